Background: an optimization exercise with open tools, aiming at small area, a short achievable clock period and few clock cycles. Do not read the settings as production practice. At most, simulation tests tie the RTL to the original design; equivalence was not proved. The runs stand in the order in which they began. Some may have run side by side, so a run need not build on the results above it, and the first need not be the original design. Some runs may be left out. An edit can pass the tests and still lose a function that they never use. The RTL of runs 1 to 3 was laid out without a check of its function. Power is estimated from default activity; no workload was simulated.

--- flow/design.v ---
`default_nettype none
package l2CachePkg;
  localparam int AddrWidth   = 32;
  localparam int ByteSelBits = 6;    
  localparam int IndexBits   = 4;
  localparam int NumSets     = 2 ** IndexBits;
  localparam int NumWays     = 4;
  localparam int NumLines    = NumSets * NumWays;
  localparam int TagBits     = AddrWidth - IndexBits - ByteSelBits;
  localparam int AgeBits     = 5;    
  localparam logic [1:0] StM = 2'd0, StE = 2'd1, StS = 2'd2, StI = 2'd3;
  localparam logic [1:0] BusNone = 2'd0, BusRead = 2'd1, BusRfo = 2'd2, BusInval = 2'd3;
  localparam logic [1:0] SnMiss = 2'd0, SnHit = 2'd1, SnHitM = 2'd2;
  localparam logic [4:0] AgeCodeInit = 5'd24;
  function automatic logic [4:0] ageTouch(input logic [4:0] code, input logic [1:0] u);
    case ({code, u})
      7'd0: ageTouch = 5'd24;
      7'd1: ageTouch = 5'd0;
      7'd2: ageTouch = 5'd2;
      7'd3: ageTouch = 5'd3;
      7'd4: ageTouch = 5'd16;
      7'd5: ageTouch = 5'd1;
      7'd6: ageTouch = 5'd2;
      7'd7: ageTouch = 5'd3;
      7'd8: ageTouch = 5'd25;
      7'd9: ageTouch = 5'd0;
      7'd10: ageTouch = 5'd2;
      7'd11: ageTouch = 5'd5;
      7'd12: ageTouch = 5'd17;
      7'd13: ageTouch = 5'd1;
      7'd14: ageTouch = 5'd4;
      7'd15: ageTouch = 5'd3;
      7'd16: ageTouch = 5'd8;
      7'd17: ageTouch = 5'd0;
      7'd18: ageTouch = 5'd4;
      7'd19: ageTouch = 5'd5;
      7'd20: ageTouch = 5'd9;
      7'd21: ageTouch = 5'd1;
      7'd22: ageTouch = 5'd4;
      7'd23: ageTouch = 5'd5;
      7'd24: ageTouch = 5'd8;
      7'd25: ageTouch = 5'd0;
      7'd26: ageTouch = 5'd4;
      7'd27: ageTouch = 5'd5;
      7'd28: ageTouch = 5'd9;
      7'd29: ageTouch = 5'd1;
      7'd30: ageTouch = 5'd4;
      7'd31: ageTouch = 5'd5;
      7'd32: ageTouch = 5'd8;
      7'd33: ageTouch = 5'd26;
      7'd34: ageTouch = 5'd10;
      7'd35: ageTouch = 5'd11;
      7'd36: ageTouch = 5'd9;
      7'd37: ageTouch = 5'd18;
      7'd38: ageTouch = 5'd10;
      7'd39: ageTouch = 5'd11;
      7'd40: ageTouch = 5'd8;
      7'd41: ageTouch = 5'd28;
      7'd42: ageTouch = 5'd10;
      7'd43: ageTouch = 5'd13;
      7'd44: ageTouch = 5'd9;
      7'd45: ageTouch = 5'd20;
      7'd46: ageTouch = 5'd12;
      7'd47: ageTouch = 5'd11;
      7'd48: ageTouch = 5'd8;
      7'd49: ageTouch = 5'd0;
      7'd50: ageTouch = 5'd12;
      7'd51: ageTouch = 5'd13;
      7'd52: ageTouch = 5'd9;
      7'd53: ageTouch = 5'd1;
      7'd54: ageTouch = 5'd12;
      7'd55: ageTouch = 5'd13;
      7'd56: ageTouch = 5'd8;
      7'd57: ageTouch = 5'd0;
      7'd58: ageTouch = 5'd12;
      7'd59: ageTouch = 5'd13;
      7'd60: ageTouch = 5'd9;
      7'd61: ageTouch = 5'd1;
      7'd62: ageTouch = 5'd12;
      7'd63: ageTouch = 5'd13;
      7'd64: ageTouch = 5'd16;
      7'd65: ageTouch = 5'd18;
      7'd66: ageTouch = 5'd27;
      7'd67: ageTouch = 5'd19;
      7'd68: ageTouch = 5'd17;
      7'd69: ageTouch = 5'd18;
      7'd70: ageTouch = 5'd10;
      7'd71: ageTouch = 5'd19;
      7'd72: ageTouch = 5'd16;
      7'd73: ageTouch = 5'd18;
      7'd74: ageTouch = 5'd29;
      7'd75: ageTouch = 5'd21;
      7'd76: ageTouch = 5'd17;
      7'd77: ageTouch = 5'd20;
      7'd78: ageTouch = 5'd12;
      7'd79: ageTouch = 5'd19;
      7'd80: ageTouch = 5'd16;
      7'd81: ageTouch = 5'd20;
      7'd82: ageTouch = 5'd2;
      7'd83: ageTouch = 5'd21;
      7'd84: ageTouch = 5'd17;
      7'd85: ageTouch = 5'd20;
      7'd86: ageTouch = 5'd4;
      7'd87: ageTouch = 5'd21;
      7'd88: ageTouch = 5'd16;
      7'd89: ageTouch = 5'd20;
      7'd90: ageTouch = 5'd2;
      7'd91: ageTouch = 5'd21;
      7'd92: ageTouch = 5'd17;
      7'd93: ageTouch = 5'd20;
      7'd94: ageTouch = 5'd4;
      7'd95: ageTouch = 5'd21;
      7'd96: ageTouch = 5'd24;
      7'd97: ageTouch = 5'd26;
      7'd98: ageTouch = 5'd27;
      7'd99: ageTouch = 5'd19;
      7'd100: ageTouch = 5'd25;
      7'd101: ageTouch = 5'd26;
      7'd102: ageTouch = 5'd27;
      7'd103: ageTouch = 5'd11;
      7'd104: ageTouch = 5'd24;
      7'd105: ageTouch = 5'd26;
      7'd106: ageTouch = 5'd29;
      7'd107: ageTouch = 5'd21;
      7'd108: ageTouch = 5'd25;
      7'd109: ageTouch = 5'd28;
      7'd110: ageTouch = 5'd27;
      7'd111: ageTouch = 5'd13;
      7'd112: ageTouch = 5'd24;
      7'd113: ageTouch = 5'd28;
      7'd114: ageTouch = 5'd29;
      7'd115: ageTouch = 5'd3;
      7'd116: ageTouch = 5'd25;
      7'd117: ageTouch = 5'd28;
      7'd118: ageTouch = 5'd29;
      7'd119: ageTouch = 5'd5;
      7'd120: ageTouch = 5'd24;
      7'd121: ageTouch = 5'd28;
      7'd122: ageTouch = 5'd29;
      7'd123: ageTouch = 5'd3;
      7'd124: ageTouch = 5'd25;
      7'd125: ageTouch = 5'd28;
      7'd126: ageTouch = 5'd29;
      7'd127: ageTouch = 5'd5;
      default: ageTouch = 5'd0;
    endcase
  endfunction
endpackage
`default_nettype wire
`timescale 1ns/1ps
`default_nettype none
module tagStore (
  input  logic                                  clk,
  input  logic                                  clr,       
  input  logic [l2CachePkg::IndexBits-1:0]      rdIdx,
  input  logic [l2CachePkg::IndexBits-1:0]      wrIdx,
  input  logic                                  wrEn,
  input  logic [l2CachePkg::NumWays-1:0]        wrLine,    
  input  logic                                  wrAge,
  input  logic [l2CachePkg::TagBits-1:0]        wrTag,
  input  logic [1:0]                            wrState,
  input  logic [l2CachePkg::AgeBits-1:0]        wrAgeCode,
  output logic [l2CachePkg::NumWays-1:0][l2CachePkg::TagBits-1:0] rdTag,
  output logic [l2CachePkg::NumWays-1:0][1:0]   rdState,
  output logic [l2CachePkg::AgeBits-1:0]        rdAgeCode
);
  localparam int NumSets = l2CachePkg::NumSets;
  localparam int NumWays = l2CachePkg::NumWays;
  logic [NumSets-1:0][NumWays-1:0][l2CachePkg::TagBits-1:0] tagQ;
  logic [NumSets-1:0][NumWays-1:0][1:0]                     stateQ;
  logic [NumSets-1:0][l2CachePkg::AgeBits-1:0]              ageQ;
  for (genvar s = 0; s < NumSets; s++) begin : g_set
    logic                            setWr;
    logic [l2CachePkg::AgeBits-1:0]  age;
    assign setWr = wrEn && (wrIdx == s);
    for (genvar w = 0; w < NumWays; w++) begin : g_way
      logic [l2CachePkg::TagBits-1:0] tag;
      logic [1:0]                     state;
      always_ff @(posedge clk) begin
        if (setWr && wrLine[w]) tag <= wrTag;
      end
      always_ff @(posedge clk) begin
        if (clr)                     state <= l2CachePkg::StI;
        else if (setWr && wrLine[w]) state <= wrState;
      end
      assign tagQ[s][w]   = tag;
      assign stateQ[s][w] = state;
    end
    always_ff @(posedge clk) begin
      if (clr)                 age <= l2CachePkg::AgeCodeInit;
      else if (setWr && wrAge) age <= wrAgeCode;
    end
    assign ageQ[s] = age;
  end
  assign rdTag     = tagQ[rdIdx];
  assign rdState   = stateQ[rdIdx];
  assign rdAgeCode = ageQ[rdIdx];
endmodule
`default_nettype wire
`timescale 1ns/1ps
`default_nettype none
module wayLookup (
  input  logic [l2CachePkg::NumWays-1:0][l2CachePkg::TagBits-1:0] lineTag,
  input  logic [l2CachePkg::NumWays-1:0][1:0]   lineState,
  input  logic [l2CachePkg::AgeBits-1:0]        ageCode,
  input  logic [l2CachePkg::TagBits-1:0]        reqTag,
  input  logic                                  noLookup,   
  output logic [l2CachePkg::NumWays-1:0]        match,
  output logic [1:0]                            victimWay
);
  logic [l2CachePkg::NumWays-1:0] free;
  always_comb begin
    for (int w = 0; w < l2CachePkg::NumWays; w++) begin
      free[w]  = (lineState[w] == l2CachePkg::StI);
      match[w] = !free[w] && (lineTag[w] == reqTag) && !noLookup;
    end
  end
  always_comb begin
    if      (free[0]) victimWay = 2'd0;
    else if (free[1]) victimWay = 2'd1;
    else if (free[2]) victimWay = 2'd2;
    else if (free[3]) victimWay = 2'd3;
    else              victimWay = ageCode[4:3];
  end
endmodule
`default_nettype wire
`timescale 1ns/1ps
`default_nettype none
module mesiPolicy (
  input  logic [l2CachePkg::NumWays-1:0]       match,      
  input  logic [l2CachePkg::NumWays-1:0][1:0]  lineState,
  input  logic [1:0]                           victimWay,
  input  logic                                 opL1Read,   
  input  logic                                 opL1Write,
  input  logic                                 opSnRead,
  input  logic                                 opSnInval,
  input  logic                                 opSnRfo,
  input  logic                                 snoopInMiss,
  output logic                                 hit,
  output logic [1:0]                           useWay,
  output logic [1:0]                           newState,
  output logic [1:0]                           busOp,
  output logic [1:0]                           snoopOut,
  output logic [l2CachePkg::NumWays-1:0]       wrLine
);
  logic [1:0] hitWay;
  logic [1:0] oldState;    
  logic       oldM;
  logic       isL1;
  logic       isSnoop;
  assign hit     = |match;
  assign hitWay  = {match[2] | match[3], match[1] | match[3]};
  assign useWay  = hit ? hitWay : victimWay;
  assign isL1    = opL1Read || opL1Write;
  assign isSnoop = opSnRead || opSnInval || opSnRfo;
  always_comb begin
    oldState = 2'b00;
    for (int w = 0; w < l2CachePkg::NumWays; w++) begin
      oldState = oldState | ({2{match[w]}} & lineState[w]);
    end
  end
  assign oldM = hit && (oldState == l2CachePkg::StM);
  always_comb begin
    newState = hit ? oldState : l2CachePkg::StI;
    busOp    = l2CachePkg::BusNone;
    snoopOut = l2CachePkg::SnMiss;
    if (opL1Read) begin
      if (!hit) begin
        newState = snoopInMiss ? l2CachePkg::StE : l2CachePkg::StS;
        busOp    = l2CachePkg::BusRead;
      end
    end
    if (opL1Write) begin
      newState = l2CachePkg::StM;
      if (!hit)      busOp = l2CachePkg::BusRfo;
      else if (!oldM) busOp = l2CachePkg::BusInval;
    end
    if (opSnRead) begin
      if (hit) begin
        newState = l2CachePkg::StS;
        snoopOut = oldM ? l2CachePkg::SnHitM : l2CachePkg::SnHit;
      end
    end
    if (opSnInval) begin
      newState = l2CachePkg::StI;
      snoopOut = oldM ? l2CachePkg::SnHitM : l2CachePkg::SnMiss;
    end
    if (opSnRfo) begin
      newState = l2CachePkg::StI;
      if (hit) snoopOut = oldM ? l2CachePkg::SnHitM : l2CachePkg::SnHit;
    end
  end
  always_comb begin
    for (int w = 0; w < l2CachePkg::NumWays; w++) begin
      wrLine[w] = (isL1 && (useWay == w)) || (isSnoop && match[w]);
    end
  end
endmodule
`default_nettype wire
`timescale 1ns/1ps
`default_nettype none
module statCounters (
  input  logic         clk,
  input  logic         rst,
  input  logic         countEn,    
  input  logic         isWrite,
  input  logic         hit,
  input  logic [1:0]   countSel,
  output logic [31:0]  countData
);
  logic [31:0] hitCnt;
  logic [31:0] missCnt;
  logic [31:0] readCnt;
  logic [31:0] writeCnt;
  always_ff @(posedge clk) begin
    if (rst) begin
      hitCnt   <= '0;
      missCnt  <= '0;
      readCnt  <= '0;
      writeCnt <= '0;
    end else if (countEn) begin
      if (hit) hitCnt <= hitCnt + 1'b1;
      else     missCnt <= missCnt + 1'b1;
      if (isWrite) writeCnt <= writeCnt + 1'b1;
      else         readCnt <= readCnt + 1'b1;
    end
  end
  always_comb begin
    case (countSel)
      2'd0:    countData = hitCnt;
      2'd1:    countData = missCnt;
      2'd2:    countData = readCnt;
      default: countData = writeCnt;
    endcase
  end
endmodule
`default_nettype wire
`timescale 1ns/1ps
`default_nettype none
module apbCmdPort (
  input  logic         clk,
  input  logic         rst,
  input  logic         psel,
  input  logic         penable,
  input  logic         pwrite,
  input  logic [31:0]  paddr,
  input  logic [31:0]  pwdata,
  output logic         pready,
  output logic         pslverr,
  output logic         respValid,    
  output logic         opL1Read,     
  output logic         opL1Write,
  output logic         opSnRead,
  output logic         opSnInval,
  output logic         opSnRfo,
  output logic         opClear,
  output logic         snoopInMiss,
  output logic [1:0]   countSel
);
  logic       setup;
  logic [2:0] code;
  assign setup = psel && !penable;
  assign code  = pwdata[4:2];
  always_ff @(posedge clk) begin
    if (rst) begin
      pready    <= 1'b0;
      respValid <= 1'b0;
    end else begin
      pready    <= setup;              
      respValid <= setup && pwrite;
    end
  end
  always_ff @(posedge clk) begin
    pslverr     <= pwrite && (code == 3'd5);    
    opL1Read    <= (code == 3'd0) || (code == 3'd2);
    opL1Write   <= (code == 3'd1);
    opSnRead    <= (code == 3'd4);
    opSnInval   <= (code == 3'd3);
    opSnRfo     <= (code == 3'd6);
    opClear     <= (code == 3'd7);
    snoopInMiss <= (pwdata[1:0] == 2'd0);
    countSel    <= paddr[3:2];              
  end
endmodule
`default_nettype wire
`timescale 1ns/1ps
`default_nettype none
module l2Cache (
  input  logic         clk,
  input  logic         rst,
  input  logic         psel,
  input  logic         penable,
  input  logic         pwrite,
  input  logic [31:0]  paddr,
  input  logic [31:0]  pwdata,
  output logic         pready,
  output logic [31:0]  prdata,
  output logic         pslverr,
  output logic [8:0]   resp,
  output logic         respValid
);
  localparam int NumWays = l2CachePkg::NumWays;
  localparam int TagBits = l2CachePkg::TagBits;
  localparam int AgeBits = l2CachePkg::AgeBits;
  logic [TagBits-1:0] reqTag;
  logic [3:0]         reqIndex;
  assign reqTag   = paddr[31:10];
  assign reqIndex = paddr[9:6];
  logic opL1Read, opL1Write, opSnRead, opSnInval, opSnRfo, opClear, snoopInMiss;
  logic [1:0] countSel;
  apbCmdPort i_apbCmdPort (
    .clk         (clk),
    .rst         (rst),
    .psel        (psel),
    .penable     (penable),
    .pwrite      (pwrite),
    .paddr       (paddr),
    .pwdata      (pwdata),
    .pready      (pready),
    .pslverr     (pslverr),
    .respValid   (respValid),
    .opL1Read    (opL1Read),
    .opL1Write   (opL1Write),
    .opSnRead    (opSnRead),
    .opSnInval   (opSnInval),
    .opSnRfo     (opSnRfo),
    .opClear     (opClear),
    .snoopInMiss (snoopInMiss),
    .countSel    (countSel)
  );
  logic [NumWays-1:0][TagBits-1:0] rdTag;
  logic [NumWays-1:0][1:0]         rdState;
  logic [AgeBits-1:0]              rdAgeCode;
  logic [NumWays-1:0]              lkMatch;
  logic [1:0]                      lkVictim;
  wayLookup i_wayLookup (
    .lineTag   (rdTag),
    .lineState (rdState),
    .ageCode   (rdAgeCode),
    .reqTag    (reqTag),
    .noLookup  (pwdata[4:2] == 3'd7),
    .match     (lkMatch),
    .victimWay (lkVictim)
  );
  logic [NumWays-1:0]      match;
  logic [NumWays-1:0][1:0] lineState;
  logic [AgeBits-1:0]      ageCode;
  logic [1:0]              victimWay;
  always_ff @(posedge clk) begin
    match     <= lkMatch;
    lineState <= rdState;
    ageCode   <= rdAgeCode;
    victimWay <= lkVictim;
  end
  logic               hit;
  logic [1:0]         useWay;
  logic [1:0]         newState;
  logic [1:0]         busOp;
  logic [1:0]         snoopOut;
  logic [NumWays-1:0] wrLine;
  mesiPolicy i_mesiPolicy (
    .match       (match),
    .lineState   (lineState),
    .victimWay   (victimWay),
    .opL1Read    (opL1Read),
    .opL1Write   (opL1Write),
    .opSnRead    (opSnRead),
    .opSnInval   (opSnInval),
    .opSnRfo     (opSnRfo),
    .snoopInMiss (snoopInMiss),
    .hit         (hit),
    .useWay      (useWay),
    .newState    (newState),
    .busOp       (busOp),
    .snoopOut    (snoopOut),
    .wrLine      (wrLine)
  );
  assign resp = {hit, useWay, newState, busOp, snoopOut};
  logic isL1;
  assign isL1 = opL1Read || opL1Write;
  tagStore i_tagStore (
    .clk       (clk),
    .clr       (rst || (respValid && opClear)),
    .rdIdx     (reqIndex),
    .wrIdx     (reqIndex),
    .wrEn      (respValid),
    .wrLine    (wrLine),
    .wrAge     (isL1),
    .wrTag     (reqTag),
    .wrState   (newState),
    .wrAgeCode (l2CachePkg::ageTouch(ageCode, useWay)),
    .rdTag     (rdTag),
    .rdState   (rdState),
    .rdAgeCode (rdAgeCode)
  );
  statCounters i_statCounters (
    .clk       (clk),
    .rst       (rst),
    .countEn   (respValid && isL1),
    .isWrite   (opL1Write),
    .hit       (hit),
    .countSel  (countSel),
    .countData (prdata)
  );
endmodule
`default_nettype wire
--- flow/run.sh ---
#!/bin/bash
# synth_recipe.tcl (not shown) runs the flow's synth.tcl, then flattens the netlist and writes it again
# the make line also repeats each setting of config.mk as NAME=value (left out here)
make -C /OpenROAD-flow-scripts/flow DESIGN_CONFIG=/design/flow/config.mk WORK_HOME=/design/flow/orfs CLKGATE_MAP_FILE= SYNTH_SCRIPT=/design/flow/synth_recipe.tcl finish
--- flow/config.mk ---
export PLATFORM = sky130hd
export DESIGN_NAME = l2Cache
export DESIGN_NICKNAME = l2Cache
export VERILOG_FILES = /design/flow/design.v
export SDC_FILE = /design/flow/constraint.sdc
export NUM_CORES = 4
export LEC_CHECK = 0
export CAP_MARGIN = 20
export CORE_MARGIN = 2
export CORE_UTILIZATION = 40
export SLEW_MARGIN = 20
--- flow/constraint.sdc ---
create_clock -name core_clock -period 6.0 [get_ports {clk}]
set_input_delay 1.2000 -clock core_clock [delete_from_list [all_inputs] [get_ports {clk}]]
set_output_delay 1.2000 -clock core_clock [all_outputs]
set_load 0.01 [all_outputs]
==> flow_summary_export.csv, run 1 <==
group,metric,value,unit
min_path,hold_depth,2,
global_routing,grt_overflow,0,
placed_design,dpl_worst_slack,1435,ps
timing,fin_setup_tns,0,ps
placed_design,gp_congestion,0.8243,
drt,dr.pass1.iters,5,
worst_setup_path,worstPathCellList,"nor4_4, inv_2, a21oi_1, nor2_1, o211ai_1, clkdlybuf4s50_1",
logic_synthesis,syn_nets,4314,
worst_setup_path,required,4800,ps
drt,vias,39160,
clock_network,htree_levels,4,
logic_synthesis,synth_edf_count,1408,
die,die_y,426.4,µm
cells_and_area,final_util,45.93,%
drt,drtIter0Drc,4474,
clock_network,clk_pin_slew,60,ps
global_routing,grt_pass1_vias,39200,
clock_network,root_buffer,"clkbuf_16",
cells_and_area,seqCellArea,0.04963,mm²
worst_setup_path,critPathLaunchType,"flop",
timing,finClkSkew,83.30,ps
timing,post-route-period-util,85.12,%
die,start_util,40.14,%
cells_and_area,drive_above_1_share,22.65,%
outcome,status,"complete, no violations",
timing,setup_viol,0,
timing,slew_viol_final,0,
global_routing,antenna_found_initial,7,
drt,drcViolationCount,0,
power,peakVddDrop,0.2349,mV
clock_network,cts_setup_buffers,0,
worst_setup_path,reg2reg_depth,10,
die,core_area,0.1778,mm²
timing,finalHoldViolations,0,
die,die_w,426.4,µm
logic_synthesis,yosysWarnings,6,
drt,post_drt_wl_per_cell,26.07,µm
die,io_pins,113,
clock_network,numCtsBuffers,184,
clock_network,clock_sinks,1775,
logic_synthesis,synth_cell_types,68,
worst_setup_path,arrival,3910,ps
cells_and_area,fin_area,0.08169,mm²
worst_setup_path,crit_fanout,11,
timing,finalWorstSetupSlack,892.8,ps
cells_and_area,n_fill_cell,15140,
worst_setup_path,setup.worst_path.end_class,"output port",
timing,slew_headroom,25.09,%
worst_setup_path,cp_slowest_stage_delay,750,ps
timing,fmax,0.1958,GHz
logic_synthesis,syn_avg_cell_area,16.86,µm²
cells_and_area,syn2layout_area_growth,14.44,%
timing,holdWs,453.6,ps
timing,fin_crit,5107,ps
logic_synthesis,yosysTopAreaCell,"edfxtp_1",
logic_synthesis,async_reset_ff_share,0,%
drt,viasPerCell,5.651,
logic_synthesis,synth.cell_area,0.07138,mm²
run,drv_cap,0,
cells_and_area,multi_input_area,0.02075,mm²
worst_setup_path,timing_worst_setup_path_type,"flop to output port",
logic_synthesis,netlist_top_cells_area,"edfxtp_1 59%, mux4_2 15%, dfxtp_1 10%, nand2_1 1.6%, nor2_1 1.5%",
timing,worst_pin_slew,1121,ps
logic_synthesis,synthCells,4233,
power,p_leak,26.01,nW
clock_network,cts_resized,0,
min_path,hp-class,"flop to flop",
worst_setup_path,slowest_stage,"o211ai_1",
power,cellPowerDensity,316.0,mW/mm²
placed_design,placed_area,0.07561,mm²
logic_synthesis,yosysSeqAreaShare,69.53,%
placed_design,hpwl,106.4,mm
logic_synthesis,ys.flop_type,"edfxtp_1",
global_routing,grt_max_degree,193,
clock_network,cts_max_path_buffers,3,
clock_network,insertion_delay,850,ps
logic_synthesis,ys_ff_latch,1775,
clock_network,ctsHoldBuffers,0,
drt,wirelength,180.7,mm
cells_and_area,fin_nets,4498,
drt,ant_nets,0,
die,fp-row-count,155,
die,die-area,0.1818,mm²
placed_design,portBuffers,81,
global_routing,grt_use_total,19.97,%
logic_synthesis,yosysTopAreaCellShare,59.23,%
global_routing,grt_pass1_wl,267.4,mm
clock_network,cts_tree,"built",
timing,rsz0062_at_grt,"no",
critical path: cells and delay by family (launching register included):
family | cells | cell delay, ps
DFF | 1 | 500
buffers and inverters | 2 | 930
AOI/OAI and AO/OA | 2 | 930
and+or+nand+nor | 2 | 690
cells in the final DEF (no fill, tap or decap), drive strengths merged, types with 39 or more instances in the layout:
master	synthesis	final
o21ai	210	210
edfxtp	1408	1408
buf	131	206
o211ai	39	39
xnor2	95	95
clkdlybuf4s50	0	54
mux2i	104	104
dfxtp	367	367
a21oi	69	69
clkbuf	131	237
mux4	469	469
clkinv	4	79
nand2	311	311
nand3	191	191
xor2	100	100
nor2	282	282
nand4	43	43
final timing paths:
check	start	end	slack, ps
setup / recovery	match[3]$_DFF_P_	resp[5]	890
hold / removal	i_tagStore.g_set[14].age[0]$_SDFFE_PP0P_	i_tagStore.g_set[14].age[0]$_SDFFE_PP0P_	450
setup reg to reg	match[3]$_DFF_P_	i_tagStore.g_set[3].g_way[0].state[0]$_SDFFE_PP1P_	1820
hold reg to reg	i_tagStore.g_set[14].age[0]$_SDFFE_PP0P_	i_tagStore.g_set[14].age[0]$_SDFFE_PP0P_	450
per-stage QoR:
stage	cells	power (mW)
finish	6930	25.82
global placement	6585	14.73
floorplan	4233	14.25
CTS	6927	26.07
global route	6929	26.64
detailed placement	6585	14.74
kinds of logic (layout without fill, tap and decap cells):
group	count (synthesis)	after routing	share of synthesized area [%]
other cells	0	2	0
fa+ha+maj	12	12	0.2103
compound gates	412	412	3.413
simple gates	964	964	6.126
mux	586	586	16.46
xor+xnor	195	195	2.393
buf+inv	289	629	1.869
flops	1775	1775	69.53
synth_stat cells (all sizes together) (10+ instances only):
| master | number |
|---|---|
| edfxtp | 1408 |
| mux4 | 469 |
| dfxtp | 367 |
| nand2 | 311 |
| nor2 | 282 |
| o21ai | 210 |
| nand3 | 191 |
| buf | 131 |
| clkbuf | 131 |
| mux2i | 104 |
| xor2 | 100 |
| xnor2 | 95 |
| a21oi | 69 |
| nand4 | 43 |
| o211ai | 39 |
| and3 | 30 |
| inv | 23 |
| nor4 | 19 |
| or3 | 19 |
| a22oi | 18 |
| nor3 | 18 |
| mux2 | 13 |
| a221oi | 12 |
| a22o | 12 |
| ha | 12 |
| o22ai | 11 |
| and2 | 10 |
| and4 | 10 |
report_power, final:
group	switching (mW)	internal, mW	total, mW
logic	0.758	0.440	1.20
registers	0.00516	13.3	13.3
clock network	4.87	6.47	11.3
metal layers:
metal / track usage (%) / wire length, µm / vias up
li1: - / - / 17050
met3: 3.234 / 11790 / 250
met1: 28.87 / 79810 / 20520
met4: 4.959 / 3906 / 4
met5: 0 / 27 / -
met2: 31.64 / 85140 / 1348
registers in the layout, summed over array words and instances, names as in the netlist, 2 cells and up:
| name | flops |
|---|---|
| lineState | 8 |
| i_apbCmdPort.countSel | 2 |
| victimWay | 2 |
| i_statCounters.writeCnt | 32 |
| i_tagStore.g_set.age | 80 |
| i_tagStore.g_set.g_way.state | 128 |
| i_statCounters.missCnt | 32 |
| match | 4 |
| ageCode | 5 |
| i_statCounters.readCnt | 32 |
| i_tagStore.g_set.g_way.tag | 1408 |
| i_statCounters.hitCnt | 32 |
final cells by class:
cell class / count / area share [%]
Inverter: 27 / 0.1317
Clock buffer: 237 / 6.059
Tap cell: 2355 / 3.607
Sequential cell: 1775 / 60.75
Timing Repair Buffer: 260 / 2.703
Multi-Input combinational cell: 2169 / 25.40
Antenna cell: 2 / 0.006127
Clock inverter: 105 / 1.337
==> run 2: changes to the inputs <==
--- a/flow/design.v
+++ b/flow/design.v
@@ -146,4 +146,30 @@
     endcase
   endfunction
+  function automatic logic [4:0] ageTouchLogic(input logic [4:0] code, input logic [1:0] u);
+    logic [1:0]      v, ax, lo, hi, x, y, z, ua, nv, nx, ny, nz;
+    logic [3:0][1:0] a, b;
+    v  = code[4:3];
+    ax = (code[2:1] == 2'd3) ? 2'd2 : code[2:1];
+    lo = (ax == 2'd0) ? 2'd1 : 2'd0;
+    hi = (ax == 2'd2) ? 2'd1 : 2'd2;
+    x  = (v == 2'd0) ? 2'd1 : 2'd0;
+    y  = (v <= 2'd1) ? 2'd2 : 2'd1;
+    z  = (v == 2'd3) ? 2'd2 : 2'd3;
+    for (int w = 0; w < 4; w++) begin
+      a[w] = (w == v) ? 2'd3 :
+             (w == x) ? ax :
+             (w == y) ? (code[0] ? hi : lo) :
+                        (code[0] ? lo : hi);
+    end
+    ua = a[u];
+    for (int w = 0; w < 4; w++) begin
+      b[w] = (w == u) ? 2'd0 : (a[w] < ua) ? a[w] + 2'd1 : a[w];
+    end
+    nv = {(b[2] == 2'd3) || (b[3] == 2'd3), (b[1] == 2'd3) || (b[3] == 2'd3)};
+    nx = (nv == 2'd0) ? 2'd1 : 2'd0;
+    ny = (nv <= 2'd1) ? 2'd2 : 2'd1;
+    nz = (nv == 2'd3) ? 2'd2 : 2'd3;
+    ageTouchLogic = {nv, b[nx], b[ny] > b[nz]};
+  endfunction
 endpackage
 `default_nettype wire
@@ -206,5 +232,5 @@
   input  logic [l2CachePkg::TagBits-1:0]        reqTag,
   input  logic                                  noLookup,   
-  output logic [l2CachePkg::NumWays-1:0]        match,
+  output logic [l2CachePkg::NumWays-1:0]        match,      
   output logic [1:0]                            victimWay
 );
@@ -231,69 +257,43 @@
   input  logic [l2CachePkg::NumWays-1:0][1:0]  lineState,
   input  logic [1:0]                           victimWay,
-  input  logic                                 opL1Read,   
-  input  logic                                 opL1Write,
-  input  logic                                 opSnRead,
-  input  logic                                 opSnInval,
-  input  logic                                 opSnRfo,
-  input  logic                                 snoopInMiss,
-  output logic                                 hit,
-  output logic [1:0]                           useWay,
-  output logic [1:0]                           newState,
-  output logic [1:0]                           busOp,
-  output logic [1:0]                           snoopOut,
-  output logic [l2CachePkg::NumWays-1:0]       wrLine
+  input  logic [2:0]                           op,
+  input  logic [1:0]                           snoopIn,
+  output logic [8:0]                           resp        
 );
-  logic [1:0] hitWay;
-  logic [1:0] oldState;    
-  logic       oldM;
-  logic       isL1;
-  logic       isSnoop;
-  assign hit     = |match;
-  assign hitWay  = {match[2] | match[3], match[1] | match[3]};
-  assign useWay  = hit ? hitWay : victimWay;
-  assign isL1    = opL1Read || opL1Write;
-  assign isSnoop = opSnRead || opSnInval || opSnRfo;
-  always_comb begin
-    oldState = 2'b00;
-    for (int w = 0; w < l2CachePkg::NumWays; w++) begin
-      oldState = oldState | ({2{match[w]}} & lineState[w]);
-    end
-  end
-  assign oldM = hit && (oldState == l2CachePkg::StM);
+  localparam logic [1:0] StM = l2CachePkg::StM, StE = l2CachePkg::StE;
+  localparam logic [1:0] StS = l2CachePkg::StS, StI = l2CachePkg::StI;
+  logic [l2CachePkg::NumWays-1:0][5:0] hitResp;    
+  logic [5:0]                          missResp;
+  logic [5:0]                          pickResp;
+  logic                                hit;
+  function automatic logic [5:0] onHit(input logic [2:0] code, input logic [1:0] st);
+    logic m;
+    m = (st == StM);
+    case (code)
+      3'd1:    onHit = {StM, m ? l2CachePkg::BusNone : l2CachePkg::BusInval, l2CachePkg::SnMiss};
+      3'd4:    onHit = {StS, l2CachePkg::BusNone, m ? l2CachePkg::SnHitM : l2CachePkg::SnHit};
+      3'd3:    onHit = {StI, l2CachePkg::BusNone, m ? l2CachePkg::SnHitM : l2CachePkg::SnMiss};
+      3'd6:    onHit = {StI, l2CachePkg::BusNone, m ? l2CachePkg::SnHitM : l2CachePkg::SnHit};
+      default: onHit = {st,  l2CachePkg::BusNone, l2CachePkg::SnMiss};    
+    endcase
+  endfunction
   always_comb begin
-    newState = hit ? oldState : l2CachePkg::StI;
-    busOp    = l2CachePkg::BusNone;
-    snoopOut = l2CachePkg::SnMiss;
-    if (opL1Read) begin
-      if (!hit) begin
-        newState = snoopInMiss ? l2CachePkg::StE : l2CachePkg::StS;
-        busOp    = l2CachePkg::BusRead;
-      end
-    end
-    if (opL1Write) begin
-      newState = l2CachePkg::StM;
-      if (!hit)      busOp = l2CachePkg::BusRfo;
-      else if (!oldM) busOp = l2CachePkg::BusInval;
-    end
-    if (opSnRead) begin
-      if (hit) begin
-        newState = l2CachePkg::StS;
-        snoopOut = oldM ? l2CachePkg::SnHitM : l2CachePkg::SnHit;
-      end
-    end
-    if (opSnInval) begin
-      newState = l2CachePkg::StI;
-      snoopOut = oldM ? l2CachePkg::SnHitM : l2CachePkg::SnMiss;
-    end
-    if (opSnRfo) begin
-      newState = l2CachePkg::StI;
-      if (hit) snoopOut = oldM ? l2CachePkg::SnHitM : l2CachePkg::SnHit;
-    end
+    case (op)
+      3'd0, 3'd2: missResp = {(snoopIn == l2CachePkg::SnMiss) ? StE : StS, l2CachePkg::BusRead, l2CachePkg::SnMiss};
+      3'd1:       missResp = {StM, l2CachePkg::BusRfo, l2CachePkg::SnMiss};
+      default:    missResp = {StI, l2CachePkg::BusNone, l2CachePkg::SnMiss};    
+    endcase
   end
   always_comb begin
+    pickResp = '0;
     for (int w = 0; w < l2CachePkg::NumWays; w++) begin
-      wrLine[w] = (isL1 && (useWay == w)) || (isSnoop && match[w]);
+      hitResp[w] = onHit(op, lineState[w]);
+      pickResp   = pickResp | ({6{match[w]}} & hitResp[w]);
     end
   end
+  assign hit  = |match;
+  assign resp = {hit,
+                 hit ? {match[2] | match[3], match[1] | match[3]} : victimWay,
+                 hit ? pickResp : missResp};
 endmodule
 `default_nettype wire
@@ -326,10 +326,10 @@
     end
   end
-  always_comb begin
+  always_ff @(posedge clk) begin
     case (countSel)
-      2'd0:    countData = hitCnt;
-      2'd1:    countData = missCnt;
-      2'd2:    countData = readCnt;
-      default: countData = writeCnt;
+      2'd0:    countData <= hitCnt;
+      2'd1:    countData <= missCnt;
+      2'd2:    countData <= readCnt;
+      default: countData <= writeCnt;
     endcase
   end
@@ -344,17 +344,12 @@
   input  logic         penable,
   input  logic         pwrite,
-  input  logic [31:0]  paddr,
   input  logic [31:0]  pwdata,
   output logic         pready,
   output logic         pslverr,
   output logic         respValid,    
-  output logic         opL1Read,     
+  output logic         opL1,         
   output logic         opL1Write,
-  output logic         opSnRead,
-  output logic         opSnInval,
-  output logic         opSnRfo,
-  output logic         opClear,
-  output logic         snoopInMiss,
-  output logic [1:0]   countSel
+  output logic         opSnoop,
+  output logic         opClear
 );
   logic       setup;
@@ -372,13 +367,9 @@
   end
   always_ff @(posedge clk) begin
-    pslverr     <= pwrite && (code == 3'd5);    
-    opL1Read    <= (code == 3'd0) || (code == 3'd2);
-    opL1Write   <= (code == 3'd1);
-    opSnRead    <= (code == 3'd4);
-    opSnInval   <= (code == 3'd3);
-    opSnRfo     <= (code == 3'd6);
-    opClear     <= (code == 3'd7);
-    snoopInMiss <= (pwdata[1:0] == 2'd0);
-    countSel    <= paddr[3:2];              
+    pslverr   <= pwrite && (code == 3'd5);    
+    opL1      <= (code == 3'd0) || (code == 3'd1) || (code == 3'd2);
+    opL1Write <= (code == 3'd1);
+    opSnoop   <= (code == 3'd3) || (code == 3'd4) || (code == 3'd6);
+    opClear   <= (code == 3'd7);
   end
 endmodule
@@ -407,25 +398,19 @@
   assign reqTag   = paddr[31:10];
   assign reqIndex = paddr[9:6];
-  logic opL1Read, opL1Write, opSnRead, opSnInval, opSnRfo, opClear, snoopInMiss;
-  logic [1:0] countSel;
+  logic opL1, opL1Write, opSnoop, opClear;
   apbCmdPort i_apbCmdPort (
-    .clk         (clk),
-    .rst         (rst),
-    .psel        (psel),
-    .penable     (penable),
-    .pwrite      (pwrite),
-    .paddr       (paddr),
-    .pwdata      (pwdata),
-    .pready      (pready),
-    .pslverr     (pslverr),
-    .respValid   (respValid),
-    .opL1Read    (opL1Read),
-    .opL1Write   (opL1Write),
-    .opSnRead    (opSnRead),
-    .opSnInval   (opSnInval),
-    .opSnRfo     (opSnRfo),
-    .opClear     (opClear),
-    .snoopInMiss (snoopInMiss),
-    .countSel    (countSel)
+    .clk       (clk),
+    .rst       (rst),
+    .psel      (psel),
+    .penable   (penable),
+    .pwrite    (pwrite),
+    .pwdata    (pwdata),
+    .pready    (pready),
+    .pslverr   (pslverr),
+    .respValid (respValid),
+    .opL1      (opL1),
+    .opL1Write (opL1Write),
+    .opSnoop   (opSnoop),
+    .opClear   (opClear)
   );
   logic [NumWays-1:0][TagBits-1:0] rdTag;
@@ -434,4 +419,5 @@
   logic [NumWays-1:0]              lkMatch;
   logic [1:0]                      lkVictim;
+  logic [8:0]                      lkResp;
   wayLookup i_wayLookup (
     .lineTag   (rdTag),
@@ -443,40 +429,29 @@
     .victimWay (lkVictim)
   );
-  logic [NumWays-1:0]      match;
-  logic [NumWays-1:0][1:0] lineState;
-  logic [AgeBits-1:0]      ageCode;
-  logic [1:0]              victimWay;
+  mesiPolicy i_mesiPolicy (
+    .match     (lkMatch),
+    .lineState (rdState),
+    .victimWay (lkVictim),
+    .op        (pwdata[4:2]),
+    .snoopIn   (pwdata[1:0]),
+    .resp      (lkResp)
+  );
+  logic [AgeBits-1:0] ageCode;
   always_ff @(posedge clk) begin
-    match     <= lkMatch;
-    lineState <= rdState;
-    ageCode   <= rdAgeCode;
-    victimWay <= lkVictim;
+    resp    <= lkResp;
+    ageCode <= rdAgeCode;
   end
   logic               hit;
   logic [1:0]         useWay;
   logic [1:0]         newState;
-  logic [1:0]         busOp;
-  logic [1:0]         snoopOut;
   logic [NumWays-1:0] wrLine;
-  mesiPolicy i_mesiPolicy (
-    .match       (match),
-    .lineState   (lineState),
-    .victimWay   (victimWay),
-    .opL1Read    (opL1Read),
-    .opL1Write   (opL1Write),
-    .opSnRead    (opSnRead),
-    .opSnInval   (opSnInval),
-    .opSnRfo     (opSnRfo),
-    .snoopInMiss (snoopInMiss),
-    .hit         (hit),
-    .useWay      (useWay),
-    .newState    (newState),
-    .busOp       (busOp),
-    .snoopOut    (snoopOut),
-    .wrLine      (wrLine)
-  );
-  assign resp = {hit, useWay, newState, busOp, snoopOut};
-  logic isL1;
-  assign isL1 = opL1Read || opL1Write;
+  assign hit      = resp[8];
+  assign useWay   = resp[7:6];
+  assign newState = resp[5:4];
+  always_comb begin
+    for (int w = 0; w < NumWays; w++) begin
+      wrLine[w] = (opL1 || (opSnoop && hit)) && (useWay == w);
+    end
+  end
   tagStore i_tagStore (
     .clk       (clk),
@@ -486,8 +461,8 @@
     .wrEn      (respValid),
     .wrLine    (wrLine),
-    .wrAge     (isL1),
+    .wrAge     (opL1),
     .wrTag     (reqTag),
     .wrState   (newState),
-    .wrAgeCode (l2CachePkg::ageTouch(ageCode, useWay)),
+    .wrAgeCode (l2CachePkg::ageTouchLogic(ageCode, useWay)),
     .rdTag     (rdTag),
     .rdState   (rdState),
@@ -497,8 +472,8 @@
     .clk       (clk),
     .rst       (rst),
-    .countEn   (respValid && isL1),
+    .countEn   (respValid && opL1),
     .isWrite   (opL1Write),
     .hit       (hit),
-    .countSel  (countSel),
+    .countSel  (paddr[3:2]),
     .countData (prdata)
   );
--- a/flow/config.mk
+++ b/flow/config.mk
@@ -8,4 +8,5 @@
 export CAP_MARGIN = 20
 export CORE_MARGIN = 2
-export CORE_UTILIZATION = 40
+export CORE_UTILIZATION = 55
+export SETUP_SLACK_MARGIN = 3.0
 export SLEW_MARGIN = 20
==> run 2 against run 1 <==
Against the previous run:
- setup slack improved by 1300 ps
- sequential power about the same
- utilization is 20 points higher
- sequential share of layout area fell by 3.7 points
- non-clock buffer count increased by 193
- critical path depth is 6 higher
- total power increased by 4.1%
- cell area is 7.6% higher
- flip-flop and latch count rose by 22
- register-to-register slack better by 820 ps
- critical endpoint is now resp[4]$_DFF_P_
- largest cell class unchanged
==> flow_summary_export.csv, run 2 <==
group,metric,value,unit
power,power_frac_clock,42.4,%
timing,worst_pin_slew,1159,ps
timing,fin_setup_tns,0,ps
global_routing,grt_max_degree,129,
clock_network,clk_pin_slew,60,ps
global_routing,grt_pass1_vias,43220,
power,power_frac_comb,7.6,%
die,fp-row-count,134,
cells_and_area,fin_area,0.08787,mm²
timing,post-route-period-util,64.12,%
logic_synthesis,synth_most_common_cell,"edfxtp_1",
timing,finalWorstSetupSlack,2153,ps
logic_synthesis,synth_commonest_cells,"1,408 x edfxtp_1, 389 x dfxtp_1, 376 x mux4_2",
power,switching_power,6.138,mW
cells_and_area,regMostFlops,"i_tagStore.g_set.g_way.tag",
logic_synthesis,synth.cell_area,0.07386,mm²
worst_setup_path,rrSetupSlack,2640,ps
power,p_int,20.74,mW
placed_design,gp_congestion,0.8713,
cells_and_area,largest_register_ff_count,1408,
logic_synthesis,netlist_top_cells_area,"edfxtp_1 57%, mux4_2 11%, dfxtp_1 11%, mux2i_1 3.7%, nand2_1 1.7%",
placed_design,dpl_worst_slack,578.7,ps
logic_synthesis,yosysTopAreaCell,"edfxtp_1",
clock_network,cts_tree,"built",
global_routing,antenna_found_initial,10,
timing,rsz0062_at_grt,"yes",
cells_and_area,fin_nets,5086,
drt,ant_nets,0,
cells_and_area,top_regs,"i_tagStore.g_set.g_way.tag (1408), i_tagStore.g_set.g_way.state (128), i_tagStore.g_set.age (80)",
worst_setup_path,required,6660,ps
logic_synthesis,yosysSeqAreaShare,67.78,%
run,drv_cap,0,
worst_setup_path,critical_path.top_delay_family,"simple AND/OR/NAND/NOR gates",
worst_setup_path,critPathLaunchType,"input pin",
worst_setup_path,slowest_stage,"nor2_1",
clock_network,numCtsBuffers,185,
clock_network,cts_max_path_buffers,3,
timing,slew_headroom,22.72,%
clock_network,ctsHoldBuffers,0,
power,p_leak,29.17,nW
clock_network,clock_sinks,1797,
logic_synthesis,ys.flop_type,"edfxtp_1",
die,die-area,0.1372,mm²
timing,finalHoldViolations,0,
drt,post_drt_wl_per_cell,33.26,µm
placed_design,portBuffers,81,
logic_synthesis,synth_cell_types,94,
placed_design,hpwl,129.0,mm
cells_and_area,mostFrequentLayoutCell,"edfxtp_1",
logic_synthesis,async_reset_ff_share,0,%
timing,fmax,0.2599,GHz
power,switching_share,22.83,%
drt,vias,45530,
drt,wirelength,230.8,mm
worst_setup_path,crit_fanout,7,
worst_setup_path,path_buf_inv,4,
logic_synthesis,synth_edf_count,1408,
logic_synthesis,yosysWarnings,6,
min_path,hp-class,"flop to flop",
power,seqPwrFrac,50.0,%
drt,drtIter0Drc,6236,
logic_synthesis,yosysTopAreaCellShare,57.24,%
global_routing,grt_use_total,33.64,%
global_routing,grt_pass1_wl,323.8,mm
drt,drcViolationCount,0,
logic_synthesis,syn_avg_cell_area,16.02,µm²
timing,slew_viol_final,0,
power,cellPowerDensity,305.9,mW/mm²
die,start_util,55.35,%
worst_setup_path,setup.worst_path.end_class,"flop",
timing,finClkSkew,30.71,ps
worst_setup_path,arrival,4500,ps
clock_network,htree_levels,4,
die,die_y,370.5,µm
drt,dr.pass1.iters,5,
placed_design,placed_area,0.07787,mm²
die,die_w,370.5,µm
worst_setup_path,timing_worst_setup_path_type,"input pin to flop",
timing,fin_crit,3847,ps
timing,setup_viol,0,
clock_network,root_buffer,"clkbuf_16",
die,core_area,0.1335,mm²
cells_and_area,syn2layout_area_growth,18.96,%
global_routing,grt_overflow,0,
logic_synthesis,syn_nets,4687,
cells_and_area,drive_above_1_share,27.06,%
logic_synthesis,ys_ff_latch,1797,
worst_setup_path,cp_slowest_stage_delay,930,ps
logic_synthesis,synthCells,4612,
clock_network,insertion_delay,820,ps
cells_and_area,final_cell_mix,"1,408 x edfxtp_1, 378 x dfxtp_1, 376 x mux4_2",
drt,viasPerCell,6.560,
worst_setup_path,worstPathCellList,"buf_2, inv_1, nor2_1, a2111oi_4, nand3_1, or4b_4, nor3_4, buf_12, or4_4, buf_6, nor4_4, a211oi_2",
power,peakVddDrop,0.3143,mV
outcome,status,"complete, no violations",
die,io_pins,113,
==> run 2: changes by cell type after synthesis, sizes merged, moves of 14 or more <==
cell   delta
a22oi    +63
and3     +15
buf      +16
dfxtp    +22
mux2i   +172
mux4     -91
nand2    +17
nor2     +14
nor3     +15
o21ai    -21
xnor2    +17
xor2     -25
==> run 2: metrics by stage <==
stage	util, %	hold slack [ps]	total power, mW	std cells
6_report	65.84	473.0	26.88	6941
3_3_place_gp	58.35	448.6	15.35	6386
3_5_place_dp	58.35	451.1	15.36	6386
5_1_grt	65.84	501.2	27.55	6938
4_1_cts	65.04	470.5	26.85	6886
2_1_floorplan	-	435.4	14.69	4612
==> run 2: layout make-up <==
class | instances | area [µm²]
repair buffers | 453 | 5152
diodes | 3 | 7.507
repair inverters | 4 | 30.03
fillers | 9451 | 45590
clock buffers | 248 | 5082
clock inverters | 98 | 902.1
well taps | 1768 | 2212
flip-flops and latches | 1797 | 50100
multi-input cells | 2529 | 24180
inverters | 41 | 206.4
==> run 2: what timing repair did <==
action | CTS | global route
setup endpoints to repair | 1673 | 366
setup buffers | 96 | 45
gates resized for setup | 248 | 121
pin swaps | 80 | 38
cloned | 58 | 7
==> run 2: layer usage <==
layer	vias to the layer above	routed length [µm]	global-route usage [%]
met1	23470	91010	48.02
met5	-	27	0
met3	498	25180	7.531
li1	18980	-	-
met4	4	9993	13.25
met2	2582	104600	50.75
==> run 2: path summary, 6_finish.rpt <==
path / from / endpoint / cells after the start
setup / recovery: paddr[12] / resp[4]$_DFF_P_ / 12
hold / removal: i_tagStore.g_set[0].g_way[0].state[0]$_SDFFE_PP1P_ / i_tagStore.g_set[0].g_way[0].state[0]$_SDFFE_PP1P_ / 2
setup reg to reg: ageCode[2]$_DFF_P_ / i_tagStore.g_set[12].age[0]$_SDFFE_PP0P_ / 15
hold reg to reg: i_tagStore.g_set[0].g_way[0].state[0]$_SDFFE_PP1P_ / i_tagStore.g_set[0].g_way[0].state[0]$_SDFFE_PP1P_ / 2
==> run 2: logic make-up (layout without fill, tap and decap cells) <==
logic type | after synthesis | in the layout | share of synthesized area [%]
DFF | 1797 | 1797 | 67.78
AOI/OAI and AO/OA | 574 | 574 | 5.188
other | 0 | 3 | 0
and+or+nand+nor | 1046 | 1086 | 6.550
xor gates and xnor gates | 187 | 187 | 2.217
buffers and inverters | 326 | 844 | 2.532
adders and majority gates | 7 | 7 | 0.1152
muxes | 675 | 675 | 15.61
==> run 2: worst reg2reg max path, cell delays in order (launching register included) <==
cell and delay (ps):
dfxtp_4 380, nand2b_4 170, nor2_4 40, o32a_1 350
mux4_2 520, maj3_2 320, o21ai_2 160, nand2b_1 90
a21oi_1 140, ha_1 260, nor2b_4 140, o21ai_4 220
clkbuf_16 250, nor2_4 40, a21oi_2 110, nor2_1 50
==> run 2: power groups by stage <==
stage / sequential, mW / clock, mW / combinational [mW]
2_1_floorplan: 13.7 / 0 / 1.01
3_3_place_gp: 13.7 / 0 / 1.65
3_5_place_dp: 13.7 / 0 / 1.66
4_1_cts: 13.4 / 11.5 / 1.91
5_1_grt: 13.4 / 12.0 / 2.12
6_report: 13.4 / 11.4 / 2.05
==> run 3: changes to the inputs <==
--- a/flow/config.mk
+++ b/flow/config.mk
@@ -6,7 +6,8 @@
 export NUM_CORES = 4
 export LEC_CHECK = 0
+export ABC_CLOCK_PERIOD_IN_PS = 3000
 export CAP_MARGIN = 20
 export CORE_MARGIN = 2
 export CORE_UTILIZATION = 55
-export SETUP_SLACK_MARGIN = 3.0
+export SETUP_SLACK_MARGIN = 2.5
 export SLEW_MARGIN = 20
==> run 3 against run 2 <==
Against the previous run:
- sequential share of layout area is 0.58 points higher
- non-clock buffer count rose by 4
- largest power group unchanged
- setup slack improved by 130 ps
- utilization decreased by 0.68 points
- via count down 2.0%
- critical path depth up 5
- cell area shrank 1.0%
==> flow_summary_export.csv, run 3 <==
group,metric,value,unit
die,die_y,370.5,µm
placed_design,portBuffers,81,
global_routing,grt_overflow,0,
drt,drtIter0Drc,5500,
outcome,status,"complete, no violations",
clock_network,htree_levels,4,
cells_and_area,regMostFlops,"i_tagStore.g_set.g_way.tag",
logic_synthesis,synth_comb_area_leader,"multiplexers",
timing,setup_viol,0,
timing,fin_crit,3716,ps
min_path,hp-class,"flop to flop",
power,peakVddDrop,0.2619,mV
clock_network,clock_sinks,1797,
timing,finalHoldViolations,0,
die,fp-row-count,134,
timing,rsz0062_at_grt,"yes",
global_routing,grt_pass1_wl,308.1,mm
clock_network,clk_pin_slew,60,ps
clock_network,root_buffer,"clkbuf_16",
die,die_w,370.5,µm
logic_synthesis,netlist_top_cells_area,"edfxtp_1 57%, mux4_2 11%, dfxtp_1 11%, mux2i_1 3.7%, nand2_1 1.7%",
timing,holdWs,465.9,ps
placed_design,gp_congestion,0.8463,
logic_synthesis,synth_commonest_cells,"1,408 x edfxtp_1, 389 x dfxtp_1, 376 x mux4_2",
logic_synthesis,synth_compound_area_share,5.188,%
global_routing,antenna_found_initial,4,
logic_synthesis,syn_nets,4687,
worst_setup_path,crit_fanout,7,
clock_network,numCtsBuffers,182,
timing,fmax,0.2691,GHz
logic_synthesis,yosys.area_share.xor_xnor,2.217,%
timing,fin_setup_tns,0,ps
logic_synthesis,yosysWarnings,6,
cells_and_area,mostFrequentLayoutCell,"edfxtp_1",
min_path,hold_end,"i_tagStore.g_set[2].g_way[0].state[1]$_SDFFE_PP1P_",
timing,slew_headroom,24.72,%
worst_setup_path,timing_worst_setup_path_type,"input pin to flop",
clock_network,insertion_delay,820,ps
logic_synthesis,synth_most_common_cell,"edfxtp_1",
logic_synthesis,ys.flop_type,"edfxtp_1",
placed_design,hpwl,125.5,mm
worst_setup_path,r2r-end,"i_tagStore.g_set[11].age[0]$_SDFFE_PP0P_",
cells_and_area,final_util,65.16,%
clock_network,cts_max_path_buffers,3,
timing,worst_pin_slew,1128,ps
drt,dr.pass1.iters,6,
min_path,hold_depth,2,
worst_setup_path,critPathLaunchType,"input pin",
logic_synthesis,yosysTopAreaCell,"edfxtp_1",
run,drv_cap,0,
cells_and_area,n_fill_cell,9547,
cells_and_area,seqCellArea,0.05009,mm²
logic_synthesis,synth_cell_types,94,
worst_setup_path,r2r_start,"ageCode[2]$_DFF_P_",
logic_synthesis,async_reset_ff_share,0,%
global_routing,grt_pass1_vias,42780,
die,start_util,55.35,%
drt,wirelength,218.2,mm
drt,vias,44640,
logic_synthesis,yosysTopAreaCellShare,57.24,%
die,io_pins,113,
timing,post-route-period-util,61.93,%
die,die-area,0.1372,mm²
cells_and_area,largest_register_ff_count,1408,
logic_synthesis,synthCells,4612,
drt,post_drt_wl_per_cell,31.60,µm
power,cellPowerDensity,306.2,mW/mm²
power,finalPower,26.63,mW
min_path,worstHoldStart,"i_tagStore.g_set[2].g_way[0].state[1]$_SDFFE_PP1P_",
power,p_leak,29.11,nW
timing,slew_viol_final,0,
drt,ant_nets,0,
placed_design,dpl_worst_slack,560.7,ps
logic_synthesis,synth_edf_count,1408,
cells_and_area,final_cell_mix,"1,408 x edfxtp_1, 380 x dfxtp_1, 376 x mux4_2",
logic_synthesis,yosysSeqAreaShare,67.78,%
logic_synthesis,synth.cell_area,0.07386,mm²
cells_and_area,fin_nets,5062,
drt,drcViolationCount,0,
drt,viasPerCell,6.465,
cells_and_area,multi_input_area,0.02340,mm²
cells_and_area,drive_above_1_share,25.44,%
worst_setup_path,rrSetupSlack,2700,ps
cells_and_area,syn2layout_area_growth,17.74,%
logic_synthesis,ys_ff_latch,1797,
worst_setup_path,required,6700,ps
die,core_area,0.1335,mm²
clock_network,cts_tree,"built",
logic_synthesis,syn_avg_cell_area,16.02,µm²
global_routing,grt_max_degree,161,
logic_synthesis,synthAdderAreaFrac,0.1152,%
logic_synthesis,synth_mux_area_share,15.61,%
timing,finClkSkew,28.64,ps
logic_synthesis,yosys.area_share.simple,6.550,%
global_routing,grt_use_total,31.66,%
cells_and_area,diodes,0,
worst_setup_path,reg2reg_depth,15,
timing,finalWorstSetupSlack,2284,ps
worst_setup_path,arrival,4410,ps
cells_and_area,top_regs,"i_tagStore.g_set.g_way.tag (1408), i_tagStore.g_set.g_way.state (128), i_tagStore.g_set.age (80)",
worst_setup_path,setup.worst_path.end_class,"flop",
==> run 3: cell counts after synthesis <==
Identical to the previous run, type by type.
==> run 3: power by group <==
group	internal [mW]	switching (mW)	total [mW]	leakage [nW]
clock network	6.57	4.73	11.3	2.88
logic	0.731	1.18	1.91	10.4
registers	13.4	0.0169	13.4	15.8
total	20.7	5.92	26.6	29.1
==> run 3: what timing repair did <==
action	in CTS	in global routing
setup endpoints to repair	1057	319
gates resized for setup	169	96
hold buffers	0	0
hold endpoints to repair	0	0
pin swaps	53	39
setup buffers	93	44
cloned	37	8
==> run 3: critical path, cell delays in order <==
cell and delay (ps):
buf_16 140, buf_16 180, buf_12 150, buf_16 150
buf_4 160, mux4_2 290, o311ai_2 110, or4b_4 580
nor4_4 260, buf_4 180, o21bai_4 80, nor4_4 210
buf_4 200, or4_4 160, buf_8 140, nor3_1 50
a21o_1 150
==> run 3: cell families (layout without fill, tap and decap cells) <==
| family | Yosys count | after routing |
|---|---|---|
| adders and majority gates | 7 | 7 |
| AOI/OAI and AO/OA | 574 | 574 |
| muxes | 675 | 675 |
| DFF | 1797 | 1797 |
| and+or+nand+nor | 1046 | 1065 |
| xor gates and xnor gates | 187 | 187 |
| buffers and inverters | 326 | 832 |
==> run 3: metal layers <==
metal	part of all wire [%]	track usage [%]	wire length, µm	vias up
met5	0.047	0	103	-
met3	8.6	5.133	18750	371
met2	47	49.82	102800	2108
li1	-	-	-	18870
met4	3.2	10.27	6903	2
met1	41	45.61	89670	23290
==> run 3: final cells by class <==
cell class | count | share of cell area [%]
clock buffer | 235 | 5.597
timing repair buffer | 457 | 5.969
clock inverter | 99 | 1.173
tap | 1768 | 2.544
sequential | 1797 | 57.59
inverter | 41 | 0.2230
multi-input combinational | 2508 | 26.90
==> run 3: worst max path at each step <==
stage	cells after the start	end	start
after detailed placement	14	resp[2]$_DFF_P_	paddr[7]
final	17	resp[2]$_DFF_P_	paddr[7]
after global placement	14	resp[2]$_DFF_P_	paddr[7]
after global routing	13	resp[2]$_DFF_P_	pwdata[3]
after floorplan	14	resp[4]$_DFF_P_	paddr[6]
after CTS	6	i_tagStore.g_set[3].g_way[2].tag[7]$_DFFE_PP_	paddr[8]
==> run 3: per-stage QoR <==
stage | instance area, µm² | std cells
2_1_floorplan | 74540 | 4612
3_3_place_gp | 77500 | 6389
3_5_place_dp | 77500 | 6389
4_1_cts | 85850 | 6853
5_1_grt | 86970 | 6905
6_report | 86970 | 6905
==> run 4: changes to the inputs <==
==> flow/design.v (replaced) <==
`default_nettype none
package l2CachePkg;
  localparam int AddrWidth   = 32;
  localparam int ByteSelBits = 6;    
  localparam int IndexBits   = 4;
  localparam int NumSets     = 2 ** IndexBits;
  localparam int NumWays     = 4;
  localparam int NumLines    = NumSets * NumWays;
  localparam int TagBits     = AddrWidth - IndexBits - ByteSelBits;
  localparam logic [1:0] StM = 2'd0, StE = 2'd1, StS = 2'd2, StI = 2'd3;
  localparam logic [1:0] BusNone = 2'd0, BusRead = 2'd1, BusRfo = 2'd2, BusInval = 2'd3;
  localparam logic [1:0] SnMiss = 2'd0, SnHit = 2'd1, SnHitM = 2'd2;
  localparam int OrderBits = 6;
endpackage
`default_nettype wire
`timescale 1ns/1ps
`default_nettype none
module tagStore (
  input  logic                                  clk,
  input  logic                                  clr,       
  input  logic [l2CachePkg::IndexBits-1:0]      rdIdx,
  input  logic [l2CachePkg::IndexBits-1:0]      wrIdx,
  input  logic                                  wrEn,
  input  logic [l2CachePkg::NumWays-1:0]        wrLine,    
  input  logic                                  wrOrderEn,
  input  logic [l2CachePkg::TagBits-1:0]        wrTag,
  input  logic [1:0]                            wrState,
  input  logic [l2CachePkg::OrderBits-1:0]      wrOrder,
  output logic [l2CachePkg::NumWays-1:0][l2CachePkg::TagBits-1:0] rdTag,
  output logic [l2CachePkg::NumWays-1:0][1:0]   rdState,
  output logic [l2CachePkg::OrderBits-1:0]      rdOrder
);
  localparam int NumSets = l2CachePkg::NumSets;
  localparam int NumWays = l2CachePkg::NumWays;
  logic [NumSets-1:0][NumWays-1:0][l2CachePkg::TagBits-1:0] tagQ;
  logic [NumSets-1:0][NumWays-1:0][1:0]                     stateQ;
  logic [NumSets-1:0][l2CachePkg::OrderBits-1:0]            orderQ;
  for (genvar s = 0; s < NumSets; s++) begin : g_set
    logic                              setWr;
    logic [l2CachePkg::OrderBits-1:0]  order;
    assign setWr = wrEn && (wrIdx == s);
    for (genvar w = 0; w < NumWays; w++) begin : g_way
      logic [l2CachePkg::TagBits-1:0] tag;
      logic [1:0]                     state;
      always_ff @(posedge clk) begin
        if (setWr && wrLine[w]) tag <= wrTag;
      end
      always_ff @(posedge clk) begin
        if (clr)                     state <= l2CachePkg::StI;
        else if (setWr && wrLine[w]) state <= wrState;
      end
      assign tagQ[s][w]   = tag;
      assign stateQ[s][w] = state;
    end
    always_ff @(posedge clk) begin
      if (clr)                     order <= '0;    
      else if (setWr && wrOrderEn) order <= wrOrder;
    end
    assign orderQ[s] = order;
  end
  assign rdTag   = tagQ[rdIdx];
  assign rdState = stateQ[rdIdx];
  assign rdOrder = orderQ[rdIdx];
endmodule
`default_nettype wire
`timescale 1ns/1ps
`default_nettype none
module wayLookup (
  input  logic [l2CachePkg::NumWays-1:0][l2CachePkg::TagBits-1:0] lineTag,
  input  logic [l2CachePkg::NumWays-1:0][1:0]   lineState,
  input  logic [l2CachePkg::OrderBits-1:0]      order,
  input  logic [l2CachePkg::TagBits-1:0]        reqTag,
  input  logic                                  noLookup,   
  output logic [l2CachePkg::NumWays-1:0]        match,      
  output logic [1:0]                            victimWay
);
  logic [l2CachePkg::NumWays-1:0] free;
  logic [l2CachePkg::NumWays-1:0] oldest;    
  always_comb begin
    for (int w = 0; w < l2CachePkg::NumWays; w++) begin
      free[w]  = (lineState[w] == l2CachePkg::StI);
      match[w] = !free[w] && (lineTag[w] == reqTag) && !noLookup;
    end
  end
  assign oldest[0] =  order[0] &&  order[1] &&  order[2];
  assign oldest[1] = !order[0] &&  order[3] &&  order[4];
  assign oldest[2] = !order[1] && !order[3] &&  order[5];
  assign oldest[3] = !order[2] && !order[4] && !order[5];
  always_comb begin
    if      (free[0]) victimWay = 2'd0;
    else if (free[1]) victimWay = 2'd1;
    else if (free[2]) victimWay = 2'd2;
    else if (free[3]) victimWay = 2'd3;
    else              victimWay = {oldest[2] | oldest[3], oldest[1] | oldest[3]};
  end
endmodule
`default_nettype wire
`timescale 1ns/1ps
`default_nettype none
module mesiPolicy (
  input  logic                                 clk,
  input  logic [l2CachePkg::NumWays-1:0]       lkMatch,    
  input  logic [l2CachePkg::NumWays-1:0][1:0]  lkState,
  input  logic [1:0]                           lkVictim,
  input  logic [2:0]                           op,
  input  logic [1:0]                           snoopIn,
  output logic [8:0]                           resp,       
  output logic [l2CachePkg::NumWays-1:0]       useLine     
);
  localparam logic [1:0] StM = l2CachePkg::StM, StE = l2CachePkg::StE;
  localparam logic [1:0] StS = l2CachePkg::StS, StI = l2CachePkg::StI;
  function automatic logic [5:0] onHit(input logic [2:0] code, input logic [1:0] st);
    logic m;
    m = (st == StM);
    case (code)
      3'd1:    onHit = {StM, m ? l2CachePkg::BusNone : l2CachePkg::BusInval, l2CachePkg::SnMiss};
      3'd4:    onHit = {StS, l2CachePkg::BusNone, m ? l2CachePkg::SnHitM : l2CachePkg::SnHit};
      3'd3:    onHit = {StI, l2CachePkg::BusNone, m ? l2CachePkg::SnHitM : l2CachePkg::SnMiss};
      3'd6:    onHit = {StI, l2CachePkg::BusNone, m ? l2CachePkg::SnHitM : l2CachePkg::SnHit};
      default: onHit = {st,  l2CachePkg::BusNone, l2CachePkg::SnMiss};    
    endcase
  endfunction
  logic [l2CachePkg::NumWays-1:0][5:0] lkHitResp;
  logic [5:0]                          lkMissResp;
  always_comb begin
    for (int w = 0; w < l2CachePkg::NumWays; w++) lkHitResp[w] = onHit(op, lkState[w]);
    case (op)
      3'd0, 3'd2: lkMissResp = {(snoopIn == l2CachePkg::SnMiss) ? StE : StS, l2CachePkg::BusRead, l2CachePkg::SnMiss};
      3'd1:       lkMissResp = {StM, l2CachePkg::BusRfo, l2CachePkg::SnMiss};
      default:    lkMissResp = {StI, l2CachePkg::BusNone, l2CachePkg::SnMiss};    
    endcase
  end
  logic [l2CachePkg::NumWays-1:0]      match;
  logic [l2CachePkg::NumWays-1:0][5:0] hitResp;
  logic [5:0]                          missResp;
  logic [1:0]                          victimWay;
  always_ff @(posedge clk) begin
    match     <= lkMatch;
    hitResp   <= lkHitResp;
    missResp  <= lkMissResp;
    victimWay <= lkVictim;
  end
  logic       hit;
  logic [5:0] pick;
  always_comb begin
    hit  = |match;
    pick = {6{!hit}} & missResp;
    for (int w = 0; w < l2CachePkg::NumWays; w++) pick = pick | ({6{match[w]}} & hitResp[w]);
  end
  always_comb begin
    for (int w = 0; w < l2CachePkg::NumWays; w++) useLine[w] = match[w] || (!hit && victimWay == w);
  end
  assign resp = {hit,
                 {match[2] | match[3], match[1] | match[3]} | ({2{!hit}} & victimWay),
                 pick};
endmodule
`default_nettype wire
`timescale 1ns/1ps
`default_nettype none
module statCounters (
  input  logic         clk,
  input  logic         rst,
  input  logic         countEn,    
  input  logic         isWrite,
  input  logic         hit,
  input  logic [1:0]   countSel,
  output logic [31:0]  countData
);
  logic [31:0] hitCnt;
  logic [31:0] missCnt;
  logic [31:0] readCnt;
  logic [31:0] writeCnt;
  always_ff @(posedge clk) begin
    if (rst) begin
      hitCnt   <= '0;
      missCnt  <= '0;
      readCnt  <= '0;
      writeCnt <= '0;
    end else if (countEn) begin
      if (hit) hitCnt <= hitCnt + 1'b1;
      else     missCnt <= missCnt + 1'b1;
      if (isWrite) writeCnt <= writeCnt + 1'b1;
      else         readCnt <= readCnt + 1'b1;
    end
  end
  always_ff @(posedge clk) begin
    case (countSel)
      2'd0:    countData <= hitCnt;
      2'd1:    countData <= missCnt;
      2'd2:    countData <= readCnt;
      default: countData <= writeCnt;
    endcase
  end
endmodule
`default_nettype wire
`timescale 1ns/1ps
`default_nettype none
module apbCmdPort (
  input  logic         clk,
  input  logic         rst,
  input  logic         psel,
  input  logic         penable,
  input  logic         pwrite,
  input  logic [31:0]  pwdata,
  output logic         pready,
  output logic         pslverr,
  output logic         respValid,    
  output logic         opL1,         
  output logic         opL1Write,
  output logic         opSnoop,
  output logic         opClear
);
  logic       setup;
  logic [2:0] code;
  assign setup = psel && !penable;
  assign code  = pwdata[4:2];
  always_ff @(posedge clk) begin
    if (rst) begin
      pready    <= 1'b0;
      respValid <= 1'b0;
    end else begin
      pready    <= setup;              
      respValid <= setup && pwrite;
    end
  end
  always_ff @(posedge clk) begin
    pslverr   <= pwrite && (code == 3'd5);    
    opL1      <= (code == 3'd0) || (code == 3'd1) || (code == 3'd2);
    opL1Write <= (code == 3'd1);
    opSnoop   <= (code == 3'd3) || (code == 3'd4) || (code == 3'd6);
    opClear   <= (code == 3'd7);
  end
endmodule
`default_nettype wire
`timescale 1ns/1ps
`default_nettype none
module l2Cache (
  input  logic         clk,
  input  logic         rst,
  input  logic         psel,
  input  logic         penable,
  input  logic         pwrite,
  input  logic [31:0]  paddr,
  input  logic [31:0]  pwdata,
  output logic         pready,
  output logic [31:0]  prdata,
  output logic         pslverr,
  output logic [8:0]   resp,
  output logic         respValid
);
  localparam int NumWays = l2CachePkg::NumWays;
  localparam int TagBits = l2CachePkg::TagBits;
  localparam int OrderBits = l2CachePkg::OrderBits;
  logic [TagBits-1:0] reqTag;
  logic [3:0]         reqIndex;
  assign reqTag   = paddr[31:10];
  assign reqIndex = paddr[9:6];
  logic opL1, opL1Write, opSnoop, opClear;
  apbCmdPort i_apbCmdPort (
    .clk       (clk),
    .rst       (rst),
    .psel      (psel),
    .penable   (penable),
    .pwrite    (pwrite),
    .pwdata    (pwdata),
    .pready    (pready),
    .pslverr   (pslverr),
    .respValid (respValid),
    .opL1      (opL1),
    .opL1Write (opL1Write),
    .opSnoop   (opSnoop),
    .opClear   (opClear)
  );
  logic [NumWays-1:0][TagBits-1:0] rdTag;
  logic [NumWays-1:0][1:0]         rdState;
  logic [OrderBits-1:0]            rdOrder;
  logic [NumWays-1:0]              lkMatch;
  logic [1:0]                      lkVictim;
  wayLookup i_wayLookup (
    .lineTag   (rdTag),
    .lineState (rdState),
    .order     (rdOrder),
    .reqTag    (reqTag),
    .noLookup  (pwdata[4:2] == 3'd7),
    .match     (lkMatch),
    .victimWay (lkVictim)
  );
  mesiPolicy i_mesiPolicy (
    .clk      (clk),
    .lkMatch  (lkMatch),
    .lkState  (rdState),
    .lkVictim (lkVictim),
    .op       (pwdata[4:2]),
    .snoopIn  (pwdata[1:0]),
    .resp     (resp),
    .useLine  (useLine)
  );
  logic [OrderBits-1:0] order;
  always_ff @(posedge clk) begin
    order <= rdOrder;
  end
  logic               hit;
  logic [NumWays-1:0] useLine;
  logic [1:0]         newState;
  logic [NumWays-1:0] wrLine;
  logic [OrderBits-1:0] newOrder;
  assign hit      = resp[8];
  assign newState = resp[5:4];
  always_comb begin
    for (int w = 0; w < NumWays; w++) begin
      wrLine[w] = (opL1 || (opSnoop && hit)) && useLine[w];
    end
  end
  assign newOrder[0] = !useLine[0] && (useLine[1] || order[0]);    
  assign newOrder[1] = !useLine[0] && (useLine[2] || order[1]);    
  assign newOrder[2] = !useLine[0] && (useLine[3] || order[2]);    
  assign newOrder[3] = !useLine[1] && (useLine[2] || order[3]);    
  assign newOrder[4] = !useLine[1] && (useLine[3] || order[4]);    
  assign newOrder[5] = !useLine[2] && (useLine[3] || order[5]);    
  tagStore i_tagStore (
    .clk       (clk),
    .clr       (rst || (respValid && opClear)),
    .rdIdx     (reqIndex),
    .wrIdx     (reqIndex),
    .wrEn      (respValid),
    .wrLine    (wrLine),
    .wrOrderEn (opL1),
    .wrTag     (reqTag),
    .wrState   (newState),
    .wrOrder   (newOrder),
    .rdTag     (rdTag),
    .rdState   (rdState),
    .rdOrder   (rdOrder)
  );
  statCounters i_statCounters (
    .clk       (clk),
    .rst       (rst),
    .countEn   (respValid && opL1),
    .isWrite   (opL1Write),
    .hit       (hit),
    .countSel  (paddr[3:2]),
    .countData (prdata)
  );
endmodule
`default_nettype wire
--- a/flow/config.mk
+++ b/flow/config.mk
@@ -10,4 +10,6 @@
 export CORE_MARGIN = 2
 export CORE_UTILIZATION = 55
-export SETUP_SLACK_MARGIN = 2.5
+export CTS_CLUSTER_DIAMETER = 100
+export CTS_CLUSTER_SIZE = 30
+export SETUP_SLACK_MARGIN = 3.2
 export SLEW_MARGIN = 20
==> run 4 against run 3 <==
Against the previous run:
- fmax grew 12%
- largest power group unchanged
- count of clock-buffer cells in the layout down 116
- utilization down 1.7 points
- sequential power hardly changed
- final cell count down 5.7%
- clock power shrank 45%
- synthesized area decreased by 1.1%
- flip-flop and latch count is 37 higher
- synthesized cell count decreased by 4.5%
- setup slack improved by 390 ps
- register-to-register slack better by 550 ps
- via count fell by 6.6%
==> flow_summary_export.csv, run 4 <==
group,metric,value,unit
clock_network,insertion_delay,740,ps
logic_synthesis,yosysTopAreaCell,"edfxtp_1",
logic_synthesis,ys.flop_type,"edfxtp_1",
cells_and_area,diodes,0,
logic_synthesis,synth_commonest_cells,"1,408 x edfxtp_1, 462 x mux4_2, 426 x dfxtp_1",
power,power_frac_clock,29.2,%
clock_network,numCtsBuffers,71,
drt,wirelength,204.0,mm
cells_and_area,drive_above_1_share,25.43,%
power,finalPower,21.29,mW
cells_and_area,syn2layout_area_growth,14.47,%
logic_synthesis,yosysTopAreaCellShare,57.90,%
outcome,status,"complete, no violations",
cells_and_area,final_cell_mix,"1,408 x edfxtp_1, 462 x mux4_2, 421 x dfxtp_1",
global_routing,grt_use_total,29.86,%
worst_setup_path,r2r_start,"i_mesiPolicy.match[1]$_DFF_P_",
placed_design,dp.cells,6103,
cells_and_area,mostFrequentLayoutCell,"edfxtp_1",
die,fp-row-count,133,
global_routing,grt_pass1_wl,290.0,mm
worst_setup_path,cp_slowest_stage_delay,380,ps
die,die_y,368.4,µm
power,cellPowerDensity,254.6,mW/mm²
cells_and_area,final_util,63.50,%
timing,holdWs,464.5,ps
worst_setup_path,crit_fanout,4,
worst_setup_path,critPathLaunchType,"flop",
min_path,hp-class,"flop to flop",
min_path,hold_end,"i_tagStore.g_set[5].order[4]$_SDFFE_PP0P_",
timing,slew_headroom,30.62,%
timing,rsz0062_at_grt,"yes",
cells_and_area,top_regs,"i_tagStore.g_set.g_way.tag (1408), i_tagStore.g_set.g_way.state (128), i_tagStore.g_set.order (96)",
cells_and_area,fin_nets,4779,
worst_setup_path,path_buf_inv,3,
drt,vias,41710,
worst_setup_path,r2r-end,"i_tagStore.g_set[2].g_way[1].tag[15]$_DFFE_PP_",
cells_and_area,regMostFlops,"i_tagStore.g_set.g_way.tag",
clock_network,cts_max_path_buffers,3,
logic_synthesis,ys_ff_latch,1834,
drt,ant_nets,0,
min_path,hold_depth,2,
timing,fmax,0.3010,GHz
drt,drtIter0Drc,5308,
worst_setup_path,arrival,2120,ps
global_routing,grt_max_degree,129,
timing,post-route-period-util,55.38,%
logic_synthesis,yosysSeqAreaShare,69.58,%
logic_synthesis,syn_avg_cell_area,16.59,µm²
cells_and_area,fin_cells,6514,
drt,post_drt_wl_per_cell,31.32,µm
timing,fin_setup_tns,0,ps
logic_synthesis,netlist_top_cells_area,"edfxtp_1 58%, mux4_2 14%, dfxtp_1 12%, nor2_1 2.1%, mux2i_1 1.9%",
power,power_frac_comb,6.6,%
global_routing,grt_overflow,0,
clock_network,cts_tree,"built",
drt,viasPerCell,6.403,
worst_setup_path,reg2reg_depth,10,
die,core_area,0.1316,mm²
drt,drcViolationCount,0,
power,p_leak,26.67,nW
worst_setup_path,timing_worst_setup_path_type,"flop to output port",
worst_setup_path,rrSetupSlack,3250,ps
min_path,worstHoldStart,"i_tagStore.g_set[5].order[4]$_SDFFE_PP0P_",
logic_synthesis,yosysWarnings,6,
drt,dr.pass1.iters,5,
power,seqPwrFrac,64.1,%
die,die-area,0.1357,mm²
run,drv_cap,0,
timing,setup_viol,0,
logic_synthesis,synth_edf_count,1408,
logic_synthesis,syn_nets,4476,
logic_synthesis,async_reset_ff_share,0,%
timing,slew_viol_final,0,
die,start_util,55.48,%
timing,fin_crit,3323,ps
power,p_int,16.61,mW
die,io_pins,113,
power,switching_power,4.674,mW
cells_and_area,largest_register_ff_count,1408,
worst_setup_path,slowest_stage,"dfxtp_2",
worst_setup_path,worstPathCellList,"buf_12, nor4_4, buf_6, and2_4, or3_4, buf_6",
clock_network,root_buffer,"clkbuf_16",
logic_synthesis,synthCells,4403,
global_routing,grt_pass1_vias,40080,
power,peakVddDrop,0.2504,mV
power,switching_share,21.96,%
worst_setup_path,required,4800,ps
placed_design,hpwl,110.7,mm
clock_network,clock_sinks,1834,
worst_setup_path,critical_path.top_delay_family,"simple AND/OR/NAND/NOR gates",
logic_synthesis,synth_cell_types,73,
placed_design,portBuffers,81,
timing,worst_pin_slew,1041,ps
worst_setup_path,setup.worst_path.end_class,"output port",
die,die_w,368.4,µm
timing,finalHoldViolations,0,
global_routing,antenna_found_initial,7,
clock_network,htree_levels,3,
worst_setup_path,path_common_cell,"buf_6",
placed_design,gp_congestion,0.7960,
timing,finClkSkew,34.25,ps
clock_network,clk_pin_slew,120,ps
logic_synthesis,synth.cell_area,0.07303,mm²
logic_synthesis,synth_most_common_cell,"edfxtp_1",
-- run 4: timing repair --
action                     4_1_cts  5_1_grt
setup buffers                  164       58
gates resized for setup        278       91
hold buffers                     0        0
cloned                          52       11
setup endpoints to repair     1703      814
pin swaps                      101       72
-- run 4: cell families (layout without fill, tap and decap cells) --
kind of cell	after synthesis	after routing	share of synthesized area, %
XOR/XNOR	194	194	2.327
AO/OA/AOI/OAI	415	415	3.451
buffers and inverters	303	618	1.943
AND/OR/NAND/NOR	1050	1091	6.444
adder cells (fa/ha/maj)	4	4	0.06854
flip-flops	1834	1834	69.58
multiplexers	603	603	16.19
-- run 4: worst max path at each step --
stage	startpoint	endpoint	slack (ps)	cells after the start
2_1_floorplan	paddr[6]	i_mesiPolicy.match[1]$_DFF_P_	2700	9
6_report	i_mesiPolicy.match[2]$_DFF_P_	resp[7]	2680	6
5_1_grt	i_mesiPolicy.match[1]$_DFF_P_	resp[7]	2640	6
4_1_cts	i_mesiPolicy.match[2]$_DFF_P_	resp[6]	2680	6
3_3_place_gp	paddr[6]	i_mesiPolicy.match[2]$_DFF_P_	1340	9
3_5_place_dp	paddr[6]	i_mesiPolicy.match[2]$_DFF_P_	1280	9
-- run 4: power groups by stage --
stage | registers, mW | clock network [mW] | logic (mW)
floorplan | 13.9 | 0 | 0.797
global placement | 13.9 | 0 | 1.24
detailed placement | 13.9 | 0 | 1.24
CTS | 13.6 | 6.36 | 1.39
global route | 13.7 | 6.73 | 1.48
finish | 13.6 | 6.22 | 1.41
-- run 4: final cells by class --
class / instances / area [µm²]
flip-flops and latches: 1834 / 50820
repair inverters: 2 / 20.02
multi-input cells: 2307 / 22450
fillers: 9516 / 48040
clock inverters: 7 / 93.84
inverters: 26 / 148.9
repair buffers: 464 / 5838
clock buffers: 119 / 2021
well taps: 1755 / 2196
-- run 4: metal layers --
layer | routed length (µm) | global-route usage [%] | vias to the layer above
li1 | - | - | 17720
met1 | 86510 | 43.91 | 22160
met2 | 98350 | 48.17 | 1582
met3 | 13710 | 3.751 | 230
met4 | 5378 | 7.182 | 8
met5 | 49 | 0 | -
-- run 4: worst min-delay path: cells and delay by family (launching register included) --
family | cells | cell delay [ps]
compound gates | 1 | 50
flops | 1 | 320
simple gates | 1 | 50
-- run 4: stage by stage --
stage               cell area (µm²)  worst slack (ps)
floorplan                     74450              2700
global placement              76640              1343
detailed placement            76670              1278
CTS                           82320              2676
global route                  83590              2644
finish                        83590              2677
Testbench counts for the RTL of run 4, summed over its fixed seeds: cycles 24,000.
==> run 5: changes to the inputs <==
--- a/flow/design.v
+++ b/flow/design.v
@@ -36,4 +36,8 @@
   logic [NumSets-1:0][NumWays-1:0][1:0]                     stateQ;
   logic [NumSets-1:0][l2CachePkg::OrderBits-1:0]            orderQ;
+  logic [1:0]                       stateD;
+  logic [l2CachePkg::OrderBits-1:0] orderD;
+  assign stateD = clr ? l2CachePkg::StI : wrState;
+  assign orderD = clr ? '0 : wrOrder;
   for (genvar s = 0; s < NumSets; s++) begin : g_set
     logic                              setWr;
@@ -47,6 +51,5 @@
       end
       always_ff @(posedge clk) begin
-        if (clr)                     state <= l2CachePkg::StI;
-        else if (setWr && wrLine[w]) state <= wrState;
+        if (clr || (setWr && wrLine[w])) state <= stateD;
       end
       assign tagQ[s][w]   = tag;
@@ -54,6 +57,5 @@
     end
     always_ff @(posedge clk) begin
-      if (clr)                     order <= '0;    
-      else if (setWr && wrOrderEn) order <= wrOrder;
+      if (clr || (setWr && wrOrderEn)) order <= orderD;    
     end
     assign orderQ[s] = order;
@@ -135,14 +137,14 @@
   logic [5:0]                          missResp;
   logic [1:0]                          victimWay;
+  logic                                hit;
   always_ff @(posedge clk) begin
     match     <= lkMatch;
+    hit       <= |lkMatch;
     hitResp   <= lkHitResp;
     missResp  <= lkMissResp;
     victimWay <= lkVictim;
   end
-  logic       hit;
   logic [5:0] pick;
   always_comb begin
-    hit  = |match;
     pick = {6{!hit}} & missResp;
     for (int w = 0; w < l2CachePkg::NumWays; w++) pick = pick | ({6{match[w]}} & hitResp[w]);
@@ -177,9 +179,9 @@
       readCnt  <= '0;
       writeCnt <= '0;
-    end else if (countEn) begin
-      if (hit) hitCnt <= hitCnt + 1'b1;
-      else     missCnt <= missCnt + 1'b1;
-      if (isWrite) writeCnt <= writeCnt + 1'b1;
-      else         readCnt <= readCnt + 1'b1;
+    end else begin
+      hitCnt   <= hitCnt   + {31'd0, countEn &&  hit};
+      missCnt  <= missCnt  + {31'd0, countEn && !hit};
+      writeCnt <= writeCnt + {31'd0, countEn &&  isWrite};
+      readCnt  <= readCnt  + {31'd0, countEn && !isWrite};
     end
   end
@@ -297,6 +299,8 @@
   );
   logic [OrderBits-1:0] order;
+  logic [3:0]           wrIndex;
   always_ff @(posedge clk) begin
-    order <= rdOrder;
+    order   <= rdOrder;
+    wrIndex <= reqIndex;
   end
   logic               hit;
@@ -322,5 +326,5 @@
     .clr       (rst || (respValid && opClear)),
     .rdIdx     (reqIndex),
-    .wrIdx     (reqIndex),
+    .wrIdx     (wrIndex),
     .wrEn      (respValid),
     .wrLine    (wrLine),
--- a/flow/config.mk
+++ b/flow/config.mk
@@ -11,5 +11,5 @@
 export CORE_UTILIZATION = 55
 export CTS_CLUSTER_DIAMETER = 100
-export CTS_CLUSTER_SIZE = 30
-export SETUP_SLACK_MARGIN = 3.2
+export CTS_CLUSTER_SIZE = 20
+export SETUP_SLACK_MARGIN = 3.0
 export SLEW_MARGIN = 20
==> run 5 against run 4 <==
Against the previous run:
- sequential share of layout area up 4.7 points
- clock skew down 4.9 ps
- non-clock buffer count down 112
- flip-flop and latch count up 5
- highest routed layer is now met4
==> flow_summary_export.csv, run 5 <==
group,metric,value,unit
timing,slew_viol_final,0,
timing,setup_viol,0,
timing,finalWorstSetupSlack,2487,ps
timing,fin_crit,3513,ps
worst_setup_path,required,6620,ps
logic_synthesis,synth.cell_area,0.07250,mm²
global_routing,grt_max_degree,85,
global_routing,grt_pass1_wl,261.0,mm
logic_synthesis,synth_most_common_cell,"edfxtp_1",
timing,finClkSkew,29.37,ps
timing,fmax,0.2847,GHz
timing,finalHoldViolations,0,
clock_network,cts_max_path_buffers,3,
drt,dr.pass1.iters,6,
logic_synthesis,ys_ff_latch,1839,
cells_and_area,syn2layout_area_growth,11.92,%
power,p_leak,25.69,nW
placed_design,gp_congestion,0.8045,
logic_synthesis,yosysTopAreaCell,"edfxtp_1",
die,io_pins,113,
drt,vias,36570,
timing,slew_headroom,23.67,%
worst_setup_path,arrival,4130,ps
cells_and_area,mostFrequentLayoutCell,"edfxtp_1",
placed_design,dpl_worst_slack,776.3,ps
worst_setup_path,critPathLaunchType,"input pin",
drt,viasPerCell,6.367,
clock_network,ctsHoldBuffers,0,
timing,rsz0062_at_grt,"yes",
clock_network,insertion_delay,740,ps
power,cellPowerDensity,280.5,mW/mm²
logic_synthesis,synth_edf_count,1632,
die,die_y,367.1,µm
die,start_util,55.29,%
global_routing,grt_overflow,0,
placed_design,hpwl,103.8,mm
logic_synthesis,yosysSeqAreaShare,73.31,%
timing,worst_pin_slew,1145,ps
clock_network,clk_pin_slew,90,ps
drt,post_drt_wl_per_cell,31.54,µm
logic_synthesis,syn_nets,3782,
logic_synthesis,yosysWarnings,6,
timing,holdWs,507.4,ps
drt,drtIter0Drc,4391,
power,peakVddDrop,0.2726,mV
drt,drcViolationCount,0,
min_path,hp-class,"flop to flop",
placed_design,portBuffers,81,
clock_network,numCtsBuffers,101,
drt,ant_nets,0,
logic_synthesis,netlist_top_cells_area,"edfxtp_1 68%, mux4_2 14%, dfxtp_1 5.7%, xnor2_1 1.7%, xor2_1 1.4%",
drt,wirelength,181.2,mm
die,core_area,0.1311,mm²
global_routing,grt_use_total,26.93,%
cells_and_area,fin_nets,4032,
cells_and_area,final_cell_mix,"1,632 x edfxtp_1, 465 x mux4_2, 201 x dfxtp_1",
cells_and_area,regMostFlops,"i_tagStore.g_set.g_way.tag",
outcome,status,"complete, no violations",
logic_synthesis,yosysTopAreaCellShare,67.59,%
logic_synthesis,syn_avg_cell_area,19.57,µm²
power,finalPower,22.77,mW
cells_and_area,top_regs,"i_tagStore.g_set.g_way.tag (1408), i_tagStore.g_set.g_way.state (128), i_tagStore.g_set.order (96)",
timing,post-route-period-util,58.55,%
die,fp-row-count,133,
global_routing,antenna_found_initial,6,
clock_network,cts_tree,"built",
worst_setup_path,setup.worst_path.end_class,"flop",
worst_setup_path,crit_fanout,8,
run,drv_cap,0,
logic_synthesis,ys.flop_type,"edfxtp_1",
worst_setup_path,timing_worst_setup_path_type,"input pin to flop",
logic_synthesis,synth_commonest_cells,"1,632 x edfxtp_1, 465 x mux4_2, 217 x nor2_1",
clock_network,root_buffer,"clkbuf_16",
clock_network,clock_sinks,1839,
cells_and_area,drive_above_1_share,26.11,%
die,die-area,0.1347,mm²
logic_synthesis,synthCells,3705,
timing,fin_setup_tns,0,ps
clock_network,htree_levels,3,
cells_and_area,n_fill_cell,9346,
cells_and_area,largest_register_ff_count,1408,
global_routing,grt_pass1_vias,37640,
logic_synthesis,synth_cell_types,67,
logic_synthesis,async_reset_ff_share,0,%
die,die_w,367.1,µm
run 5: worst paths after layout:
path,startpoint,to,slack (ps),depth (start not counted)
max,paddr[6],i_mesiPolicy.hit$_DFF_P_,2490,13
min,i_statCounters.writeCnt[17]$_SDFF_PP0_,i_statCounters.writeCnt[17]$_SDFF_PP0_,510,2
max reg2reg,i_apbCmdPort.respValid$_SDFF_PP0_,i_tagStore.g_set[2].g_way[1].tag[12]$_DFFE_PP_,3030,5
min reg2reg,i_statCounters.writeCnt[17]$_SDFF_PP0_,i_statCounters.writeCnt[17]$_SDFF_PP0_,510,2
run 5: cell type report:
| cell class | instances | area, µm² | share of cell area [%] |
|---|---|---|---|
| Sequential cell | 1839 | 53170 | 65.52 |
| Multi-Input combinational cell | 1635 | 18920 | 23.31 |
| Inverter | 26 | 103.9 | 0.1280 |
| Tap cell | 1755 | 2196 | 2.706 |
| Timing Repair Buffer | 352 | 4036 | 4.974 |
| Antenna cell | 1 | 2.502 | 0.003084 |
| Clock buffer | 130 | 2679 | 3.301 |
| Clock inverter | 5 | 43.79 | 0.05397 |
run 5: metal layers:
metal / track usage (%) / vias to the layer above / part of all wire (%)
met5: 0 / - / 0
met3: 3.373 / 207 / 6.6
met1: 38.43 / 19700 / 41
met4: 6.668 / 0 / 2.4
met2: 44.76 / 1323 / 50
li1: - / 15340 / -
run 5: kinds of logic (layout without fill, tap and decap cells):
kind of cell,count (synthesis),in the layout,share of synthesized area (%)
xor+xnor,251,251,3.032
flops,1839,1839,73.31
compound gates,262,262,2.254
mux,565,565,15.89
fa+ha+maj,8,8,0.1381
simple gates,549,549,3.621
buf+inv,231,513,1.753
other cells,0,1,0
run 5: what timing repair did:
item,CTS,global route
gates resized for setup,145,65
cloned,23,4
endpoints found under the setup margin,367,41
pin swaps,21,26
setup buffers,24,40
run 5: stage by stage:
step / cells / cell area (µm²) / utilization (%)
floorplan: 3705 / 72850 / -
global route: 5743 / 81150 / 61.88
CTS: 5697 / 80310 / 61.24
detailed placement: 5515 / 76070 / 58.01
global placement: 5514 / 76060 / 58.01
finish: 5743 / 81150 / 61.88
run 5: where the power goes:
part / switching [mW] / internal, mW / leakage, nW
Clock: 3.90 / 3.12 / 1.32
Combinational: 0.968 / 0.692 / 8.05
Sequential: 0.0381 / 14.0 / 16.3
run 5: critical path, cell delays in order:
cell	delay, ps
buf_16	140
buf_12	130
buf_12	100
buf_16	140
buf_12	140
mux4_2	510
mux4_2	540
xor2_4	220
nor4_4	80
o211ai_1	160
nor4_2	70
buf_4	170
or4_1	480
Testbench counts for the RTL of run 5, summed over its fixed seeds: cycles 24,000.
==> run 6: changes to the inputs <==
--- a/flow/design.v
+++ b/flow/design.v
@@ -61,7 +61,18 @@
     assign orderQ[s] = order;
   end
-  assign rdTag   = tagQ[rdIdx];
-  assign rdState = stateQ[rdIdx];
-  assign rdOrder = orderQ[rdIdx];
+  logic [NumSets-1:0] rdSel;
+  always_comb begin
+    for (int s = 0; s < NumSets; s++) rdSel[s] = (rdIdx == s);
+  end
+  always_comb begin
+    rdTag   = '0;
+    rdState = '0;
+    rdOrder = '0;
+    for (int s = 0; s < NumSets; s++) begin
+      rdTag   = rdTag   | ({$bits(rdTag){rdSel[s]}}   & tagQ[s]);
+      rdState = rdState | ({$bits(rdState){rdSel[s]}} & stateQ[s]);
+      rdOrder = rdOrder | ({$bits(rdOrder){rdSel[s]}} & orderQ[s]);
+    end
+  end
 endmodule
 `default_nettype wire
==> run 6 against run 5 <==
Against the previous run:
- combinational power increased by 23%
- die area decreased by 1.8%
- count of clock-buffer cells in the layout increased by 2
- wire length increased by 46%
- cell area increased by 0.74%
- utilization increased by 2.0 points
- global-route usage increased by 13 points
- worst hold slack got worse by 9.9 ps
- non-clock buffer count increased by 185
- sequential power about the same
- total power increased by 2.8%
- synthesized area decreased by 1.8%
- largest cell class unchanged
==> flow_summary_export.csv, run 6 <==
group,metric,value,unit
outcome,status,"complete, no violations",
timing,setup_viol,0,
logic_synthesis,yosysTopAreaCellShare,68.86,%
drt,drtIter0Drc,7858,
timing,finalHoldViolations,0,
power,cellPowerDensity,286.2,mW/mm²
cells_and_area,top_regs,"i_tagStore.g_set.g_way.tag (1408), i_tagStore.g_set.g_way.state (128), i_tagStore.g_set.order (96)",
logic_synthesis,synth_commonest_cells,"1,632 x edfxtp_1, 394 x a22oi_1, 272 x nor2_1",
drt,ant_nets,0,
die,io_pins,113,
cells_and_area,fin_nets,4892,
worst_setup_path,setup.worst_path.end_class,"flop",
worst_setup_path,cp_slowest_stage_delay,600,ps
power,p_leak,26.37,nW
global_routing,antenna_found_initial,26,
logic_synthesis,yosysWarnings,6,
clock_network,cts_tree,"built",
logic_synthesis,syn_nets,4517,
logic_synthesis,synthCells,4440,
worst_setup_path,path_common_cell,"buf_4",
logic_synthesis,netlist_top_cells_area,"edfxtp_1 69%, dfxtp_1 5.8%, a22oi_1 4.2%, nor2_1 1.4%, mux2i_1 1.4%",
cells_and_area,regMostFlops,"i_tagStore.g_set.g_way.tag",
die,die_y,363.7,µm
timing,slew_viol_final,0,
logic_synthesis,synth_cell_types,82,
placed_design,portBuffers,81,
logic_synthesis,synth.cell_area,0.07117,mm²
timing,fmax,0.2847,GHz
worst_setup_path,arrival,4210,ps
placed_design,placed_area,0.07555,mm²
drt,post_drt_wl_per_cell,40.22,µm
logic_synthesis,synth_most_common_cell,"edfxtp_1",
placed_design,gp_congestion,0.9090,
worst_setup_path,critPathLaunchType,"input pin",
worst_setup_path,slowest_stage,"or4_4",
cells_and_area,largest_register_ff_count,1408,
logic_synthesis,yosysTopAreaCell,"edfxtp_1",
logic_synthesis,yosysSeqAreaShare,74.68,%
logic_synthesis,async_reset_ff_share,0,%
timing,finClkSkew,30.23,ps
clock_network,cts_max_path_buffers,3,
worst_setup_path,crit_fanout,31,
logic_synthesis,synth_edf_count,1632,
timing,holdWs,497.6,ps
cells_and_area,mostFrequentLayoutCell,"edfxtp_1",
cells_and_area,drive_above_1_share,20.94,%
clock_network,clk_pin_slew,90,ps
cells_and_area,fin_area,0.08175,mm²
logic_synthesis,ys_ff_latch,1839,
die,start_util,55.60,%
placed_design,hpwl,152.0,mm
clock_network,clock_sinks,1839,
worst_setup_path,required,6690,ps
clock_network,htree_levels,3,
drt,vias,46680,
drt,wirelength,265.2,mm
die,core_area,0.1280,mm²
global_routing,grt_pass1_vias,42910,
worst_setup_path,timing_worst_setup_path_type,"input pin to flop",
timing,fin_crit,3513,ps
die,fp-row-count,131,
die,die-area,0.1323,mm²
cells_and_area,final_cell_mix,"1,632 x edfxtp_1, 380 x a22oi_1, 341 x buf_4",
clock_network,insertion_delay,770,ps
die,die_w,363.7,µm
drt,viasPerCell,7.082,
timing,worst_pin_slew,1280,ps
drt,dr.pass1.iters,6,
min_path,hp-class,"flop to flop",
global_routing,grt_pass1_wl,356.1,mm
timing,rsz0062_at_grt,"yes",
logic_synthesis,syn_avg_cell_area,16.03,µm²
run,drv_cap,0,
timing,fin_setup_tns,0,ps
clock_network,numCtsBuffers,101,
global_routing,grt_overflow,0,
global_routing,grt_use_total,39.70,%
global_routing,grt_max_degree,73,
drt,drcViolationCount,0,
logic_synthesis,ys.flop_type,"edfxtp_1",
timing,slew_headroom,14.64,%
power,peakVddDrop,0.2987,mV
clock_network,root_buffer,"clkbuf_16",
cells_and_area,syn2layout_area_growth,14.87,%
worst_setup_path,worstPathCellList,"buf_8, nor2b_2, buf_4, a22oi_1, o22ai_1, or4_4, xor2_4, nor4_4, nand4_1, nor4_2, buf_4, or4_1",
timing,post-route-period-util,58.55,%
run 6: cell count changes in the layout (fill, tap and decap cells not counted), moves of 28 or more:
cell      before  now
mux4_2       465   41
a22oi_1        8  380
buf_4        193  341
nand2_1       84  164
a22o_1         8   83
mux2_2         1   70
xnor2_1      128   68
o22ai_1        3   60
nor2_1       150  193
a222oi_1       1   35
a221oi_1      11   43
nand4_1       29   60
buf_12        18   46
run 6: cell type report:
type | instances | area, µm²
Clock buffer | 132 | 2729
Antenna cell | 16 | 40.04
Fill cell | 9230 | 46260
Sequential cell | 1839 | 53170
Timing Repair Buffer | 537 | 5482
Tap cell | 1729 | 2163
Inverter | 23 | 97.59
Clock inverter | 3 | 37.54
Multi-Input combinational cell | 2313 | 18030
run 6: per-stage QoR:
stage	power, mW	std cells	utilization, %	setup slack [ps]
after detailed placement	16.12	6289	59.02	814.6
after floorplan	15.23	4440	-	2458
final	23.40	6592	63.86	2487
after CTS	23.27	6535	63.24	2628
after global routing	23.83	6582	63.84	2512
after global placement	16.10	6289	59.02	801.1
run 6: final timing paths:
path | start | endpoint | slack (ps) | depth (start not counted)
setup / recovery | paddr[7] | i_mesiPolicy.hit$_DFF_P_ | 2490 | 12
hold / removal | i_statCounters.hitCnt[31]$_SDFF_PP0_ | i_statCounters.hitCnt[31]$_SDFF_PP0_ | 500 | 2
setup reg to reg | wrIndex[0]$_DFF_P_ | i_tagStore.g_set[7].g_way[0].tag[7]$_DFFE_PP_ | 2900 | 4
hold reg to reg | i_statCounters.hitCnt[31]$_SDFF_PP0_ | i_statCounters.hitCnt[31]$_SDFF_PP0_ | 500 | 2
run 6: worst max-delay path: cells and delay by family:
| kind | cells | cell delay (ps) |
|---|---|---|
| AO/OA/AOI/OAI | 2 | 340 |
| XOR/XNOR | 1 | 190 |
| AND/OR/NAND/NOR | 6 | 1710 |
| buffers and inverters | 3 | 730 |
run 6: report_power, final:
part	switching, mW	internal (mW)
clock	4.04	3.18
combinational	1.41	0.637
sequential	0.0474	14.1
run 6: cell families after synthesis:
family | after synthesis | share of synthesized area (%)
xor gates and xnor gates | 183 | 2.252
AOI/OAI and AO/OA | 1029 | 10.59
and+or+nand+nor | 860 | 6.118
DFF | 1839 | 74.68
buffers and inverters | 292 | 2.127
adders and majority gates | 8 | 0.1407
muxes | 229 | 4.095
run 6: routing by layer:
metal,vias to the layer above,GRT usage [%],wire [µm]
met1,23680,52.37,92120
met5,-,0,237
met4,28,20.84,17780
met3,822,11.25,37170
met2,3701,60.31,117900
li1,18460,-,-
run 6: what timing repair did:
item | CTS | global route
resized for setup | 316 | 86
setup buffers | 89 | 36
cloned | 22 | 4
pin swaps | 76 | 44
setup endpoints to repair | 319 | 49
hold buffers | 0 | 0
Testbench counts for the RTL of run 6, summed over its fixed seeds: cycles 24,000.
==> run 7: changes to the inputs <==
--- a/flow/design.v
+++ b/flow/design.v
@@ -61,18 +61,7 @@
     assign orderQ[s] = order;
   end
-  logic [NumSets-1:0] rdSel;
-  always_comb begin
-    for (int s = 0; s < NumSets; s++) rdSel[s] = (rdIdx == s);
-  end
-  always_comb begin
-    rdTag   = '0;
-    rdState = '0;
-    rdOrder = '0;
-    for (int s = 0; s < NumSets; s++) begin
-      rdTag   = rdTag   | ({$bits(rdTag){rdSel[s]}}   & tagQ[s]);
-      rdState = rdState | ({$bits(rdState){rdSel[s]}} & stateQ[s]);
-      rdOrder = rdOrder | ({$bits(rdOrder){rdSel[s]}} & orderQ[s]);
-    end
-  end
+  assign rdTag   = tagQ[rdIdx];
+  assign rdState = stateQ[rdIdx];
+  assign rdOrder = orderQ[rdIdx];
 endmodule
 `default_nettype wire
@@ -184,4 +173,5 @@
   logic [31:0] readCnt;
   logic [31:0] writeCnt;
+  logic [3:0]  sel;
   always_ff @(posedge clk) begin
     if (rst) begin
@@ -198,11 +188,8 @@
   end
   always_ff @(posedge clk) begin
-    case (countSel)
-      2'd0:    countData <= hitCnt;
-      2'd1:    countData <= missCnt;
-      2'd2:    countData <= readCnt;
-      default: countData <= writeCnt;
-    endcase
+    for (int i = 0; i < 4; i++) sel[i] <= (countSel == i);
   end
+  assign countData = ({32{sel[0]}} & hitCnt)  | ({32{sel[1]}} & missCnt) |
+                     ({32{sel[2]}} & readCnt) | ({32{sel[3]}} & writeCnt);
 endmodule
 `default_nettype wire
--- a/flow/config.mk
+++ b/flow/config.mk
@@ -6,10 +6,11 @@
 export NUM_CORES = 4
 export LEC_CHECK = 0
-export ABC_CLOCK_PERIOD_IN_PS = 3000
 export CAP_MARGIN = 20
 export CORE_MARGIN = 2
 export CORE_UTILIZATION = 55
+export CTS_BUF_LIST = sky130_fd_sc_hd__clkbuf_8
 export CTS_CLUSTER_DIAMETER = 100
-export CTS_CLUSTER_SIZE = 20
+export CTS_CLUSTER_SIZE = 14
 export SETUP_SLACK_MARGIN = 3.0
 export SLEW_MARGIN = 20
+export TNS_END_PERCENT = 5
==> run 7 against run 6 <==
Against the previous run:
- critical path depth fell by 3
- total power decreased by 7.9%
- synthesized area grew 1.3%
- clock power is 14% lower
- final cell count down 11%
- via count is 20% lower
- register-to-register slack improved by 30 ps
- count of clock-buffer cells in the layout up 19
- critical endpoint unchanged
- largest cell class unchanged
==> flow_summary_export.csv, run 7 <==
group,metric,value,unit
outcome,status,"complete, no violations",
die,die_w,366.1,µm
logic_synthesis,yosysTopAreaCellShare,67.97,%
global_routing,grt_use_total,27.04,%
placed_design,gp_congestion,0.8244,
logic_synthesis,yosysWarnings,6,
drt,vias,37220,
timing,worst_pin_slew,1178,ps
timing,finalHoldViolations,0,
worst_setup_path,critPathLaunchType,"input pin",
placed_design,portBuffers,81,
logic_synthesis,ys.flop_type,"edfxtp_1",
timing,finClkSkew,47.48,ps
cells_and_area,drive_above_1_share,23.37,%
timing,slew_headroom,20.65,%
clock_network,clock_sinks,1811,
logic_synthesis,yosysSeqAreaShare,72.94,%
worst_setup_path,timing_worst_setup_path_type,"input pin to flop",
logic_synthesis,synthCells,3866,
run,drv_cap,0,
worst_setup_path,arrival,4000,ps
clock_network,root_buffer,"clkbuf_8",
clock_network,insertion_delay,930,ps
global_routing,grt_pass1_vias,38190,
logic_synthesis,syn_nets,3943,
power,peakVddDrop,0.2346,mV
timing,rsz0062_at_grt,"yes",
logic_synthesis,ys_ff_latch,1811,
timing,fmax,0.3096,GHz
cells_and_area,fin_nets,4159,
logic_synthesis,synth_commonest_cells,"1,632 x edfxtp_1, 395 x mux4_2, 227 x nor2_1",
die,start_util,55.54,%
die,io_pins,113,
global_routing,grt_pass1_wl,260.3,mm
die,die_y,366.1,µm
logic_synthesis,synth_cell_types,70,
min_path,hp-class,"flop to flop",
worst_setup_path,rrSetupSlack,2930,ps
power,cellPowerDensity,273.9,mW/mm²
logic_synthesis,syn_avg_cell_area,18.65,µm²
die,core_area,0.1298,mm²
worst_setup_path,r2r_start,"i_apbCmdPort.respValid$_SDFF_PP0_",
clock_network,htree_levels,4,
die,die-area,0.1340,mm²
cells_and_area,top_regs,"i_tagStore.g_set.g_way.tag (1408), i_tagStore.g_set.g_way.state (128), i_tagStore.g_set.order (96)",
timing,post-route-period-util,53.83,%
timing,fin_setup_tns,0,ps
min_path,hold_depth,2,
cells_and_area,mostFrequentLayoutCell,"edfxtp_1",
clock_network,cts_max_path_buffers,3,
worst_setup_path,slowest_stage,"mux4_2",
drt,drtIter0Drc,4203,
worst_setup_path,cp_slowest_stage_delay,540,ps
power,finalPower,21.56,mW
worst_setup_path,crit_fanout,16,
clock_network,cts_tree,"built",
worst_setup_path,critical_path.top_delay_family,"simple AND/OR/NAND/NOR gates",
logic_synthesis,netlist_top_cells_area,"edfxtp_1 68%, mux4_2 12%, dfxtp_1 5.0%, mux2i_1 2.5%, xnor2_1 1.5%",
cells_and_area,largest_register_ff_count,1408,
global_routing,grt_max_degree,69,
global_routing,grt_overflow,0,
placed_design,hpwl,103.7,mm
timing,setup_viol,0,
logic_synthesis,synth.cell_area,0.07211,mm²
worst_setup_path,setup.worst_path.end_class,"flop",
worst_setup_path,required,6770,ps
cells_and_area,regMostFlops,"i_tagStore.g_set.g_way.tag",
drt,viasPerCell,6.331,
worst_setup_path,reg2reg_depth,12,
logic_synthesis,yosysTopAreaCell,"edfxtp_1",
die,fp-row-count,132,
clock_network,clk_pin_slew,90,ps
worst_setup_path,worstPathCellList,"bufbuf_16, buf_4, mux4_2, xor2_1, nor4_1, a41oi_1, o31ai_1, and4bb_4, or4_1",
min_path,hold_end,"i_statCounters.missCnt[10]$_SDFF_PP0_",
logic_synthesis,async_reset_ff_share,0,%
global_routing,antenna_found_initial,16,
timing,slew_viol_final,0,
drt,post_drt_wl_per_cell,30.60,µm
cells_and_area,final_cell_mix,"1,632 x edfxtp_1, 395 x mux4_2, 178 x buf_4",
power,p_leak,25.17,nW
drt,drcViolationCount,0,
worst_setup_path,r2r-end,"i_statCounters.writeCnt[28]$_SDFF_PP0_",
logic_synthesis,synth_edf_count,1632,
clock_network,numCtsBuffers,147,
worst_setup_path,path_buf_inv,2,
drt,wirelength,179.9,mm
min_path,worstHoldStart,"i_statCounters.missCnt[10]$_SDFF_PP0_",
drt,dr.pass1.iters,6,
timing,fin_crit,3230,ps
logic_synthesis,synth_most_common_cell,"edfxtp_1",
drt,ant_nets,0,
cells_and_area,syn2layout_area_growth,9.162,%
run 7: cell count changes after synthesis, moves of 45 or more:
| cell | change |
|---|---|
| mux4_2 | +354 |
| a22oi_1 | -301 |
| a22o_1 | -81 |
| mux2i_1 | +77 |
| mux2_2 | -71 |
| xnor2_1 | +55 |
| o22ai_1 | -54 |
| a221oi_1 | -52 |
| nor2_1 | -45 |
run 7: power breakdown:
part | total (mW) | internal (mW) | switching [mW]
logic | 1.49 | 0.571 | 0.915
clock network | 6.19 | 2.31 | 3.87
registers | 13.9 | 13.9 | 0.0385
run 7: worst register-to-register path, cell delays in order (launching register included):
cell	delay (ps)
dfxtp_4	470
nand2_1	130
nor2_1	140
ha_1	280
ha_1	270
nand2_1	150
nor4_4	360
nand2_1	150
or3_4	430
nor3_2	240
and2_1	170
xnor2_1	120
nor2_1	50
run 7: kinds of logic (layout without fill, tap and decap cells):
logic type | count (synthesis) | in the layout | share of synthesized area, %
flops | 1811 | 1811 | 72.94
mux | 573 | 573 | 14.81
simple gates | 620 | 620 | 4.014
compound gates | 366 | 366 | 3.274
buf+inv | 245 | 512 | 1.878
fa+ha+maj | 8 | 8 | 0.1388
other cells | 0 | 3 | 0
xor+xnor | 243 | 243 | 2.952
run 7: how the worst max path moves through the flow:
stage | depth (start not counted) | from | end
floorplan | 10 | paddr[6] | i_mesiPolicy.hit$_DFF_P_
global placement | 9 | paddr[6] | i_mesiPolicy.hit$_DFF_P_
detailed placement | 9 | paddr[6] | i_mesiPolicy.hit$_DFF_P_
CTS | 4 | i_mesiPolicy.match[1]$_DFF_P_ | resp[3]
global route | 4 | i_mesiPolicy.match[1]$_DFF_P_ | resp[2]
finish | 9 | paddr[6] | i_mesiPolicy.hit$_DFF_P_
run 7: cell type report:
class / instances / area (µm²)
Clock buffer: 151 / 2078
Clock inverter: 49 / 237.7
Antenna cell: 3 / 7.507
Inverter: 23 / 107.6
Multi-Input combinational cell: 1810 / 18690
Sequential cell: 1811 / 52630
Tap cell: 1742 / 2180
Fill cell: 9403 / 51100
Timing Repair Buffer: 289 / 2783
run 7: timing repair:
| item | 4_1_cts | 5_1_grt |
|---|---|---|
| hold buffers | 0 | 0 |
| cloned | 8 | 1 |
| setup endpoints to repair | 168 | 68 |
| resized for setup | 189 | 32 |
| endpoints found under the hold margin | 0 | 0 |
| setup buffers | 14 | 1 |
| pin swaps | 25 | 6 |
run 7: routing by layer:
layer  part of all wire [%]  track usage, %
met4                    2.8           8.001
met1                     40           36.74
met3                    7.8           5.312
met2                     49           44.76
met5                  0.035               0
run 7: stage by stage:
step	std cells	instance area, µm²	utilization, %	setup slack, ps	hold WS (ps)
after floorplan	3866	72280	-	2405	467.0
after global placement	5650	75410	58.09	808.2	482.8
after detailed placement	5650	75410	58.09	769.6	496.9
after CTS	5872	78570	60.52	2709	510.7
after global routing	5877	78710	60.63	2691	549.2
final	5878	78710	60.63	2770	511.0
Testbench counts for the RTL of run 7, summed over its fixed seeds: cycles 24,000.
==> run 8: changes to the inputs <==
--- a/flow/design.v
+++ b/flow/design.v
@@ -137,14 +137,14 @@
   logic [5:0]                          missResp;
   logic [1:0]                          victimWay;
-  logic                                hit;
   always_ff @(posedge clk) begin
     match     <= lkMatch;
-    hit       <= |lkMatch;
     hitResp   <= lkHitResp;
     missResp  <= lkMissResp;
     victimWay <= lkVictim;
   end
+  logic       hit;
   logic [5:0] pick;
   always_comb begin
+    hit  = |match;
     pick = {6{!hit}} & missResp;
     for (int w = 0; w < l2CachePkg::NumWays; w++) pick = pick | ({6{match[w]}} & hitResp[w]);
--- a/flow/config.mk
+++ b/flow/config.mk
@@ -8,5 +8,5 @@
 export CAP_MARGIN = 20
 export CORE_MARGIN = 2
-export CORE_UTILIZATION = 55
+export CORE_UTILIZATION = 70
 export CTS_BUF_LIST = sky130_fd_sc_hd__clkbuf_8
 export CTS_CLUSTER_DIAMETER = 100
==> run 8 against run 7 <==
Against the previous run:
- die area shrank 21%
- register-to-register slack worse by 170 ps
- sequential share of layout area fell by 0.44 points
- synthesized cell count rose by 3.6%
- flip-flop and latch count is 1 lower
- global-route usage rose by 6.2 points
- fmax down 3.2%
- via count up 6.1%
- non-clock buffer count rose by 46
- cell area up 0.62%
- worst hold slack better by 2.5 ps
- count of clock-buffer cells in the layout rose by 2
- largest cell class unchanged
==> flow_summary_export.csv, run 8 <==
group,metric,value,unit
outcome,status,"complete, no violations",
die,start_util,70.35,%
worst_setup_path,required,4800,ps
logic_synthesis,yosysTopAreaCell,"edfxtp_1",
worst_setup_path,crit_fanout,3,
timing,slew_headroom,21.57,%
global_routing,busiest_layer,"met2",
cells_and_area,largest_register_ff_count,1408,
worst_setup_path,worstPathCellList,"nor4_4, buf_4, buf_6, nand2_4, nand3_4, buf_6",
worst_setup_path,arrival,2140,ps
timing,finClkSkew,35.37,ps
cells_and_area,top_regs,"i_tagStore.g_set.g_way.tag (1408), i_tagStore.g_set.g_way.state (128), i_tagStore.g_set.order (96)",
die,fp-row-count,118,
global_routing,grt_max_degree,76,
timing,holdWs,513.5,ps
timing,rsz0062_at_grt,"yes",
worst_setup_path,crit_cells,6,
global_routing,met3_usage,6.071,%
power,cellPowerDensity,273.5,mW/mm²
worst_setup_path,critPathLaunchType,"flop",
logic_synthesis,ys.flop_type,"edfxtp_1",
power,p_leak,25.68,nW
drt,viasPerCell,6.918,
global_routing,use_met1,45.76,%
worst_setup_path,slowest_stage,"dfxtp_4",
global_routing,grt_use_total,33.25,%
logic_synthesis,synth_cell_types,81,
worst_setup_path,setup.worst_path.end_class,"output port",
logic_synthesis,yosysSeqAreaShare,72.51,%
cells_and_area,final_util,76.85,%
logic_synthesis,synth_commonest_cells,"1,632 x edfxtp_1, 331 x mux4_2, 245 x nor2_1",
placed_design,hpwl,103.0,mm
global_routing,antenna_found_initial,8,
logic_synthesis,syn_avg_cell_area,18.10,µm²
logic_synthesis,yosysTopAreaCellShare,67.60,%
worst_setup_path,reg2reg_depth,3,
timing,finalHoldViolations,0,
logic_synthesis,synthCells,4006,
die,core_area,0.1031,mm²
min_path,hold_depth,2,
logic_synthesis,ys_ff_latch,1810,
clock_network,htree_levels,4,
drt,drtIter0Drc,5215,
worst_setup_path,path_common_cell,"buf_6",
die,die-area,0.1062,mm²
die,die_w,325.8,µm
timing,fmax,0.2997,GHz
min_path,hp-class,"flop to flop",
drt,wirelength,179.0,mm
timing,post-route-period-util,55.61,%
worst_setup_path,timing_worst_setup_path_type,"flop to output port",
cells_and_area,mostFrequentLayoutCell,"edfxtp_1",
clock_network,cts_max_path_buffers,3,
drt,drcViolationCount,0,
logic_synthesis,synth.cell_area,0.07250,mm²
global_routing,use_met2,54.98,%
logic_synthesis,netlist_top_cells_area,"edfxtp_1 68%, mux4_2 10%, dfxtp_1 4.9%, mux2i_1 2.7%, xnor2_1 1.6%",
clock_network,root_buffer,"clkbuf_8",
cells_and_area,regMostFlops,"i_tagStore.g_set.g_way.tag",
die,die_y,325.8,µm
clock_network,clk_pin_slew,90,ps
timing,slew_viol_final,0,
cells_and_area,final_cell_mix,"1,632 x edfxtp_1, 331 x mux4_2, 195 x mux2i_1",
clock_network,numCtsBuffers,147,
placed_design,gp_congestion,0.8577,
die,io_pins,113,
logic_synthesis,synth_most_common_cell,"edfxtp_1",
clock_network,cts_tree,"built",
clock_network,insertion_delay,880,ps
timing,worst_pin_slew,1173,ps
logic_synthesis,yosysWarnings,6,
logic_synthesis,syn_nets,4083,
power,peakVddDrop,0.2603,mV
drt,vias,39490,
cells_and_area,fin_nets,4343,
global_routing,grt_pass1_wl,254.8,mm
logic_synthesis,async_reset_ff_share,0,%
drt,post_drt_wl_per_cell,31.36,µm
drt,ant_nets,0,
timing,setup_viol,0,
global_routing,grt_overflow,0,
clock_network,clock_sinks,1810,
cells_and_area,syn2layout_area_growth,9.235,%
timing,fin_crit,3336,ps
worst_setup_path,cp_slowest_stage_delay,400,ps
worst_setup_path,critical_path.top_delay_family,"simple AND/OR/NAND/NOR gates",
cells_and_area,drive_above_1_share,23.54,%
run,drv_cap,0,
timing,fin_setup_tns,0,ps
worst_setup_path,path_buf_inv,3,
global_routing,grt_pass1_vias,39210,
drt,dr.pass1.iters,8,
logic_synthesis,synth_edf_count,1632,
placed_design,portBuffers,81,
run 8: what timing repair did:
action	CTS	global route
endpoints found under the setup margin	504	232
hold buffers	0	0
cloned	3	12
pin swaps	42	10
gates resized for setup	221	93
setup buffers	40	28
run 8: worst paths after layout:
check,startpoint,endpoint,slack (ps)
worst min-delay path,i_statCounters.missCnt[13]$_SDFF_PP0_,i_statCounters.missCnt[13]$_SDFF_PP0_,510
worst min register to register,i_statCounters.missCnt[13]$_SDFF_PP0_,i_statCounters.missCnt[13]$_SDFF_PP0_,510
worst max-delay path,i_mesiPolicy.match[0]$_DFF_P_,resp[4],2660
worst max register to register,i_apbCmdPort.respValid$_SDFF_PP0_,i_tagStore.g_set[12].order[0]$_DFFE_PP_,2760
run 8: routing by layer:
metal  part of all wire [%]  wire length, µm
met4                    3.6             6492
met5                  0.012               21
met3                     10            18410
met1                     37            65870
met2                     49            88200
run 8: logic make-up after synthesis:
group / Yosys count / synth area share (%)
AOI/OAI and AO/OA: 463 / 4.370
xor gates and xnor gates: 241 / 2.911
adders and majority gates: 8 / 0.1381
buffers and inverters: 251 / 2.057
DFF: 1810 / 72.51
muxes: 578 / 13.78
and+or+nand+nor: 655 / 4.233
run 8: stage by stage:
step	setup slack [ps]	instance area, µm²	power, mW	std cells
3_5_place_dp	1386	75170	15.66	5412
2_1_floorplan	2666	72540	15.10	4006
3_3_place_gp	1461	75160	15.59	5411
6_report	2664	79200	21.66	5708
4_1_cts	2632	78200	21.63	5663
5_1_grt	2588	79190	22.25	5707
run 8: worst min-delay path, stage by stage (launching register included):
cell and delay [ps]:
dfxtp_1 340, o21ai_0 80, a21oi_1 60
run 8: final cells by class:
cell class                 instances  area, µm²
antenna                            3      7.507
inverter                          27      112.6
multi-input combinational       1945      19130
clock inverter                    55      257.7
fill                            5725      23860
clock buffer                     153       2106
timing repair buffer             335       3253
sequential                      1810      52600
tap                             1380       1727
run 8: where the power goes:
part | switching, mW | total (mW) | leakage, nW | internal (mW)
registers | 0.0475 | 13.9 | 16.1 | 13.9
clock network | 3.80 | 6.15 | 1.37 | 2.34
logic | 0.990 | 1.60 | 8.22 | 0.613
total | 4.84 | 21.7 | 25.7 | 16.8
Testbench counts for the RTL of run 8, summed over its fixed seeds: cycles 24,000.
==> run 9: changes to the inputs <==
--- a/flow/design.v
+++ b/flow/design.v
@@ -137,14 +137,14 @@
   logic [5:0]                          missResp;
   logic [1:0]                          victimWay;
+  logic                                hit;
   always_ff @(posedge clk) begin
     match     <= lkMatch;
+    hit       <= |lkMatch;
     hitResp   <= lkHitResp;
     missResp  <= lkMissResp;
     victimWay <= lkVictim;
   end
-  logic       hit;
   logic [5:0] pick;
   always_comb begin
-    hit  = |match;
     pick = {6{!hit}} & missResp;
     for (int w = 0; w < l2CachePkg::NumWays; w++) pick = pick | ({6{match[w]}} & hitResp[w]);
==> run 9 against run 8 <==
Against the previous run:
- final cell count decreased by 3.5%
- critical path depth increased by 4
- still clean on timing, DRC and antenna
- first-iteration DRC count decreased by 5.2%
- flip-flop and latch count increased by 1
- highest routed layer unchanged
- via count decreased by 3.7%
- total power decreased by 0.82%
- register-to-register slack improved by 150 ps
- fmax increased by 4.5%
- synthesized area decreased by 0.55%
- cell area decreased by 0.33%
- worst hold slack improved by 13 ps
==> flow_summary_export.csv, run 9 <==
group,metric,value,unit
run,drv_cap,0,
timing,post-route-period-util,53.19,%
die,die_w,325.0,µm
cells_and_area,mostFrequentLayoutCell,"edfxtp_1",
outcome,status,"complete, no violations",
cells_and_area,n_fill_cell,5495,
timing,setup_viol,0,
worst_setup_path,rrSetupSlack,2910,ps
cells_and_area,top_regs,"i_tagStore.g_set.g_way.tag (1408), i_tagStore.g_set.g_way.state (128), i_tagStore.g_set.order (96)",
cells_and_area,syn2layout_area_growth,9.473,%
cells_and_area,largest_register_ff_count,1408,
placed_design,dp.cells,5249,
logic_synthesis,synth_edf_count,1632,
cells_and_area,fin_nets,4179,
worst_setup_path,critPathLaunchType,"input pin",
cells_and_area,final_cell_mix,"1,632 x edfxtp_1, 395 x mux4_2, 171 x mux2i_1",
drt,wl_met2,84.54,mm
logic_synthesis,async_reset_ff_share,0,%
timing,rsz0062_at_grt,"yes",
global_routing,grt_max_degree,97,
logic_synthesis,yosysWarnings,6,
drt,ant_nets,0,
clock_network,insertion_delay,860,ps
cells_and_area,regMostFlops,"i_tagStore.g_set.g_way.tag",
worst_setup_path,timing_worst_setup_path_type,"input pin to flop",
drt,wirelength,172.3,mm
timing,slew_headroom,22.86,%
global_routing,grt_pass1_vias,38580,
cells_and_area,fin_area,0.07894,mm²
drt,drtIter0Drc,4942,
die,io_pins,113,
logic_synthesis,syn_nets,3943,
timing,fin_crit,3191,ps
cells_and_area,drive_above_1_share,24.75,%
worst_setup_path,required,6730,ps
clock_network,cts_tree,"built",
worst_setup_path,crit_fanout,96,
timing,fin_setup_tns,0,ps
timing,fmax,0.3133,GHz
timing,finalHoldViolations,0,
clock_network,root_buffer,"clkbuf_8",
timing,holdWs,526.2,ps
power,cellPowerDensity,272.1,mW/mm²
global_routing,antenna_found_initial,7,
clock_network,cts_max_path_buffers,3,
timing,worst_pin_slew,1157,ps
die,fp-row-count,117,
logic_synthesis,ys.flop_type,"edfxtp_1",
clock_network,clock_sinks,1811,
clock_network,ctsHoldBuffers,0,
clock_network,clk_pin_slew,100,ps
drt,post_drt_wl_per_cell,31.28,µm
global_routing,grt_use_total,32.88,%
logic_synthesis,synthCells,3866,
die,core_area,0.1020,mm²
logic_synthesis,synth_most_common_cell,"edfxtp_1",
logic_synthesis,yosysSeqAreaShare,72.94,%
die,die_y,325.0,µm
drt,top_layer_used,"met5",
placed_design,placed_area,0.07482,mm²
logic_synthesis,synth_commonest_cells,"1,632 x edfxtp_1, 395 x mux4_2, 227 x nor2_1",
die,start_util,70.67,%
drt,dr.pass1.iters,7,
timing,finClkSkew,33.11,ps
placed_design,hpwl,97.87,mm
die,die-area,0.1056,mm²
placed_design,gp_congestion,0.8519,
power,peakVddDrop,0.2542,mV
logic_synthesis,yosysTopAreaCell,"edfxtp_1",
min_path,hp-class,"flop to flop",
worst_setup_path,setup.worst_path.end_class,"flop",
worst_setup_path,arrival,3920,ps
logic_synthesis,yosysTopAreaCellShare,67.97,%
logic_synthesis,synth.cell_area,0.07211,mm²
drt,wl_met1,64.15,mm
timing,slew_viol_final,0,
global_routing,grt_overflow,0,
global_routing,grt_pass1_wl,251.1,mm
drt,vias,38010,
logic_synthesis,syn_avg_cell_area,18.65,µm²
drt,viasPerCell,6.900,
logic_synthesis,netlist_top_cells_area,"edfxtp_1 68%, mux4_2 12%, dfxtp_1 5.0%, mux2i_1 2.5%, xnor2_1 1.5%",
drt,drcViolationCount,0,
clock_network,htree_levels,4,
placed_design,portBuffers,81,
logic_synthesis,ys_ff_latch,1811,
clock_network,numCtsBuffers,147,
logic_synthesis,synth_cell_types,70,
power,p_leak,25.37,nW
drt,wl_met3,17.72,mm
cells_and_area,fin_cells,5509,
-- run 9: cell count changes in the layout (fill, tap and decap cells not counted), sizes merged, moves of 21 or more --
cell    delta
a22oi     -30
mux2      -51
inv       -21
o22ai     -24
a221oi    -22
buf       -38
mux4      +64
-- run 9: what timing repair did --
item / in CTS / in global routing
endpoints found under the setup margin: 102 / 110
gates resized for setup: 259 / 86
setup buffers: 21 / 32
cloned: 13 / 6
pin swaps: 13 / 13
-- run 9: report_power, final --
group | internal [mW] | leakage (nW) | total, mW | switching (mW)
Clock | 2.32 | 1.26 | 6.06 | 3.73
Combinational | 0.616 | 8.02 | 1.54 | 0.919
Sequential | 13.9 | 16.1 | 13.9 | 0.0392
Total | 16.8 | 25.4 | 21.5 | 4.69
-- run 9: logic make-up (layout without fill, tap and decap cells) --
logic type               Yosys count  after routing  share of synthesized area, %
flip-flops                      1811           1811                         72.94
AND/OR/NAND/NOR                  620            620                         4.014
XOR/XNOR                         243            243                         2.952
adder cells (fa/ha/maj)            8              8                        0.1388
other                              0              3                             0
AO/OA/AOI/OAI                    366            366                         3.274
multiplexers                     573            573                         14.81
buffers and inverters            245            517                         1.878
-- run 9: path summary, 6_finish.rpt --
path,start,end,cells past startpoint
min,i_statCounters.writeCnt[17]$_SDFF_PP0_,i_statCounters.writeCnt[17]$_SDFF_PP0_,2
max,paddr[9],i_mesiPolicy.hit$_DFF_P_,10
min reg2reg,i_statCounters.writeCnt[17]$_SDFF_PP0_,i_statCounters.writeCnt[17]$_SDFF_PP0_,2
max reg2reg,i_mesiPolicy.hit$_DFF_P_,i_statCounters.hitCnt[30]$_SDFF_PP0_,12
-- run 9: area by class of cell --
class / instances / area [µm²] / share of cell area [%]
clock inverters: 31 / 136.4 / 0.1728
flip-flops and latches: 1811 / 52630 / 66.67
diodes: 3 / 7.507 / 0.009511
multi-input cells: 1810 / 18940 / 23.99
repair buffers: 309 / 3292 / 4.170
inverters: 23 / 102.6 / 0.1300
well taps: 1368 / 1712 / 2.168
clock buffers: 154 / 2120 / 2.685
-- run 9: critical path, stage by stage --
cell,delay (ps)
buf_4,120
buf_16,390
nand2b_1,360
o22ai_1,300
a21oi_1,100
o221ai_1,130
a21oi_1,160
nand4_1,190
and4bb_4,290
or4_1,480
-- run 9: per-stage QoR --
step	total power, mW	setup WS (ps)	util [%]
final	21.48	2809	77.36
after global routing	22.08	2776	77.36
after CTS	21.48	2797	76.60
after detailed placement	15.55	1127	73.33
after global placement	15.49	1171	73.33
after floorplan	15.05	2405	-
-- run 9: routing by layer --
layer,global-route usage (%),vias to the layer above
li1,-,15770
met1,47.72,19750
met2,52.92,2150
met3,4.500,342
met4,11.11,6
met5,0,-
Testbench counts for the RTL of run 9, summed over its fixed seeds: cycles 24,000.
==> run 10: changes to the inputs <==
--- a/flow/design.v
+++ b/flow/design.v
@@ -137,14 +137,16 @@
   logic [5:0]                          missResp;
   logic [1:0]                          victimWay;
-  logic                                hit;
+  logic [1:0]                          hitHalf;    
   always_ff @(posedge clk) begin
     match     <= lkMatch;
-    hit       <= |lkMatch;
+    hitHalf   <= {lkMatch[2] | lkMatch[3], lkMatch[0] | lkMatch[1]};
     hitResp   <= lkHitResp;
     missResp  <= lkMissResp;
     victimWay <= lkVictim;
   end
+  logic       hit;
   logic [5:0] pick;
   always_comb begin
+    hit  = |hitHalf;
     pick = {6{!hit}} & missResp;
     for (int w = 0; w < l2CachePkg::NumWays; w++) pick = pick | ({6{match[w]}} & hitResp[w]);
==> flow/flow/run.sh (new file) <==
#!/bin/bash
set -o pipefail
export BUFFER_PORTS_ARGS="-buffer_cell sky130_fd_sc_hd__buf_4"
bash standard.sh > standard.log 2>&1
==> flow/standard.sh (new file) <==
#!/bin/bash
# synth_recipe.tcl (not shown) runs the flow's synth.tcl, then flattens the netlist and writes it again
# the make line also repeats each setting of config.mk as NAME=value (left out here)
make -C /OpenROAD-flow-scripts/flow DESIGN_CONFIG=/design/flow/config.mk WORK_HOME=/design/flow/orfs CLKGATE_MAP_FILE= SYNTH_SCRIPT=/design/flow/synth_recipe.tcl "${@:-finish}"
removed: flow/run.sh
==> run 10 against run 9 <==
Against the previous run:
- still clean
- cell area shrank 1.3%
- via count is 0.75% higher
- sequential share of layout area grew 0.90 points
- first-iteration DRC count rose by 8.5%
- highest routed layer unchanged
==> flow_summary_export.csv, run 10 <==
group,metric,value,unit
clock_network,cts_tree,"built",
worst_setup_path,cp_slowest_stage_delay,420,ps
logic_synthesis,yosysSeqAreaShare,73.01,%
min_path,hp-class,"input pin to flop",
power,peakVddDrop,0.2250,mV
die,core_area,0.1019,mm²
logic_synthesis,yosysTopAreaCell,"edfxtp_1",
power,p_int,16.88,mW
global_routing,antenna_found_initial,6,
timing,fin_setup_tns,0,ps
timing,finClkSkew,30.22,ps
die,fp-row-count,117,
timing,rsz0062_at_grt,"yes",
worst_setup_path,crit_fanout,16,
clock_network,root_buffer,"clkbuf_8",
power,finalPower,21.67,mW
timing,post-route-period-util,53.39,%
cells_and_area,fin_area,0.07790,mm²
timing,worst_pin_slew,1063,ps
logic_synthesis,syn_nets,3968,
die,die-area,0.1055,mm²
logic_synthesis,ys_ff_latch,1812,
logic_synthesis,syn_avg_cell_area,18.52,µm²
logic_synthesis,synth_edf_count,1632,
clock_network,clock_sinks,1812,
logic_synthesis,yosys.area_share.xor_xnor,2.504,%
drt,vias,38300,
clock_network,clk_pin_slew,90,ps
power,switching_power,4.787,mW
clock_network,ctsHoldBuffers,0,
timing,slew_viol_final,0,
timing,fin_crit,3203,ps
logic_synthesis,yosysTopAreaCellShare,68.00,%
timing,slew_headroom,29.11,%
logic_synthesis,synth_cell_types,70,
cells_and_area,top_regs,"i_tagStore.g_set.g_way.tag (1408), i_tagStore.g_set.g_way.state (128), i_tagStore.g_set.order (96)",
worst_setup_path,path_common_cell,"buf_4",
clock_network,cts_max_path_buffers,3,
clock_network,htree_levels,4,
drt,dr.pass1.iters,6,
cells_and_area,largest_register_ff_count,1408,
global_routing,grt_max_degree,106,
global_routing,grt_pass1_wl,255.1,mm
logic_synthesis,ys.flop_type,"edfxtp_1",
global_routing,grt_use_total,33.66,%
worst_setup_path,critPathLaunchType,"input pin",
timing,setup_viol,0,
drt,post_drt_wl_per_cell,31.84,µm
global_routing,grt_pass1_vias,38580,
timing,finalHoldViolations,0,
drt,drcViolationCount,0,
die,io_pins,113,
logic_synthesis,synth_most_common_cell,"edfxtp_1",
power,p_leak,25.48,nW
cells_and_area,n_fill_cell,5656,
worst_setup_path,timing_worst_setup_path_type,"input pin to flop",
cells_and_area,fin_cells,5501,
worst_setup_path,required,6810,ps
logic_synthesis,synth_comb_area_leader,"multiplexers",
clock_network,numCtsBuffers,147,
power,switching_share,22.09,%
clock_network,insertion_delay,870,ps
timing,fmax,0.3122,GHz
logic_synthesis,yosysWarnings,6,
logic_synthesis,synth_mux_area_share,14.52,%
logic_synthesis,synthCells,3891,
cells_and_area,fin_nets,4154,
placed_design,dpl_worst_slack,863.1,ps
cells_and_area,syn2layout_area_growth,8.100,%
drt,ant_nets,0,
cells_and_area,regMostFlops,"i_tagStore.g_set.g_way.tag",
outcome,status,"complete, no violations",
worst_setup_path,arrival,4010,ps
worst_setup_path,slowest_stage,"a2111oi_1",
logic_synthesis,synth.cell_area,0.07206,mm²
logic_synthesis,yosys.area_share.simple,4.481,%
power,seqPwrFrac,64.7,%
die,die_y,324.9,µm
drt,drtIter0Drc,5364,
worst_setup_path,setup.worst_path.end_class,"flop",
drt,viasPerCell,6.962,
cells_and_area,final_cell_mix,"1,632 x edfxtp_1, 356 x mux4_2, 208 x buf_4",
worst_setup_path,critical_path.top_delay_family,"buffers and inverters",
logic_synthesis,async_reset_ff_share,0,%
placed_design,gp_congestion,0.8421,
logic_synthesis,synth_compound_area_share,3.511,%
timing,finalWorstSetupSlack,2797,ps
die,start_util,70.73,%
placed_design,dp.cells,5270,
placed_design,placed_area,0.07458,mm²
die,die_w,324.9,µm
logic_synthesis,synth_commonest_cells,"1,632 x edfxtp_1, 356 x mux4_2, 219 x nor2_1",
placed_design,portBuffers,81,
logic_synthesis,netlist_top_cells_area,"edfxtp_1 68%, mux4_2 11%, dfxtp_1 5.0%, mux2i_1 2.5%, xor2_1 1.4%",
worst_setup_path,path_buf_inv,5,
run,drv_cap,0,
drt,wirelength,175.1,mm
cells_and_area,mostFrequentLayoutCell,"edfxtp_1",
power,cellPowerDensity,278.2,mW/mm²
power,power_frac_comb,7.1,%
cells_and_area,drive_above_1_share,22.20,%
worst_setup_path,worstPathCellList,"buf_16, buf_16, nor2b_2, buf_4, nand2_1, a31o_2, a2111oi_1, buf_4, a31o_2, nand4_1, nor4_4, buf_4, or2_1",
power,power_frac_clock,28.2,%
global_routing,grt_overflow,0,
placed_design,hpwl,97.82,mm
logic_synthesis,synthAdderAreaFrac,0.1389,%
[run 10: cell count changes after synthesis, sizes merged, moves of 10 or more]
cell,change
a21oi,-16
a22oi,+23
and3,+10
clkbuf,-16
mux2,+20
mux4,-22
nand2,+47
nor2b,+10
o21ai,-14
xnor2,-34
[run 10: final cells by class]
class                      instances  area (µm²)  share of cell area [%]
sequential                      1812       52640                   67.57
clock buffer                     155        2133                   2.738
multi-input combinational       1848       18520                   23.78
clock inverter                    44       181.4                  0.2329
timing repair buffer             250        2626                   3.371
antenna                            6       15.01                 0.01927
inverter                          18       75.07                 0.09637
tap                             1368        1712                   2.197
[run 10: cell families (layout without fill, tap and decap cells)]
family / Yosys count / in the layout
adder cells (fa/ha/maj): 8 / 8
flip-flops: 1812 / 1812
multiplexers: 570 / 570
AND/OR/NAND/NOR: 688 / 688
buffers and inverters: 231 / 467
AO/OA/AOI/OAI: 376 / 376
other: 0 / 6
XOR/XNOR: 206 / 206
[run 10: layer usage]
metal / share of wire, % / GRT usage, %
met1: 37 / 47.46
met2: 49 / 54.43
met3: 11 / 5.915
met4: 3.4 / 11.65
met5: 0.015 / 0
[run 10: worst register-to-register path, stage by stage (launching register included)]
cell,delay [ps]
dfxtp_4,440
nand2_1,80
nor2_1,190
nand3_1,700
nor2_2,960
buf_4,420
[run 10: power by group through the flow]
stage,clock [mW],combinational (mW),sequential [mW]
after floorplan,0,0.946,14.3
after global placement,0,1.39,14.3
after detailed placement,0,1.44,14.3
after CTS,6.19,1.53,14.0
after global routing,6.63,1.63,14.0
final,6.12,1.54,14.0
[run 10: per-stage QoR]
| step | utilization (%) | hold slack, ps |
|---|---|---|
| 2_1_floorplan | - | 458.5 |
| 3_3_place_gp | 73.19 | 473.8 |
| 4_1_cts | 76.36 | 434.4 |
| 5_1_grt | 76.45 | 450.6 |
| 3_5_place_dp | 73.20 | 490.6 |
| 6_report | 76.46 | 496.7 |
[run 10: path summary, 6_finish.rpt]
check	start	endpoint	slack, ps	cells after the start
max	paddr[6]	i_mesiPolicy.hitHalf[1]$_DFF_P_	2800	13
max reg2reg	i_apbCmdPort.respValid$_SDFF_PP0_	i_tagStore.g_set[11].g_way[1].tag[3]$_DFFE_PP_	2900	5
min	paddr[2]	i_statCounters.sel[0]$_DFF_P_	500	2
min reg2reg	i_statCounters.writeCnt[23]$_SDFF_PP0_	i_statCounters.writeCnt[23]$_SDFF_PP0_	510	2
[run 10: what timing repair did]
item                                    4_1_cts  5_1_grt
hold endpoints to repair                      0        0
pin swaps                                     5        3
gates cloned                                 16        0
endpoints found under the setup margin      219      388
setup buffers                                 5        4
resized for setup                            80       12
Testbench counts for the RTL of run 10, summed over its fixed seeds: cycles 24,000.
==> run 11: changes to the inputs <==
--- a/flow/design.v
+++ b/flow/design.v
@@ -137,16 +137,14 @@
   logic [5:0]                          missResp;
   logic [1:0]                          victimWay;
-  logic [1:0]                          hitHalf;    
+  logic                                hit;
   always_ff @(posedge clk) begin
     match     <= lkMatch;
-    hitHalf   <= {lkMatch[2] | lkMatch[3], lkMatch[0] | lkMatch[1]};
+    hit       <= |lkMatch;
     hitResp   <= lkHitResp;
     missResp  <= lkMissResp;
     victimWay <= lkVictim;
   end
-  logic       hit;
   logic [5:0] pick;
   always_comb begin
-    hit  = |hitHalf;
     pick = {6{!hit}} & missResp;
     for (int w = 0; w < l2CachePkg::NumWays; w++) pick = pick | ({6{match[w]}} & hitResp[w]);
--- a/flow/config.mk
+++ b/flow/config.mk
@@ -8,5 +8,5 @@
 export CAP_MARGIN = 20
 export CORE_MARGIN = 2
-export CORE_UTILIZATION = 70
+export CORE_UTILIZATION = 55
 export CTS_BUF_LIST = sky130_fd_sc_hd__clkbuf_8
 export CTS_CLUSTER_DIAMETER = 100
==> run 11 against run 10 <==
Against the previous run:
- still clean
- via count shrank 3.2%
- sequential share of layout area shrank 0.60 points
- sequential power is essentially flat
- critical path depth shrank 2
- register-to-register slack gained 200 ps
- flip-flop and latch count shrank 1
- synthesized area is essentially flat
- fmax shrank 3.9%
- cell area grew 0.88%
- die area grew 27%
- clock skew grew 14 ps
- total power shrank 0.56%
- critical path type unchanged
==> flow_summary_export.csv, run 11 <==
group,metric,value,unit
outcome,status,"complete, no violations",
logic_synthesis,async_reset_ff_share,0,%
power,power_frac_comb,6.8,%
power,p_int,16.72,mW
drt,drtIter0Drc,3910,
logic_synthesis,ys.flop_type,"edfxtp_1",
logic_synthesis,synth_commonest_cells,"1,632 x edfxtp_1, 395 x mux4_2, 227 x nor2_1",
drt,drcViolationCount,0,
logic_synthesis,syn_nets,3943,
cells_and_area,final_cell_mix,"1,632 x edfxtp_1, 395 x mux4_2, 223 x buf_4",
worst_setup_path,setup.worst_path.end_class,"flop",
power,seqPwrFrac,64.5,%
clock_network,root_buffer,"clkbuf_8",
worst_setup_path,arrival,4130,ps
worst_setup_path,required,6800,ps
timing,slew_viol_final,0,
cells_and_area,drive_above_1_share,23.65,%
logic_synthesis,yosysTopAreaCell,"edfxtp_1",
clock_network,clk_pin_slew,90,ps
logic_synthesis,synth_most_common_cell,"edfxtp_1",
power,switching_power,4.829,mW
die,core_area,0.1298,mm²
power,cellPowerDensity,274.2,mW/mm²
global_routing,grt_use_total,26.37,%
timing,fin_crit,3332,ps
clock_network,cts_max_path_buffers,3,
drt,dr.pass1.iters,6,
logic_synthesis,syn_avg_cell_area,18.65,µm²
clock_network,ctsHoldBuffers,0,
logic_synthesis,netlist_top_cells_area,"edfxtp_1 68%, mux4_2 12%, dfxtp_1 5.0%, mux2i_1 2.5%, xnor2_1 1.5%",
timing,rsz0062_at_grt,"yes",
drt,vias,37080,
timing,slew_headroom,28.54,%
power,p_leak,25.11,nW
timing,post-route-period-util,55.54,%
global_routing,grt_pass1_vias,38140,
power,peakVddDrop,0.2436,mV
worst_setup_path,cp_slowest_stage_delay,500,ps
cells_and_area,syn2layout_area_growth,8.987,%
timing,fin_setup_tns,0,ps
die,io_pins,113,
power,switching_share,22.41,%
cells_and_area,mostFrequentLayoutCell,"edfxtp_1",
die,start_util,55.54,%
logic_synthesis,yosysTopAreaCellShare,67.97,%
min_path,hp-class,"input pin to flop",
die,die_w,366.1,µm
worst_setup_path,worstPathCellList,"bufbuf_16, buf_16, nor2b_1, buf_4, a22oi_1, and4_1, o22ai_1, a2111oi_0, nor4b_1, and4_4, or4_1",
cells_and_area,top_regs,"i_tagStore.g_set.g_way.tag (1408), i_tagStore.g_set.g_way.state (128), i_tagStore.g_set.order (96)",
power,finalPower,21.55,mW
run,drv_cap,0,
global_routing,grt_pass1_wl,256.8,mm
logic_synthesis,synth.cell_area,0.07211,mm²
timing,setup_viol,0,
drt,viasPerCell,6.325,
cells_and_area,final_util,60.54,%
logic_synthesis,yosysSeqAreaShare,72.94,%
die,fp-row-count,132,
clock_network,cts_tree,"built",
cells_and_area,largest_register_ff_count,1408,
timing,finalHoldViolations,0,
placed_design,hpwl,100.7,mm
drt,post_drt_wl_per_cell,30.10,µm
logic_synthesis,ys_ff_latch,1811,
drt,wirelength,176.4,mm
worst_setup_path,crit_fanout,10,
logic_synthesis,yosysWarnings,6,
global_routing,grt_overflow,0,
die,die-area,0.1340,mm²
global_routing,antenna_found_initial,11,
drt,ant_nets,0,
worst_setup_path,slowest_stage,"or4_1",
cells_and_area,regMostFlops,"i_tagStore.g_set.g_way.tag",
logic_synthesis,synthCells,3866,
clock_network,clock_sinks,1811,
timing,worst_pin_slew,1061,ps
clock_network,htree_levels,4,
die,die_y,366.1,µm
cells_and_area,fin_nets,4145,
placed_design,gp_congestion,0.7833,
worst_setup_path,timing_worst_setup_path_type,"input pin to flop",
logic_synthesis,synth_edf_count,1632,
timing,finClkSkew,44.26,ps
timing,fmax,0.3001,GHz
worst_setup_path,critPathLaunchType,"input pin",
power,power_frac_clock,28.7,%
global_routing,grt_max_degree,75,
clock_network,insertion_delay,920,ps
logic_synthesis,synth_cell_types,70,
placed_design,portBuffers,81,
clock_network,numCtsBuffers,147,
==> run 11: timing repair <==
| action | CTS | global route |
|---|---|---|
| gates cloned | 9 | 3 |
| setup buffers | 9 | 8 |
| endpoints found under the setup margin | 163 | 74 |
| gates resized for setup | 87 | 62 |
| pin swaps | 8 | 6 |
==> run 11: per-stage QoR <==
| step | cell area, µm² | cells | setup WS (ps) | hold slack [ps] |
|---|---|---|---|---|
| 3_3_place_gp | 75150 | 5630 | 963.1 | 482.1 |
| 6_report | 78590 | 5862 | 2668 | 445.5 |
| 3_5_place_dp | 75150 | 5630 | 942.9 | 490.3 |
| 4_1_cts | 78150 | 5844 | 2671 | 356.4 |
| 2_1_floorplan | 72280 | 3866 | 2405 | 467.0 |
| 5_1_grt | 78580 | 5859 | 2681 | 395.2 |
==> run 11: kinds of logic after synthesis <==
group                      after synthesis  share of synthesized area [%]
AOI/OAI and AO/OA                      366                          3.274
xor gates and xnor gates               243                          2.952
adders and majority gates                8                         0.1388
buffers and inverters                  245                          1.878
DFF                                   1811                          72.94
muxes                                  573                          14.81
and+or+nand+nor                        620                          4.014
==> run 11: metal layers <==
layer	vias up	GRT usage [%]	routed length, µm
met4	4	6.363	3404
met2	1430	43.44	87010
met3	238	4.210	13020
met1	19670	37.36	72980
met5	-	0	23
li1	15740	-	-
==> run 11: worst paths after layout <==
kind,cells past startpoint,start,slack (ps),to
worst min register to register,2,i_statCounters.missCnt[10]$_SDFF_PP0_,510,i_statCounters.missCnt[10]$_SDFF_PP0_
worst max register to register,6,i_apbCmdPort.respValid$_SDFF_PP0_,3100,i_tagStore.g_set[15].g_way[3].tag[9]$_DFFE_PP_
worst max-delay path,11,paddr[6],2670,i_mesiPolicy.hit$_DFF_P_
worst min-delay path,2,penable,450,i_apbCmdPort.pready$_SDFF_PP0_
==> run 11: power groups by stage <==
stage                     clock (mW)  combinational, mW  sequential [mW]
after floorplan                    0              0.885             14.2
final                           6.19               1.46             13.9
after detailed placement           0               1.38             14.2
after global placement             0               1.34             14.2
after global routing            6.81               1.56             13.9
after CTS                       6.36               1.44             13.9
==> run 11: critical path, delay by kind of cell <==
kind	cells	cell delay, ps
AO/OA/AOI/OAI	3	620
buffers and inverters	3	730
AND/OR/NAND/NOR	5	1540
==> run 11: area by class of cell <==
class	count	area, µm²
fillers	9324	51230
clock buffers	150	2064
inverters	23	103.9
multi-input cells	1810	18600
clock inverters	46	229.0
flip-flops and latches	1811	52620
diodes	5	12.51
well taps	1742	2180
repair buffers	275	2769
Testbench counts for the RTL of run 11, summed over its fixed seeds: cycles 24,000.
==> run 12: changes to the inputs <==
--- a/flow/design.v
+++ b/flow/design.v
@@ -20,6 +20,5 @@
   input  logic                                  clr,       
   input  logic [l2CachePkg::IndexBits-1:0]      rdIdx,
-  input  logic [l2CachePkg::IndexBits-1:0]      wrIdx,
-  input  logic                                  wrEn,
+  input  logic [l2CachePkg::NumSets-1:0]        wrSet,     
   input  logic [l2CachePkg::NumWays-1:0]        wrLine,    
   input  logic                                  wrOrderEn,
@@ -43,5 +42,5 @@
     logic                              setWr;
     logic [l2CachePkg::OrderBits-1:0]  order;
-    assign setWr = wrEn && (wrIdx == s);
+    assign setWr = wrSet[s];
     for (genvar w = 0; w < NumWays; w++) begin : g_way
       logic [l2CachePkg::TagBits-1:0] tag;
@@ -137,14 +136,16 @@
   logic [5:0]                          missResp;
   logic [1:0]                          victimWay;
-  logic                                hit;
+  logic [1:0]                          hitHalf;    
   always_ff @(posedge clk) begin
     match     <= lkMatch;
-    hit       <= |lkMatch;
+    hitHalf   <= {lkMatch[2] | lkMatch[3], lkMatch[0] | lkMatch[1]};
     hitResp   <= lkHitResp;
     missResp  <= lkMissResp;
     victimWay <= lkVictim;
   end
+  logic       hit;
   logic [5:0] pick;
   always_comb begin
+    hit  = |hitHalf;
     pick = {6{!hit}} & missResp;
     for (int w = 0; w < l2CachePkg::NumWays; w++) pick = pick | ({6{match[w]}} & hitResp[w]);
@@ -296,9 +297,13 @@
     .useLine  (useLine)
   );
-  logic [OrderBits-1:0] order;
-  logic [3:0]           wrIndex;
+  logic [OrderBits-1:0]            order;
+  logic [l2CachePkg::NumSets-1:0]  wrSet;    
   always_ff @(posedge clk) begin
-    order   <= rdOrder;
-    wrIndex <= reqIndex;
+    order <= rdOrder;
+  end
+  always_ff @(posedge clk) begin
+    for (int s = 0; s < l2CachePkg::NumSets; s++) begin
+      wrSet[s] <= !rst && psel && !penable && pwrite && (reqIndex == s);
+    end
   end
   logic               hit;
@@ -324,6 +329,5 @@
     .clr       (rst || (respValid && opClear)),
     .rdIdx     (reqIndex),
-    .wrIdx     (wrIndex),
-    .wrEn      (respValid),
+    .wrSet     (wrSet),
     .wrLine    (wrLine),
     .wrOrderEn (opL1),
--- a/flow/config.mk
+++ b/flow/config.mk
@@ -8,5 +8,5 @@
 export CAP_MARGIN = 20
 export CORE_MARGIN = 2
-export CORE_UTILIZATION = 55
+export CORE_UTILIZATION = 70
 export CTS_BUF_LIST = sky130_fd_sc_hd__clkbuf_8
 export CTS_CLUSTER_DIAMETER = 100
==> run 12 against run 11 <==
Against the previous run:
- largest cell class unchanged
- critical path type unchanged
- setup slack better by 120 ps
- global-route usage up 6.6 points
- first-iteration DRC count up 37%
- critical path depth down 1
- critical endpoint is now i_mesiPolicy.hitHalf[1]$_DFF_P_
- clock power fell by 0.8%
- clock skew shrank 6.1 ps
- highest routed layer unchanged
==> flow_summary_export.csv, run 12 <==
group,metric,value,unit
worst_setup_path,timing_worst_setup_path_type,"input pin to flop",
cells_and_area,regMostFlops,"i_tagStore.g_set.g_way.tag",
cells_and_area,fin_cells,5385,
timing,worst_pin_slew,1047,ps
clock_network,cts_max_path_buffers,3,
run,drv_cap,0,
die,start_util,70.74,%
cells_and_area,seqCellArea,0.05289,mm²
clock_network,clock_sinks,1825,
global_routing,grt_pass1_wl,248.7,mm
cells_and_area,n_fill_cell,5514,
min_path,hold_depth,2,
cells_and_area,largest_register_ff_count,1408,
global_routing,grt_overflow,0,
placed_design,gp_congestion,0.8503,
drt,dr.pass1.iters,6,
power,p_leak,25.32,nW
clock_network,cts_tree,"built",
die,core_area,0.1019,mm²
min_path,hp-class,"input pin to flop",
cells_and_area,fin_nets,4045,
timing,post-route-period-util,53.49,%
logic_synthesis,ys_ff_latch,1825,
global_routing,grt_pass1_vias,37420,
drt,drtIter0Drc,5338,
logic_synthesis,yosysWarnings,6,
logic_synthesis,synth_commonest_cells,"1,632 x edfxtp_1, 430 x mux4_2, 193 x dfxtp_1",
drt,viasPerCell,6.951,
logic_synthesis,syn_avg_cell_area,19.13,µm²
die,die-area,0.1056,mm²
worst_setup_path,arrival,4010,ps
cells_and_area,multi_input_area,0.01851,mm²
cells_and_area,drive_above_1_share,23.91,%
worst_setup_path,required,6800,ps
placed_design,dp.cells,5134,
drt,drcViolationCount,0,
timing,rsz0062_at_grt,"yes",
die,io_pins,113,
timing,fmax,0.3116,GHz
logic_synthesis,synth_comb_area_leader,"multiplexers",
outcome,status,"complete, no violations",
timing,fin_setup_tns,0,ps
logic_synthesis,yosysTopAreaCellShare,67.99,%
power,cellPowerDensity,279.1,mW/mm²
worst_setup_path,critPathLaunchType,"input pin",
cells_and_area,mostFrequentLayoutCell,"edfxtp_1",
timing,setup_viol,0,
logic_synthesis,synth_mux_area_share,14.93,%
power,peakVddDrop,0.3209,mV
logic_synthesis,ys.flop_type,"edfxtp_1",
worst_setup_path,reg2reg_depth,10,
cells_and_area,fin_area,0.07817,mm²
logic_synthesis,yosysSeqAreaShare,73.35,%
global_routing,grt_use_total,32.94,%
logic_synthesis,synth_cell_types,66,
timing,finalHoldViolations,0,
global_routing,grt_max_degree,102,
logic_synthesis,synth_compound_area_share,2.892,%
global_routing,antenna_found_initial,9,
placed_design,hpwl,98.29,mm
clock_network,htree_levels,4,
drt,wirelength,172.3,mm
logic_synthesis,synthCells,3767,
timing,holdWs,485.9,ps
logic_synthesis,synthAdderAreaFrac,0.1389,%
logic_synthesis,synth.cell_area,0.07208,mm²
worst_setup_path,setup.worst_path.end_class,"flop",
cells_and_area,top_regs,"i_tagStore.g_set.g_way.tag (1408), i_tagStore.g_set.g_way.state (128), i_tagStore.g_set.order (96)",
worst_setup_path,crit_fanout,18,
logic_synthesis,syn_nets,3844,
logic_synthesis,netlist_top_cells_area,"edfxtp_1 68%, mux4_2 13%, dfxtp_1 5.4%, mux2i_1 1.5%, xor2_1 1.2%",
die,die_y,324.9,µm
drt,vias,37430,
die,die_w,324.9,µm
placed_design,portBuffers,81,
drt,post_drt_wl_per_cell,32.00,µm
logic_synthesis,yosysTopAreaCell,"edfxtp_1",
logic_synthesis,yosys.area_share.xor_xnor,2.394,%
timing,finClkSkew,38.17,ps
timing,slew_viol_final,0,
clock_network,clk_pin_slew,90,ps
logic_synthesis,yosys.area_share.simple,4.668,%
drt,ant_nets,0,
logic_synthesis,synth_most_common_cell,"edfxtp_1",
logic_synthesis,async_reset_ff_share,0,%
clock_network,root_buffer,"clkbuf_8",
logic_synthesis,synth_edf_count,1632,
cells_and_area,final_cell_mix,"1,632 x edfxtp_1, 430 x mux4_2, 204 x buf_4",
power,finalPower,21.82,mW
clock_network,numCtsBuffers,148,
cells_and_area,syn2layout_area_growth,8.445,%
clock_network,insertion_delay,880,ps
timing,slew_headroom,30.20,%
die,fp-row-count,117,
placed_design,placed_area,0.07445,mm²
timing,fin_crit,3209,ps
-- run 12: cells by family (layout without fill, tap and decap cells) --
family                   after synthesis  count (layout)
XOR/XNOR                             197             197
AND/OR/NAND/NOR                      677             677
AO/OA/AOI/OAI                        297             297
buffers and inverters                226             474
multiplexers                         537             537
other                                  0               2
flip-flops                          1825            1825
adder cells (fa/ha/maj)                8               8
-- run 12: what timing repair did --
action                                  CTS  global route
resized for setup                       101            34
pin swaps                                16            17
hold buffers                              0             0
gates cloned                             12             2
endpoints found under the setup margin  123            79
endpoints found under the hold margin     0             0
setup buffers                            14            23
-- run 12: final timing paths --
check,end,slack [ps],from
hold reg to reg,i_statCounters.hitCnt[12]$_SDFF_PP0_,520,i_statCounters.hitCnt[12]$_SDFF_PP0_
setup reg to reg,i_statCounters.readCnt[29]$_SDFF_PP0_,3010,i_apbCmdPort.respValid$_SDFF_PP0_
setup / recovery,i_mesiPolicy.hitHalf[1]$_DFF_P_,2790,paddr[6]
hold / removal,i_statCounters.sel[0]$_DFF_P_,490,paddr[2]
-- run 12: through the flow --
| step | utilization [%] | worst slack [ps] |
|---|---|---|
| after floorplan | - | 2625 |
| after global placement | 73.05 | 1146 |
| after detailed placement | 73.07 | 1054 |
| after CTS | 76.31 | 2808 |
| after global routing | 76.72 | 2783 |
| final | 76.72 | 2791 |
-- run 12: layout make-up --
type / count / share of cell area [%]
clock inverter: 45 / 0.2849
tap: 1368 / 2.190
multi-input combinational: 1716 / 23.69
sequential: 1825 / 67.67
timing repair buffer: 250 / 3.331
antenna: 2 / 0.006403
inverter: 27 / 0.1585
clock buffer: 152 / 2.676
-- run 12: power by group --
part	leakage (nW)	switching, mW	internal (mW)
logic	7.70	0.946	0.628
registers	16.3	0.0666	14.0
clock network	1.29	3.82	2.32
-- run 12: worst max-delay path, stage by stage --
cell      delay, ps
buf_16          200
buf_16          200
buf_16          200
mux4_2          550
a311oi_1        370
o311ai_0        220
a21oi_1         230
nand4_1         190
nor4_4          450
or2_1           150
-- run 12: layer usage --
| layer | global-route usage [%] | share of wire, % |
|---|---|---|
| met1 | 48.13 | 38 |
| met2 | 52.13 | 48 |
| met3 | 6.135 | 11 |
| met4 | 9.903 | 2.9 |
| met5 | 0 | 0.041 |
Testbench counts for the RTL of run 12, summed over its fixed seeds: cycles 24,000.
==> run 13: changes to the inputs <==
--- a/flow/config.mk
+++ b/flow/config.mk
@@ -11,5 +11,5 @@
 export CTS_BUF_LIST = sky130_fd_sc_hd__clkbuf_8
 export CTS_CLUSTER_DIAMETER = 100
-export CTS_CLUSTER_SIZE = 14
+export CTS_CLUSTER_SIZE = 16
 export SETUP_SLACK_MARGIN = 3.0
 export SLEW_MARGIN = 20
==> run 13 against run 12 <==
Against the previous run:
- clock power decreased by 4.7%
- still clean
- highest routed layer is now met4
- largest cell class unchanged
- critical path depth unchanged
- sequential power hardly changed
- non-clock buffer count increased by 30
==> flow_summary_export.csv, run 13 <==
group,metric,value,unit
global_routing,grt_overflow,0,
cells_and_area,final_cell_mix,"1,632 x edfxtp_1, 430 x mux4_2, 220 x buf_4",
timing,post-route-period-util,54.10,%
die,die_y,324.9,µm
run,drv_cap,0,
drt,wirelength,173.8,mm
drt,ant_nets,0,
cells_and_area,drive_above_1_share,23.96,%
timing,finalHoldViolations,0,
die,die-area,0.1056,mm²
global_routing,antenna_found_initial,5,
placed_design,dp.cells,5134,
drt,post_drt_wl_per_cell,32.23,µm
power,power_frac_comb,7.4,%
timing,slew_viol_final,0,
worst_setup_path,setup.worst_path.end_class,"flop",
outcome,status,"complete, no violations",
clock_network,cts_tree,"built",
worst_setup_path,timing_worst_setup_path_type,"input pin to flop",
worst_setup_path,worstPathCellList,"buf_16, buf_4, buf_4, mux4_2, mux4_2, nand2_4, nand4_1, nor4_1, and4_4, or2_1",
timing,slew_headroom,29.23,%
logic_synthesis,yosysWarnings,6,
logic_synthesis,synth.cell_area,0.07208,mm²
global_routing,grt_use_total,33.04,%
die,fp-row-count,117,
clock_network,clock_sinks,1825,
global_routing,grt_pass1_wl,249.5,mm
clock_network,insertion_delay,870,ps
global_routing,use_met1,48.85,%
drt,dr.pass1.iters,6,
logic_synthesis,synth_edf_count,1632,
cells_and_area,top_regs,"i_tagStore.g_set.g_way.tag (1408), i_tagStore.g_set.g_way.state (128), i_tagStore.g_set.order (96)",
logic_synthesis,yosysSeqAreaShare,73.35,%
clock_network,root_buffer,"clkbuf_8",
timing,finClkSkew,33.16,ps
power,switching_share,22.11,%
cells_and_area,syn2layout_area_growth,8.553,%
logic_synthesis,synth_cell_types,66,
logic_synthesis,syn_nets,3844,
placed_design,portBuffers,81,
cells_and_area,largest_register_ff_count,1408,
die,io_pins,113,
die,die_w,324.9,µm
global_routing,busiest_layer,"met2",
power,peakVddDrop,0.2507,mV
timing,fmax,0.3081,GHz
timing,fin_crit,3246,ps
logic_synthesis,netlist_top_cells_area,"edfxtp_1 68%, mux4_2 13%, dfxtp_1 5.4%, mux2i_1 1.5%, xor2_1 1.2%",
logic_synthesis,synth_commonest_cells,"1,632 x edfxtp_1, 430 x mux4_2, 193 x dfxtp_1",
power,cellPowerDensity,275.5,mW/mm²
global_routing,use_met2,52.57,%
cells_and_area,regMostFlops,"i_tagStore.g_set.g_way.tag",
worst_setup_path,cp_slowest_stage_delay,670,ps
placed_design,hpwl,98.29,mm
drt,drtIter0Drc,5683,
clock_network,htree_levels,4,
cells_and_area,mostFrequentLayoutCell,"edfxtp_1",
logic_synthesis,ys.flop_type,"edfxtp_1",
power,seqPwrFrac,65.4,%
global_routing,grt_max_degree,102,
clock_network,ctsHoldBuffers,0,
logic_synthesis,ys_ff_latch,1825,
timing,rsz0062_at_grt,"yes",
power,switching_power,4.767,mW
power,p_leak,25.40,nW
clock_network,clk_pin_slew,100,ps
timing,fin_setup_tns,0,ps
cells_and_area,n_fill_cell,5495,
worst_setup_path,slowest_stage,"mux4_2",
worst_setup_path,arrival,4050,ps
cells_and_area,fin_cells,5393,
min_path,hp-class,"flop to flop",
worst_setup_path,required,6800,ps
drt,drcViolationCount,0,
placed_design,gp_congestion,0.8503,
drt,vias,37530,
timing,setup_viol,0,
global_routing,met3_usage,5.311,%
die,start_util,70.74,%
logic_synthesis,synthCells,3767,
cells_and_area,fin_nets,4059,
logic_synthesis,syn_avg_cell_area,19.13,µm²
global_routing,grt_pass1_vias,37370,
power,p_int,16.79,mW
logic_synthesis,async_reset_ff_share,0,%
die,core_area,0.1019,mm²
logic_synthesis,yosysTopAreaCellShare,67.99,%
power,power_frac_clock,27.1,%
clock_network,numCtsBuffers,132,
logic_synthesis,yosysTopAreaCell,"edfxtp_1",
timing,worst_pin_slew,1062,ps
worst_setup_path,critPathLaunchType,"input pin",
worst_setup_path,crit_fanout,5,
logic_synthesis,synth_most_common_cell,"edfxtp_1",
clock_network,cts_max_path_buffers,3,
drt,viasPerCell,6.959,
-- run 13: layer usage --
| layer | vias to the layer above | wire length (µm) |
|---|---|---|
| met5 | - | 0 |
| met3 | 289 | 18800 |
| met4 | 0 | 4674 |
| met1 | 19570 | 65450 |
| li1 | 15420 | - |
| met2 | 2249 | 84910 |
-- run 13: layout make-up --
type / count / area (µm²) / area share [%]
clock inverter: 33 / 148.9 / 0.1903
antenna: 6 / 15.01 / 0.01919
multi-input combinational: 1716 / 18510 / 23.66
inverter: 27 / 120.1 / 0.1535
sequential: 1825 / 52890 / 67.60
timing repair buffer: 280 / 2943 / 3.761
clock buffer: 138 / 1899 / 2.427
tap: 1368 / 1712 / 2.188
-- run 13: final timing paths --
check,cells after the start,endpoint,slack [ps],startpoint
setup / recovery,10,i_mesiPolicy.hitHalf[1]$_DFF_P_,2750,paddr[6]
hold / removal,2,i_statCounters.hitCnt[31]$_SDFF_PP0_,510,i_statCounters.hitCnt[31]$_SDFF_PP0_
setup reg to reg,10,i_statCounters.writeCnt[30]$_SDFF_PP0_,2970,i_apbCmdPort.opL1$_DFF_P_
hold reg to reg,2,i_statCounters.hitCnt[31]$_SDFF_PP0_,510,i_statCounters.hitCnt[31]$_SDFF_PP0_
-- run 13: power by group through the flow --
stage                     combinational (mW)  sequential, mW  clock, mW
final                                   1.61            14.1       5.85
after global routing                    1.69            14.1       6.33
after CTS                               1.55            14.1       5.90
after detailed placement                1.43            14.4          0
after global placement                  1.38            14.4          0
after floorplan                        0.943            14.4          0
-- run 13: stage by stage --
stage / power [mW] / util [%] / hold WS, ps / worst slack [ps] / area (µm²)
after floorplan: 15.31 / - / 457.8 / 2625 / 72450
after global placement: 15.76 / 73.05 / 467.1 / 1146 / 74430
after detailed placement: 15.84 / 73.07 / 493.5 / 1054 / 74450
after CTS: 21.55 / 76.20 / 456.1 / 2818 / 77640
after global routing: 22.15 / 76.79 / 486.5 / 2759 / 78240
final: 21.56 / 76.79 / 510.2 / 2754 / 78240
-- run 13: critical path, delay by kind of cell --
kind                   cells  cell delay (ps)
buffers and inverters      3              390
AND/OR/NAND/NOR            5             1270
multiplexers               2             1160
-- run 13: logic make-up after synthesis --
group | after synthesis | synth area share (%)
AND/OR/NAND/NOR | 677 | 4.668
buffers and inverters | 226 | 1.630
flip-flops | 1825 | 73.35
multiplexers | 537 | 14.93
AO/OA/AOI/OAI | 297 | 2.892
XOR/XNOR | 197 | 2.394
adder cells (fa/ha/maj) | 8 | 0.1389
-- run 13: repair_timing --
item | 4_1_cts | 5_1_grt
pin swaps | 10 | 16
resized for setup | 108 | 38
endpoints found under the setup margin | 124 | 79
setup buffers | 27 | 38
gates cloned | 13 | 3

what the ideal ports hide:
In the flow no input, the clock included, has a driving cell. The finished layouts below were timed again as built, in two steps. Step 1 assumes that a clkbuf_16 drives the clock port and a buf_2 every other input. Step 2, shift: input delay + t, output delay - t, t = (earliest + latest rising clock arrival at the registers) / 2. This alone moves slack from input paths to output paths. a / b / c = ideal ports / drivers / drivers and shift; a / b = the first two.
run	shift t [ns]	setup WS [ns]	worst hold slack (ns)	worst setup path at the end	worst slew at a driven data input, ns
run 1	0.883	0.893 / 0.807 / 1.450	0.454 / 0.454 / 0.454	input to register	0.11
run 2	0.891	2.153 / 1.787 / 0.896	0.473 / 0.473 / 0.473	input to register	0.55
run 3	0.890	2.284 / 1.938 / 1.048	0.466 / 0.466 / 0.466	input to register	0.54
run 4	0.797	2.677 / 2.595 / 1.800	0.464 / 0.464 / 0.464	input to register	0.41
run 5	0.800	2.487 / 2.300 / 1.500	0.507 / 0.507 / 0.507	input to register	0.28
run 6	0.826	2.487 / 2.262 / 1.436	0.498 / 0.498 / 0.498	input to register	0.34
run 7	0.978	2.770 / 2.553 / 1.575	0.511 / 0.511 / 0.511	input to register	0.33
run 8	0.931	2.664 / 2.594 / 1.665	0.514 / 0.514 / 0.514	input to register	0.30
run 9	0.913	2.809 / 2.554 / 1.640	0.526 / 0.526 / 0.526	input to register	0.36
run 10	0.937	2.797 / 2.657 / 1.720	0.497 / 0.451 / 0.510	input to register	0.28
run 11	0.974	2.668 / 2.574 / 1.600	0.445 / 0.405 / 0.512	input to register	0.23
run 12	0.927	2.791 / 2.651 / 1.724	0.486 / 0.455 / 0.522	input to register	0.21
run 13	0.921	2.754 / 2.518 / 1.597	0.510 / 0.476 / 0.510	input to register	0.33
After both steps setup and hold are still met in every run listed. The setup slack of run 2, which loses most, moves by -0.366 ns with the drivers and by -1.257 ns with both steps.
